Background: an optimization exercise with open tools, aiming at small area, a short achievable clock period and few clock cycles. Do not read the settings as production practice. Only simulation tests tie the RTL to the original design; equivalence was not proved. The runs stand in the order in which they began. Some may have run side by side, so a run need not build on the results above it, and the first need not be the original design. Not every run is shown, and edits may drop behaviour that the tests do not exercise. No activity file was given, so power comes from the tool's default toggle rates.

$ cat design/flow/run.sh
#!/bin/bash
# synth_recipe.tcl (not shown) runs the flow's synth.tcl, then flattens the netlist and writes it again
# the make line also repeats each setting of config.mk as NAME=value (left out here)
make -C /OpenROAD-flow-scripts/flow DESIGN_CONFIG=/design/flow/config.mk WORK_HOME=/design/flow/orfs CLKGATE_MAP_FILE= SYNTH_SCRIPT=/design/flow/synth_recipe.tcl finish
$ cat design/flow/config.mk
export PLATFORM = sky130hd
export DESIGN_NAME = calculatorTop
export DESIGN_NICKNAME = calculatorTop
export VERILOG_FILES = /design/flow/design.v
export SDC_FILE = /design/flow/constraint.sdc
export NUM_CORES = 4
export LEC_CHECK = 0
export CAP_MARGIN = 20
export CORE_MARGIN = 2
export CORE_UTILIZATION = 40
export SLEW_MARGIN = 20
$ cat design/flow/constraint.sdc
create_clock -name core_clock -period 80.0 [get_ports {clk}]
set_input_delay 16.0000 -clock core_clock [delete_from_list [all_inputs] [get_ports {clk}]]
set_output_delay 16.0000 -clock core_clock [all_outputs]
set_load 0.01 [all_outputs]
$ cat design/flow/design.v
`timescale 1ns/1ps
package calc_pkg;
	typedef logic signed [24-1:0] operand_t;
	typedef logic [24-1:0] magnitude_t;
	typedef logic [4-1:0] keyCode_t;
	typedef logic [4-1:0] digitCount_t;
	typedef enum logic [1:0] {
		IDLE,
		FORWARD,  
		ACKED
	} entryState_t;
	typedef enum logic [2:0] {
		WAIT,
		REDUCE,
		PUSH,
		FLUSH,  
		EMIT,
		DONE
	} evalState_t;
endpackage
`timescale 1ns/1ps
import calc_pkg::*;
module keyEntry (
	input  logic     clk,
	input  logic     rst_n,
	input  logic     keyReq,
	input  calc_pkg::keyCode_t keyCode,
	input  logic     tokAck,
	output logic     keyAck,
	output logic     tokReq,
	output calc_pkg::keyCode_t tokKey,
	output calc_pkg::operand_t tokOperand
);
	localparam calc_pkg::operand_t TEN = 10;
	calc_pkg::entryState_t state;
	calc_pkg::operand_t entry;
	logic isDigit;
	assign isDigit = keyCode < 4'd10;  
	always_ff @(posedge clk or negedge rst_n) begin
		if (!rst_n) begin
			state <= IDLE;
			keyAck <= 1'b0;
			tokReq <= 1'b0;
			entry <= '0;
		end else begin
			case (state)
				IDLE: begin
					if (keyReq) begin
						if (isDigit) begin
							entry <= entry * TEN + calc_pkg::operand_t'(keyCode);  
							state <= ACKED;
						end else if (keyCode == 4'd14) begin
							entry <= entry / TEN;
							state <= ACKED;
						end else if (!tokAck) begin
							tokReq <= 1'b1;
							state <= FORWARD;
						end
					end
				end
				FORWARD: begin
					if (tokAck) begin
						tokReq <= 1'b0;
						entry <= '0;  
						state <= ACKED;
					end
				end
				ACKED: begin
					if (!keyAck)
						keyAck <= 1'b1;
					else if (!keyReq) begin
						keyAck <= 1'b0;
						state <= IDLE;
					end
				end
				default: state <= IDLE;
			endcase
		end
	end
	always_ff @(posedge clk) begin
		if (state == IDLE && keyReq) begin
			tokKey <= keyCode;
			tokOperand <= entry;
		end
	end
endmodule
`timescale 1ns/1ps
import calc_pkg::*;
module exprEvaluator (
	input  logic     clk,
	input  logic     rst_n,
	input  logic     tokReq,
	input  calc_pkg::keyCode_t tokKey,
	input  calc_pkg::operand_t tokOperand,
	input  logic     valAck,
	output logic     tokAck,
	output logic     valReq,
	output calc_pkg::operand_t valResult,
	output logic     valError
);
	localparam int IDX_W = $clog2(4);
	localparam int CNT_W = $clog2(4 + 1);
	calc_pkg::evalState_t state;
	calc_pkg::operand_t numStack [4];
	calc_pkg::keyCode_t opStack [4];
	logic [CNT_W-1:0] numCount;
	logic [CNT_W-1:0] opCount;
	logic [IDX_W-1:0] numTop;
	logic [IDX_W-1:0] numNext;
	logic [IDX_W-1:0] opTop;
	logic [IDX_W-1:0] opNext;
	calc_pkg::operand_t lhs;
	calc_pkg::operand_t rhs;
	calc_pkg::operand_t aluResult;
	logic divByZero;
	logic needReduce;
	logic needNext;
	logic reduceNow;
	function automatic logic isHigh(logic [4-1:0] k);
		isHigh = k == 4'd13 || k == 4'd15;
	endfunction
	assign numTop = IDX_W'(numCount - 1'b1);
	assign numNext = IDX_W'(numCount - 2'd2);
	assign opTop = IDX_W'(opCount - 1'b1);
	assign opNext = IDX_W'(opCount - 2'd2);
	assign lhs = numStack[numNext];
	assign rhs = numStack[numTop];
	assign needReduce = opCount != '0 && (isHigh(opStack[opTop]) || !isHigh(tokKey));
	assign needNext = opCount > CNT_W'(1) && (isHigh(opStack[opNext]) || !isHigh(tokKey));
	assign reduceNow = state == REDUCE || (state == FLUSH && opCount != '0);
	always_comb begin
		aluResult = rhs;
		divByZero = 1'b0;
		case (opStack[opTop])
			4'd10: aluResult = lhs + rhs;
			4'd11: aluResult = lhs - rhs;
			4'd13: aluResult = lhs * rhs;  
			4'd15: begin
				if (rhs == '0) begin
					aluResult = '0;
					divByZero = 1'b1;
				end else
					aluResult = lhs / rhs;  
			end
			default: aluResult = rhs;
		endcase
	end
	always_ff @(posedge clk or negedge rst_n) begin
		if (!rst_n) begin
			state <= WAIT;
			numCount <= '0;
			opCount <= '0;
			tokAck <= 1'b0;
			valReq <= 1'b0;
			valError <= 1'b0;
		end else begin
			if (reduceNow) begin
				numCount <= numCount - 1'b1;
				opCount <= opCount - 1'b1;
				if (divByZero)
					valError <= 1'b1;  
			end
			case (state)
				WAIT: begin
					if (tokReq) begin
						numCount <= numCount + 1'b1;
						if (tokKey == 4'd12)
							state <= FLUSH;
						else if (needReduce)
							state <= REDUCE;
						else
							state <= PUSH;
					end
				end
				REDUCE: state <= needNext ? REDUCE : PUSH;
				PUSH: begin
					opCount <= opCount + 1'b1;
					tokAck <= 1'b1;
					state <= DONE;
				end
				FLUSH: begin
					if (opCount == '0 && !valAck) begin
						valReq <= 1'b1;
						state <= EMIT;
					end
				end
				EMIT: begin
					if (valAck) begin
						valReq <= 1'b0;
						numCount <= '0;
						opCount <= '0;
						valError <= 1'b0;
						tokAck <= 1'b1;
						state <= DONE;
					end
				end
				DONE: begin
					if (!tokReq) begin
						tokAck <= 1'b0;
						state <= WAIT;
					end
				end
				default: state <= WAIT;
			endcase
		end
	end
	always_ff @(posedge clk) begin
		if (state == WAIT && tokReq)
			numStack[IDX_W'(numCount)] <= tokOperand;
		if (reduceNow)
			numStack[numNext] <= aluResult;
		if (state == PUSH)
			opStack[IDX_W'(opCount)] <= tokKey;
		if (state == FLUSH && opCount == '0)
			valResult <= numStack[0];  
	end
endmodule
`timescale 1ns/1ps
import calc_pkg::*;
module resultFormatter (
	input  logic        clk,
	input  logic        rst_n,
	input  logic        valReq,
	input  calc_pkg::operand_t    valResult,
	input  logic        valError,
	input  logic        resAck,
	output logic        valAck,
	output logic        resReq,
	output logic        resSign,
	output calc_pkg::magnitude_t  resMagnitude,
	output calc_pkg::digitCount_t resDigits,
	output logic        resError
);
	localparam int MAX_DIGITS = 8;  
	logic slotFull;
	logic accept;
	calc_pkg::magnitude_t absVal;
	function automatic logic [4-1:0] countDigits(logic [24-1:0] m);
		calc_pkg::digitCount_t n;
		longint unsigned limit;
		n = calc_pkg::digitCount_t'(1);
		limit = 10;
		for (int i = 1; i < MAX_DIGITS; i++) begin
			if (m >= limit)
				n = n + 1'b1;
			limit = limit * 10;
		end
		countDigits = n;
	endfunction
	assign accept = valReq && !valAck && !slotFull;
	assign absVal = valResult[24-1] ? calc_pkg::magnitude_t'(-valResult) : calc_pkg::magnitude_t'(valResult);
	always_ff @(posedge clk or negedge rst_n) begin
		if (!rst_n) begin
			valAck <= 1'b0;
			resReq <= 1'b0;
			slotFull <= 1'b0;
		end else begin
			if (accept)
				valAck <= 1'b1;
			else if (!valReq)
				valAck <= 1'b0;
			if (accept) begin
				resReq <= 1'b1;
				slotFull <= 1'b1;
			end else if (resReq && resAck)
				resReq <= 1'b0;
			else if (slotFull && !resReq && !resAck)
				slotFull <= 1'b0;  
		end
	end
	always_ff @(posedge clk) begin
		if (accept) begin
			resSign <= valResult[24-1];
			resMagnitude <= absVal;
			resDigits <= countDigits(absVal);
			resError <= valError;
		end
	end
endmodule
`timescale 1ns/1ps
import calc_pkg::*;
module calculatorTop (
	input  logic        clk,
	input  logic        rst_n,
	input  logic        keyReq,
	input  calc_pkg::keyCode_t    keyCode,
	output logic        keyAck,
	output logic        resReq,
	input  logic        resAck,
	output logic        resSign,
	output calc_pkg::magnitude_t  resMagnitude,
	output calc_pkg::digitCount_t resDigits,
	output logic        resError
);
	logic tokReq;
	logic tokAck;
	calc_pkg::keyCode_t tokKey;
	calc_pkg::operand_t tokOperand;
	logic valReq;
	logic valAck;
	calc_pkg::operand_t valResult;
	logic valError;
	keyEntry entryU (
		.clk(clk),
		.rst_n(rst_n),
		.keyReq(keyReq),
		.keyCode(keyCode),
		.tokAck(tokAck),
		.keyAck(keyAck),
		.tokReq(tokReq),
		.tokKey(tokKey),
		.tokOperand(tokOperand)
	);
	exprEvaluator evalU (
		.clk(clk),
		.rst_n(rst_n),
		.tokReq(tokReq),
		.tokKey(tokKey),
		.tokOperand(tokOperand),
		.valAck(valAck),
		.tokAck(tokAck),
		.valReq(valReq),
		.valResult(valResult),
		.valError(valError)
	);
	resultFormatter fmtU (
		.clk(clk),
		.rst_n(rst_n),
		.valReq(valReq),
		.valResult(valResult),
		.valError(valError),
		.resAck(resAck),
		.valAck(valAck),
		.resReq(resReq),
		.resSign(resSign),
		.resMagnitude(resMagnitude),
		.resDigits(resDigits),
		.resError(resError)
	);
endmodule
==> results of run 1 <==
-- layout make-up --
type                            count  area, um2
Antenna cell                        2       5.00
Sequential cell                   236       6880
Clock inverter                     16        203
Timing Repair Buffer              205       1810
Fill cell                        9940      56300
Tap cell                         1368       1710
Timing Repair inverter              1       5.00
Multi-Input combinational cell   3988      32400
Clock buffer                       28        637
Inverter                          405       1530
-- registers in the layout, summed over array words and instances (netlist names), 3 cells and up --
| register | cells |
|---|---|
| entryU.entry | 24 |
| evalU.opCount | 3 |
| evalU.valResult | 24 |
| evalU.state | 3 |
| fmtU.resDigits | 4 |
| evalU.opStack | 16 |
| entryU.tokOperand | 24 |
| entryU.tokKey | 4 |
| evalU.numStack | 96 |
| fmtU.resMagnitude | 24 |
-- layer usage --
metal,track usage,vias to the layer above,wire [um],share of wire
met3,0.0217,251,8140,0.064
met2,0.393,1213,59000,0.46
met4,0.0736,0,4920,0.039
li1,-,17400,-,-
met1,0.312,17500,55700,0.44
met5,0,-,0,0
-- through the flow --
step           TNS, ns  setup slack [ns]  instance area (um2)  instances
4_1_cts              0            0.0291                43700       6147
3_5_place_dp         0             0.322                42900       6103
3_3_place_gp         0              1.95                42900       6103
6_report             0              5.15                45200       6249
2_1_floorplan        0              3.13                40800       4816
5_1_grt         -18.53            -0.311                45100       6247
-- worst max-delay path by stage --
stage	start	end	slack, ns	depth (start not counted)
after floorplan	evalU.numCount[0]$_DFF_PN0_	evalU.numStack[0][22]$_DFFE_PP_	3.13	406
after global placement	evalU.numCount[0]$_DFF_PN0_	evalU.numStack[0][20]$_DFFE_PP_	1.95	393
after detailed placement	evalU.numCount[0]$_DFF_PN0_	evalU.numStack[0][20]$_DFFE_PP_	0.32	391
after CTS	evalU.numCount[0]$_DFF_PN0_	evalU.numStack[0][20]$_DFFE_PP_	0.03	392
after global routing	evalU.numCount[0]$_DFF_PN0_	evalU.numStack[3][22]$_DFFE_PP_	-0.31	393
final	evalU.numCount[0]$_DFF_PN0_	evalU.numStack[2][7]$_DFFE_PP_	5.15	392
-- layout by cell type, fill, tap and decap left out, drive strengths merged, types with 14 or more instances in the layout --
cell and count:
dfrtp 42, buf 164, fa 216, mux2i 40, nand3 86, and2 116, o211ai 27, o21bai 41
nand2b 48, and3 32, ha 490, a221oi 31, nor2b 32, clkbuf 31, a21o 43, xnor2 213
nand2 458, nor4 36, clkdlybuf4s50 38, mux4 42, o21ai 249, a22oi 19, or4 14, mux2 144
nor2 390, a21oi 190, o21a 206, or2 19, nand4 55, a211oi 23, inv 401, or3 46
edfxtp 194, a31oi 26, o31ai 99, xor2 128, nor3 240
-- cell families (layout without fill, tap and decap cells) --
family          Yosys count  in the layout  synth area share
xor+xnor                341            341            0.0737
fa+ha+maj               707            707             0.257
simple gates           1598           1599             0.187
compound gates         1115           1115             0.188
mux                     221            226            0.0700
flops                   236            236             0.169
buf+inv                 598            655            0.0559
other cells               0              2                 0
-- critical path, delay by kind of cell, from the launching register on --
kind / cells / cell delay [ns]
multiplexers: 19 / 5.43
buffers and inverters: 12 / 1.83
AND/OR/NAND/NOR: 68 / 9.73
flip-flops: 1 / 0.46
XOR/XNOR: 1 / 0.48
AO/OA/AOI/OAI: 269 / 49.65
adder cells (fa/ha/maj): 23 / 6.81
-- repair_timing --
action	CTS	global route
setup buffers	0	91
resized for setup	0	158
endpoints found under the setup margin	0	96
==> out/metrics.csv, run 1 <==
stage;metric;value;unit
status;status;timing/DRC/antenna clean;
critical_path;reg-to-reg endpoint;evalU.numStack[2][7]$_DFFE_PP_;
hold_path;hold endpoint;fmtU.resError$_DFFE_PP_;
critical_path;critical path's largest stage delay;0.75;ns
synthesis;ranking of synthesized cells by area;ha_1, edfxtp_1, fa_1;
synthesis;number of flops mapped to enable cells by yosys;194;
hold_path;Hold Path Class;reg -> reg;
global_route;first-pass GRT wire length;194000;um
clock_tree;Worst-Skew Late Latency;0.53;ns
clock_tree;CTS tree;done;
floorplanning;Vert. Die Dim;323;um
critical_path;reg2reg start;evalU.numCount[0]$_DFF_PN0_;
floorplanning;DIE AREA;105000;um2
route;router iterations before antenna repair;6;
synthesis;fraction of registers with async set/reset;0.178;
timing;Rel. slew slack;0.246;
clock_tree;H-tree depth;1;
clock_tree;Worst-path clk slew;0.07;ns
floorplanning;num rows;117;
critical_path;critical path capture point type;register;
route;drt first-iter violations;2998;
layout;area delta synth->final;10.7;%
critical_path;crit start category;register;
synthesis;Gate Count Post-Synth;4816;
timing;fmax;13.4;MHz
floorplanning;core area;101000;um2
timing;part of the cycle the worst path needs;0.936;
floorplanning;die width;323;um
timing;Final Skew;0.0131;ns
synthesis;Most used DFF post-synth;edfxtp_1;
route;vias;36400;
timing;WHS;0.466;ns
critical_path;Arrival @ worst endpoint;75.08;ns
layout;share of post-route cells with drive strength above 1;0.113;
global_route;largest net degree at the start of global routing;54;
hold_path;Worst Hold Depth;0;
clock_tree;CTS Sinks;236;
critical_path;r2r worst-path depth;392;
place;Port Buffers;39;
synthesis;most common cell in the netlist;ha_1;
synthesis;top cell type's share of synthesized area;0.150;
critical_path;worst endpoint required time;80.23;ns
place;gpl congestion;0.937;
synthesis;top post-synthesis cells by count;ha_1, nand2_1, inv_1;
layout;nets;5576;
synthesis;Mean Syn Cell Area;8.47;um2
clock_tree;CTS Hold Bufs;0;
critical_path;Crit Path Max Fanout;29;
timing;Setup-failing EPs final;0;
global_route;global route overflow;0;
route;antenna viol nets, final;0;
clock_tree;Clock Root Buffer;clkbuf_16;
synthesis;Synth warnings;3;
synthesis;cell taking the most area after synthesis;ha_1;
synthesis;Seq/Total Area, Yosys;0.169;
global_route;GRT Overall Usage;0.232;
critical_path;crit path kind;reg -> reg;
clock_tree;CTS Buffer Depth;3;
global_route;vias in the first global route;34700;
layout;Final Util;0.445;
timing;Least-Margin Pin Slew;1.13;ns
global_route;initial antenna violation count;0;
timing;endpoints failing hold;0;
clock_tree;TritonCTS buffer count;25;
place;Detailed Place HPWL;93400;um
timing;Final min period;74.85;ns
job;max-cap violations;0;
floorplanning;I/O pins;40;
hold_path;worst min-delay path startpoint;evalU.valError$_DFF_PN0_;
synthesis;Synth Net Count;5530;
critical_path;flop2flop setup slack;5.15;ns
synthesis;total of flip-flops plus latches after synthesis;236;
critical_path;Slowest-stage cell, CP;nor3_1;
route;DRC Markers;0;
floorplanning;initial core utilization;0.402;
route;routed wire length per instance;20.4;um
critical_path;cell mode on critical path;o21a_1;
synthesis;Post-Syn Area;40800;um2
timing;Final Slew Violations;0;
synthesis;Synth cell types;115;
route;Total Routed Length;128000;um
route;DR vias/cell;5.83;
Testbench counts, summed over its fixed seeds: cycles 65,100.
Power of run 1 is not shown: default switching activity piles up to over one toggle a cycle in this logic, so the estimate is an artifact.
==> inputs of run 2 (changes only) <==
==> design/flow/design.v (replaced) <==
`timescale 1ns/1ps
package calc_pkg;
	typedef logic signed [24-1:0] operand_t;
	typedef logic [24-1:0] magnitude_t;
	typedef logic [4-1:0] keyCode_t;
	typedef logic [4-1:0] digitCount_t;
	typedef enum logic [1:0] {
		IDLE,
		FORWARD,  
		ACKED
	} entryState_t;
	typedef enum logic [2:0] {
		WAIT,
		REDUCE,
		PUSH,
		FLUSH,  
		EMIT,
		DONE
	} evalState_t;
endpackage
`timescale 1ns/1ps
module calculatorTop (
	input  logic        clk,
	input  logic        rst_n,
	input  logic        keyReq,
	input  logic [3:0]  keyCode,
	output logic        keyAck,
	output logic        resReq,
	input  logic        resAck,
	output logic        resSign,
	output logic [23:0] resMagnitude,
	output logic [3:0]  resDigits,
	output logic        resError
);
	localparam logic [3:0] S_IDLE  = 4'd0;
	localparam logic [3:0] S_MUL   = 4'd1;
	localparam logic [3:0] S_DIV0  = 4'd2;
	localparam logic [3:0] S_DIV1  = 4'd3;
	localparam logic [3:0] S_ALIGN = 4'd4;
	localparam logic [3:0] S_STEP  = 4'd5;
	localparam logic [3:0] S_QNEG  = 4'd6;
	localparam logic [3:0] S_APPLY = 4'd7;
	localparam logic [3:0] S_FABS  = 4'd8;
	localparam logic [3:0] S_FD1   = 4'd9;
	localparam logic [3:0] S_FD2   = 4'd10;
	localparam logic [3:0] S_FD3   = 4'd11;
	localparam logic [3:0] S_FOUT  = 4'd12;
	localparam logic [3:0] S_RWAIT = 4'd13;
	logic       kv;
	logic [3:0] K;
	logic       kdone;
	logic [23:0] E;  
	logic [23:0] S;  
	logic [23:0] A;  
	logic [23:0] B;  
	logic [23:0] X;  
	logic [3:0] st;
	logic [1:0] ph;      
	logic       lowNeg;  
	logic       sZero;   
	logic       errAcc;  
	logic [1:0] nk;      
	logic       nkDiv;   
	logic       first;   
	logic       bc;      
	logic       qneg;
	logic [4:0] cnt;
	logic [1:0] bs;      
	logic [2:0] dg;      
	assign resMagnitude = S;
	logic [2:0]  dh;
	logic [1:0]  dlo;
	logic [22:0] e5;
	logic [23:0] eMul;
	assign dh = K[3:1];
	assign dlo = dh[2] ? 2'b11 : dh[1:0];
	assign e5 = {E[20:0], dlo} + E[22:0] + {22'd0, dh[2]};
	assign eMul = {e5, K[0]};
	logic [23:0] eDiv;
	logic [2:0]  dm;
	logic [3:0]  dt;
	logic [3:0]  dr;
	always_comb begin
		dt = 4'd0;  
		for (int i = 23; i >= 0; i--) begin
			eDiv[i] = dt >= 4'd5;
			dr = dt - 4'd5;
			dm = eDiv[i] ? dr[2:0] : dt[2:0];
			dt = {dm, E[i]};
		end
	end
	logic        pS, pSraw, pA, pX, invP;
	logic        qE, qB, qA, qA2, qX, qC, invQ, cin;
	logic [23:0] qConst;
	logic [23:0] pOp, qOp;
	logic [24:0] aluSum;
	logic [23:0] alu;
	logic        aluC;
	assign pOp = (({24{pS & ~sZero}} | {24{pSraw}}) & S) | ({24{pA}} & A) | ({24{pX}} & X);
	assign qOp = ({24{qE}} & E) | ({24{qB}} & B) | ({24{qA}} & A) | ({24{qA2}} & {A[22:0], 1'b0})
		| ({24{qX}} & X) | ({24{qC}} & qConst);
	assign aluSum = {1'b0, pOp ^ {24{invP}}} + {1'b0, qOp ^ {24{invQ}}} + {24'd0, cin};
	assign alu = aluSum[23:0];
	assign aluC = aluSum[24];
	always_comb begin
		qConst = 24'd10000;
		if (st == S_FD2)
			qConst = dg[2] ? 24'd1000000 : 24'd100;
		else if (st == S_FD3)
			case (dg[2:1])
				2'b00: qConst = 24'd10;
				2'b01: qConst = 24'd1000;
				2'b10: qConst = 24'd100000;
				default: qConst = 24'd10000000;
			endcase
	end
	logic [23:0] smear;
	always_comb begin
		smear[23] = A[23];
		for (int i = 22; i >= 0; i--)
			smear[i] = smear[i+1] | A[i];
	end
	logic fits1, fits4;
	assign fits1 = ~B[23] & ~|(B[22:0] & ~smear[23:1]);
	assign fits4 = ~|B[23:20] & ~|(B[19:0] & ~smear[23:4]);
	logic [2:0] bv;
	assign bv = {1'b0, B[1:0]} + {2'b0, bc};
	logic kDigit, kBack, kOp, kHigh, kEq, kMinus, kDivide;
	assign kDigit = K < 4'd10;
	assign kBack = K == 4'd14;
	assign kOp = !kDigit && !kBack;
	assign kHigh = K == 4'd13 || K == 4'd15;
	assign kEq = K == 4'd12;
	assign kMinus = K == 4'd11;
	assign kDivide = K == 4'd15;
	logic engFree;
	assign engFree = st == S_IDLE;
	logic execOp;      
	logic execBsAlu;   
	assign execOp = kv && kOp && engFree;
	assign execBsAlu = kv && kBack && engFree && (bs == 2'd0 ? E[23] : bs == 2'd2);
	always_comb begin
		pS = 0; pSraw = 0; pA = 0; pX = 0; invP = 0;
		qE = 0; qB = 0; qA = 0; qA2 = 0; qX = 0; qC = 0; invQ = 0; cin = 0;
		if (execOp) begin
			qE = 1;
			if (ph == 2'd0 && !kHigh) begin
				pS = 1;
				invQ = lowNeg;
				cin = lowNeg;
			end
		end else if (execBsAlu) begin
			qE = 1;
			invQ = 1;
			cin = 1;
		end
		case (st)
			S_MUL: begin
				pX = !first;
				case (bv)
					3'd1: qA = 1;
					3'd2: qA2 = 1;
					3'd3: begin qA = 1; invQ = 1; cin = 1; end
					default: ;
				endcase
			end
			S_DIV0: begin pA = 1; invP = 1; cin = 1; end
			S_DIV1: begin qB = 1; invQ = 1; cin = 1; end
			S_ALIGN, S_STEP: begin pA = 1; qB = 1; invQ = 1; cin = 1; end
			S_QNEG: begin pX = 1; invP = 1; cin = 1; end
			S_APPLY: begin
				qX = 1;
				if (nk != 2'd2) begin
					pS = 1;
					invQ = lowNeg;
					cin = lowNeg;
				end
			end
			S_FABS: begin pSraw = 1; invP = 1; cin = 1; end
			S_FD1, S_FD2, S_FD3: begin pSraw = 1; qC = 1; invQ = 1; cin = 1; end
			default: ;
		endcase
	end
	assign kdone = kv && (kDigit || (kBack && (bs == 2'd0 ? !E[23] : bs == 2'd2) && (bs == 2'd0 || engFree))
		|| execOp);
	always_ff @(posedge clk or negedge rst_n) begin
		if (!rst_n) begin
			keyAck <= 1'b0;
			kv <= 1'b0;
		end else begin
			if (keyReq && !keyAck && !kv) begin
				keyAck <= 1'b1;
				kv <= 1'b1;
			end else begin
				if (!keyReq)
					keyAck <= 1'b0;
				if (kdone)
					kv <= 1'b0;
			end
		end
	end
	always_ff @(posedge clk) begin
		if (keyReq && !keyAck && !kv)
			K <= keyCode;
	end
	always_ff @(posedge clk or negedge rst_n) begin
		if (!rst_n) begin
			E <= '0;
			bs <= 2'd0;
		end else if (kv) begin
			if (kDigit)
				E <= eMul;
			else if (kBack) begin
				case (bs)
					2'd0: begin
						if (!E[23])
							E <= eDiv;
						else if (engFree) begin
							E <= alu;
							bs <= 2'd1;
						end
					end
					2'd1: begin
						E <= eDiv;
						bs <= 2'd2;
					end
					default: begin
						if (engFree) begin
							E <= alu;
							bs <= 2'd0;
						end
					end
				endcase
			end else if (execOp)
				E <= '0;
		end
	end
	logic canStart;
	assign canStart = execOp && ph != 2'd0;
	always_ff @(posedge clk or negedge rst_n) begin
		if (!rst_n) begin
			st <= S_IDLE;
			ph <= 2'd0;
			lowNeg <= 1'b0;
			sZero <= 1'b1;
			errAcc <= 1'b0;
			resReq <= 1'b0;
		end else begin
			case (st)
				S_IDLE: begin
					if (execOp) begin
						if (ph != 2'd0)
							st <= ph == 2'd1 ? S_MUL : S_DIV0;
						else if (kHigh)
							ph <= kDivide ? 2'd2 : 2'd1;
						else begin
							sZero <= 1'b0;
							lowNeg <= kMinus;
							if (kEq)
								st <= S_FABS;
						end
					end
				end
				S_MUL: begin
					if (B[23:2] == 22'd0 && !(bv == 3'd3 || bv == 3'd4))
						st <= S_APPLY;
				end
				S_DIV0: begin
					if (B == 24'd0) begin
						errAcc <= 1'b1;
						st <= S_APPLY;
					end else
						st <= B[23] ? S_DIV1 : S_ALIGN;
				end
				S_DIV1: st <= S_ALIGN;
				S_ALIGN, S_STEP: begin
					if (st == S_ALIGN && (fits4 || fits1))
						st <= S_ALIGN;
					else if (cnt == 5'd0)
						st <= qneg ? S_QNEG : S_APPLY;
					else
						st <= S_STEP;
				end
				S_QNEG: st <= S_APPLY;
				S_APPLY: begin
					if (nk == 2'd2) begin
						ph <= nkDiv ? 2'd2 : 2'd1;
						st <= S_IDLE;
					end else begin
						ph <= 2'd0;
						sZero <= 1'b0;
						lowNeg <= nk == 2'd1;
						if (nk == 2'd3)
							st <= S_FABS;
						else
							st <= S_IDLE;
					end
				end
				S_FABS: begin
					lowNeg <= 1'b0;
					ph <= 2'd0;
					errAcc <= 1'b0;
					st <= S_FD1;
				end
				S_FD1: st <= S_FD2;
				S_FD2: st <= S_FD3;
				S_FD3, S_FOUT: begin
					if (!resAck) begin
						resReq <= 1'b1;
						st <= S_RWAIT;
					end else
						st <= S_FOUT;
				end
				S_RWAIT: begin
					if (resAck) begin
						resReq <= 1'b0;
						sZero <= 1'b1;
						st <= S_IDLE;
					end
				end
				default: st <= S_IDLE;
			endcase
		end
	end
	always_ff @(posedge clk) begin
		if (st == S_IDLE && execOp) begin
			nk <= kHigh ? 2'd2 : kEq ? 2'd3 : kMinus ? 2'd1 : 2'd0;
			nkDiv <= kDivide;
			first <= 1'b1;
			bc <= 1'b0;
			cnt <= 5'd0;
			X <= '0;
			if (ph != 2'd0)
				B <= E;
			else if (kHigh)
				A <= alu;
			else
				S <= alu;
		end
		case (st)
			S_MUL: begin
				X <= alu;
				first <= 1'b0;
				bc <= bv[2] | (bv == 3'd3);
				A <= {A[21:0], 2'b00};
				B <= {2'b00, B[23:2]};
			end
			S_DIV0: begin
				qneg <= A[23] ^ B[23];
				if (A[23])
					A <= alu;
			end
			S_DIV1: B <= alu;
			S_ALIGN, S_STEP: begin
				if (st == S_ALIGN && fits4) begin
					B <= {B[19:0], 4'd0};
					cnt <= cnt + 5'd4;
				end else if (st == S_ALIGN && fits1) begin
					B <= {B[22:0], 1'b0};
					cnt <= cnt + 5'd1;
				end else begin
					if (aluC)
						A <= alu;
					X <= {X[22:0], aluC};
					B <= {1'b0, B[23:1]};
					cnt <= cnt - 5'd1;
				end
			end
			S_QNEG: X <= alu;
			S_APPLY: begin
				if (nk == 2'd2)
					A <= alu;
				else
					S <= alu;
			end
			S_FABS: begin
				resSign <= S[23];
				resError <= errAcc;
				if (S[23])
					S <= alu;
			end
			S_FD1: dg <= {aluC, 2'b00};
			S_FD2: dg[1] <= aluC;
			S_FD3: begin
				dg[0] <= aluC;
				resDigits <= 4'd1 + {1'b0, dg[2:1], aluC};
			end
			default: ;
		endcase
	end
endmodule
==> out/metrics.csv, run 2 <==
stage;metric;value;unit
route;DRC Markers;0;
timing;Least-Margin Pin Slew;1.13;ns
layout;leading cell type in the layout, fill and taps excluded;nand2_1;
clock_tree;CTS Buffer Depth;2;
layout;area delta synth->final;10.2;%
clock_tree;CTS Hold Bufs;0;
timing;Final min period;25.62;ns
critical_path;worst endpoint required time;80.37;ns
clock_tree;TritonCTS buffer count;17;
floorplanning;Vert. Die Dim;192;um
synthesis;cell taking the most area after synthesis;dfxtp_1;
synthesis;Synth warnings;1;
clock_tree;Worst-path clk slew;0.07;ns
critical_path;Slowest-stage cell, CP;or4_4;
clock_tree;Clock Root Buffer;clkbuf_16;
clock_tree;Post-CTS Setup Bufs;0;
hold_path;worst min-delay path startpoint;errAcc$_DFFE_PN0P_;
floorplanning;num rows;68;
layout;number of diodes;0;
hold_path;Hold Path Class;reg -> reg;
floorplanning;core area;34600;um2
route;router iterations before antenna repair;10;
critical_path;critical path's largest stage delay;0.55;ns
clock_tree;H-tree depth;4;
synthesis;top cell type's share of synthesized area;0.104;
place;gpl congestion;0.928;
synthesis;ranking of synthesized cells by area;dfxtp_1, edfxtp_1, ha_1;
synthesis;Mean Syn Cell Area;8.12;um2
timing;Setup-failing EPs final;0;
synthesis;total of flip-flops plus latches after synthesis;157;
layout;most frequent cells in the layout;nand2_1, nor2_1, a21oi_1, inv_1, o21ai_0;
critical_path;Critical Path Start;E[22]$_DFFE_PN0P_;
route;DR vias/cell;6.47;
place;Detailed Place HPWL;35600;um
synthesis;Synth Net Count;1845;
critical_path;crit path kind;reg -> reg;
clock_tree;Worst-Skew Late Latency;0.44;ns
synthesis;top post-synthesis cells by count;nand2_1, nor2_1, a21oi_1;
clock_tree;Post-CTS Resized;0;
timing;setup_tns;0;ns
synthesis;fraction of registers with async set/reset;0.242;
synthesis;number of flops mapped to enable cells by yosys;46;
global_route;GRT Overall Usage;0.276;
critical_path;crit start category;register;
timing;part of the cycle the worst path needs;0.320;
layout;nets;1819;
global_route;largest net degree at the start of global routing;47;
floorplanning;die width;192;um
status;status;timing/DRC/antenna clean;
timing;RSZ-0062 raised after global routing;no;
global_route;first-pass GRT wire length;78000;um
synthesis;Synth cell types;99;
clock_tree;CTS tree;done;
global_route;global route overflow;0;
synthesis;Seq/Total Area, Yosys;0.269;
critical_path;reg2reg start;E[22]$_DFFE_PN0P_;
layout;share of post-route cells with drive strength above 1;0.0848;
route;drt first-iter violations;2054;
synthesis;most common cell in the netlist;nand2_1;
job;max-cap violations;0;
route;vias;14100;
floorplanning;I/O pins;40;
timing;Final Skew;0.0108;ns
route;routed wire length per instance;23.2;um
global_route;initial antenna violation count;0;
critical_path;critical path capture point type;register;
critical_path;cell mode on critical path;ha_1;
route;antenna viol nets, final;0;
timing;Rel. slew slack;0.246;
critical_path;Crit Path Max Fanout;9;
synthesis;Post-Syn Area;14100;um2
synthesis;Gate Count Post-Synth;1735;
place;Port Buffers;39;
clock_tree;CTS Sinks;157;
route;Total Routed Length;50500;um
floorplanning;initial core utilization;0.407;
timing;endpoints failing hold;0;
timing;fmax;39.0;MHz
timing;Final Slew Violations;0;
synthesis;Most used DFF post-synth;dfxtp_1;
floorplanning;DIE AREA;36800;um2
critical_path;Arrival @ worst endpoint;25.99;ns
global_route;vias in the first global route;13500;
[run 2: changes by cell type after synthesis, sizes merged, moves of 148 or more]
cell,before,now
inv,401,104
nand2,458,186
nor2,389,147
xnor2,213,62
fa,216,4
edfxtp,194,46
nor3,240,28
ha,490,98
o21a,206,7
[run 2: routing by layer]
| layer | wire, um | vias to the layer above | GRT usage |
|---|---|---|---|
| met1 | 21000 | 6791 | 0.357 |
| met5 | 0 | - | 0 |
| met3 | 4220 | 132 | 0.0512 |
| met2 | 23200 | 726 | 0.444 |
| li1 | - | 6427 | - |
| met4 | 2080 | 0 | 0.130 |
[run 2: worst max-delay path, delay by kind of cell, from the launching register on]
family | cells | cell delay, ns
flip-flops | 1 | 0.54
multiplexers | 1 | 0.30
buffers and inverters | 8 | 0.93
adder cells (fa/ha/maj) | 20 | 5.08
AND/OR/NAND/NOR | 45 | 8.53
XOR/XNOR | 15 | 3.75
AO/OA/AOI/OAI | 27 | 6.37
[run 2: final timing paths]
path | endpoint | slack [ns] | cells past startpoint
worst max-delay path | E[0]$_DFFE_PN0P_ | 54.38 | 116
worst min-delay path | resError$_DFFE_PP_ | 0.45 | 0
worst max register to register | E[0]$_DFFE_PN0P_ | 54.38 | 116
worst min register to register | resError$_DFFE_PP_ | 0.45 | 0
max in group asynchronous | E[19]$_DFFE_PN0P_ | 64.02 | 1
min in group asynchronous | E[0]$_DFFE_PN0P_ | 15.57 | 1
[run 2: through the flow]
stage	setup slack, ns	instances	instance area [um2]	hold slack, ns	utilization
floorplan	57.67	1735	14100	0.426	-
global placement	55.77	2145	14900	0.437	0.431
detailed placement	54.67	2145	14900	0.435	0.431
CTS	54.58	2177	15500	0.450	0.448
global route	52.10	2177	15500	0.461	0.448
finish	54.38	2177	15500	0.447	0.448
[run 2: logic make-up (layout without fill, tap and decap cells)]
logic type,after synthesis,in the layout,share of synthesized area
XOR/XNOR,99,99,0.0626
multiplexers,45,45,0.0350
adder cells (fa/ha/maj),102,102,0.0927
AO/OA/AOI/OAI,574,574,0.299
AND/OR/NAND/NOR,535,535,0.180
flip-flops,157,157,0.269
buffers and inverters,223,210,0.0613
[run 2: area by class of cell]
type	instances	area, um2
Clock buffer	18	429
Clock inverter	14	166
Fill cell	3406	19100
Inverter	104	390
Multi-Input combinational cell	1355	9530
Sequential cell	157	3790
Tap cell	455	569
Timing Repair Buffer	74	651
Testbench counts for the RTL of run 2, summed over its fixed seeds: cycles 36,620.
Power of run 2 is left out for the same reason.
==> inputs of run 3 (changes only) <==
--- a/design/flow/design.v
+++ b/design/flow/design.v
@@ -36,14 +36,12 @@
 	localparam logic [3:0] S_MUL   = 4'd1;
-	localparam logic [3:0] S_DIV0  = 4'd2;
-	localparam logic [3:0] S_DIV1  = 4'd3;
-	localparam logic [3:0] S_ALIGN = 4'd4;
-	localparam logic [3:0] S_STEP  = 4'd5;
-	localparam logic [3:0] S_QNEG  = 4'd6;
-	localparam logic [3:0] S_APPLY = 4'd7;
-	localparam logic [3:0] S_FABS  = 4'd8;
-	localparam logic [3:0] S_FD1   = 4'd9;
-	localparam logic [3:0] S_FD2   = 4'd10;
-	localparam logic [3:0] S_FD3   = 4'd11;
-	localparam logic [3:0] S_FOUT  = 4'd12;
-	localparam logic [3:0] S_RWAIT = 4'd13;
+	localparam logic [3:0] S_DIVNB = 4'd2;
+	localparam logic [3:0] S_ALIGN = 4'd3;
+	localparam logic [3:0] S_STEP  = 4'd4;
+	localparam logic [3:0] S_APPLY = 4'd5;
+	localparam logic [3:0] S_FABS  = 4'd6;
+	localparam logic [3:0] S_FD1   = 4'd7;
+	localparam logic [3:0] S_FD2   = 4'd8;
+	localparam logic [3:0] S_FD3   = 4'd9;
+	localparam logic [3:0] S_FOUT  = 4'd10;
+	localparam logic [3:0] S_RWAIT = 4'd11;
 	logic       kv;
@@ -57,2 +55,3 @@
 	logic [3:0] st;
+	logic       fresh;   
 	logic [1:0] ph;      
@@ -65,6 +64,5 @@
 	logic       bc;      
-	logic       qneg;
+	logic       qneg;    
 	logic [4:0] cnt;
 	logic [1:0] bs;      
-	logic [2:0] dg;      
 	assign resMagnitude = S;
@@ -76,5 +74,12 @@
 	assign dlo = dh[2] ? 2'b11 : dh[1:0];
-	assign e5 = {E[20:0], dlo} + E[22:0] + {22'd0, dh[2]};
+	logic [22:0] eA;
+	logic [23:0] eCy;
+	assign eA = {E[20:0], dlo};
+	assign eCy[0] = dh[2];
+	for (genvar i = 0; i < 23; i++) begin : g_entry
+		assign e5[i] = eA[i] ^ E[i] ^ eCy[i];
+		assign eCy[i+1] = (eA[i] & E[i]) | (eCy[i] & (eA[i] ^ E[i]));
+	end
 	assign eMul = {e5, K[0]};
-	logic [23:0] eDiv;
+	logic [11:0] eDiv;
 	logic [2:0]  dm;
@@ -82,5 +87,7 @@
 	logic [3:0]  dr;
+	logic [3:0]  bsRem;   
+	logic        bsHalf;  
 	always_comb begin
-		dt = 4'd0;  
-		for (int i = 23; i >= 0; i--) begin
+		dt = bsHalf ? bsRem : 4'd0;  
+		for (int i = 11; i >= 0; i--) begin
 			eDiv[i] = dt >= 4'd5;
@@ -88,3 +95,3 @@
 			dm = eDiv[i] ? dr[2:0] : dt[2:0];
-			dt = {dm, E[i]};
+			dt = {dm, E[i+12]};
 		end
@@ -95,3 +102,2 @@
 	logic [23:0] pOp, qOp;
-	logic [24:0] aluSum;
 	logic [23:0] alu;
@@ -101,5 +107,12 @@
 		| ({24{qX}} & X) | ({24{qC}} & qConst);
-	assign aluSum = {1'b0, pOp ^ {24{invP}}} + {1'b0, qOp ^ {24{invQ}}} + {24'd0, cin};
-	assign alu = aluSum[23:0];
-	assign aluC = aluSum[24];
+	logic [23:0] aluA, aluB;
+	logic [24:0] aluCy;
+	assign aluA = pOp ^ {24{invP}};
+	assign aluB = qOp ^ {24{invQ}};
+	assign aluCy[0] = cin;
+	for (genvar i = 0; i < 24; i++) begin : g_alu
+		assign alu[i] = aluA[i] ^ aluB[i] ^ aluCy[i];
+		assign aluCy[i+1] = (aluA[i] & aluB[i]) | (aluCy[i] & (aluA[i] ^ aluB[i]));
+	end
+	assign aluC = aluCy[24];
 	always_comb begin
@@ -107,5 +120,5 @@
 		if (st == S_FD2)
-			qConst = dg[2] ? 24'd1000000 : 24'd100;
+			qConst = resDigits[2] ? 24'd1000000 : 24'd100;
 		else if (st == S_FD3)
-			case (dg[2:1])
+			case (resDigits[2:1])
 				2'b00: qConst = 24'd10;
@@ -127,2 +140,6 @@
 	assign bv = {1'b0, B[1:0]} + {2'b0, bc};
+	logic mulLast;
+	assign mulLast = B[23:2] == 22'd0 && !(bv == 3'd3 || bv == 3'd4);
+	logic nkLow;
+	assign nkLow = nk != 2'd2;
 	logic kDigit, kBack, kOp, kHigh, kEq, kMinus, kDivide;
@@ -140,3 +157,3 @@
 	assign execOp = kv && kOp && engFree;
-	assign execBsAlu = kv && kBack && engFree && (bs == 2'd0 ? E[23] : bs == 2'd2);
+	assign execBsAlu = kv && kBack && !bsHalf && engFree && (bs == 2'd0 ? E[23] : bs == 2'd2);
 	always_comb begin
@@ -145,7 +162,13 @@
 		if (execOp) begin
-			qE = 1;
-			if (ph == 2'd0 && !kHigh) begin
-				pS = 1;
-				invQ = lowNeg;
-				cin = lowNeg;
+			if (ph == 2'd0) begin
+				qE = 1;
+				if (!kHigh) begin
+					pS = 1;
+					invQ = lowNeg;
+					cin = lowNeg;
+				end
+			end else begin
+				pA = 1;
+				invP = 1;
+				cin = 1;
 			end
@@ -159,2 +182,3 @@
 				pX = !first;
+				pS = first && nkLow;
 				case (bv)
@@ -162,17 +186,15 @@
 					3'd2: qA2 = 1;
-					3'd3: begin qA = 1; invQ = 1; cin = 1; end
+					3'd3: qA = 1;
 					default: ;
 				endcase
+				invQ = (bv == 3'd3) ^ (nkLow && lowNeg);
+				cin = invQ;
 			end
-			S_DIV0: begin pA = 1; invP = 1; cin = 1; end
-			S_DIV1: begin qB = 1; invQ = 1; cin = 1; end
+			S_DIVNB: begin qB = 1; invQ = 1; cin = 1; end
 			S_ALIGN, S_STEP: begin pA = 1; qB = 1; invQ = 1; cin = 1; end
-			S_QNEG: begin pX = 1; invP = 1; cin = 1; end
 			S_APPLY: begin
 				qX = 1;
-				if (nk != 2'd2) begin
-					pS = 1;
-					invQ = lowNeg;
-					cin = lowNeg;
-				end
+				pS = nkLow;
+				invQ = qneg ^ (nkLow && lowNeg);
+				cin = invQ;
 			end
@@ -183,4 +205,5 @@
 	end
-	assign kdone = kv && (kDigit || (kBack && (bs == 2'd0 ? !E[23] : bs == 2'd2) && (bs == 2'd0 || engFree))
-		|| execOp);
+	assign kdone = kv && (kDigit || (kBack && (bs == 2'd0 ? bsHalf : bs == 2'd2 && engFree)) || execOp);
+	logic accept;
+	assign accept = keyReq && !keyAck && (!kv || kdone);
 	always_ff @(posedge clk or negedge rst_n) begin
@@ -190,3 +213,3 @@
 		end else begin
-			if (keyReq && !keyAck && !kv) begin
+			if (accept) begin
 				keyAck <= 1'b1;
@@ -202,4 +225,5 @@
 	always_ff @(posedge clk) begin
-		if (keyReq && !keyAck && !kv)
+		if (accept)
 			K <= keyCode;
+		bsRem <= dt;
 	end
@@ -207,34 +231,29 @@
 		if (!rst_n) begin
-			E <= '0;
+			fresh <= 1'b1;
 			bs <= 2'd0;
-		end else if (kv) begin
-			if (kDigit)
-				E <= eMul;
-			else if (kBack) begin
-				case (bs)
-					2'd0: begin
-						if (!E[23])
-							E <= eDiv;
-						else if (engFree) begin
-							E <= alu;
-							bs <= 2'd1;
-						end
-					end
-					2'd1: begin
-						E <= eDiv;
+			bsHalf <= 1'b0;
+		end else begin
+			fresh <= 1'b0;
+			if (kv && kBack) begin
+				if (bsHalf || (bs == 2'd0 && !E[23]) || bs == 2'd1) begin
+					bsHalf <= !bsHalf;
+					if (bsHalf && bs == 2'd1)
 						bs <= 2'd2;
-					end
-					default: begin
-						if (engFree) begin
-							E <= alu;
-							bs <= 2'd0;
-						end
-					end
-				endcase
-			end else if (execOp)
-				E <= '0;
+				end else if (engFree)
+					bs <= bs == 2'd0 ? 2'd1 : 2'd0;
+			end
+		end
+	end
+	always_ff @(posedge clk) begin
+		if (fresh || execOp)
+			E <= '0;
+		else if (kv && kDigit)
+			E <= eMul;
+		else if (kv && kBack) begin
+			if (bsHalf || (bs == 2'd0 && !E[23]) || bs == 2'd1)
+				E <= {E[11:0], eDiv};
+			else if (engFree)
+				E <= alu;
 		end
 	end
-	logic canStart;
-	assign canStart = execOp && ph != 2'd0;
 	always_ff @(posedge clk or negedge rst_n) begin
@@ -251,5 +270,11 @@
 					if (execOp) begin
-						if (ph != 2'd0)
-							st <= ph == 2'd1 ? S_MUL : S_DIV0;
-						else if (kHigh)
+						if (ph == 2'd1)
+							st <= S_MUL;
+						else if (ph == 2'd2) begin
+							if (E == 24'd0) begin
+								errAcc <= 1'b1;
+								st <= S_APPLY;
+							end else
+								st <= E[23] ? S_DIVNB : S_ALIGN;
+						end else if (kHigh)
 							ph <= kDivide ? 2'd2 : 2'd1;
@@ -264,13 +289,15 @@
 				S_MUL: begin
-					if (B[23:2] == 22'd0 && !(bv == 3'd3 || bv == 3'd4))
-						st <= S_APPLY;
-				end
-				S_DIV0: begin
-					if (B == 24'd0) begin
-						errAcc <= 1'b1;
-						st <= S_APPLY;
-					end else
-						st <= B[23] ? S_DIV1 : S_ALIGN;
+					if (mulLast) begin
+						if (nkLow) begin
+							ph <= 2'd0;
+							sZero <= 1'b0;
+							lowNeg <= nk == 2'd1;
+							st <= nk == 2'd3 ? S_FABS : S_IDLE;
+						end else begin
+							ph <= nkDiv ? 2'd2 : 2'd1;
+							st <= S_IDLE;
+						end
+					end
 				end
-				S_DIV1: st <= S_ALIGN;
+				S_DIVNB: st <= S_ALIGN;
 				S_ALIGN, S_STEP: begin
@@ -279,3 +306,3 @@
 					else if (cnt == 5'd0)
-						st <= qneg ? S_QNEG : S_APPLY;
+						st <= S_APPLY;
 					else
@@ -283,8 +310,4 @@
 				end
-				S_QNEG: st <= S_APPLY;
 				S_APPLY: begin
-					if (nk == 2'd2) begin
-						ph <= nkDiv ? 2'd2 : 2'd1;
-						st <= S_IDLE;
-					end else begin
+					if (nkLow) begin
 						ph <= 2'd0;
@@ -292,6 +315,6 @@
 						lowNeg <= nk == 2'd1;
-						if (nk == 2'd3)
-							st <= S_FABS;
-						else
-							st <= S_IDLE;
+						st <= nk == 2'd3 ? S_FABS : S_IDLE;
+					end else begin
+						ph <= nkDiv ? 2'd2 : 2'd1;
+						st <= S_IDLE;
 					end
@@ -332,5 +355,8 @@
 			X <= '0;
-			if (ph != 2'd0)
+			qneg <= A[23] ^ E[23];
+			if (ph != 2'd0) begin
 				B <= E;
-			else if (kHigh)
+				if (ph == 2'd2 && A[23])
+					A <= alu;
+			end else if (kHigh)
 				A <= alu;
@@ -346,9 +372,10 @@
 				B <= {2'b00, B[23:2]};
+				if (mulLast) begin
+					if (nkLow)
+						S <= alu;
+					else
+						A <= alu;
+				end
 			end
-			S_DIV0: begin
-				qneg <= A[23] ^ B[23];
-				if (A[23])
-					A <= alu;
-			end
-			S_DIV1: B <= alu;
+			S_DIVNB: B <= alu;
 			S_ALIGN, S_STEP: begin
@@ -368,8 +395,7 @@
 			end
-			S_QNEG: X <= alu;
 			S_APPLY: begin
-				if (nk == 2'd2)
-					A <= alu;
-				else
+				if (nkLow)
 					S <= alu;
+				else
+					A <= alu;
 			end
@@ -381,8 +407,5 @@
 			end
-			S_FD1: dg <= {aluC, 2'b00};
-			S_FD2: dg[1] <= aluC;
-			S_FD3: begin
-				dg[0] <= aluC;
-				resDigits <= 4'd1 + {1'b0, dg[2:1], aluC};
-			end
+			S_FD1: resDigits <= {1'b0, aluC, 2'b00};
+			S_FD2: resDigits[1] <= aluC;
+			S_FD3: resDigits <= {1'b0, resDigits[2:1], aluC} + 4'd1;
 			default: ;
==> out/metrics.csv, run 3 <==
stage;metric;value;unit
layout;Fill cells;3253;
synthesis;Seq/Total Area, Yosys;0.280;
clock_tree;Worst-path clk slew;0.07;ns
synthesis;Mean Syn Cell Area;8.16;um2
place;gpl congestion;1.02;
route;DRC Markers;0;
floorplanning;I/O pins;40;
global_route;largest net degree at the start of global routing;52;
floorplanning;num rows;66;
floorplanning;die width;187;um
synthesis;most common cell in the netlist;nand2_1;
critical_path;worst endpoint required time;64.00;ns
synthesis;number of flops mapped to enable cells by yosys;44;
critical_path;reg-to-reg endpoint;A[5]$_DFF_P_;
place;Detailed Place HPWL;37500;um
critical_path;critical path capture point type;primary output;
synthesis;Synth Net Count;1736;
timing;part of the cycle the worst path needs;0.220;
place;Port Buffers;39;
global_route;GR Util met3;0.0700;
synthesis;top post-synthesis cells by count;nand2_1, nor2_1, clkbuf_1;
synthesis;top cell type's share of synthesized area;0.151;
timing;Final Slew Violations;0;
hold_path;hold endpoint;resError$_DFFE_PP_;
timing;Rel. slew slack;0.241;
floorplanning;core area;32700;um2
critical_path;Top delay family on crit path;buffers and inverters;
layout;share of post-route cells with drive strength above 1;0.0799;
floorplanning;DIE AREA;34900;um2
critical_path;Crit Path Max Fanout;8;
layout;most frequent cells in the layout;nand2_1, nor2_1, o21ai_0, a21oi_1, dfxtp_1;
layout;leading cell type in the layout, fill and taps excluded;nand2_1;
timing;endpoints failing hold;0;
timing;Final Skew;0.0152;ns
clock_tree;Post-CTS Setup Bufs;0;
global_route;GRT Overall Usage;0.307;
route;DR vias/cell;6.71;
global_route;vias in the first global route;13000;
critical_path;r2r worst-path depth;40;
status;status;timing/DRC/antenna clean;
clock_tree;Post-CTS Resized;0;
timing;setup_tns;0;ns
critical_path;Critical Path Start;resDigits[2]$_DFFE_PP_;
critical_path;critical path cell sequence;clkdlybuf4s50_1;
critical_path;critical path's largest stage delay;0.59;ns
route;vias;13700;
clock_tree;CTS Hold Bufs;0;
critical_path;Arrival @ worst endpoint;1.56;ns
route;Total Routed Length;54400;um
synthesis;Synth warnings;1;
hold_path;worst min-delay path startpoint;errAcc$_DFFE_PN0P_;
timing;Least-Margin Pin Slew;1.14;ns
layout;storage element area;3750;um2
route;router iterations before antenna repair;13;
clock_tree;H-tree depth;4;
layout;nets;1686;
synthesis;ranking of synthesized cells by area;dfxtp_1, edfxtp_1, fa_1;
global_route;met1 Use GR;0.399;
layout;area delta synth->final;10.2;%
clock_tree;CTS tree;done;
synthesis;cell taking the most area after synthesis;dfxtp_1;
critical_path;Worst Path Buf+Inv;1;
synthesis;total of flip-flops plus latches after synthesis;161;
clock_tree;CTS Sinks;161;
global_route;first-pass GRT wire length;81900;um
route;routed wire length per instance;26.6;um
timing;Final min period;17.56;ns
clock_tree;Clock Root Buffer;clkbuf_16;
global_route;grt peak-use layer;met2;
hold_path;Hold Path Class;reg -> reg;
synthesis;Synth cell types;81;
critical_path;Slowest-stage cell, CP;clkdlybuf4s50_1;
route;drt first-iter violations;2427;
global_route;initial antenna violation count;1;
hold_path;Worst Hold Depth;0;
synthesis;fraction of registers with async set/reset;0.0994;
timing;Setup-failing EPs final;0;
clock_tree;TritonCTS buffer count;17;
job;max-cap violations;0;
synthesis;Post-Syn Area;13400;um2
critical_path;flop2flop setup slack;63.29;ns
clock_tree;CTS Buffer Depth;2;
floorplanning;Vert. Die Dim;187;um
synthesis;Most used DFF post-synth;dfxtp_1;
synthesis;Gate Count Post-Synth;1640;
global_route;met2 GRT Util;0.471;
route;antenna viol nets, final;0;
layout;number of diodes;0;
timing;RSZ-0062 raised after global routing;no;
floorplanning;initial core utilization;0.409;
global_route;global route overflow;0;
critical_path;CP Depth;1;
critical_path;crit path kind;reg -> out;
layout;area of the multi-input gates;8890;um2
critical_path;reg2reg start;st[1]$_DFFE_PN0P_;
timing;fmax;56.9;MHz
critical_path;crit start category;register;
clock_tree;Worst-Skew Late Latency;0.46;ns
-- run 3: cell count changes in the layout (fill, tap and decap cells not counted), sizes merged, moves of 23 or more --
cell and delta:
mux2i +39, dfrtp -23, inv -23, a21o -25
a221o -23, nor2b -24, fa +43, o21ai +26
dfxtp +28, ha -57
-- run 3: layout make-up --
type / instances / share of cell area
Multi-Input combinational cell: 1255 / 0.603
Clock inverter: 9 / 0.00602
Timing Repair Buffer: 75 / 0.0448
Clock buffer: 23 / 0.0346
Inverter: 80 / 0.0204
Tap cell: 442 / 0.0375
Sequential cell: 161 / 0.254
-- run 3: logic make-up (layout without fill, tap and decap cells) --
| family | count (synthesis) | count (layout) | synth area share |
|---|---|---|---|
| AO/OA/AOI/OAI | 530 | 530 | 0.277 |
| XOR/XNOR | 66 | 66 | 0.0432 |
| adder cells (fa/ha/maj) | 88 | 88 | 0.109 |
| buffers and inverters | 224 | 187 | 0.0631 |
| flip-flops | 161 | 161 | 0.280 |
| multiplexers | 80 | 80 | 0.0618 |
| other | 1 | 1 | 0.000280 |
| AND/OR/NAND/NOR | 490 | 490 | 0.166 |
-- run 3: worst max path at each step --
stage	endpoint
global route	bsRem[2]$_DFF_P_
finish	resDigits[2]
CTS	resDigits[2]
detailed placement	st[1]$_DFFE_PN0P_
global placement	st[1]$_DFFE_PN0P_
floorplan	st[1]$_DFFE_PN0P_
-- run 3: per-layer routing --
metal  share of wire  up-vias
met1            0.39     6663
met2            0.44      904
met5               0        -
li1                -     5973
met3            0.11      188
met4           0.061        0
-- run 3: per-stage QoR --
step                       util  hold WS, ns  setup slack [ns]  cells  instance area, um2
final                     0.451        0.471             62.44   2045               14700
after global routing      0.451        0.475             61.93   2045               14700
after CTS                 0.451        0.469             62.42   2045               14700
after detailed placement  0.433        0.446             62.42   2013               14100
after global placement    0.433        0.446             62.45   2013               14100
after floorplan               -        0.426             63.09   1640               13400
Testbench counts for the RTL of run 3, summed over its fixed seeds: cycles 35,324.
Power of run 3 is left out for the same reason.
==> inputs of run 4 (changes only) <==
--- a/design/flow/config.mk
+++ b/design/flow/config.mk
@@ -7,5 +7,6 @@
 export LEC_CHECK = 0
-export CAP_MARGIN = 20
+export CAP_MARGIN = 0
 export CORE_MARGIN = 2
 export CORE_UTILIZATION = 40
-export SLEW_MARGIN = 20
+export GPL_TIMING_DRIVEN = 0
+export SLEW_MARGIN = 0
==> out/metrics.csv, run 4 <==
stage;metric;value;unit
place;gpl congestion;1.01;
synthesis;total of flip-flops plus latches after synthesis;161;
layout;area delta synth->final;11.3;%
layout;Fill cells;3352;
floorplanning;I/O pins;40;
synthesis;Synth Net Count;1736;
place;worst slack, placed;62.16;ns
clock_tree;Worst-Skew Late Latency;0.47;ns
layout;most frequent cells in the layout;nand2_1, nor2_1, clkbuf_1, o21ai_0, a21oi_1;
clock_tree;CTS Buffer Depth;2;
place;Port Buffers;39;
layout;share of post-route cells with drive strength above 1;0.0479;
critical_path;Worst Path Buf+Inv;4;
place;Detailed Place HPWL;44900;um
timing;Least-Margin Pin Slew;1.31;ns
synthesis;top cell type's share of synthesized area;0.151;
critical_path;r2r worst-path depth;43;
synthesis;number of flops mapped to enable cells by yosys;44;
synthesis;ranking of synthesized cells by area;dfxtp_1, edfxtp_1, fa_1;
timing;RSZ-0062 raised after global routing;no;
synthesis;Mean Syn Cell Area;8.16;um2
global_route;largest net degree at the start of global routing;17;
hold_path;Worst Hold Depth;0;
global_route;initial antenna violation count;2;
clock_tree;CTS Hold Bufs;0;
synthesis;Synth cell types;81;
timing;Setup-failing EPs final;0;
synthesis;Seq/Total Area, Yosys;0.280;
critical_path;Top delay family on crit path;adder cells;
timing;Setup WS post-layout;61.80;ns
route;router iterations before antenna repair;13;
clock_tree;TritonCTS buffer count;17;
layout;nets;1795;
critical_path;reg2reg start;st[0]$_DFFE_PN0P_;
synthesis;most common cell in the netlist;nand2_1;
clock_tree;CTS tree;done;
clock_tree;Worst-path clk slew;0.07;ns
route;DRC Markers;0;
timing;setup_tns;0;ns
floorplanning;die width;187;um
critical_path;cell mode on critical path;fa_1;
route;routed wire length per instance;28.4;um
synthesis;Most used DFF post-synth;dfxtp_1;
timing;Final min period;18.20;ns
layout;storage element area;3750;um2
timing;Final Skew;0.0146;ns
critical_path;Arrival @ worst endpoint;18.59;ns
layout;final instance area;14900;um2
synthesis;top post-synthesis cells by count;nand2_1, nor2_1, clkbuf_1;
job;max-cap violations;0;
synthesis;Post-Syn Area;13400;um2
critical_path;reg-to-reg endpoint;A[23]$_DFF_P_;
critical_path;critical path capture point type;register;
synthesis;Synth warnings;1;
global_route;global route overflow;0;
timing;fmax;54.9;MHz
floorplanning;DIE AREA;34900;um2
synthesis;fraction of registers with async set/reset;0.0994;
timing;Rel. slew slack;0.118;
floorplanning;initial core utilization;0.409;
critical_path;Crit Path Max Fanout;12;
synthesis;cell taking the most area after synthesis;dfxtp_1;
layout;area of the multi-input gates;8800;um2
floorplanning;num rows;66;
timing;Final Slew Violations;0;
critical_path;critical path's largest stage delay;0.91;ns
clock_tree;H-tree depth;4;
clock_tree;Post-CTS Resized;0;
critical_path;flop2flop setup slack;61.80;ns
global_route;first-pass GRT wire length;89500;um
hold_path;hold endpoint;resError$_DFFE_PP_;
global_route;vias in the first global route;13500;
floorplanning;core area;32700;um2
layout;Final Util;0.455;
critical_path;crit start category;register;
hold_path;Hold Path Class;reg -> reg;
global_route;GRT Overall Usage;0.346;
timing;part of the cycle the worst path needs;0.228;
critical_path;Slowest-stage cell, CP;o41ai_2;
critical_path;worst endpoint required time;80.39;ns
hold_path;worst min-delay path startpoint;errAcc$_DFFE_PN0P_;
route;Total Routed Length;61100;um
critical_path;crit path kind;reg -> reg;
timing;endpoints failing hold;0;
layout;leading cell type in the layout, fill and taps excluded;nand2_1;
status;status;timing/DRC/antenna clean;
clock_tree;Post-CTS Setup Bufs;0;
synthesis;Gate Count Post-Synth;1640;
clock_tree;Clock Root Buffer;clkbuf_16;
place;dpl cell area;14400;um2
route;DR vias/cell;6.69;
route;drt first-iter violations;2558;
route;vias;14400;
route;antenna viol nets, final;0;
clock_tree;CTS Sinks;161;
floorplanning;Vert. Die Dim;187;um
run 4: how the worst max path moves through the flow:
stage                 startpoint           endpoint  slack, ns  depth (start not counted)
6_report       st[0]$_DFFE_PN0P_      A[23]$_DFF_P_      61.80                         43
5_1_grt        st[0]$_DFFE_PN0P_      A[23]$_DFF_P_      61.46                         43
4_1_cts        st[0]$_DFFE_PN0P_      A[23]$_DFF_P_      62.15                         43
3_5_place_dp   st[0]$_DFFE_PN0P_      A[23]$_DFF_P_      62.16                         43
3_3_place_gp   st[0]$_DFFE_PN0P_      A[23]$_DFF_P_      61.76                         43
2_1_floorplan             resAck  st[1]$_DFFE_PN0P_      63.09                          4
run 4: logic make-up after synthesis:
logic type               count (synthesis)  share of synthesized area
other                                    1                   0.000280
AO/OA/AOI/OAI                          530                      0.277
XOR/XNOR                                66                     0.0432
multiplexers                            80                     0.0618
adder cells (fa/ha/maj)                 88                      0.109
AND/OR/NAND/NOR                        490                      0.166
buffers and inverters                  224                     0.0631
flip-flops                             161                      0.280
run 4: metrics by stage:
| stage | hold WS (ns) | instances |
|---|---|---|
| final | 0.468 | 2155 |
| after global routing | 0.472 | 2154 |
| after CTS | 0.465 | 2154 |
| after detailed placement | 0.449 | 2122 |
| after global placement | 0.438 | 2121 |
| after floorplan | 0.426 | 1640 |
run 4: final cells by class:
type                       instances  area share
antenna                            1    0.000168
timing repair buffer              40      0.0272
buffer                           144      0.0365
tap                              442      0.0371
clock inverter                    13     0.00706
clock buffer                      19      0.0291
inverter                          80      0.0202
sequential                       161       0.252
multi-input combinational       1255       0.591
run 4: worst reg2reg max path: cells and delay by family, from the launching register on:
family                   cells  cell delay [ns]
AND/OR/NAND/NOR              9             2.37
AO/OA/AOI/OAI                5             1.93
flip-flops                   1             0.42
buffers and inverters        4             1.83
XOR/XNOR                     1             0.19
adder cells (fa/ha/maj)     24            11.37
run 4: routing by layer:
metal	part of all wire	global-route usage	vias to the layer above
met4	0.062	0.189	0
li1	-	-	6221
met5	0	0	-
met2	0.44	0.526	956
met1	0.39	0.450	7028
met3	0.12	0.0878	205
Power of run 4 is left out for the same reason.
==> inputs of run 5 (changes only) <==
--- a/design/flow/config.mk
+++ b/design/flow/config.mk
@@ -7,2 +7,3 @@
 export LEC_CHECK = 0
+export ABC_AREA = 1
 export CAP_MARGIN = 0
==> out/metrics.csv, run 5 <==
stage;metric;value;unit
route;DRC Markers;0;
clock_tree;Worst-path clk slew;0.07;ns
timing;Rel. slew slack;0.120;
critical_path;crit start category;register;
synthesis;Synth cell types;46;
clock_tree;CTS Hold Bufs;0;
critical_path;critical path's largest stage delay;0.61;ns
timing;endpoints failing hold;0;
global_route;first-pass GRT wire length;101000;um
clock_tree;CTS Sinks;161;
timing;Least-Margin Pin Slew;1.31;ns
global_route;global route overflow;0;
clock_tree;CTS tree;done;
global_route;largest net degree at the start of global routing;25;
timing;WHS;0.458;ns
synthesis;top cell type's share of synthesized area;0.148;
synthesis;cell taking the most area after synthesis;dfxtp_1;
critical_path;Arrival @ worst endpoint;1.61;ns
synthesis;fraction of registers with async set/reset;0.0994;
synthesis;Mean Syn Cell Area;7.23;um2
timing;fmax;56.8;MHz
critical_path;reg2reg start;st[0]$_DFFE_PN0P_;
layout;final instance area;15100;um2
synthesis;Synth Net Count;1980;
clock_tree;Clock Root Buffer;clkbuf_16;
clock_tree;CTS Buffer Depth;2;
global_route;GRT Overall Usage;0.392;
critical_path;critical path capture point type;primary output;
timing;Setup-failing EPs final;0;
timing;Final Slew Violations;0;
critical_path;worst endpoint required time;64.00;ns
status;status;timing/DRC/antenna clean;
clock_tree;Worst-Skew Late Latency;0.47;ns
layout;nets;2039;
critical_path;Critical Path Start;resDigits[2]$_DFFE_PP_;
floorplanning;initial core utilization;0.406;
hold_path;hold endpoint;resError$_DFFE_PP_;
global_route;initial antenna violation count;0;
floorplanning;core area;33500;um2
route;DR vias/cell;6.52;
critical_path;Top delay family on crit path;buffers and inverters;
clock_tree;H-tree depth;4;
critical_path;Slowest-stage cell, CP;clkdlybuf4s50_1;
route;vias;15700;
layout;most frequent cells in the layout;o21ai_0, nand2_1, inv_1, nor2_1, a21oi_1;
critical_path;Crit Path Max Fanout;8;
synthesis;Post-Syn Area;13600;um2
layout;share of post-route cells with drive strength above 1;0.0501;
route;router iterations before antenna repair;6;
layout;area delta synth->final;11.1;%
critical_path;r2r worst-path depth;42;
timing;Final min period;17.61;ns
layout;Final Util;0.452;
route;routed wire length per instance;29.2;um
synthesis;ranking of synthesized cells by area;dfxtp_1, edfxtp_1, o21ai_0;
synthesis;Most used DFF post-synth;dfxtp_1;
critical_path;CP Depth;1;
synthesis;Synth warnings;1;
synthesis;Gate Count Post-Synth;1884;
timing;part of the cycle the worst path needs;0.220;
route;drt first-iter violations;2552;
floorplanning;die width;189;um
clock_tree;TritonCTS buffer count;17;
floorplanning;num rows;67;
timing;RSZ-0062 raised after global routing;no;
critical_path;Worst Path Buf+Inv;1;
synthesis;most common cell in the netlist;o21ai_0;
global_route;vias in the first global route;14600;
floorplanning;Vert. Die Dim;189;um
timing;Final Skew;0.0137;ns
floorplanning;DIE AREA;35500;um2
clock_tree;Post-CTS Setup Bufs;0;
hold_path;worst min-delay path startpoint;errAcc$_DFFE_PN0P_;
place;Detailed Place HPWL;54100;um
critical_path;reg-to-reg endpoint;X[0]$_DFF_P_;
job;max-cap violations;0;
hold_path;Worst Hold Depth;0;
critical_path;critical path cell sequence;clkdlybuf4s50_1;
timing;setup_tns;0;ns
place;dpl cell area;14600;um2
place;Port Buffers;39;
layout;leading cell type in the layout, fill and taps excluded;o21ai_0;
synthesis;top post-synthesis cells by count;o21ai_0, nand2_1, inv_1;
critical_path;flop2flop setup slack;62.67;ns
critical_path;crit path kind;reg -> out;
floorplanning;I/O pins;40;
route;antenna viol nets, final;0;
synthesis;total of flip-flops plus latches after synthesis;161;
clock_tree;Post-CTS Resized;0;
synthesis;Seq/Total Area, Yosys;0.275;
synthesis;number of flops mapped to enable cells by yosys;44;
hold_path;Hold Path Class;reg -> reg;
place;gpl congestion;1.06;
route;Total Routed Length;70300;um
run 5: cell count changes in the layout (fill, tap and decap cells not counted), sizes merged, moves of 31 or more:
cell / before / now
o2111ai: 4 / 41
inv: 83 / 215
mux2i: 59 / 0
nand2: 176 / 269
nand3: 40 / 97
o221ai: 4 / 88
xnor2: 46 / 4
a222oi: 80 / 0
o21ai: 132 / 281
xor2: 20 / 54
clkbuf: 153 / 122
run 5: logic make-up after synthesis:
logic type                 synth area share
DFF                                   0.275
xor gates and xnor gates             0.0378
buffers and inverters                0.0898
AOI/OAI and AO/OA                     0.300
adders and majority gates             0.107
other                              0.000275
and+or+nand+nor                       0.190
run 5: final cells by class:
type,instances,area [um2]
Fill cell,3517,18400
Multi-Input combinational cell,1398,8660
Sequential cell,161,3750
Inverter,217,815
Tap cell,448,561
Clock buffer,19,454
Buffer,108,409
Timing Repair Buffer,40,398
Clock inverter,13,97.6
Antenna cell,1,2.50
run 5: worst max path at each step:
stage,to,slack [ns]
2_1_floorplan,st[0]$_DFFE_PN0P_,63.26
3_3_place_gp,st[0]$_DFFE_PN0P_,62.47
3_5_place_dp,st[0]$_DFFE_PN0P_,62.47
4_1_cts,resDigits[2],62.38
5_1_grt,A[22]$_DFF_P_,62.21
6_report,resDigits[2],62.39
run 5: metrics by stage:
step / setup WS, ns / instances
final: 62.39 / 2405
after global routing: 62.21 / 2404
after CTS: 62.38 / 2404
after detailed placement: 62.47 / 2372
after global placement: 62.47 / 2371
after floorplan: 63.26 / 1884
run 5: metal layers:
layer | vias up | wire (um) | global-route usage
met4 | 2 | 4550 | 0.215
met2 | 1088 | 28500 | 0.553
met1 | 7555 | 28900 | 0.533
li1 | 6798 | - | -
met3 | 227 | 8350 | 0.115
met5 | - | 49 | 0.0110
Power of run 5 is left out for the same reason.
==> inputs of run 6 (changes only) <==
--- a/design/flow/design.v
+++ b/design/flow/design.v
@@ -21,2 +21,59 @@
 `timescale 1ns/1ps
+module div10Step (
+	input  logic [3:0] rin,
+	input  logic       b,
+	output logic       q,
+	output logic [3:0] rout
+);
+	logic [2:0] m;
+	always_comb begin
+		q = 1'b1;
+		m = 3'bxxx;
+		case (rin)
+			4'd0: begin q = 1'b0; m = 3'd0; end
+			4'd1: begin q = 1'b0; m = 3'd1; end
+			4'd2: begin q = 1'b0; m = 3'd2; end
+			4'd3: begin q = 1'b0; m = 3'd3; end
+			4'd4: begin q = 1'b0; m = 3'd4; end
+			4'd5: m = 3'd0;
+			4'd6: m = 3'd1;
+			4'd7: m = 3'd2;
+			4'd8: m = 3'd3;
+			4'd9: m = 3'd4;
+			default: ;
+		endcase
+	end
+	assign rout = {m, b};
+endmodule
+module alignTest (
+	input  logic [23:0] x,
+	input  logic [23:0] b,
+	output logic        fits1,
+	output logic        fits4
+);
+	logic [23:0] smear;
+	always_comb begin
+		smear[23] = x[23];
+		for (int i = 22; i >= 0; i--)
+			smear[i] = smear[i+1] | x[i];
+	end
+	assign fits1 = ~b[23] & ~|(b[22:0] & ~smear[23:1]);
+	assign fits4 = ~|b[23:20] & ~|(b[19:0] & ~smear[23:4]);
+endmodule
+module rippleAdd #(parameter int W = 24) (
+	input  logic [W-1:0] a,
+	input  logic [W-1:0] b,
+	input  logic         ci,
+	output logic [W-1:0] s,
+	output logic         co
+);
+	logic [W:0] c;
+	assign c[0] = ci;
+	for (genvar i = 0; i < W; i++) begin : g_bit
+		assign s[i] = a[i] ^ b[i] ^ c[i];
+		assign c[i+1] = (a[i] & b[i]) | (c[i] & (a[i] ^ b[i]));
+	end
+	assign co = c[W];
+endmodule
+`timescale 1ns/1ps
 module calculatorTop (
@@ -36,12 +93,10 @@
 	localparam logic [3:0] S_MUL   = 4'd1;
-	localparam logic [3:0] S_DIVNB = 4'd2;
-	localparam logic [3:0] S_ALIGN = 4'd3;
-	localparam logic [3:0] S_STEP  = 4'd4;
-	localparam logic [3:0] S_APPLY = 4'd5;
-	localparam logic [3:0] S_FABS  = 4'd6;
-	localparam logic [3:0] S_FD1   = 4'd7;
-	localparam logic [3:0] S_FD2   = 4'd8;
-	localparam logic [3:0] S_FD3   = 4'd9;
-	localparam logic [3:0] S_FOUT  = 4'd10;
-	localparam logic [3:0] S_RWAIT = 4'd11;
+	localparam logic [3:0] S_ALIGN = 4'd2;
+	localparam logic [3:0] S_STEP  = 4'd3;
+	localparam logic [3:0] S_APPLY = 4'd4;
+	localparam logic [3:0] S_FABS  = 4'd5;
+	localparam logic [3:0] S_FD1   = 4'd6;
+	localparam logic [3:0] S_FD2   = 4'd7;
+	localparam logic [3:0] S_FD3   = 4'd8;
+	localparam logic [3:0] S_FOUT  = 4'd9;
 	logic       kv;
@@ -65,2 +120,4 @@
 	logic       qneg;    
+	logic       xNeg;    
+	logic       dnb;     
 	logic [4:0] cnt;
@@ -72,32 +129,22 @@
 	logic [23:0] eMul;
+	logic [22:0] eA;
+	logic        eCo;
 	assign dh = K[3:1];
 	assign dlo = dh[2] ? 2'b11 : dh[1:0];
-	logic [22:0] eA;
-	logic [23:0] eCy;
 	assign eA = {E[20:0], dlo};
-	assign eCy[0] = dh[2];
-	for (genvar i = 0; i < 23; i++) begin : g_entry
-		assign e5[i] = eA[i] ^ E[i] ^ eCy[i];
-		assign eCy[i+1] = (eA[i] & E[i]) | (eCy[i] & (eA[i] ^ E[i]));
-	end
+	rippleAdd #(.W(23)) entryU (.a(eA), .b(E[22:0]), .ci(dh[2]), .s(e5), .co(eCo));
 	assign eMul = {e5, K[0]};
 	logic [11:0] eDiv;
-	logic [2:0]  dm;
-	logic [3:0]  dt;
-	logic [3:0]  dr;
+	logic [3:0]  dt [13];
 	logic [3:0]  bsRem;   
 	logic        bsHalf;  
-	always_comb begin
-		dt = bsHalf ? bsRem : 4'd0;  
-		for (int i = 11; i >= 0; i--) begin
-			eDiv[i] = dt >= 4'd5;
-			dr = dt - 4'd5;
-			dm = eDiv[i] ? dr[2:0] : dt[2:0];
-			dt = {dm, E[i+12]};
-		end
+	assign dt[0] = bsHalf ? bsRem : 4'd0;
+	for (genvar i = 0; i < 12; i++) begin : g_div10
+		div10Step stepU (.rin(dt[i]), .b(E[23-i]), .q(eDiv[11-i]), .rout(dt[i+1]));
 	end
 	logic        pS, pSraw, pA, pX, invP;
-	logic        qE, qB, qA, qA2, qX, qC, invQ, cin;
+	logic        qE, qB, qA, qA2, qC, invQ, cin;
 	logic [23:0] qConst;
 	logic [23:0] pOp, qOp;
+	logic [23:0] aluA, aluB;
 	logic [23:0] alu;
@@ -106,13 +153,6 @@
 	assign qOp = ({24{qE}} & E) | ({24{qB}} & B) | ({24{qA}} & A) | ({24{qA2}} & {A[22:0], 1'b0})
-		| ({24{qX}} & X) | ({24{qC}} & qConst);
-	logic [23:0] aluA, aluB;
-	logic [24:0] aluCy;
+		| ({24{qC}} & qConst);
 	assign aluA = pOp ^ {24{invP}};
 	assign aluB = qOp ^ {24{invQ}};
-	assign aluCy[0] = cin;
-	for (genvar i = 0; i < 24; i++) begin : g_alu
-		assign alu[i] = aluA[i] ^ aluB[i] ^ aluCy[i];
-		assign aluCy[i+1] = (aluA[i] & aluB[i]) | (aluCy[i] & (aluA[i] ^ aluB[i]));
-	end
-	assign aluC = aluCy[24];
+	rippleAdd #(.W(24)) aluU (.a(aluA), .b(aluB), .ci(cin), .s(alu), .co(aluC));
 	always_comb begin
@@ -129,11 +169,6 @@
 	end
-	logic [23:0] smear;
-	always_comb begin
-		smear[23] = A[23];
-		for (int i = 22; i >= 0; i--)
-			smear[i] = smear[i+1] | A[i];
-	end
 	logic fits1, fits4;
-	assign fits1 = ~B[23] & ~|(B[22:0] & ~smear[23:1]);
-	assign fits4 = ~|B[23:20] & ~|(B[19:0] & ~smear[23:4]);
+	alignTest alignU (.x(X), .b(B), .fits1(fits1), .fits4(fits4));
+	logic aligning;
+	assign aligning = st == S_ALIGN && (fits4 || fits1);
 	logic [2:0] bv;
@@ -154,9 +189,15 @@
 	assign engFree = st == S_IDLE;
+	logic opReady;
+	assign opReady = kv && kOp && engFree && !(resReq && !kHigh && ph != 2'd2);
+	logic execNegE;    
 	logic execOp;      
 	logic execBsAlu;   
-	assign execOp = kv && kOp && engFree;
+	assign execNegE = opReady && ph == 2'd2 && E[23] && !dnb;
+	assign execOp = opReady && !execNegE;
 	assign execBsAlu = kv && kBack && !bsHalf && engFree && (bs == 2'd0 ? E[23] : bs == 2'd2);
+	logic engHold;
+	assign engHold = resReq && nkLow && st == S_APPLY;
 	always_comb begin
 		pS = 0; pSraw = 0; pA = 0; pX = 0; invP = 0;
-		qE = 0; qB = 0; qA = 0; qA2 = 0; qX = 0; qC = 0; invQ = 0; cin = 0;
+		qE = 0; qB = 0; qA = 0; qA2 = 0; qC = 0; invQ = 0; cin = 0;
 		if (execOp) begin
@@ -171,6 +212,6 @@
 				pA = 1;
-				invP = 1;
-				cin = 1;
+				invP = A[23];
+				cin = A[23];
 			end
-		end else if (execBsAlu) begin
+		end else if (execNegE || execBsAlu) begin
 			qE = 1;
@@ -192,6 +233,10 @@
 			end
-			S_DIVNB: begin qB = 1; invQ = 1; cin = 1; end
-			S_ALIGN, S_STEP: begin pA = 1; qB = 1; invQ = 1; cin = 1; end
+			S_ALIGN, S_STEP: begin
+				pX = 1;
+				qB = !aligning;
+				invQ = !aligning && !xNeg;
+				cin = invQ;
+			end
 			S_APPLY: begin
-				qX = 1;
+				qA = 1;
 				pS = nkLow;
@@ -200,3 +245,9 @@
 			end
-			S_FABS: begin pSraw = 1; invP = 1; cin = 1; end
+			S_FABS: begin
+				pSraw = 1;
+				invP = S[23];
+				qC = !S[23];
+				invQ = !S[23];
+				cin = 1;
+			end
 			S_FD1, S_FD2, S_FD3: begin pSraw = 1; qC = 1; invQ = 1; cin = 1; end
@@ -227,3 +278,3 @@
 			K <= keyCode;
-		bsRem <= dt;
+		bsRem <= dt[12];
 	end
@@ -234,4 +285,9 @@
 			bsHalf <= 1'b0;
+			dnb <= 1'b0;
 		end else begin
 			fresh <= 1'b0;
+			if (execNegE)
+				dnb <= 1'b1;
+			else if (execOp)
+				dnb <= 1'b0;
 			if (kv && kBack) begin
@@ -249,2 +305,4 @@
 			E <= '0;
+		else if (execNegE)
+			E <= alu;
 		else if (kv && kDigit)
@@ -267,2 +325,6 @@
 		end else begin
+			if (resReq && resAck) begin
+				resReq <= 1'b0;
+				sZero <= 1'b1;
+			end
 			case (st)
@@ -277,3 +339,3 @@
 							end else
-								st <= E[23] ? S_DIVNB : S_ALIGN;
+								st <= S_ALIGN;
 						end else if (kHigh)
@@ -301,18 +363,10 @@
 				end
-				S_DIVNB: st <= S_ALIGN;
 				S_ALIGN, S_STEP: begin
-					if (st == S_ALIGN && (fits4 || fits1))
+					if (aligning)
 						st <= S_ALIGN;
-					else if (cnt == 5'd0)
-						st <= S_APPLY;
-					else
+					else if (cnt != 5'd0)
 						st <= S_STEP;
-				end
-				S_APPLY: begin
-					if (nkLow) begin
-						ph <= 2'd0;
-						sZero <= 1'b0;
-						lowNeg <= nk == 2'd1;
-						st <= nk == 2'd3 ? S_FABS : S_IDLE;
-					end else begin
+					else if (nkLow || qneg)
+						st <= S_APPLY;
+					else begin
 						ph <= nkDiv ? 2'd2 : 2'd1;
@@ -321,2 +375,15 @@
 				end
+				S_APPLY: begin
+					if (!engHold) begin
+						if (nkLow) begin
+							ph <= 2'd0;
+							sZero <= 1'b0;
+							lowNeg <= nk == 2'd1;
+							st <= nk == 2'd3 ? S_FABS : S_IDLE;
+						end else begin
+							ph <= nkDiv ? 2'd2 : 2'd1;
+							st <= S_IDLE;
+						end
+					end
+				end
 				S_FABS: begin
@@ -325,3 +392,3 @@
 					errAcc <= 1'b0;
-					st <= S_FD1;
+					st <= S[23] ? S_FD1 : S_FD2;
 				end
@@ -332,3 +399,3 @@
 						resReq <= 1'b1;
-						st <= S_RWAIT;
+						st <= S_IDLE;
 					end else
@@ -336,9 +403,2 @@
 				end
-				S_RWAIT: begin
-					if (resAck) begin
-						resReq <= 1'b0;
-						sZero <= 1'b1;
-						st <= S_IDLE;
-					end
-				end
 				default: st <= S_IDLE;
@@ -348,2 +408,17 @@
 	always_ff @(posedge clk) begin
+		X <= alu;
+		case (st)
+			S_MUL: B <= {2'b00, B[23:2]};
+			S_ALIGN, S_STEP: begin
+				if (st == S_ALIGN && fits4)
+					B <= {B[19:0], 4'd0};
+				else if (st == S_ALIGN && fits1)
+					B <= {B[22:0], 1'b0};
+				else
+					B <= {1'b0, B[23:1]};
+			end
+			default: B <= E;
+		endcase
+	end
+	always_ff @(posedge clk) begin
 		if (st == S_IDLE && execOp) begin
@@ -354,12 +429,12 @@
 			cnt <= 5'd0;
-			X <= '0;
-			qneg <= A[23] ^ E[23];
-			if (ph != 2'd0) begin
-				B <= E;
-				if (ph == 2'd2 && A[23])
+			xNeg <= 1'b0;
+			qneg <= A[23] ^ dnb;
+			if (ph == 2'd2)
+				A <= '0;
+			else if (ph == 2'd0) begin
+				if (kHigh)
 					A <= alu;
-			end else if (kHigh)
-				A <= alu;
-			else
-				S <= alu;
+				else
+					S <= alu;
+			end
 		end
@@ -367,3 +442,2 @@
 			S_MUL: begin
-				X <= alu;
 				first <= 1'b0;
@@ -371,3 +445,2 @@
 				A <= {A[21:0], 2'b00};
-				B <= {2'b00, B[23:2]};
 				if (mulLast) begin
@@ -379,15 +452,10 @@
 			end
-			S_DIVNB: B <= alu;
 			S_ALIGN, S_STEP: begin
-				if (st == S_ALIGN && fits4) begin
-					B <= {B[19:0], 4'd0};
+				if (st == S_ALIGN && fits4)
 					cnt <= cnt + 5'd4;
-				end else if (st == S_ALIGN && fits1) begin
-					B <= {B[22:0], 1'b0};
+				else if (st == S_ALIGN && fits1)
 					cnt <= cnt + 5'd1;
-				end else begin
-					if (aluC)
-						A <= alu;
-					X <= {X[22:0], aluC};
-					B <= {1'b0, B[23:1]};
+				else begin
+					xNeg <= !aluC;
+					A <= {A[22:0], aluC};
 					cnt <= cnt - 5'd1;
@@ -396,6 +464,8 @@
 			S_APPLY: begin
-				if (nkLow)
-					S <= alu;
-				else
-					A <= alu;
+				if (!engHold) begin
+					if (nkLow)
+						S <= alu;
+					else
+						A <= alu;
+				end
 			end
@@ -406,2 +476,4 @@
 					S <= alu;
+				else
+					resDigits <= {1'b0, aluC, 2'b00};
 			end
--- a/design/flow/config.mk
+++ b/design/flow/config.mk
@@ -7,7 +7,5 @@
 export LEC_CHECK = 0
-export ABC_AREA = 1
-export CAP_MARGIN = 0
+export CAP_MARGIN = 20
 export CORE_MARGIN = 2
 export CORE_UTILIZATION = 40
-export GPL_TIMING_DRIVEN = 0
-export SLEW_MARGIN = 0
+export SLEW_MARGIN = 20
==> out/metrics.csv, run 6 <==
stage;metric;value;unit
hold_path;Hold Path Class;reg -> reg;
floorplanning;DIE AREA;32100;um2
clock_tree;Clock Root Buffer;clkbuf_16;
timing;Least-Margin Pin Slew;1.10;ns
floorplanning;Vert. Die Dim;179;um
global_route;first-pass GRT wire length;68000;um
clock_tree;Worst-path clk slew;0.07;ns
synthesis;top post-synthesis cells by count;nor2_1, dfxtp_1, a21oi_1;
critical_path;Top delay family on crit path;buffers and inverters;
timing;part of the cycle the worst path needs;0.219;
layout;nets;1473;
layout;Fill cells;3032;
synthesis;Synth cell types;97;
layout;non-filler cells, final;1810;
timing;RSZ-0062 raised after global routing;no;
global_route;met1 Use GR;0.380;
hold_path;hold endpoint;resError$_DFFE_PP_;
clock_tree;H-tree depth;4;
route;drt first-iter violations;1739;
timing;Final Skew;0.0138;ns
global_route;GRT Overall Usage;0.277;
synthesis;total of flip-flops plus latches after synthesis;163;
timing;Setup-failing EPs final;0;
clock_tree;CTS Hold Bufs;0;
critical_path;crit path kind;reg -> out;
layout;storage element area;3550;um2
route;vias;12100;
layout;leading cell type in the layout, fill and taps excluded;nor2_1;
timing;Rel. slew slack;0.263;
critical_path;worst endpoint required time;64.00;ns
global_route;largest net degree at the start of global routing;50;
route;antenna viol nets, final;0;
route;routed wire length per instance;24.5;um
clock_tree;CTS tree;done;
global_route;global route overflow;0;
global_route;GR Util met3;0.0477;
clock_tree;CTS Buffer Depth;2;
layout;most frequent cells in the layout;nor2_1, dfxtp_1, a21oi_1, nand2_1, o21ai_0;
timing;fmax;57.0;MHz
synthesis;number of flops mapped to enable cells by yosys;20;
critical_path;reg-to-reg endpoint;A[23]$_DFF_P_;
place;dpl cells;1778;
global_route;initial antenna violation count;0;
global_route;grt peak-use layer;met2;
clock_tree;Post-CTS Setup Bufs;0;
critical_path;reg2reg start;st[1]$_DFFE_PN0P_;
hold_path;Worst Hold Depth;0;
place;Port Buffers;39;
floorplanning;initial core utilization;0.404;
synthesis;fraction of registers with async set/reset;0.104;
place;gpl congestion;0.945;
route;Total Routed Length;44300;um
clock_tree;Worst-Skew Late Latency;0.45;ns
clock_tree;TritonCTS buffer count;17;
global_route;met2 GRT Util;0.425;
clock_tree;Post-CTS Resized;0;
layout;number of diodes;0;
clock_tree;CTS Sinks;163;
critical_path;Worst Path Buf+Inv;1;
route;DR vias/cell;6.69;
critical_path;critical path capture point type;primary output;
timing;setup_tns;0;ns
synthesis;ranking of synthesized cells by area;dfxtp_1, fa_1, edfxtp_1;
critical_path;critical path's largest stage delay;0.60;ns
synthesis;Post-Syn Area;12300;um2
critical_path;Arrival @ worst endpoint;1.54;ns
synthesis;Synth Net Count;1512;
hold_path;worst min-delay path startpoint;errAcc$_DFFE_PN0P_;
critical_path;flop2flop setup slack;63.72;ns
synthesis;Mean Syn Cell Area;8.53;um2
synthesis;Seq/Total Area, Yosys;0.289;
floorplanning;I/O pins;40;
global_route;vias in the first global route;11300;
synthesis;cell taking the most area after synthesis;dfxtp_1;
timing;Final min period;17.54;ns
layout;area delta synth->final;9.80;%
route;DRC Markers;0;
floorplanning;core area;30400;um2
layout;share of post-route cells with drive strength above 1;0.0926;
synthesis;most common cell in the netlist;nor2_1;
layout;Final Util;0.443;
critical_path;critical path cell sequence;clkdlybuf4s50_1;
synthesis;top cell type's share of synthesized area;0.205;
critical_path;Slowest-stage cell, CP;clkdlybuf4s50_1;
synthesis;Most used DFF post-synth;dfxtp_1;
critical_path;crit start category;register;
critical_path;Crit Path Max Fanout;7;
timing;endpoints failing hold;0;
floorplanning;num rows;64;
timing;Final Slew Violations;0;
route;router iterations before antenna repair;9;
floorplanning;die width;179;um
synthesis;Synth warnings;5;
synthesis;Gate Count Post-Synth;1440;
job;max-cap violations;0;
status;status;timing/DRC/antenna clean;
place;Detailed Place HPWL;31600;um
critical_path;r2r worst-path depth;42;
layout;area of the multi-input gates;8100;um2
==> run 6: changes by cell type in the layout (fill, tap and decap cells not counted), moves of 48 or more <==
cell and delta:
xnor2_1 +48, inv_1 -162, clkbuf_1 -103, nand2_1 -140, o221ai_1 -70, o21ai_0 -168
nand3_1 -62
==> run 6: through the flow <==
step | setup slack, ns | instance area (um2) | hold slack, ns
2_1_floorplan | 63.19 | 12300 | 0.426
3_3_place_gp | 62.52 | 12900 | 0.456
3_5_place_dp | 62.49 | 12900 | 0.461
4_1_cts | 62.45 | 13500 | 0.471
5_1_grt | 62.40 | 13500 | 0.482
6_report | 62.46 | 13500 | 0.466
==> run 6: cells by family after synthesis <==
family                     count (synthesis)  synth area share
muxes                                     73            0.0632
other                                      1          0.000305
buffers and inverters                    170            0.0569
and+or+nand+nor                          402             0.156
AOI/OAI and AO/OA                        505             0.295
adders and majority gates                 65            0.0947
xor gates and xnor gates                  61            0.0441
DFF                                      163             0.289
==> run 6: per-layer routing <==
layer / up-vias / routed length [um]
li1: 5409 / -
met1: 5950 / 18800
met3: 112 / 3590
met4: 0 / 2040
met2: 644 / 19900
met5: - / 0
==> run 6: layout make-up <==
cell class / count / area share
Tap cell: 396 / 0.0367
Timing Repair Buffer: 62 / 0.0417
Multi-Input combinational cell: 1107 / 0.601
Inverter: 50 / 0.0139
Clock inverter: 13 / 0.00992
Clock buffer: 19 / 0.0337
Sequential cell: 163 / 0.263
==> run 6: how the worst max path moves through the flow <==
stage                           startpoint             end  depth (start not counted)
floorplan                           keyReq  K[0]$_DFFE_PP_                          2
global placement                    keyReq  K[0]$_DFFE_PP_                          3
detailed placement                  keyReq  K[0]$_DFFE_PP_                          3
CTS                 resDigits[1]$_DFFE_PP_    resDigits[1]                          1
global route        resDigits[1]$_DFFE_PP_    resDigits[1]                          1
finish              resDigits[1]$_DFFE_PP_    resDigits[1]                          1
Testbench counts for the RTL of run 6, summed over its fixed seeds: cycles 34,751.
Power of run 6 is left out for the same reason.
==> inputs of run 7 (changes only) <==
--- a/design/flow/config.mk
+++ b/design/flow/config.mk
@@ -10,2 +10,4 @@
 export CORE_UTILIZATION = 40
+export CTS_BUF_LIST = sky130_fd_sc_hd__clkbuf_8
+export CTS_CLUSTER_SIZE = 30
 export SLEW_MARGIN = 20
==> out/metrics.csv, run 7 <==
stage;metric;value;unit
timing;part of the cycle the worst path needs;0.220;
layout;most frequent cells in the layout;nor2_1, dfxtp_1, a21oi_1, nand2_1, o21ai_0;
floorplanning;num rows;64;
floorplanning;initial core utilization;0.404;
layout;leading cell type in the layout, fill and taps excluded;nor2_1;
critical_path;Crit Path Max Fanout;7;
place;Detailed Place HPWL;31600;um
synthesis;Seq/Total Area, Yosys;0.289;
floorplanning;core area;30400;um2
status;status;timing/DRC/antenna clean;
route;vias;12100;
clock_tree;Worst-path clk slew;0.10;ns
synthesis;top cell type's share of synthesized area;0.205;
critical_path;critical path cell sequence;clkdlybuf4s50_1;
synthesis;Synth Net Count;1512;
hold_path;worst min-delay path startpoint;errAcc$_DFFE_PN0P_;
hold_path;Hold Path Class;reg -> reg;
global_route;first-pass GRT wire length;68200;um
synthesis;Mean Syn Cell Area;8.53;um2
layout;nets;1473;
clock_tree;TritonCTS buffer count;17;
critical_path;reg2reg start;st[1]$_DFFE_PN0P_;
timing;Final Skew;0.0165;ns
global_route;vias in the first global route;11300;
job;max-cap violations;0;
timing;RSZ-0062 raised after global routing;no;
synthesis;cell taking the most area after synthesis;dfxtp_1;
critical_path;Arrival @ worst endpoint;1.60;ns
synthesis;total of flip-flops plus latches after synthesis;163;
clock_tree;Post-CTS Resized;0;
place;gpl congestion;0.945;
route;DR vias/cell;6.67;
floorplanning;Vert. Die Dim;179;um
timing;Final Slew Violations;0;
timing;fmax;56.8;MHz
layout;area delta synth->final;8.28;%
critical_path;crit start category;register;
synthesis;Gate Count Post-Synth;1440;
timing;Rel. slew slack;0.240;
critical_path;critical path capture point type;primary output;
route;routed wire length per instance;24.5;um
synthesis;Post-Syn Area;12300;um2
synthesis;Synth cell types;97;
floorplanning;die width;179;um
critical_path;worst endpoint required time;64.00;ns
layout;Fill cells;3066;
synthesis;Synth warnings;5;
floorplanning;DIE AREA;32100;um2
synthesis;top post-synthesis cells by count;nor2_1, dfxtp_1, a21oi_1;
critical_path;Slowest-stage cell, CP;clkdlybuf4s50_1;
critical_path;Worst Path Buf+Inv;1;
critical_path;Critical Path Start;resDigits[1]$_DFFE_PP_;
route;Total Routed Length;44400;um
global_route;global route overflow;0;
synthesis;most common cell in the netlist;nor2_1;
clock_tree;CTS tree;done;
global_route;initial antenna violation count;1;
route;router iterations before antenna repair;7;
layout;share of post-route cells with drive strength above 1;0.0926;
clock_tree;CTS Buffer Depth;2;
place;Port Buffers;39;
timing;Least-Margin Pin Slew;1.14;ns
clock_tree;Worst-Skew Late Latency;0.49;ns
clock_tree;Clock Root Buffer;clkbuf_8;
clock_tree;CTS Sinks;163;
clock_tree;H-tree depth;4;
timing;Setup-failing EPs final;0;
global_route;GRT Overall Usage;0.278;
clock_tree;CTS Hold Bufs;0;
timing;WHS;0.473;ns
floorplanning;I/O pins;40;
clock_tree;Post-CTS Setup Bufs;0;
critical_path;crit path kind;reg -> out;
critical_path;critical path's largest stage delay;0.60;ns
timing;Final min period;17.60;ns
synthesis;Most used DFF post-synth;dfxtp_1;
layout;number of diodes;0;
route;DRC Markers;0;
timing;endpoints failing hold;0;
timing;setup_tns;0;ns
route;drt first-iter violations;1776;
global_route;largest net degree at the start of global routing;50;
synthesis;ranking of synthesized cells by area;dfxtp_1, fa_1, edfxtp_1;
critical_path;Top delay family on crit path;buffers and inverters;
synthesis;number of flops mapped to enable cells by yosys;20;
route;antenna viol nets, final;0;
synthesis;fraction of registers with async set/reset;0.104;
run 7: kinds of logic after synthesis:
| kind of cell | share of synthesized area |
|---|---|
| adders and majority gates | 0.0947 |
| AOI/OAI and AO/OA | 0.295 |
| muxes | 0.0632 |
| other | 0.000305 |
| DFF | 0.289 |
| xor gates and xnor gates | 0.0441 |
| buffers and inverters | 0.0569 |
| and+or+nand+nor | 0.156 |
run 7: area by class of cell:
cell class,instances,area [um2],area share
clock buffer,17,234,0.0176
clock inverter,15,168,0.0126
inverter,50,188,0.0141
multi-input combinational,1107,8100,0.609
sequential,163,3550,0.267
tap,396,495,0.0372
timing repair buffer,62,563,0.0423
run 7: per-layer routing:
| layer | part of all wire | up-vias | GRT usage | routed length [um] |
|---|---|---|---|---|
| met5 | 0.00029 | - | 0 | 13 |
| met4 | 0.049 | 2 | 0.126 | 2160 |
| met3 | 0.081 | 124 | 0.0475 | 3590 |
| met2 | 0.45 | 670 | 0.427 | 19800 |
| met1 | 0.42 | 5879 | 0.380 | 18800 |
| li1 | - | 5399 | - | - |
run 7: path summary, 6_finish.rpt:
check                                           to  slack [ns]  cells after the start
worst max register to register       A[23]$_DFF_P_       63.71                     42
worst min register to register  resError$_DFFE_PP_        0.47                      0
min in group asynchronous       errAcc$_DFFE_PN0P_       15.94                      1
max in group asynchronous       lowNeg$_DFFE_PN0P_       63.57                      1
worst max-delay path                  resDigits[1]       62.40                      1
worst min-delay path            resError$_DFFE_PP_        0.47                      0
run 7: metrics by stage:
stage                     cell area, um2  setup WS, ns  utilization  instances
final                              13300         62.40        0.437       1810
after global routing               13300         62.35        0.437       1810
after CTS                          13300         62.39        0.437       1810
after detailed placement           12900         62.49        0.424       1778
after global placement             12900         62.52        0.424       1778
after floorplan                    12300         63.19            -       1440
Power of run 7 is left out for the same reason.
==> inputs of run 8 (changes only) <==
--- a/design/flow/design.v
+++ b/design/flow/design.v
@@ -47,32 +47,2 @@
 endmodule
-module alignTest (
-	input  logic [23:0] x,
-	input  logic [23:0] b,
-	output logic        fits1,
-	output logic        fits4
-);
-	logic [23:0] smear;
-	always_comb begin
-		smear[23] = x[23];
-		for (int i = 22; i >= 0; i--)
-			smear[i] = smear[i+1] | x[i];
-	end
-	assign fits1 = ~b[23] & ~|(b[22:0] & ~smear[23:1]);
-	assign fits4 = ~|b[23:20] & ~|(b[19:0] & ~smear[23:4]);
-endmodule
-module rippleAdd #(parameter int W = 24) (
-	input  logic [W-1:0] a,
-	input  logic [W-1:0] b,
-	input  logic         ci,
-	output logic [W-1:0] s,
-	output logic         co
-);
-	logic [W:0] c;
-	assign c[0] = ci;
-	for (genvar i = 0; i < W; i++) begin : g_bit
-		assign s[i] = a[i] ^ b[i] ^ c[i];
-		assign c[i+1] = (a[i] & b[i]) | (c[i] & (a[i] ^ b[i]));
-	end
-	assign co = c[W];
-endmodule
 `timescale 1ns/1ps
@@ -130,3 +100,2 @@
 	logic [22:0] eA;
-	logic        eCo;
 	assign dh = K[3:1];
@@ -134,3 +103,8 @@
 	assign eA = {E[20:0], dlo};
-	rippleAdd #(.W(23)) entryU (.a(eA), .b(E[22:0]), .ci(dh[2]), .s(e5), .co(eCo));
+	logic [23:0] eCy;
+	assign eCy[0] = dh[2];
+	for (genvar i = 0; i < 23; i++) begin : g_entry
+		assign e5[i] = eA[i] ^ E[i] ^ eCy[i];
+		assign eCy[i+1] = (eA[i] & E[i]) | (eCy[i] & (eA[i] ^ E[i]));
+	end
 	assign eMul = {e5, K[0]};
@@ -144,4 +118,4 @@
 	end
-	logic        pS, pSraw, pA, pX, invP;
-	logic        qE, qB, qA, qA2, qC, invQ, cin;
+	logic        pS, pSraw, pX;
+	logic        qE, qB, qA, qA2, qC, qS, invQ, cin;
 	logic [23:0] qConst;
@@ -151,8 +125,14 @@
 	logic        aluC;
-	assign pOp = (({24{pS & ~sZero}} | {24{pSraw}}) & S) | ({24{pA}} & A) | ({24{pX}} & X);
+	assign pOp = (({24{pS & ~sZero}} | {24{pSraw}}) & S) | ({24{pX}} & X);
 	assign qOp = ({24{qE}} & E) | ({24{qB}} & B) | ({24{qA}} & A) | ({24{qA2}} & {A[22:0], 1'b0})
-		| ({24{qC}} & qConst);
-	assign aluA = pOp ^ {24{invP}};
+		| ({24{qC}} & qConst) | ({24{qS}} & S);
+	assign aluA = pOp;
 	assign aluB = qOp ^ {24{invQ}};
-	rippleAdd #(.W(24)) aluU (.a(aluA), .b(aluB), .ci(cin), .s(alu), .co(aluC));
+	logic [24:0] aluCy;
+	assign aluCy[0] = cin;
+	for (genvar i = 0; i < 24; i++) begin : g_alu
+		assign alu[i] = aluA[i] ^ aluB[i] ^ aluCy[i];
+		assign aluCy[i+1] = (aluA[i] & aluB[i]) | (aluCy[i] & (aluA[i] ^ aluB[i]));
+	end
+	assign aluC = aluCy[24];
 	always_comb begin
@@ -170,3 +150,10 @@
 	logic fits1, fits4;
-	alignTest alignU (.x(X), .b(B), .fits1(fits1), .fits4(fits4));
+	logic [23:0] smear;
+	always_comb begin
+		smear[23] = X[23];
+		for (int i = 22; i >= 0; i--)
+			smear[i] = smear[i+1] | X[i];
+	end
+	assign fits1 = ~B[23] & ~|(B[22:0] & ~smear[23:1]);
+	assign fits4 = ~|B[23:20] & ~|(B[19:0] & ~smear[23:4]);
 	logic aligning;
@@ -200,4 +187,4 @@
 	always_comb begin
-		pS = 0; pSraw = 0; pA = 0; pX = 0; invP = 0;
-		qE = 0; qB = 0; qA = 0; qA2 = 0; qC = 0; invQ = 0; cin = 0;
+		pS = 0; pSraw = 0; pX = 0;
+		qE = 0; qB = 0; qA = 0; qA2 = 0; qC = 0; qS = 0; invQ = 0; cin = 0;
 		if (execOp) begin
@@ -211,4 +198,4 @@
 			end else begin
-				pA = 1;
-				invP = A[23];
+				qA = 1;
+				invQ = A[23];
 				cin = A[23];
@@ -246,6 +233,6 @@
 			S_FABS: begin
-				pSraw = 1;
-				invP = S[23];
+				pSraw = !S[23];
+				qS = S[23];
 				qC = !S[23];
-				invQ = !S[23];
+				invQ = 1;
 				cin = 1;
--- a/design/flow/config.mk
+++ b/design/flow/config.mk
@@ -13 +13,2 @@
 export SLEW_MARGIN = 20
+export SYNTH_HIERARCHICAL = 1
==> out/metrics.csv, run 8 <==
stage;metric;value;unit
route;routed wire length per instance;24.9;um
clock_tree;Post-CTS Setup Bufs;0;
status;status;timing/DRC/antenna clean;
synthesis;Post-Syn Area;11500;um2
layout;area delta synth->final;8.58;%
clock_tree;Worst-Skew Late Latency;0.49;ns
floorplanning;DIE AREA;30200;um2
global_route;global route overflow;0;
global_route;first-pass GRT wire length;64300;um
floorplanning;initial core utilization;0.404;
route;router iterations before antenna repair;7;
timing;endpoints failing hold;0;
route;Total Routed Length;42500;um
clock_tree;Worst-path clk slew;0.10;ns
place;gpl congestion;0.981;
route;vias;11000;
synthesis;fraction of registers with async set/reset;0.104;
clock_tree;Clock Root Buffer;clkbuf_8;
synthesis;total of flip-flops plus latches after synthesis;163;
critical_path;critical path capture point type;primary output;
place;dpl cells;1675;
route;antenna viol nets, final;0;
timing;part of the cycle the worst path needs;0.220;
clock_tree;CTS Sinks;163;
synthesis;Synth Net Count;1403;
synthesis;ranking of synthesized cells by area;dfxtp_1, fa_1, edfxtp_1;
floorplanning;I/O pins;40;
critical_path;worst endpoint required time;64.00;ns
synthesis;Gate Count Post-Synth;1332;
route;DR vias/cell;6.46;
global_route;vias in the first global route;10300;
timing;setup_tns;0;ns
critical_path;crit start category;register;
critical_path;Slowest-stage cell, CP;clkdlybuf4s50_1;
layout;most frequent cells in the layout;dfxtp_1, nor2_1, nand2_1, a21oi_1, o21ai_0;
clock_tree;CTS Hold Bufs;0;
critical_path;Top delay family on crit path;buffers and inverters;
timing;RSZ-0062 raised after global routing;no;
timing;Final Slew Violations;0;
timing;Rel. slew slack;0.271;
layout;nets;1382;
layout;Fill cells;2927;
hold_path;Hold Path Class;reg -> reg;
route;drt first-iter violations;1680;
place;Detailed Place HPWL;29100;um
critical_path;Arrival @ worst endpoint;1.58;ns
layout;share of post-route cells with drive strength above 1;0.0975;
clock_tree;H-tree depth;4;
timing;fmax;56.9;MHz
layout;storage element area;3550;um2
timing;Final min period;17.58;ns
synthesis;cell taking the most area after synthesis;dfxtp_1;
timing;Final Skew;0.0221;ns
clock_tree;CTS Buffer Depth;2;
critical_path;critical path's largest stage delay;0.59;ns
synthesis;top cell type's share of synthesized area;0.219;
critical_path;critical path cell sequence;clkdlybuf4s50_1;
layout;area of the multi-input gates;7290;um2
synthesis;top post-synthesis cells by count;dfxtp_1, nor2_1, nand2_1;
synthesis;Mean Syn Cell Area;8.66;um2
critical_path;Worst Path Buf+Inv;1;
floorplanning;die width;174;um
synthesis;Synth cell types;75;
global_route;initial antenna violation count;2;
clock_tree;TritonCTS buffer count;17;
timing;Least-Margin Pin Slew;1.09;ns
clock_tree;CTS tree;done;
floorplanning;core area;28500;um2
floorplanning;Vert. Die Dim;174;um
critical_path;Crit Path Max Fanout;7;
floorplanning;num rows;62;
global_route;GRT Overall Usage;0.277;
timing;Setup-failing EPs final;0;
global_route;largest net degree at the start of global routing;54;
route;DRC Markers;0;
job;max-cap violations;0;
synthesis;Most used DFF post-synth;dfxtp_1;
synthesis;Seq/Total Area, Yosys;0.308;
layout;non-filler cells, final;1708;
synthesis;Synth warnings;10;
clock_tree;Post-CTS Resized;0;
synthesis;number of flops mapped to enable cells by yosys;20;
place;Port Buffers;39;
critical_path;crit path kind;reg -> out;
run 8: cell count changes in the layout (fill, tap and decap cells not counted), moves of 16 or more:
| cell | delta |
|---|---|
| a211oi_1 | +27 |
| xnor2_1 | -24 |
| o22ai_1 | +29 |
| a21oi_1 | -16 |
| a222oi_1 | -20 |
| a221oi_1 | -17 |
| o221ai_1 | -17 |
| nor2_1 | -16 |
| a221o_1 | +16 |
| a22o_1 | +19 |
run 8: logic make-up (layout without fill, tap and decap cells):
| family | after synthesis | after routing | synth area share |
|---|---|---|---|
| adders and majority gates | 63 | 63 | 0.0983 |
| muxes | 69 | 69 | 0.0625 |
| other | 1 | 2 | 0.000325 |
| buffers and inverters | 166 | 157 | 0.0643 |
| AOI/OAI and AO/OA | 450 | 450 | 0.271 |
| and+or+nand+nor | 386 | 386 | 0.170 |
| DFF | 163 | 163 | 0.308 |
| xor gates and xnor gates | 34 | 34 | 0.0258 |
run 8: per-stage QoR:
step | area [um2] | utilization | setup WS [ns] | hold slack [ns]
after floorplan | 11500 | - | 63.19 | 0.425
after global placement | 12200 | 0.426 | 62.53 | 0.457
after detailed placement | 12200 | 0.426 | 62.53 | 0.441
after CTS | 12500 | 0.438 | 62.40 | 0.487
after global routing | 12500 | 0.439 | 62.35 | 0.510
final | 12500 | 0.439 | 62.42 | 0.488
run 8: worst register-to-register path: cells and delay by family (launching register included):
kind	cells	cell delay, ns
mux	1	0.37
buf+inv	3	0.63
compound gates	6	1.03
flops	1	0.86
simple gates	6	2.24
fa+ha+maj	23	10.45
run 8: metal layers:
| layer | up-vias | share of wire | track usage | routed length [um] |
|---|---|---|---|---|
| li1 | 4913 | - | - | - |
| met1 | 5296 | 0.41 | 0.368 | 17300 |
| met2 | 684 | 0.44 | 0.412 | 18600 |
| met3 | 140 | 0.11 | 0.0836 | 4830 |
| met4 | 4 | 0.041 | 0.125 | 1730 |
| met5 | - | 0.00066 | 0 | 28 |
run 8: worst paths after layout:
path                                         from                  to  cells past startpoint  slack, ns
min in group asynchronous                   rst_n  errAcc$_DFFE_PN0P_                      1      15.97
min                                  xNeg$_DFF_P_        xNeg$_DFF_P_                      2       0.49
max                        resDigits[2]$_DFFE_PP_        resDigits[2]                      1      62.42
min reg2reg                          xNeg$_DFF_P_        xNeg$_DFF_P_                      2       0.49
max in group asynchronous                   rst_n  bsHalf$_DFFE_PN0P_                      1      63.51
max reg2reg                     st[1]$_DFFE_PN0P_       A[23]$_DFF_P_                     39      64.38
run 8: layout make-up:
| type | count | share of cell area |
|---|---|---|
| Timing Repair Buffer | 70 | 0.0497 |
| Antenna cell | 1 | 0.000200 |
| Inverter | 56 | 0.0172 |
| Tap cell | 384 | 0.0384 |
| Sequential cell | 163 | 0.283 |
| Clock inverter | 14 | 0.00999 |
| Multi-Input combinational cell | 1003 | 0.582 |
| Clock buffer | 17 | 0.0187 |
run 8: per-module statistics from Yosys (local to each module, per instance):
module | area [um2] | times used | flip-flops and latches
div10Step | 77.6 | 12 | 0
calculatorTop | 10600 | 1 | 163
Testbench counts for the RTL of run 8, summed over its fixed seeds: cycles 34,751.
Power of run 8 is left out for the same reason.
==> inputs of run 9 (changes only) <==
==> design/flow/flow/run.sh (new file) <==
#!/bin/bash
# The standard layout, with the port buffers made of plain buffers
# instead of the delay cells the resizer picks by default.
set -euo pipefail
export BUFFER_PORTS_ARGS="-buffer_cell sky130_fd_sc_hd__buf_2"
bash standard.sh > standard.log 2>&1
==> design/flow/standard.sh (new file) <==
#!/bin/bash
# synth_recipe.tcl (not shown) runs the flow's synth.tcl, then flattens the netlist and writes it again
# the make line also repeats each setting of config.mk as NAME=value (left out here)
make -C /OpenROAD-flow-scripts/flow DESIGN_CONFIG=/design/flow/config.mk WORK_HOME=/design/flow/orfs CLKGATE_MAP_FILE= SYNTH_SCRIPT=/design/flow/synth_recipe.tcl "${@:-finish}"
removed: design/flow/run.sh
==> out/metrics.csv, run 9 <==
stage;metric;value;unit
status;status;timing/DRC/antenna clean;
route;router iterations before antenna repair;6;
hold_path;Worst Hold Depth;0;
place;Port Buffers;39;
route;DRC Markers;0;
synthesis;number of flops mapped to enable cells by yosys;20;
critical_path;critical path capture point type;primary output;
route;Total Routed Length;41300;um
synthesis;total of flip-flops plus latches after synthesis;163;
timing;Final min period;17.21;ns
critical_path;Arrival @ worst endpoint;1.21;ns
critical_path;Top delay family on crit path;flip-flops;
timing;Least-Margin Pin Slew;1.22;ns
timing;Final Skew;0.0339;ns
place;Detailed Place HPWL;28600;um
layout;nets;1381;
global_route;initial antenna violation count;1;
critical_path;critical path cell sequence;buf_2;
route;routed wire length per instance;24.2;um
layout;number of diodes;0;
synthesis;top post-synthesis cells by count;dfxtp_1, nor2_1, nand2_1;
synthesis;ranking of synthesized cells by area;dfxtp_1, fa_1, edfxtp_1;
critical_path;critical path's largest stage delay;0.52;ns
timing;RSZ-0062 raised after global routing;no;
clock_tree;Post-CTS Resized;0;
layout;most frequent cells in the layout;dfxtp_1, nor2_1, nand2_1, a21oi_1, o21ai_0;
synthesis;fraction of registers with async set/reset;0.104;
place;gpl congestion;0.927;
clock_tree;Worst-path clk slew;0.11;ns
critical_path;crit start category;register;
route;DR vias/cell;6.37;
clock_tree;H-tree depth;4;
synthesis;multiplexer share of the synthesized area;0.0625;
synthesis;Seq/Total Area, Yosys;0.308;
critical_path;r2r worst-path depth;39;
floorplanning;I/O pins;40;
timing;endpoints failing hold;0;
clock_tree;TritonCTS buffer count;17;
layout;area delta synth->final;7.30;%
synthesis;main combinational cell family by area after synthesis;compound AO/OA/AOI/OAI gates;
route;drt first-iter violations;1390;
floorplanning;initial core utilization;0.404;
floorplanning;die width;174;um
critical_path;crit path kind;reg -> out;
timing;setup_tns;0;ns
synthesis;Post-Syn Area;11500;um2
clock_tree;CTS Buffer Depth;2;
synthesis;Synth cell types;75;
layout;area of the multi-input gates;7290;um2
critical_path;Worst Path Buf+Inv;1;
global_route;vias in the first global route;10400;
hold_path;Hold Path Class;reg -> reg;
global_route;first-pass GRT wire length;63500;um
floorplanning;core area;28500;um2
synthesis;top cell type's share of synthesized area;0.219;
job;max-cap violations;0;
synthesis;Most used DFF post-synth;dfxtp_1;
synthesis;cell taking the most area after synthesis;dfxtp_1;
clock_tree;CTS tree;done;
floorplanning;num rows;62;
timing;Setup-failing EPs final;0;
synthesis;Synth warnings;10;
critical_path;Crit Path Max Fanout;7;
layout;Fill cells;2885;
layout;share of post-route cells with drive strength above 1;0.127;
timing;fmax;58.1;MHz
global_route;global route overflow;0;
synthesis;post-synthesis adder-cell area fraction;0.0983;
critical_path;worst endpoint required time;64.00;ns
clock_tree;Post-CTS Setup Bufs;0;
synthesis;post-synthesis compound-gate area fraction;0.271;
clock_tree;CTS Hold Bufs;0;
timing;Rel. slew slack;0.182;
critical_path;Slowest-stage cell, CP;edfxtp_1;
critical_path;CP Depth;1;
layout;storage element area;3550;um2
route;antenna viol nets, final;0;
floorplanning;Vert. Die Dim;174;um
clock_tree;Clock Root Buffer;clkbuf_8;
timing;part of the cycle the worst path needs;0.215;
synthesis;Synth Net Count;1403;
global_route;largest net degree at the start of global routing;54;
synthesis;post-synthesis xor/xnor area fraction;0.0258;
timing;Final Slew Violations;0;
clock_tree;Worst-Skew Late Latency;0.50;ns
global_route;GRT Overall Usage;0.272;
synthesis;Gate Count Post-Synth;1332;
clock_tree;CTS Sinks;163;
floorplanning;DIE AREA;30200;um2
synthesis;simple-gate share of the synthesized area;0.170;
route;vias;10900;
synthesis;Mean Syn Cell Area;8.66;um2
-- run 9: cell counts after synthesis --
Identical to the previous run, type by type.
-- run 9: cell type report --
cell class | instances | area share
inverters | 56 | 0.0174
clock buffers | 17 | 0.0189
repair buffers | 69 | 0.0340
clock inverters | 15 | 0.0151
multi-input cells | 1003 | 0.589
well taps | 384 | 0.0388
flip-flops and latches | 163 | 0.287
-- run 9: worst paths after layout --
check | endpoint | slack [ns] | startpoint
hold reg to reg | resError$_DFFE_PP_ | 0.48 | errAcc$_DFFE_PN0P_
max in group asynchronous | fresh$_DFF_PN1_ | 64.22 | rst_n
min in group asynchronous | errAcc$_DFFE_PN0P_ | 15.43 | rst_n
hold / removal | resError$_DFFE_PP_ | 0.48 | errAcc$_DFFE_PN0P_
setup / recovery | resDigits[2] | 62.79 | resDigits[2]$_DFFE_PP_
setup reg to reg | A[23]$_DFF_P_ | 64.54 | st[1]$_DFFE_PN0P_
-- run 9: per-module statistics from Yosys, one instance, submodules excluded --
module         cells  flip-flops and latches
div10Step         12                       0
calculatorTop   1188                     163
-- run 9: cells by family (layout without fill, tap and decap cells) --
logic type,after synthesis,count (layout)
AOI/OAI and AO/OA,450,450
muxes,69,69
other,1,1
DFF,163,163
buffers and inverters,166,157
and+or+nand+nor,386,386
adders and majority gates,63,63
xor gates and xnor gates,34,34
-- run 9: per-stage QoR --
step	area, um2	instances	hold slack [ns]	setup slack [ns]	utilization
6_report	12400	1707	0.485	62.79	0.434
5_1_grt	12400	1707	0.507	62.75	0.434
4_1_cts	12400	1707	0.492	62.78	0.434
3_5_place_dp	12000	1675	0.456	62.90	0.419
3_3_place_gp	12000	1675	0.458	62.93	0.419
2_1_floorplan	11500	1332	0.425	63.19	-
-- run 9: worst register-to-register path, delay by kind of cell, from the launching register on --
family | cells | cell delay (ns)
buffers and inverters | 3 | 0.61
multiplexers | 1 | 0.36
flip-flops | 1 | 0.86
AO/OA/AOI/OAI | 6 | 1.00
AND/OR/NAND/NOR | 6 | 2.25
adder cells (fa/ha/maj) | 23 | 10.33
-- run 9: per-layer routing --
layer	wire, um	global-route usage	share of wire	vias to the layer above
met5	0	0	0	-
met4	1390	0.105	0.033	0
met3	4090	0.0695	0.099	104
met2	18400	0.419	0.44	587
met1	17500	0.367	0.42	5269
li1	-	-	-	4909
Power of run 9 is left out for the same reason.
==> inputs of run 10 (changes only) <==
==> design/flow/run.sh (new file) <==
#!/bin/bash
# synth_recipe.tcl (not shown) runs the flow's synth.tcl, then flattens the netlist and writes it again
# the make line also repeats each setting of config.mk as NAME=value (left out here)
make -C /OpenROAD-flow-scripts/flow DESIGN_CONFIG=/design/flow/config.mk WORK_HOME=/design/flow/orfs CLKGATE_MAP_FILE= SYNTH_SCRIPT=/design/flow/synth_recipe.tcl finish
--- a/design/flow/config.mk
+++ b/design/flow/config.mk
@@ -10,4 +10,5 @@
 export CORE_UTILIZATION = 40
-export CTS_BUF_LIST = sky130_fd_sc_hd__clkbuf_8
-export CTS_CLUSTER_SIZE = 30
+export CTS_BUF_LIST = sky130_fd_sc_hd__clkbuf_16
+export CTS_CLUSTER_DIAMETER = 200
+export CTS_CLUSTER_SIZE = 50
 export SLEW_MARGIN = 20
removed: design/flow/flow/run.sh
removed: design/flow/standard.sh
==> out/metrics.csv, run 10 <==
stage;metric;value;unit
layout;share of post-route cells with drive strength above 1;0.0975;
global_route;GRT Overall Usage;0.277;
synthesis;Seq/Total Area, Yosys;0.308;
clock_tree;Post-CTS Setup Bufs;0;
timing;Least-Margin Pin Slew;1.11;ns
place;gpl congestion;0.981;
clock_tree;Post-CTS Resized;0;
critical_path;Top delay family on crit path;buffers and inverters;
floorplanning;num rows;62;
critical_path;critical path capture point type;primary output;
timing;Final Slew Violations;0;
timing;part of the cycle the worst path needs;0.219;
layout;area delta synth->final;10.2;%
synthesis;Post-Syn Area;11500;um2
layout;most frequent cells in the layout;dfxtp_1, nor2_1, nand2_1, a21oi_1, o21ai_0;
hold_path;Worst Hold Depth;0;
route;vias;11200;
floorplanning;die width;174;um
timing;endpoints failing hold;0;
route;DR vias/cell;6.56;
synthesis;Synth cell types;75;
synthesis;top cell type's share of synthesized area;0.219;
critical_path;r2r worst-path depth;39;
global_route;global route overflow;0;
place;dpl cells;1675;
critical_path;critical path cell sequence;clkdlybuf4s50_1;
layout;nets;1382;
synthesis;number of flops mapped to enable cells by yosys;20;
route;DRC Markers;0;
synthesis;total of flip-flops plus latches after synthesis;163;
place;Port Buffers;39;
synthesis;Gate Count Post-Synth;1332;
synthesis;top post-synthesis cells by count;dfxtp_1, nor2_1, nand2_1;
floorplanning;core area;28500;um2
layout;final instance area;12700;um2
clock_tree;H-tree depth;4;
layout;Fill cells;2898;
floorplanning;Vert. Die Dim;174;um
timing;RSZ-0062 raised after global routing;no;
critical_path;CP Depth;1;
critical_path;crit start category;register;
synthesis;Most used DFF post-synth;dfxtp_1;
critical_path;Worst Path Buf+Inv;1;
critical_path;Arrival @ worst endpoint;1.54;ns
clock_tree;Worst-path clk slew;0.08;ns
clock_tree;Clock Root Buffer;clkbuf_16;
place;Detailed Place HPWL;29100;um
critical_path;Crit Path Max Fanout;7;
floorplanning;initial core utilization;0.404;
synthesis;Synth warnings;10;
synthesis;Synth Net Count;1403;
global_route;initial antenna violation count;2;
critical_path;Slowest-stage cell, CP;clkdlybuf4s50_1;
timing;WHS;0.480;ns
synthesis;fraction of registers with async set/reset;0.104;
hold_path;Hold Path Class;reg -> reg;
timing;Setup-failing EPs final;0;
timing;Final min period;17.54;ns
synthesis;ranking of synthesized cells by area;dfxtp_1, fa_1, edfxtp_1;
timing;fmax;57.0;MHz
route;Total Routed Length;42600;um
critical_path;critical path's largest stage delay;0.59;ns
clock_tree;TritonCTS buffer count;17;
timing;Final Skew;0.0174;ns
clock_tree;CTS Sinks;163;
route;drt first-iter violations;1604;
layout;non-filler cells, final;1707;
floorplanning;I/O pins;40;
clock_tree;Worst-Skew Late Latency;0.45;ns
critical_path;crit path kind;reg -> out;
global_route;largest net degree at the start of global routing;54;
global_route;first-pass GRT wire length;64300;um
clock_tree;CTS Hold Bufs;0;
timing;setup_tns;0;ns
floorplanning;DIE AREA;30200;um2
timing;Rel. slew slack;0.257;
critical_path;worst endpoint required time;64.00;ns
synthesis;cell taking the most area after synthesis;dfxtp_1;
layout;number of diodes;0;
global_route;vias in the first global route;10400;
clock_tree;CTS tree;done;
route;antenna viol nets, final;0;
job;max-cap violations;0;
status;status;timing/DRC/antenna clean;
place;dpl cell area;12200;um2
clock_tree;CTS Buffer Depth;2;
route;router iterations before antenna repair;9;
route;routed wire length per instance;25.0;um
synthesis;Mean Syn Cell Area;8.66;um2
==> run 10: cell counts after synthesis <==
Identical to the previous run, type by type.
==> run 10: modules after synthesis, one instance, submodules excluded <==
| module | flops+latches | copies in the design | cell area, um2 |
|---|---|---|---|
| div10Step | 0 | 12 | 77.6 |
| calculatorTop | 163 | 1 | 10600 |
==> run 10: logic make-up after synthesis <==
family	synth area share
other	0.000325
adders and majority gates	0.0983
xor gates and xnor gates	0.0258
DFF	0.308
muxes	0.0625
and+or+nand+nor	0.170
buffers and inverters	0.0643
AOI/OAI and AO/OA	0.271
==> run 10: worst paths after layout <==
kind                                        start                 end  slack, ns
max in group asynchronous                   rst_n     dnb$_DFFE_PN0P_      63.44
hold reg to reg                errAcc$_DFFE_PN0P_  resError$_DFFE_PP_       0.48
hold / removal                 errAcc$_DFFE_PN0P_  resError$_DFFE_PP_       0.48
setup / recovery           resDigits[1]$_DFFE_PP_        resDigits[1]      62.46
min in group asynchronous                   rst_n  errAcc$_DFFE_PN0P_      16.03
setup reg to reg                st[1]$_DFFE_PN0P_       A[23]$_DFF_P_      64.40
==> run 10: cell type report <==
cell class / instances / area, um2 / share of cell area
multi-input combinational: 1003 / 7290 / 0.574
inverter: 56 / 215 / 0.0169
clock inverter: 14 / 125 / 0.00984
sequential: 163 / 3550 / 0.279
timing repair buffer: 70 / 623 / 0.0490
clock buffer: 17 / 425 / 0.0335
tap: 384 / 480 / 0.0378
==> run 10: metal layers <==
layer | track usage | up-vias | wire length (um)
met3 | 0.0829 | 152 | 4940
met4 | 0.132 | 4 | 2000
met1 | 0.366 | 5403 | 17300
met5 | 0 | - | 28
met2 | 0.413 | 736 | 18400
li1 | - | 4908 | -
==> run 10: metrics by stage <==
step,setup slack (ns),utilization
final,62.46,0.445
after CTS,62.46,0.445
after floorplan,63.19,-
after detailed placement,62.53,0.426
after global placement,62.53,0.426
after global routing,62.41,0.445
Power of run 10 is left out for the same reason.
==> inputs of run 11 (changes only) <==
==> design/flow/flow/run.sh (new file) <==
#!/bin/bash
# The standard layout, with the port buffers made of plain buffers
# instead of the delay cells the resizer picks by default.
set -euo pipefail
export BUFFER_PORTS_ARGS="-buffer_cell sky130_fd_sc_hd__buf_2"
bash standard.sh > standard.log 2>&1
==> design/flow/standard.sh (new file) <==
#!/bin/bash
# synth_recipe.tcl (not shown) runs the flow's synth.tcl, then flattens the netlist and writes it again
# the make line also repeats each setting of config.mk as NAME=value (left out here)
make -C /OpenROAD-flow-scripts/flow DESIGN_CONFIG=/design/flow/config.mk WORK_HOME=/design/flow/orfs CLKGATE_MAP_FILE= SYNTH_SCRIPT=/design/flow/synth_recipe.tcl "${@:-finish}"
--- a/design/flow/config.mk
+++ b/design/flow/config.mk
@@ -10,5 +10,4 @@
 export CORE_UTILIZATION = 40
-export CTS_BUF_LIST = sky130_fd_sc_hd__clkbuf_16
-export CTS_CLUSTER_DIAMETER = 200
-export CTS_CLUSTER_SIZE = 50
+export CTS_BUF_LIST = sky130_fd_sc_hd__clkbuf_8 sky130_fd_sc_hd__clkbuf_16
+export CTS_CLUSTER_SIZE = 30
 export SLEW_MARGIN = 20
removed: design/flow/run.sh
==> out/metrics.csv, run 11 <==
stage;metric;value;unit
clock_tree;CTS Hold Bufs;0;
global_route;global route overflow;0;
timing;setup_tns;0;ns
critical_path;critical path cell sequence;buf_2;
route;Total Routed Length;41500;um
clock_tree;CTS Sinks;163;
route;routed wire length per instance;24.3;um
route;router iterations before antenna repair;6;
timing;part of the cycle the worst path needs;0.214;
synthesis;fraction of registers with async set/reset;0.104;
synthesis;Mean Syn Cell Area;8.66;um2
timing;Final Skew;0.0220;ns
clock_tree;CTS Buffer Depth;2;
clock_tree;Worst-path clk slew;0.08;ns
timing;Final Slew Violations;0;
hold_path;Hold Path Class;reg -> reg;
floorplanning;die width;174;um
critical_path;critical path capture point type;primary output;
global_route;vias in the first global route;10400;
global_route;first-pass GRT wire length;63600;um
clock_tree;CTS tree;done;
synthesis;number of flops mapped to enable cells by yosys;20;
clock_tree;Post-CTS Resized;0;
clock_tree;TritonCTS buffer count;17;
timing;endpoints failing hold;0;
synthesis;multiplexer share of the synthesized area;0.0625;
timing;fmax;58.3;MHz
critical_path;worst endpoint required time;64.00;ns
global_route;largest net degree at the start of global routing;54;
place;gpl congestion;0.927;
critical_path;Arrival @ worst endpoint;1.15;ns
floorplanning;Vert. Die Dim;174;um
timing;RSZ-0062 raised after global routing;no;
floorplanning;I/O pins;40;
synthesis;post-synthesis compound-gate area fraction;0.271;
place;Port Buffers;39;
timing;Final min period;17.15;ns
synthesis;Synth warnings;10;
synthesis;top post-synthesis cells by count;dfxtp_1, nor2_1, nand2_1;
floorplanning;DIE AREA;30200;um2
synthesis;post-synthesis adder-cell area fraction;0.0983;
job;max-cap violations;0;
status;status;timing/DRC/antenna clean;
place;Detailed Place HPWL;28600;um
clock_tree;Post-CTS Setup Bufs;0;
clock_tree;Worst-Skew Late Latency;0.45;ns
critical_path;Slowest-stage cell, CP;edfxtp_1;
critical_path;flop2flop setup slack;64.54;ns
timing;Rel. slew slack;0.235;
critical_path;crit start category;register;
synthesis;ranking of synthesized cells by area;dfxtp_1, fa_1, edfxtp_1;
synthesis;Seq/Total Area, Yosys;0.308;
synthesis;cell taking the most area after synthesis;dfxtp_1;
route;DR vias/cell;6.42;
critical_path;critical path's largest stage delay;0.51;ns
layout;most frequent cells in the layout;dfxtp_1, nor2_1, nand2_1, a21oi_1, o21ai_0;
global_route;initial antenna violation count;0;
layout;number of diodes;0;
synthesis;main combinational cell family by area after synthesis;compound AO/OA/AOI/OAI gates;
floorplanning;core area;28500;um2
synthesis;total of flip-flops plus latches after synthesis;163;
clock_tree;H-tree depth;4;
critical_path;crit path kind;reg -> out;
synthesis;Synth cell types;75;
synthesis;top cell type's share of synthesized area;0.219;
route;antenna viol nets, final;0;
synthesis;Gate Count Post-Synth;1332;
synthesis;Most used DFF post-synth;dfxtp_1;
layout;nets;1381;
critical_path;Worst Path Buf+Inv;1;
timing;Least-Margin Pin Slew;1.14;ns
critical_path;Top delay family on crit path;flip-flops;
global_route;GRT Overall Usage;0.273;
layout;area delta synth->final;8.96;%
synthesis;Synth Net Count;1403;
synthesis;simple-gate share of the synthesized area;0.170;
synthesis;post-synthesis xor/xnor area fraction;0.0258;
route;drt first-iter violations;1422;
critical_path;Crit Path Max Fanout;7;
floorplanning;initial core utilization;0.404;
floorplanning;num rows;62;
synthesis;Post-Syn Area;11500;um2
timing;WHS;0.475;ns
layout;share of post-route cells with drive strength above 1;0.127;
route;DRC Markers;0;
clock_tree;Clock Root Buffer;clkbuf_16;
timing;Setup-failing EPs final;0;
route;vias;11000;
## run 11: cell counts after synthesis
No cell type changed its count.
## run 11: layout make-up
| class | instances | area [um2] |
|---|---|---|
| Clock inverter | 15 | 186 |
| Clock buffer | 17 | 425 |
| Inverter | 56 | 215 |
| Sequential cell | 163 | 3550 |
| Fill cell | 2875 | 16000 |
| Multi-Input combinational cell | 1003 | 7290 |
| Tap cell | 384 | 480 |
| Timing Repair Buffer | 69 | 420 |
## run 11: worst paths after layout
check,from,cells past startpoint,to
min in group asynchronous,rst_n,1,st[3]$_DFFE_PN0P_
min reg2reg,errAcc$_DFFE_PN0P_,0,resError$_DFFE_PP_
max reg2reg,st[1]$_DFFE_PN0P_,39,A[23]$_DFF_P_
min,errAcc$_DFFE_PN0P_,0,resError$_DFFE_PP_
max in group asynchronous,rst_n,1,fresh$_DFF_PN1_
max,resDigits[2]$_DFFE_PP_,1,resDigits[2]
## run 11: logic make-up (layout without fill, tap and decap cells)
kind of cell / count (synthesis) / count (layout)
AOI/OAI and AO/OA: 450 / 450
xor gates and xnor gates: 34 / 34
adders and majority gates: 63 / 63
buffers and inverters: 166 / 157
DFF: 163 / 163
muxes: 69 / 69
other: 1 / 1
and+or+nand+nor: 386 / 386
## run 11: per-stage QoR
step           instances  setup WS (ns)  utilization  cell area (um2)
3_3_place_gp        1675          62.93        0.419            12000
5_1_grt             1707          62.82        0.440            12600
2_1_floorplan       1332          63.19            -            11500
4_1_cts             1707          62.85        0.440            12600
6_report            1707          62.85        0.440            12600
3_5_place_dp        1675          62.90        0.419            12000
## run 11: layer usage
layer,global-route usage,vias to the layer above,part of all wire
met5,0,-,0
met3,0.0640,110,0.099
met2,0.424,627,0.44
met4,0.0984,0,0.033
li1,-,4909,-
met1,0.370,5310,0.42
## run 11: per-module statistics from Yosys (local to each module, per instance)
| module | copies in the design | cell area, um2 |
|---|---|---|
| div10Step | 12 | 77.6 |
| calculatorTop | 1 | 10600 |
Power of run 11 is left out for the same reason.
==> inputs of run 12 (changes only) <==
--- a/design/flow/config.mk
+++ b/design/flow/config.mk
@@ -10,4 +10,4 @@
 export CORE_UTILIZATION = 40
-export CTS_BUF_LIST = sky130_fd_sc_hd__clkbuf_8 sky130_fd_sc_hd__clkbuf_16
-export CTS_CLUSTER_SIZE = 30
+export CTS_BUF_LIST = sky130_fd_sc_hd__clkbuf_8
+export CTS_CLUSTER_SIZE = 12
 export SLEW_MARGIN = 20
==> out/metrics.csv, run 12 <==
stage;metric;value;unit
critical_path;Top delay family on crit path;flip-flops;
floorplanning;core area;28500;um2
floorplanning;DIE AREA;30200;um2
layout;share of post-route cells with drive strength above 1;0.127;
timing;setup_tns;0;ns
hold_path;Hold Path Class;reg -> reg;
synthesis;Gate Count Post-Synth;1332;
layout;number of diodes;0;
timing;endpoints failing hold;0;
timing;fmax;58.1;MHz
synthesis;ranking of synthesized cells by area;dfxtp_1, fa_1, edfxtp_1;
critical_path;crit start category;register;
synthesis;Synth warnings;10;
route;DRC Markers;0;
synthesis;Most used DFF post-synth;dfxtp_1;
critical_path;critical path cell sequence;buf_2;
clock_tree;Post-CTS Resized;0;
place;dpl cell area;12000;um2
route;DR vias/cell;6.37;
critical_path;worst endpoint required time;64.00;ns
clock_tree;Worst-Skew Late Latency;0.50;ns
clock_tree;Worst-path clk slew;0.11;ns
synthesis;top cell type's share of synthesized area;0.219;
clock_tree;Post-CTS Setup Bufs;0;
layout;final instance area;12400;um2
critical_path;critical path capture point type;primary output;
critical_path;Slowest-stage cell, CP;edfxtp_1;
synthesis;Post-Syn Area;11500;um2
clock_tree;CTS Sinks;163;
timing;Rel. slew slack;0.182;
clock_tree;Clock Root Buffer;clkbuf_8;
synthesis;cell taking the most area after synthesis;dfxtp_1;
floorplanning;num rows;62;
floorplanning;initial core utilization;0.404;
synthesis;Synth Net Count;1403;
route;drt first-iter violations;1390;
clock_tree;CTS Hold Bufs;0;
route;Total Routed Length;41300;um
timing;Final Skew;0.0339;ns
synthesis;Synth cell types;75;
global_route;initial antenna violation count;1;
global_route;largest net degree at the start of global routing;54;
clock_tree;CTS Buffer Depth;2;
floorplanning;Vert. Die Dim;174;um
synthesis;fraction of registers with async set/reset;0.104;
clock_tree;H-tree depth;4;
timing;part of the cycle the worst path needs;0.215;
critical_path;crit path kind;reg -> out;
synthesis;Seq/Total Area, Yosys;0.308;
timing;Least-Margin Pin Slew;1.22;ns
critical_path;Arrival @ worst endpoint;1.21;ns
place;gpl congestion;0.927;
route;router iterations before antenna repair;6;
synthesis;top post-synthesis cells by count;dfxtp_1, nor2_1, nand2_1;
global_route;vias in the first global route;10400;
layout;nets;1381;
layout;area delta synth->final;7.30;%
synthesis;Mean Syn Cell Area;8.66;um2
timing;Final Slew Violations;0;
clock_tree;TritonCTS buffer count;17;
job;max-cap violations;0;
status;status;timing/DRC/antenna clean;
route;routed wire length per instance;24.2;um
global_route;GRT Overall Usage;0.272;
synthesis;total of flip-flops plus latches after synthesis;163;
timing;RSZ-0062 raised after global routing;no;
timing;WHS;0.485;ns
place;Port Buffers;39;
critical_path;Crit Path Max Fanout;7;
place;Detailed Place HPWL;28600;um
route;vias;10900;
floorplanning;die width;174;um
timing;Final min period;17.21;ns
timing;Setup-failing EPs final;0;
layout;most frequent cells in the layout;dfxtp_1, nor2_1, nand2_1, a21oi_1, o21ai_0;
clock_tree;CTS tree;done;
global_route;first-pass GRT wire length;63500;um
critical_path;Worst Path Buf+Inv;1;
global_route;global route overflow;0;
floorplanning;I/O pins;40;
route;antenna viol nets, final;0;
synthesis;number of flops mapped to enable cells by yosys;20;
critical_path;critical path's largest stage delay;0.52;ns
-- run 12: metrics by stage --
step	utilization	worst slack (ns)	std cells
final	0.434	62.79	1707
after global routing	0.434	62.75	1707
after CTS	0.434	62.78	1707
after detailed placement	0.419	62.90	1675
after global placement	0.419	62.93	1675
after floorplan	-	63.19	1332
-- run 12: per-module statistics from Yosys (local to each module, per instance) --
module         flip-flops and latches  cells  area (um2)
div10Step                           0     12        77.6
calculatorTop                     163   1188       10600
-- run 12: kinds of logic (layout without fill, tap and decap cells) --
| logic type | after synthesis | count (layout) | share of synthesized area |
|---|---|---|---|
| AOI/OAI and AO/OA | 450 | 450 | 0.271 |
| xor gates and xnor gates | 34 | 34 | 0.0258 |
| adders and majority gates | 63 | 63 | 0.0983 |
| buffers and inverters | 166 | 157 | 0.0643 |
| DFF | 163 | 163 | 0.308 |
| muxes | 69 | 69 | 0.0625 |
| other | 1 | 1 | 0.000325 |
| and+or+nand+nor | 386 | 386 | 0.170 |
-- run 12: final cells by class --
| type | count | area, um2 |
|---|---|---|
| tap | 384 | 480 |
| timing repair buffer | 69 | 420 |
| clock buffer | 17 | 234 |
| multi-input combinational | 1003 | 7290 |
| inverter | 56 | 215 |
| fill | 2885 | 16200 |
| clock inverter | 15 | 186 |
| sequential | 163 | 3550 |
-- run 12: worst paths after layout --
path,end,cells after the start,from,slack [ns]
max reg2reg,A[23]$_DFF_P_,39,st[1]$_DFFE_PN0P_,64.54
max in group asynchronous,fresh$_DFF_PN1_,1,rst_n,64.22
min,resError$_DFFE_PP_,0,errAcc$_DFFE_PN0P_,0.48
min reg2reg,resError$_DFFE_PP_,0,errAcc$_DFFE_PN0P_,0.48
max,resDigits[2],1,resDigits[2]$_DFFE_PP_,62.79
min in group asynchronous,errAcc$_DFFE_PN0P_,1,rst_n,15.43
-- run 12: routing by layer --
metal | wire length [um] | vias up | global-route usage
li1 | - | 4909 | -
met1 | 17500 | 5269 | 0.367
met2 | 18400 | 587 | 0.419
met3 | 4090 | 104 | 0.0695
met4 | 1390 | 0 | 0.105
met5 | 0 | - | 0
Power of run 12 is left out for the same reason.
==> inputs of run 13 (changes only) <==
--- a/design/flow/config.mk
+++ b/design/flow/config.mk
@@ -9,5 +9,6 @@
 export CORE_MARGIN = 2
-export CORE_UTILIZATION = 40
+export CORE_UTILIZATION = 65
 export CTS_BUF_LIST = sky130_fd_sc_hd__clkbuf_8
-export CTS_CLUSTER_SIZE = 12
+export CTS_CLUSTER_SIZE = 30
+export PLACE_DENSITY = 0.75
 export SLEW_MARGIN = 20
==> out/metrics.csv, run 13 <==
stage;metric;value;unit
synthesis;top cell type's share of synthesized area;0.219;
hold_path;worst min-delay path startpoint;errAcc$_DFFE_PN0P_;
global_route;initial antenna violation count;1;
clock_tree;H-tree depth;4;
clock_tree;Post-CTS Setup Bufs;0;
clock_tree;TritonCTS buffer count;17;
timing;endpoints failing hold;0;
critical_path;Worst Path Buf+Inv;1;
layout;storage element area;3550;um2
timing;fmax;58.1;MHz
critical_path;worst endpoint required time;64.00;ns
critical_path;Critical Path Start;resDigits[2]$_DFFE_PP_;
clock_tree;Clock Root Buffer;clkbuf_8;
route;DR vias/cell;7.28;
critical_path;crit start category;register;
critical_path;critical path's largest stage delay;0.52;ns
synthesis;Most used DFF post-synth;dfxtp_1;
timing;Least-Margin Pin Slew;1.22;ns
layout;share of post-route cells with drive strength above 1;0.124;
global_route;first-pass GRT wire length;60700;um
floorplanning;I/O pins;40;
hold_path;Hold Path Class;reg -> reg;
job;max-cap violations;0;
layout;leading cell type in the layout, fill and taps excluded;dfxtp_1;
critical_path;CP Depth;1;
critical_path;critical path cell sequence;buf_2;
synthesis;fraction of registers with async set/reset;0.104;
layout;nets;1376;
route;antenna viol nets, final;0;
clock_tree;Worst-Skew Late Latency;0.48;ns
critical_path;Crit Path Max Fanout;7;
route;DRC Markers;0;
clock_tree;CTS Sinks;163;
route;router iterations before antenna repair;6;
critical_path;critical path capture point type;primary output;
synthesis;Gate Count Post-Synth;1332;
floorplanning;initial core utilization;0.667;
place;Detailed Place HPWL;28000;um
layout;area delta synth->final;4.86;%
floorplanning;num rows;48;
global_route;largest net degree at the start of global routing;55;
clock_tree;CTS Buffer Depth;2;
floorplanning;Vert. Die Dim;137;um
floorplanning;core area;17300;um2
timing;part of the cycle the worst path needs;0.215;
synthesis;Synth Net Count;1403;
place;Port Buffers;39;
route;vias;11200;
layout;most frequent cells in the layout;dfxtp_1, nor2_1, nand2_1, a21oi_1, o21ai_0;
layout;Fill cells;1437;
synthesis;total of flip-flops plus latches after synthesis;163;
clock_tree;CTS tree;done;
status;status;timing/DRC/antenna clean;
critical_path;r2r worst-path depth;39;
timing;Setup-failing EPs final;0;
clock_tree;Worst-path clk slew;0.10;ns
timing;Final min period;17.20;ns
timing;RSZ-0062 raised after global routing;no;
synthesis;Synth cell types;75;
timing;setup_tns;0;ns
critical_path;Slowest-stage cell, CP;edfxtp_1;
floorplanning;die width;137;um
synthesis;Mean Syn Cell Area;8.66;um2
clock_tree;CTS Hold Bufs;0;
layout;number of diodes;0;
route;Total Routed Length;39600;um
critical_path;reg2reg start;st[1]$_DFFE_PN0P_;
critical_path;crit path kind;reg -> out;
critical_path;Arrival @ worst endpoint;1.20;ns
timing;Final Skew;0.0112;ns
synthesis;number of flops mapped to enable cells by yosys;20;
global_route;vias in the first global route;10300;
critical_path;Top delay family on crit path;flip-flops;
floorplanning;DIE AREA;18800;um2
synthesis;ranking of synthesized cells by area;dfxtp_1, fa_1, edfxtp_1;
hold_path;Worst Hold Depth;0;
synthesis;top post-synthesis cells by count;dfxtp_1, nor2_1, nand2_1;
synthesis;cell taking the most area after synthesis;dfxtp_1;
global_route;GRT Overall Usage;0.427;
route;routed wire length per instance;25.7;um
clock_tree;Post-CTS Resized;0;
timing;Rel. slew slack;0.182;
synthesis;Synth warnings;10;
place;gpl congestion;0.995;
global_route;global route overflow;0;
synthesis;Seq/Total Area, Yosys;0.308;
layout;area of the multi-input gates;7300;um2
timing;Final Slew Violations;0;
synthesis;Post-Syn Area;11500;um2
route;drt first-iter violations;1730;
==> run 13: worst register-to-register path: cells and delay by family (launching register included) <==
family                     cells  cell delay [ns]
adders and majority gates     23            10.22
DFF                            1             0.88
muxes                          1             0.35
AOI/OAI and AO/OA              6             1.54
buffers and inverters          5             1.13
and+or+nand+nor                4             1.89
==> run 13: cells by family after synthesis <==
kind of cell             share of synthesized area
buffers and inverters                       0.0643
XOR/XNOR                                    0.0258
adder cells (fa/ha/maj)                     0.0983
multiplexers                                0.0625
other                                     0.000325
AO/OA/AOI/OAI                                0.271
flip-flops                                   0.308
AND/OR/NAND/NOR                              0.170
==> run 13: cell type report <==
type	instances	area share
inverter	56	0.0178
multi-input combinational	1003	0.604
clock inverter	14	0.00972
tap	225	0.0233
sequential	163	0.294
clock buffer	18	0.0205
timing repair buffer	64	0.0317
==> run 13: Yosys stat by module (local to each module, per instance) <==
module	cell area [um2]	flip-flops and latches	cells
div10Step	77.6	0	12
calculatorTop	10600	163	1188
==> run 13: worst paths after layout <==
| kind | endpoint | slack [ns] |
|---|---|---|
| max | resDigits[2] | 62.80 |
| min | resError$_DFFE_PP_ | 0.48 |
| max reg2reg | A[0]$_DFF_P_ | 63.86 |
| min reg2reg | resError$_DFFE_PP_ | 0.48 |
| max in group asynchronous | fresh$_DFF_PN1_ | 64.25 |
| min in group asynchronous | kv$_DFFE_PN0P_ | 15.43 |
==> run 13: per-layer routing <==
| layer | routed length, um | GRT usage |
|---|---|---|
| met4 | 2370 | 0.230 |
| met2 | 16300 | 0.603 |
| met1 | 15900 | 0.592 |
| met3 | 4980 | 0.121 |
| met5 | 0 | 0 |
==> run 13: per-stage QoR <==
step	instances	hold WS, ns	cell area [um2]	worst slack [ns]	utilization
final	1543	0.479	12100	62.80	0.699
after global placement	1511	0.443	11700	63.02	0.678
after CTS	1543	0.483	12100	62.81	0.699
after global routing	1543	0.494	12100	62.76	0.699
after detailed placement	1511	0.452	11700	62.97	0.678
after floorplan	1332	0.425	11500	63.19	-
Power of run 13 is left out for the same reason.
==> inputs of run 14 (changes only) <==
--- a/design/flow/design.v
+++ b/design/flow/design.v
@@ -67,5 +67,3 @@
 	localparam logic [3:0] S_FABS  = 4'd5;
-	localparam logic [3:0] S_FD1   = 4'd6;
-	localparam logic [3:0] S_FD2   = 4'd7;
-	localparam logic [3:0] S_FD3   = 4'd8;
+	localparam logic [3:0] S_FD    = 4'd6;
 	localparam logic [3:0] S_FOUT  = 4'd9;
@@ -137,14 +135,2 @@
 	assign aluC = aluCy[24];
-	always_comb begin
-		qConst = 24'd10000;
-		if (st == S_FD2)
-			qConst = resDigits[2] ? 24'd1000000 : 24'd100;
-		else if (st == S_FD3)
-			case (resDigits[2:1])
-				2'b00: qConst = 24'd10;
-				2'b01: qConst = 24'd1000;
-				2'b10: qConst = 24'd100000;
-				default: qConst = 24'd10000000;
-			endcase
-	end
 	logic fits1, fits4;
@@ -158,2 +144,18 @@
 	assign fits4 = ~|B[23:20] & ~|(B[19:0] & ~smear[23:4]);
+	logic [6:0] pAbove;   
+	logic [6:0] pUnsure;  
+	assign pAbove = {1'b0, smear[20], smear[17], smear[14], smear[10], smear[7], smear[4]};
+	assign pUnsure = {smear[23], smear[19], smear[16], smear[13], smear[9], smear[6], smear[3]} & ~pAbove;
+	assign qConst = ({24{pUnsure[0]}} & 24'd10) | ({24{pUnsure[1]}} & 24'd100)
+		| ({24{pUnsure[2]}} & 24'd1000) | ({24{pUnsure[3]}} & 24'd10000)
+		| ({24{pUnsure[4]}} & 24'd100000) | ({24{pUnsure[5]}} & 24'd1000000)
+		| ({24{pUnsure[6]}} & 24'd10000000);
+	logic [2:0] nAbove;
+	logic       unsureHit;
+	logic [3:0] digitCount;
+	assign nAbove[2] = pAbove[3];
+	assign nAbove[1] = (pAbove[1] & ~pAbove[3]) | pAbove[5];
+	assign nAbove[0] = (pAbove[0] & ~pAbove[1]) | (pAbove[2] & ~pAbove[3]) | (pAbove[4] & ~pAbove[5]);
+	assign unsureHit = |pUnsure & aluC;
+	assign digitCount = {1'b0, nAbove} + {2'b00, unsureHit, ~unsureHit};
 	logic aligning;
@@ -239,3 +241,3 @@
 			end
-			S_FD1, S_FD2, S_FD3: begin pSraw = 1; qC = 1; invQ = 1; cin = 1; end
+			S_FD: begin pSraw = 1; qC = 1; invQ = 1; cin = 1; end
 			default: ;
@@ -375,12 +377,11 @@
 				end
-				S_FABS: begin
-					lowNeg <= 1'b0;
-					ph <= 2'd0;
-					errAcc <= 1'b0;
-					st <= S[23] ? S_FD1 : S_FD2;
-				end
-				S_FD1: st <= S_FD2;
-				S_FD2: st <= S_FD3;
-				S_FD3, S_FOUT: begin
-					if (!resAck) begin
+				S_FABS, S_FD, S_FOUT: begin
+					if (st == S_FABS) begin
+						lowNeg <= 1'b0;
+						ph <= 2'd0;
+						errAcc <= 1'b0;
+					end
+					if (st == S_FABS && S[23])
+						st <= S_FD;
+					else if (!resAck) begin
 						resReq <= 1'b1;
@@ -463,10 +464,8 @@
 					S <= alu;
-				else
-					resDigits <= {1'b0, aluC, 2'b00};
 			end
-			S_FD1: resDigits <= {1'b0, aluC, 2'b00};
-			S_FD2: resDigits[1] <= aluC;
-			S_FD3: resDigits <= {1'b0, resDigits[2:1], aluC} + 4'd1;
+			S_FD: resDigits <= digitCount;
 			default: ;
 		endcase
+		if (st == S_FABS && !S[23])
+			resDigits <= digitCount;
 	end
==> out/metrics.csv, run 14 <==
stage;metric;value;unit
synthesis;fraction of registers with async set/reset;0.104;
hold_path;Hold Path Class;reg -> reg;
floorplanning;die width;138;um
timing;endpoints failing hold;0;
layout;most frequent cells in the layout;dfxtp_1, nand2_1, a21oi_1, o21ai_0, nor2_1;
clock_tree;Post-CTS Setup Bufs;0;
timing;Final Slew Violations;0;
critical_path;Worst Path Buf+Inv;1;
clock_tree;CTS tree;done;
route;drt first-iter violations;1984;
floorplanning;Vert. Die Dim;138;um
layout;area delta synth->final;5.70;%
route;DR vias/cell;7.38;
place;dpl cell area;12000;um2
layout;final instance area;12400;um2
clock_tree;Post-CTS Resized;0;
synthesis;total of flip-flops plus latches after synthesis;163;
floorplanning;num rows;49;
global_route;vias in the first global route;10800;
floorplanning;core area;17800;um2
clock_tree;CTS Buffer Depth;2;
critical_path;Top delay family on crit path;flip-flops;
pwr;PwrDens;43.6;nW/um2
timing;Final min period;17.20;ns
timing;fmax;58.1;MHz
synthesis;Synth Net Count;1408;
clock_tree;Worst-Skew Late Latency;0.49;ns
clock_tree;CTS Hold Bufs;0;
timing;setup_tns;0;ns
synthesis;Gate Count Post-Synth;1341;
global_route;largest net degree at the start of global routing;52;
synthesis;cell taking the most area after synthesis;dfxtp_1;
place;gpl congestion;1.07;
synthesis;Most used DFF post-synth;dfxtp_1;
floorplanning;I/O pins;40;
timing;Final Skew;0.0183;ns
place;Port Buffers;39;
clock_tree;H-tree depth;4;
layout;number of diodes;0;
status;status;timing/DRC/antenna clean;
timing;RSZ-0062 raised after global routing;no;
synthesis;Seq/Total Area, Yosys;0.302;
layout;leading cell type in the layout, fill and taps excluded;dfxtp_1;
critical_path;worst endpoint required time;64.00;ns
synthesis;top post-synthesis cells by count;dfxtp_1, nand2_1, a21oi_1;
synthesis;top cell type's share of synthesized area;0.215;
route;vias;11600;
synthesis;Synth cell types;83;
clock_tree;Clock Root Buffer;clkbuf_8;
critical_path;crit path kind;reg -> out;
job;max-cap violations;0;
synthesis;Synth warnings;10;
place;Detailed Place HPWL;28800;um
critical_path;Slowest-stage cell, CP;dfrtp_1;
global_route;global route overflow;0;
layout;nets;1394;
global_route;GRT Overall Usage;0.423;
clock_tree;Worst-path clk slew;0.09;ns
critical_path;critical path cell sequence;buf_2;
synthesis;Mean Syn Cell Area;8.76;um2
pwr;Final Power;0.542;mW
critical_path;crit start category;register;
synthesis;most common cell in the netlist;dfxtp_1;
clock_tree;TritonCTS buffer count;17;
critical_path;Crit Path Max Fanout;8;
critical_path;Arrival @ worst endpoint;1.20;ns
global_route;initial antenna violation count;0;
timing;Rel. slew slack;0.300;
floorplanning;DIE AREA;19200;um2
layout;share of post-route cells with drive strength above 1;0.143;
timing;WHS;0.474;ns
layout;Final Util;0.696;
synthesis;Post-Syn Area;11700;um2
clock_tree;CTS Sinks;163;
timing;part of the cycle the worst path needs;0.215;
synthesis;ranking of synthesized cells by area;dfxtp_1, fa_1, edfxtp_1;
synthesis;number of flops mapped to enable cells by yosys;20;
critical_path;critical path's largest stage delay;0.53;ns
pwr;Max VDD drop;0.0581;mV
critical_path;critical path capture point type;primary output;
pwr;P_leak;4.89;nW
timing;Setup-failing EPs final;0;
route;DRC Markers;0;
route;router iterations before antenna repair;10;
route;Total Routed Length;41000;um
route;routed wire length per instance;26.2;um
route;antenna viol nets, final;0;
global_route;first-pass GRT wire length;63400;um
layout;Fill cells;1469;
timing;Least-Margin Pin Slew;1.02;ns
floorplanning;initial core utilization;0.658;
==> run 14: layout make-up <==
cell class                      count  area (um2)  share of cell area
Clock inverter                     12        97.6             0.00786
Multi-Input combinational cell   1015        7540               0.608
Sequential cell                   163        3550               0.286
Tap cell                          229         287              0.0231
Inverter                           58         218              0.0175
Clock buffer                       20         275              0.0222
Timing Repair Buffer               72         443              0.0357
==> run 14: where the power goes <==
| group | switching [mW] | internal, mW | leakage (nW) |
|---|---|---|---|
| clock | 0.0346 | 0.0245 | 0.192 |
| sequential | 0.0362 | 0.107 | 1.44 |
| combinational | 0.203 | 0.137 | 3.26 |
==> run 14: final timing paths <==
path	startpoint	to	slack [ns]	cells after the start
max	resReq$_DFF_PN0_	resReq	62.80	1
min	xNeg$_DFF_P_	xNeg$_DFF_P_	0.47	2
max reg2reg	X[16]$_DFF_P_	resDigits[2]$_DFFE_PP_	63.41	37
min reg2reg	xNeg$_DFF_P_	xNeg$_DFF_P_	0.47	2
max in group asynchronous	rst_n	sZero$_DFF_PN1_	64.22	1
min in group asynchronous	rst_n	ph[0]$_DFFE_PN0P_	15.44	1
==> run 14: modules after synthesis, one instance, submodules excluded <==
module	times used	cells inside
div10Step	12	12
calculatorTop	1	1197
==> run 14: cell families after synthesis <==
group | synth area share
fa+ha+maj | 0.0929
mux | 0.0552
simple gates | 0.180
flops | 0.302
xor+xnor | 0.0239
other cells | 0.000319
compound gates | 0.286
buf+inv | 0.0599
==> run 14: metrics by stage <==
step / setup slack, ns / cells
2_1_floorplan: 63.19 / 1341
3_3_place_gp: 63.05 / 1537
3_5_place_dp: 62.98 / 1537
4_1_cts: 62.83 / 1569
5_1_grt: 62.80 / 1569
6_report: 62.80 / 1569
==> run 14: per-layer routing <==
layer | wire, um | track usage | vias to the layer above
li1 | - | - | 5030
met1 | 16000 | 0.576 | 5462
met2 | 17300 | 0.607 | 908
met3 | 5190 | 0.117 | 176
met4 | 2620 | 0.243 | 0
met5 | 0 | 0 | -
Testbench counts for the RTL of run 14, summed over its fixed seeds: cycles 34,221.
==> inputs of run 15 (changes only) <==
--- a/design/flow/design.v
+++ b/design/flow/design.v
@@ -85,3 +85,2 @@
 	logic       nkDiv;   
-	logic       first;   
 	logic       bc;      
@@ -199,3 +198,3 @@
 				end
-			end else begin
+			end else if (ph == 2'd2) begin
 				qA = 1;
@@ -203,3 +202,4 @@
 				cin = A[23];
-			end
+			end else
+				pS = !kHigh;
 		end else if (execNegE || execBsAlu) begin
@@ -211,4 +211,3 @@
 			S_MUL: begin
-				pX = !first;
-				pS = first && nkLow;
+				pX = 1;
 				case (bv)
@@ -414,3 +413,2 @@
 			nkDiv <= kDivide;
-			first <= 1'b1;
 			bc <= 1'b0;
@@ -430,3 +428,2 @@
 			S_MUL: begin
-				first <= 1'b0;
 				bc <= bv[2] | (bv == 3'd3);
==> out/metrics.csv, run 15 <==
stage;metric;value;unit
status;status;timing/DRC/antenna clean;
place;Port Buffers;39;
clock_tree;Post-CTS Resized;0;
critical_path;Top delay family on crit path;flip-flops;
global_route;largest net degree at the start of global routing;50;
synthesis;cell taking the most area after synthesis;dfxtp_1;
synthesis;total of flip-flops plus latches after synthesis;162;
synthesis;ranking of synthesized cells by area;dfxtp_1, fa_1, nand2_1;
critical_path;critical path capture point type;primary output;
layout;most frequent cells in the layout;nand2_1, dfxtp_1, a21oi_1, o21ai_0, nor2_1;
place;dpl cell area;11700;um2
critical_path;critical path cell sequence;buf_2;
layout;final instance area;12100;um2
synthesis;top cell type's share of synthesized area;0.217;
critical_path;Worst Path Buf+Inv;1;
floorplanning;Vert. Die Dim;137;um
route;vias;11200;
synthesis;Post-Syn Area;11500;um2
timing;RSZ-0062 raised after global routing;no;
hold_path;Hold Path Class;reg -> reg;
place;gpl congestion;0.981;
route;DR vias/cell;7.19;
timing;setup_tns;0;ns
synthesis;Synth warnings;10;
synthesis;post-synthesis adder-cell area fraction;0.0957;
clock_tree;TritonCTS buffer count;17;
floorplanning;initial core utilization;0.667;
synthesis;number of flops mapped to enable cells by yosys;20;
floorplanning;I/O pins;40;
critical_path;crit start category;register;
synthesis;post-synthesis compound-gate area fraction;0.272;
clock_tree;CTS Hold Bufs;0;
timing;Least-Margin Pin Slew;1.22;ns
clock_tree;CTS Sinks;162;
clock_tree;CTS Buffer Depth;2;
global_route;global route overflow;0;
timing;Final Skew;0.0150;ns
route;antenna viol nets, final;0;
synthesis;Most used DFF post-synth;dfxtp_1;
layout;number of diodes;0;
floorplanning;num rows;48;
global_route;vias in the first global route;10600;
layout;nets;1394;
global_route;initial antenna violation count;0;
layout;Fill cells;1443;
critical_path;crit path kind;reg -> out;
timing;WHS;0.506;ns
critical_path;critical path's largest stage delay;0.57;ns
synthesis;simple-gate share of the synthesized area;0.188;
clock_tree;H-tree depth;4;
timing;Final min period;17.25;ns
floorplanning;DIE AREA;18800;um2
floorplanning;die width;137;um
floorplanning;core area;17300;um2
critical_path;worst endpoint required time;64.00;ns
timing;Final Slew Violations;0;
layout;leading cell type in the layout, fill and taps excluded;nand2_1;
timing;fmax;58.0;MHz
clock_tree;Worst-Skew Late Latency;0.48;ns
timing;Setup-failing EPs final;0;
global_route;first-pass GRT wire length;59500;um
job;max-cap violations;0;
synthesis;Mean Syn Cell Area;8.48;um2
clock_tree;Clock Root Buffer;clkbuf_8;
route;DRC Markers;0;
clock_tree;Post-CTS Setup Bufs;0;
layout;share of post-route cells with drive strength above 1;0.108;
timing;endpoints failing hold;0;
synthesis;fraction of registers with async set/reset;0.105;
synthesis;Seq/Total Area, Yosys;0.306;
layout;area delta synth->final;4.85;%
timing;part of the cycle the worst path needs;0.216;
clock_tree;CTS tree;done;
route;routed wire length per instance;24.6;um
clock_tree;Worst-path clk slew;0.10;ns
synthesis;post-synthesis xor/xnor area fraction;0.0251;
synthesis;Synth cell types;85;
route;drt first-iter violations;1681;
timing;Rel. slew slack;0.182;
synthesis;top post-synthesis cells by count;nand2_1, dfxtp_1, a21oi_1;
layout;Final Util;0.699;
route;Total Routed Length;38500;um
place;Detailed Place HPWL;26900;um
route;router iterations before antenna repair;10;
synthesis;Synth Net Count;1428;
global_route;GRT Overall Usage;0.419;
synthesis;main combinational cell family by area after synthesis;compound AO/OA/AOI/OAI gates;
synthesis;Gate Count Post-Synth;1360;
critical_path;Arrival @ worst endpoint;1.25;ns
critical_path;Crit Path Max Fanout;8;
synthesis;multiplexer share of the synthesized area;0.0486;
synthesis;most common cell in the netlist;nand2_1;
critical_path;Slowest-stage cell, CP;dfrtp_1;
==> run 15: through the flow <==
stage	instances	setup slack [ns]
floorplan	1360	63.19
global placement	1532	63.03
detailed placement	1532	62.98
CTS	1564	62.76
global route	1564	62.71
finish	1564	62.75
==> run 15: worst paths after layout <==
check	cells past startpoint	slack, ns	startpoint	end
setup / recovery	1	62.75	resReq$_DFF_PN0_	resReq
hold / removal	1	0.51	keyAck$_DFFE_PN0P_	kv$_DFFE_PN0P_
setup reg to reg	38	64.46	X[23]$_DFF_P_	resDigits[2]$_DFFE_PN_
hold reg to reg	1	0.51	keyAck$_DFFE_PN0P_	kv$_DFFE_PN0P_
max in group asynchronous	1	64.24	rst_n	sZero$_DFF_PN1_
min in group asynchronous	1	15.43	rst_n	kv$_DFFE_PN0P_
==> run 15: logic make-up after synthesis <==
| family | after synthesis |
|---|---|
| xor gates and xnor gates | 33 |
| adders and majority gates | 60 |
| other | 1 |
| buffers and inverters | 166 |
| and+or+nand+nor | 423 |
| DFF | 162 |
| muxes | 53 |
| AOI/OAI and AO/OA | 462 |
==> run 15: layout make-up <==
type | instances | area [um2] | share of cell area
Tap cell | 225 | 282 | 0.0233
Timing Repair Buffer | 57 | 330 | 0.0273
Multi-Input combinational cell | 1032 | 7320 | 0.605
Sequential cell | 162 | 3530 | 0.292
Clock inverter | 13 | 159 | 0.0131
Clock buffer | 19 | 262 | 0.0216
Inverter | 56 | 210 | 0.0174
==> run 15: per-module statistics from Yosys, one instance, submodules excluded <==
module         cell area (um2)  flops+latches  cells
div10Step                 77.6              0     12
calculatorTop            10600            162   1216
==> run 15: routing by layer <==
layer  global-route usage  vias up  share of wire
met5                    0        -              0
li1                     -     4945              -
met2                0.628      797           0.43
met1                0.552     5351           0.39
met4                0.195        0          0.048
met3                0.132      146           0.13
Testbench counts for the RTL of run 15, summed over its fixed seeds: cycles 34,221.
Power of run 15 is not shown: the default activity estimate is doubtful for this run.
==> inputs of run 16 (changes only) <==
==> design/flow/flow/run.sh (replaced) <==
#!/bin/bash
# The standard layout, with the port buffers made of plain buffers
# instead of the delay cells the resizer picks by default, and the timing
# repair asked to work on the paths that set the achieved period (the
# 80 ns clock leaves them about 63 ns of slack) with any cell size.
set -euo pipefail
export BUFFER_PORTS_ARGS="-buffer_cell sky130_fd_sc_hd__buf_2"
export SETUP_SLACK_MARGIN=63.4
export MATCH_CELL_FOOTPRINT=0
bash standard.sh > standard.log 2>&1
==> out/metrics.csv, run 16 <==
stage;metric;value;unit
synthesis;Most used DFF post-synth;dfxtp_1;
place;Port Buffers;39;
floorplanning;num rows;48;
timing;Final Slew Violations;0;
synthesis;Post-Syn Area;11500;um2
synthesis;cell taking the most area after synthesis;dfxtp_1;
synthesis;ranking of synthesized cells by area;dfxtp_1, fa_1, nand2_1;
clock_tree;CTS Buffer Depth;2;
route;drt first-iter violations;1739;
critical_path;critical path cell sequence;buf_6;
critical_path;crit path kind;reg -> out;
place;gpl congestion;0.979;
critical_path;Worst Path Buf+Inv;1;
floorplanning;die width;137;um
synthesis;post-synthesis xor/xnor area fraction;0.0251;
synthesis;post-synthesis compound-gate area fraction;0.272;
synthesis;post-synthesis adder-cell area fraction;0.0957;
synthesis;main combinational cell family by area after synthesis;compound AO/OA/AOI/OAI gates;
synthesis;Gate Count Post-Synth;1360;
critical_path;Arrival @ worst endpoint;1.04;ns
job;max-cap violations;0;
hold_path;Hold Path Class;reg -> reg;
synthesis;Seq/Total Area, Yosys;0.306;
synthesis;simple-gate share of the synthesized area;0.188;
floorplanning;core area;17300;um2
timing;part of the cycle the worst path needs;0.213;
clock_tree;CTS Sinks;162;
layout;non-filler cells, final;1592;
clock_tree;Clock Root Buffer;clkbuf_8;
timing;Least-Margin Pin Slew;1.03;ns
synthesis;Synth cell types;85;
clock_tree;Worst-Skew Late Latency;0.49;ns
route;Total Routed Length;39200;um
route;DRC Markers;0;
clock_tree;H-tree depth;4;
timing;WHS;0.510;ns
global_route;GRT Overall Usage;0.421;
floorplanning;initial core utilization;0.667;
status;status;timing/DRC/antenna clean;
synthesis;total of flip-flops plus latches after synthesis;162;
global_route;largest net degree at the start of global routing;50;
timing;endpoints failing hold;0;
layout;area delta synth->final;8.30;%
timing;Final Skew;0.0147;ns
critical_path;critical path's largest stage delay;0.44;ns
global_route;initial antenna violation count;1;
route;DR vias/cell;7.17;
clock_tree;CTS tree;done;
route;routed wire length per instance;24.6;um
synthesis;multiplexer share of the synthesized area;0.0486;
layout;Fill cells;1385;
route;vias;11400;
floorplanning;I/O pins;40;
global_route;first-pass GRT wire length;59500;um
floorplanning;DIE AREA;18800;um2
critical_path;Crit Path Max Fanout;2;
layout;nets;1422;
clock_tree;TritonCTS buffer count;17;
layout;storage element area;3570;um2
route;router iterations before antenna repair;7;
layout;number of diodes;0;
critical_path;crit start category;register;
timing;Setup-failing EPs final;0;
layout;leading cell type in the layout, fill and taps excluded;nand2_1;
timing;Rel. slew slack;0.316;
place;dpl cells;1531;
timing;setup_tns;0;ns
synthesis;most common cell in the netlist;nand2_1;
synthesis;Synth Net Count;1428;
synthesis;number of flops mapped to enable cells by yosys;20;
clock_tree;Worst-path clk slew;0.10;ns
global_route;global route overflow;0;
critical_path;Top delay family on crit path;flip-flops;
global_route;vias in the first global route;10700;
synthesis;top cell type's share of synthesized area;0.217;
synthesis;top post-synthesis cells by count;nand2_1, dfxtp_1, a21oi_1;
layout;share of post-route cells with drive strength above 1;0.148;
synthesis;Synth warnings;10;
timing;Final min period;17.04;ns
critical_path;critical path capture point type;primary output;
floorplanning;Vert. Die Dim;137;um
route;antenna viol nets, final;0;
timing;fmax;58.7;MHz
place;Detailed Place HPWL;26600;um
layout;area of the multi-input gates;7340;um2
critical_path;Slowest-stage cell, CP;dfrtp_2;
layout;Final Util;0.722;
synthesis;fraction of registers with async set/reset;0.105;
synthesis;Mean Syn Cell Area;8.48;um2
layout;most frequent cells in the layout;nand2_1, a21oi_1, o21ai_0, dfxtp_1, nor2_1;
critical_path;worst endpoint required time;64.00;ns
timing;RSZ-0062 raised after global routing;yes;
==> run 16: cell types whose count changed in the layout (fill, tap and decap cells not counted), sizes merged <==
cell / change
buf: +28
clkinvlp: -2
clkbuf: -2
inv: +1
bufinv: -1
clkinv: +4
==> run 16: layout make-up <==
cell class | count | share of cell area
Timing Repair Buffer | 85 | 0.0558
Tap cell | 225 | 0.0225
Inverter | 56 | 0.0168
Sequential cell | 162 | 0.286
Clock buffer | 17 | 0.0187
Multi-Input combinational cell | 1032 | 0.588
Clock inverter | 15 | 0.0128
==> run 16: modules after synthesis, one instance, submodules excluded <==
module         flops+latches  copies in the design  area (um2)  cells
div10Step                  0                    12        77.6     12
calculatorTop            162                     1       10600   1216
==> run 16: worst paths after layout <==
kind	startpoint	to	depth (start not counted)	slack, ns
hold / removal	xNeg$_DFF_P_	xNeg$_DFF_P_	2	0.51
setup / recovery	resReq$_DFF_PN0_	resReq	1	62.96
setup reg to reg	ph[0]$_DFFE_PN0P_	resDigits[2]$_DFFE_PN_	39	64.52
hold reg to reg	xNeg$_DFF_P_	xNeg$_DFF_P_	2	0.51
min in group asynchronous	rst_n	keyAck$_DFFE_PN0P_	1	15.43
max in group asynchronous	rst_n	sZero$_DFF_PN1_	1	64.24
==> run 16: metal layers <==
layer,up-vias,global-route usage,part of all wire
li1,5010,-,-
met1,5354,0.545,0.37
met2,848,0.627,0.44
met3,195,0.148,0.14
met4,2,0.203,0.052
met5,-,0,0.0011
==> run 16: cells by family (layout without fill, tap and decap cells) <==
| group | count (synthesis) | in the layout |
|---|---|---|
| AOI/OAI and AO/OA | 462 | 462 |
| and+or+nand+nor | 423 | 423 |
| buffers and inverters | 166 | 173 |
| DFF | 162 | 162 |
| adders and majority gates | 60 | 60 |
| muxes | 53 | 53 |
| xor gates and xnor gates | 33 | 33 |
| other | 1 | 1 |
==> run 16: repair_timing <==
item                       4_1_cts  5_1_grt
setup buffers                   25        4
resized for setup               53        1
hold endpoints to repair         0        0
hold buffers                     0        0
setup endpoints to repair       32       32
==> run 16: stage by stage <==
step / setup WS, ns / instance area, um2
global route: 62.93 / 12500
finish: 62.96 / 12500
floorplan: 63.43 / 11500
global placement: 63.30 / 11700
CTS: 62.96 / 12400
detailed placement: 63.28 / 11700
==> run 16: worst register-to-register path, delay by kind of cell, from the launching register on <==
kind / cells / cell delay [ns]
XOR/XNOR: 1 / 0.17
buffers and inverters: 4 / 0.53
flip-flops: 1 / 0.36
AND/OR/NAND/NOR: 2 / 0.54
AO/OA/AOI/OAI: 6 / 1.95
adder cells (fa/ha/maj): 26 / 11.68
Power of run 16 is not shown: the default activity estimate is doubtful for this run.
==> inputs of run 17 (changes only) <==
==> design/flow/flow/run.sh (replaced) <==
#!/bin/bash
# The standard layout, with the port buffers made of plain buffers
# instead of the delay cells the resizer picks by default, and a clock tree
# without the dummy loads CTS adds to even out its branches.
set -euo pipefail
export BUFFER_PORTS_ARGS="-buffer_cell sky130_fd_sc_hd__buf_2"
export CTS_ARGS="-sink_clustering_enable -repair_clock_nets -sink_clustering_size 30 -buf_list sky130_fd_sc_hd__clkbuf_8 -dont_use_dummy_load"
bash standard.sh > standard.log 2>&1
==> out/metrics.csv, run 17 <==
stage;metric;value;unit
status;status;timing/DRC/antenna clean;
synthesis;top post-synthesis cells by count;nand2_1, dfxtp_1, a21oi_1;
global_route;first-pass GRT wire length;59300;um
timing;setup_tns;0;ns
floorplanning;I/O pins;40;
layout;share of post-route cells with drive strength above 1;0.0989;
clock_tree;TritonCTS buffer count;17;
clock_tree;CTS Sinks;162;
layout;most frequent cells in the layout;nand2_1, dfxtp_1, a21oi_1, o21ai_0, nor2_1;
layout;Final Util;0.688;
layout;area of the multi-input gates;7320;um2
clock_tree;Post-CTS Resized;0;
route;drt first-iter violations;1643;
clock_tree;Worst-path clk slew;0.08;ns
critical_path;crit path kind;reg -> out;
critical_path;Slowest-stage cell, CP;dfrtp_1;
synthesis;number of flops mapped to enable cells by yosys;20;
synthesis;Seq/Total Area, Yosys;0.306;
route;antenna viol nets, final;0;
synthesis;Synth Net Count;1428;
layout;storage element area;3530;um2
timing;RSZ-0062 raised after global routing;no;
clock_tree;CTS Buffer Depth;2;
timing;Rel. slew slack;0.171;
place;gpl congestion;0.981;
layout;Fill cells;1475;
critical_path;worst endpoint required time;64.00;ns
timing;Final Skew;0.0346;ns
floorplanning;core area;17300;um2
layout;final instance area;11900;um2
clock_tree;CTS Hold Bufs;0;
critical_path;reg-to-reg endpoint;resDigits[2]$_DFFE_PN_;
synthesis;Gate Count Post-Synth;1360;
critical_path;Crit Path Max Fanout;8;
route;vias;11200;
clock_tree;Clock Root Buffer;clkbuf_8;
critical_path;Critical Path Start;resReq$_DFF_PN0_;
clock_tree;CTS tree;done;
timing;Least-Margin Pin Slew;1.24;ns
critical_path;r2r worst-path depth;38;
timing;WHS;0.500;ns
hold_path;Hold Path Class;reg -> reg;
floorplanning;initial core utilization;0.667;
floorplanning;DIE AREA;18800;um2
floorplanning;Vert. Die Dim;137;um
floorplanning;die width;137;um
global_route;initial antenna violation count;0;
route;DRC Markers;0;
layout;area delta synth->final;3.23;%
timing;part of the cycle the worst path needs;0.215;
global_route;largest net degree at the start of global routing;50;
hold_path;worst min-delay path startpoint;errAcc$_DFFE_PN0P_;
clock_tree;H-tree depth;4;
route;routed wire length per instance;25.0;um
critical_path;reg2reg start;X[23]$_DFF_P_;
job;max-cap violations;0;
clock_tree;Post-CTS Setup Bufs;0;
critical_path;critical path capture point type;primary output;
route;DR vias/cell;7.23;
synthesis;top cell type's share of synthesized area;0.217;
clock_tree;Worst-Skew Late Latency;0.47;ns
synthesis;cell taking the most area after synthesis;dfxtp_1;
synthesis;Synth cell types;85;
floorplanning;num rows;48;
global_route;global route overflow;0;
synthesis;Synth warnings;10;
hold_path;Worst Hold Depth;0;
critical_path;Worst Path Buf+Inv;1;
critical_path;critical path's largest stage delay;0.56;ns
place;Detailed Place HPWL;26900;um
place;dpl cell area;11700;um2
layout;number of diodes;0;
timing;endpoints failing hold;0;
timing;fmax;58.1;MHz
synthesis;fraction of registers with async set/reset;0.105;
synthesis;Most used DFF post-synth;dfxtp_1;
synthesis;total of flip-flops plus latches after synthesis;162;
critical_path;crit start category;register;
synthesis;Post-Syn Area;11500;um2
timing;Final min period;17.22;ns
synthesis;ranking of synthesized cells by area;dfxtp_1, fa_1, nand2_1;
timing;Final Slew Violations;0;
route;Total Routed Length;38700;um
global_route;GRT Overall Usage;0.418;
critical_path;Arrival @ worst endpoint;1.22;ns
layout;leading cell type in the layout, fill and taps excluded;nand2_1;
layout;nets;1394;
route;router iterations before antenna repair;7;
place;Port Buffers;39;
critical_path;flop2flop setup slack;64.39;ns
synthesis;Mean Syn Cell Area;8.48;um2
critical_path;Top delay family on crit path;flip-flops;
timing;Setup-failing EPs final;0;
critical_path;critical path cell sequence;buf_2;
global_route;vias in the first global route;10500;
synthesis;most common cell in the netlist;nand2_1;
hold_path;hold endpoint;resError$_DFFE_PP_;
run 17: cell counts after synthesis:
Identical to the previous run, type by type.
run 17: worst register-to-register path, delay by kind of cell (launching register included):
kind	cells	cell delay [ns]
buffers and inverters	3	0.71
AO/OA/AOI/OAI	1	0.25
XOR/XNOR	2	0.37
adder cells (fa/ha/maj)	25	11.31
flip-flops	1	0.46
AND/OR/NAND/NOR	7	2.24
run 17: kinds of logic after synthesis:
kind of cell,after synthesis,synth area share
buffers and inverters,166,0.0636
other,1,0.000325
AO/OA/AOI/OAI,462,0.272
flip-flops,162,0.306
XOR/XNOR,33,0.0251
adder cells (fa/ha/maj),60,0.0957
AND/OR/NAND/NOR,423,0.188
multiplexers,53,0.0486
run 17: final cells by class:
type | count | area share
tap | 225 | 0.0236
sequential | 162 | 0.297
clock buffer | 17 | 0.0197
timing repair buffer | 57 | 0.0277
inverter | 56 | 0.0177
multi-input combinational | 1032 | 0.615
run 17: routing by layer:
layer / global-route usage / wire, um / up-vias
li1: - / - / 4933
met1: 0.559 / 14800 / 5327
met2: 0.625 / 16800 / 808
met3: 0.120 / 5310 / 137
met4: 0.194 / 1750 / 0
met5: 0 / 0 / -
run 17: worst max path at each step:
stage / cells after the start / end / slack (ns)
3_3_place_gp: 3 / K[1]$_DFFE_PP_ / 63.03
3_5_place_dp: 3 / K[1]$_DFFE_PP_ / 62.98
4_1_cts: 1 / resReq / 62.79
6_report: 1 / resReq / 62.78
5_1_grt: 1 / resReq / 62.74
2_1_floorplan: 2 / K[0]$_DFFE_PP_ / 63.19
run 17: per-module statistics from Yosys (local to each module, per instance):
module         cells inside  area, um2  times used
div10Step                12       77.6          12
calculatorTop          1216      10600           1
run 17: per-stage QoR:
stage          setup slack, ns  cells
2_1_floorplan            63.19   1360
3_3_place_gp             63.03   1532
4_1_cts                  62.79   1549
3_5_place_dp             62.98   1532
5_1_grt                  62.74   1549
6_report                 62.78   1549
Power of run 17 is not shown: the default activity estimate is doubtful for this run.
==> inputs of run 18 (changes only) <==
--- a/design/flow/design.v
+++ b/design/flow/design.v
@@ -91,2 +91,3 @@
 	logic [1:0] bs;      
+	logic       resBusy;  
 	assign resMagnitude = S;
@@ -178,3 +179,3 @@
 	logic opReady;
-	assign opReady = kv && kOp && engFree && !(resReq && !kHigh && ph != 2'd2);
+	assign opReady = kv && kOp && engFree && !(resBusy && !kHigh && ph != 2'd2);
 	logic execNegE;    
@@ -186,3 +187,3 @@
 	logic engHold;
-	assign engHold = resReq && nkLow && st == S_APPLY;
+	assign engHold = resBusy && nkLow && st == S_APPLY;
 	always_comb begin
@@ -312,5 +313,7 @@
 			resReq <= 1'b0;
+			resBusy <= 1'b0;
 		end else begin
-			if (resReq && resAck) begin
+			if (resBusy && resAck) begin
 				resReq <= 1'b0;
+				resBusy <= 1'b0;
 				sZero <= 1'b1;
@@ -386,2 +389,3 @@
 						resReq <= 1'b1;
+						resBusy <= 1'b1;
 						st <= S_IDLE;
==> out/metrics.csv, run 18 <==
stage;metric;value;unit
critical_path;reg2reg start;ph[0]$_DFFE_PN0P_;
critical_path;Critical Path Start;S[23]$_DFF_P_;
layout;area of the multi-input gates;7290;um2
timing;endpoints failing hold;0;
layout;most frequent cells in the layout;nand2_1, dfxtp_1, a21oi_1, nor2_1, o21ai_0;
clock_tree;Post-CTS Resized;0;
global_route;first-pass GRT wire length;58700;um
route;DR vias/cell;7.25;
floorplanning;I/O pins;40;
floorplanning;core area;17300;um2
floorplanning;DIE AREA;18800;um2
critical_path;Top delay family on crit path;flip-flops;
route;Total Routed Length;38000;um
place;gpl congestion;0.983;
timing;Rel. slew slack;0.263;
critical_path;Worst Path Buf+Inv;1;
synthesis;most common cell in the netlist;nand2_1;
critical_path;Slowest-stage cell, CP;dfxtp_1;
timing;Setup-failing EPs final;0;
critical_path;r2r worst-path depth;41;
clock_tree;Worst-path clk slew;0.08;ns
timing;setup_tns;0;ns
clock_tree;Clock Root Buffer;clkbuf_8;
hold_path;Hold Path Class;reg -> reg;
critical_path;critical path cell sequence;buf_2;
synthesis;number of flops mapped to enable cells by yosys;20;
critical_path;Crit Path Max Fanout;7;
clock_tree;Worst-Skew Late Latency;0.49;ns
layout;storage element area;3560;um2
synthesis;Synth Net Count;1387;
timing;Final Slew Violations;0;
synthesis;top post-synthesis cells by count;nand2_1, dfxtp_1, a21oi_1;
route;vias;11100;
route;antenna viol nets, final;0;
synthesis;fraction of registers with async set/reset;0.110;
global_route;initial antenna violation count;1;
critical_path;crit start category;register;
synthesis;Post-Syn Area;11500;um2
timing;fmax;58.6;MHz
floorplanning;initial core utilization;0.665;
critical_path;flop2flop setup slack;64.18;ns
route;drt first-iter violations;1619;
timing;Least-Margin Pin Slew;1.10;ns
critical_path;reg-to-reg endpoint;resDigits[2]$_DFFE_PN_;
clock_tree;CTS tree;done;
layout;area delta synth->final;3.83;%
status;status;timing/DRC/antenna clean;
place;Detailed Place HPWL;26700;um
synthesis;total of flip-flops plus latches after synthesis;163;
timing;RSZ-0062 raised after global routing;no;
floorplanning;die width;137;um
place;Port Buffers;39;
global_route;vias in the first global route;10300;
layout;share of post-route cells with drive strength above 1;0.124;
global_route;global route overflow;0;
clock_tree;H-tree depth;4;
global_route;GRT Overall Usage;0.411;
critical_path;Setup crit end;resMagnitude[23];
synthesis;Synth cell types;88;
synthesis;Synth warnings;10;
synthesis;ranking of synthesized cells by area;dfxtp_1, fa_1, edfxtp_1;
layout;Final Util;0.691;
timing;Final Skew;0.0363;ns
synthesis;Most used DFF post-synth;dfxtp_1;
critical_path;crit path kind;reg -> out;
synthesis;Mean Syn Cell Area;8.72;um2
layout;Fill cells;1465;
floorplanning;num rows;48;
route;router iterations before antenna repair;13;
layout;leading cell type in the layout, fill and taps excluded;nand2_1;
layout;nets;1372;
clock_tree;TritonCTS buffer count;17;
synthesis;cell taking the most area after synthesis;dfxtp_1;
route;DRC Markers;0;
floorplanning;Vert. Die Dim;137;um
critical_path;worst endpoint required time;64.00;ns
clock_tree;CTS Sinks;163;
timing;part of the cycle the worst path needs;0.213;
route;routed wire length per instance;24.8;um
critical_path;critical path capture point type;primary output;
critical_path;critical path's largest stage delay;0.43;ns
clock_tree;CTS Buffer Depth;2;
timing;Final min period;17.07;ns
critical_path;Arrival @ worst endpoint;1.07;ns
critical_path;CP Depth;1;
synthesis;Seq/Total Area, Yosys;0.309;
clock_tree;CTS Hold Bufs;0;
clock_tree;Post-CTS Setup Bufs;0;
synthesis;Gate Count Post-Synth;1319;
global_route;largest net degree at the start of global routing;46;
job;max-cap violations;0;
synthesis;top cell type's share of synthesized area;0.218;
-- run 18: cell types whose count changed in the layout (fill, tap and decap cells not counted), moves of 22 or more --
| cell | delta |
|---|---|
| nand2_1 | -45 |
| o211ai_1 | +22 |
| xnor2_1 | +22 |
| mux2_2 | +23 |
| o21ai_0 | -26 |
-- run 18: cell families (layout without fill, tap and decap cells) --
kind of cell / count (synthesis) / count (layout) / share of synthesized area
DFF: 163 / 163 / 0.309
AOI/OAI and AO/OA: 440 / 440 / 0.261
adders and majority gates: 60 / 60 / 0.0959
and+or+nand+nor: 403 / 403 / 0.184
xor gates and xnor gates: 35 / 35 / 0.0266
muxes: 68 / 68 / 0.0622
other: 1 / 3 / 0.000326
buffers and inverters: 149 / 132 / 0.0609
-- run 18: worst reg2reg max path: cells and delay by family (launching register included) --
kind | cells | cell delay (ns)
adders and majority gates | 26 | 11.79
AOI/OAI and AO/OA | 5 | 1.18
DFF | 1 | 0.40
xor gates and xnor gates | 1 | 0.18
muxes | 1 | 0.35
buffers and inverters | 6 | 0.92
and+or+nand+nor | 2 | 0.76
-- run 18: modules after synthesis (local to each module, per instance) --
module / copies in the design / cells
div10Step: 12 / 12
calculatorTop: 1 / 1175
-- run 18: worst min-delay path by stage --
stage	start	end	slack (ns)	cells past startpoint
after detailed placement	errAcc$_DFFE_PN0P_	resError$_DFFE_PP_	0.44	0
after CTS	errAcc$_DFFE_PN0P_	resError$_DFFE_PP_	0.47	0
final	errAcc$_DFFE_PN0P_	resError$_DFFE_PP_	0.46	0
after global routing	errAcc$_DFFE_PN0P_	resError$_DFFE_PP_	0.48	0
after floorplan	errAcc$_DFFE_PN0P_	resError$_DFFE_PP_	0.43	0
after global placement	errAcc$_DFFE_PN0P_	resError$_DFFE_PP_	0.45	0
-- run 18: cell type report --
type | count | share of cell area
Antenna cell | 2 | 0.000419
Clock buffer | 17 | 0.0196
Inverter | 51 | 0.0166
Multi-Input combinational cell | 1007 | 0.610
Tap cell | 225 | 0.0236
Timing Repair Buffer | 64 | 0.0321
Sequential cell | 163 | 0.298
-- run 18: per-stage QoR --
stage	cells	hold WS [ns]	instance area [um2]	setup WS, ns
floorplan	1319	0.425	11500	63.19
global placement	1510	0.450	11700	63.04
detailed placement	1510	0.443	11700	63.02
CTS	1527	0.471	11900	62.94
global route	1527	0.476	11900	62.90
finish	1529	0.464	11900	62.93
-- run 18: layer usage --
metal,GRT usage,vias up,routed length [um]
met5,0,-,0
met2,0.600,761,16300
met4,0.172,0,1520
met3,0.130,147,5230
li1,-,4853,-
met1,0.564,5324,14900
Testbench counts for the RTL of run 18, summed over its fixed seeds: cycles 34,221.
Power of run 18 is not shown: the default activity estimate is doubtful for this run.
==> inputs of run 19 (changes only) <==
--- a/design/flow/design.v
+++ b/design/flow/design.v
@@ -67,3 +67,5 @@
 	localparam logic [3:0] S_FABS  = 4'd5;
-	localparam logic [3:0] S_FD    = 4'd6;
+	localparam logic [3:0] S_FD1   = 4'd6;
+	localparam logic [3:0] S_FD2   = 4'd7;
+	localparam logic [3:0] S_FD3   = 4'd8;
 	localparam logic [3:0] S_FOUT  = 4'd9;
@@ -135,2 +137,14 @@
 	assign aluC = aluCy[24];
+	always_comb begin
+		qConst = 24'd10000;
+		if (st == S_FD2)
+			qConst = resDigits[2] ? 24'd1000000 : 24'd100;
+		else if (st == S_FD3)
+			case (resDigits[2:1])
+				2'b00: qConst = 24'd10;
+				2'b01: qConst = 24'd1000;
+				2'b10: qConst = 24'd100000;
+				default: qConst = 24'd10000000;
+			endcase
+	end
 	logic fits1, fits4;
@@ -144,18 +158,2 @@
 	assign fits4 = ~|B[23:20] & ~|(B[19:0] & ~smear[23:4]);
-	logic [6:0] pAbove;   
-	logic [6:0] pUnsure;  
-	assign pAbove = {1'b0, smear[20], smear[17], smear[14], smear[10], smear[7], smear[4]};
-	assign pUnsure = {smear[23], smear[19], smear[16], smear[13], smear[9], smear[6], smear[3]} & ~pAbove;
-	assign qConst = ({24{pUnsure[0]}} & 24'd10) | ({24{pUnsure[1]}} & 24'd100)
-		| ({24{pUnsure[2]}} & 24'd1000) | ({24{pUnsure[3]}} & 24'd10000)
-		| ({24{pUnsure[4]}} & 24'd100000) | ({24{pUnsure[5]}} & 24'd1000000)
-		| ({24{pUnsure[6]}} & 24'd10000000);
-	logic [2:0] nAbove;
-	logic       unsureHit;
-	logic [3:0] digitCount;
-	assign nAbove[2] = pAbove[3];
-	assign nAbove[1] = (pAbove[1] & ~pAbove[3]) | pAbove[5];
-	assign nAbove[0] = (pAbove[0] & ~pAbove[1]) | (pAbove[2] & ~pAbove[3]) | (pAbove[4] & ~pAbove[5]);
-	assign unsureHit = |pUnsure & aluC;
-	assign digitCount = {1'b0, nAbove} + {2'b00, unsureHit, ~unsureHit};
 	logic aligning;
@@ -241,3 +239,3 @@
 			end
-			S_FD: begin pSraw = 1; qC = 1; invQ = 1; cin = 1; end
+			S_FD1, S_FD2, S_FD3: begin pSraw = 1; qC = 1; invQ = 1; cin = 1; end
 			default: ;
@@ -379,11 +377,12 @@
 				end
-				S_FABS, S_FD, S_FOUT: begin
-					if (st == S_FABS) begin
-						lowNeg <= 1'b0;
-						ph <= 2'd0;
-						errAcc <= 1'b0;
-					end
-					if (st == S_FABS && S[23])
-						st <= S_FD;
-					else if (!resAck) begin
+				S_FABS: begin
+					lowNeg <= 1'b0;
+					ph <= 2'd0;
+					errAcc <= 1'b0;
+					st <= S[23] ? S_FD1 : S_FD2;
+				end
+				S_FD1: st <= S_FD2;
+				S_FD2: st <= S_FD3;
+				S_FD3, S_FOUT: begin
+					if (!resAck) begin
 						resReq <= 1'b1;
@@ -465,8 +464,10 @@
 					S <= alu;
+				else
+					resDigits <= {1'b0, aluC, 2'b00};
 			end
-			S_FD: resDigits <= digitCount;
+			S_FD1: resDigits <= {1'b0, aluC, 2'b00};
+			S_FD2: resDigits[1] <= aluC;
+			S_FD3: resDigits <= {1'b0, resDigits[2:1], aluC} + 4'd1;
 			default: ;
 		endcase
-		if (st == S_FABS && !S[23])
-			resDigits <= digitCount;
 	end
==> out/metrics.csv, run 19 <==
stage;metric;value;unit
status;status;timing/DRC/antenna clean;
place;worst slack, placed;62.91;ns
synthesis;Synth warnings;10;
critical_path;Slowest-stage cell, CP;dfxtp_1;
critical_path;worst endpoint required time;64.00;ns
floorplanning;Vert. Die Dim;137;um
timing;Least-Margin Pin Slew;1.14;ns
hold_path;Hold Path Class;reg -> reg;
floorplanning;num rows;48;
global_route;GRT Overall Usage;0.434;
critical_path;crit start category;register;
critical_path;Crit Path Max Fanout;7;
floorplanning;core area;17400;um2
floorplanning;I/O pins;40;
clock_tree;CTS Buffer Depth;2;
global_route;first-pass GRT wire length;61100;um
place;Port Buffers;39;
clock_tree;CTS tree;done;
timing;fmax;58.1;MHz
floorplanning;initial core utilization;0.666;
timing;endpoints failing hold;0;
timing;Rel. slew slack;0.236;
route;DRC Markers;0;
layout;most frequent cells in the layout;dfxtp_1, nand2_1, a21oi_1, o21ai_0, nor2_1;
critical_path;Arrival @ worst endpoint;1.20;ns
synthesis;Mean Syn Cell Area;8.70;um2
clock_tree;Post-CTS Resized;0;
place;gpl congestion;0.995;
clock_tree;Worst-path clk slew;0.09;ns
synthesis;most common cell in the netlist;dfxtp_1;
route;vias;11400;
clock_tree;TritonCTS buffer count;17;
place;Detailed Place HPWL;28300;um
synthesis;number of flops mapped to enable cells by yosys;20;
timing;Final Slew Violations;0;
clock_tree;Clock Root Buffer;clkbuf_8;
floorplanning;die width;137;um
global_route;initial antenna violation count;0;
critical_path;crit path kind;reg -> out;
route;Total Routed Length;40500;um
synthesis;Seq/Total Area, Yosys;0.307;
critical_path;critical path capture point type;primary output;
synthesis;fraction of registers with async set/reset;0.110;
timing;Final Skew;0.0223;ns
synthesis;Synth cell types;88;
route;DR vias/cell;7.43;
route;antenna viol nets, final;0;
layout;share of post-route cells with drive strength above 1;0.122;
timing;Setup-failing EPs final;0;
timing;RSZ-0062 raised after global routing;no;
floorplanning;DIE AREA;18900;um2
synthesis;top post-synthesis cells by count;dfxtp_1, nand2_1, a21oi_1;
timing;Final min period;17.20;ns
critical_path;Top delay family on crit path;flip-flops;
place;dpl cells;1520;
synthesis;Synth Net Count;1401;
route;router iterations before antenna repair;10;
clock_tree;Worst-Skew Late Latency;0.49;ns
layout;area delta synth->final;4.09;%
synthesis;total of flip-flops plus latches after synthesis;163;
global_route;largest net degree at the start of global routing;35;
route;routed wire length per instance;26.3;um
synthesis;ranking of synthesized cells by area;dfxtp_1, fa_1, edfxtp_1;
synthesis;Gate Count Post-Synth;1329;
clock_tree;H-tree depth;4;
synthesis;cell taking the most area after synthesis;dfxtp_1;
timing;setup_tns;0;ns
layout;non-filler cells, final;1537;
timing;Setup WS post-layout;62.80;ns
synthesis;Most used DFF post-synth;dfxtp_1;
global_route;global route overflow;0;
layout;nets;1386;
synthesis;Post-Syn Area;11600;um2
synthesis;top cell type's share of synthesized area;0.216;
clock_tree;CTS Sinks;163;
job;max-cap violations;0;
layout;number of diodes;0;
clock_tree;CTS Hold Bufs;0;
layout;leading cell type in the layout, fill and taps excluded;dfxtp_1;
global_route;vias in the first global route;10200;
critical_path;Worst Path Buf+Inv;1;
critical_path;critical path cell sequence;buf_2;
clock_tree;Post-CTS Setup Bufs;0;
timing;part of the cycle the worst path needs;0.215;
critical_path;critical path's largest stage delay;0.51;ns
route;drt first-iter violations;1876;
[run 19: layout make-up]
type,count,area [um2]
fillers,1422,5320
repair buffers,62,368
well taps,225,282
clock buffers,17,234
multi-input cells,1010,7370
inverters,60,225
flip-flops and latches,163,3560
[run 19: metrics by stage]
stage,instance area [um2],util,hold slack (ns)
4_1_cts,12000,0.693,0.490
3_3_place_gp,11800,0.680,0.479
6_report,12000,0.694,0.489
3_5_place_dp,11800,0.680,0.488
5_1_grt,12000,0.694,0.506
2_1_floorplan,11600,-,0.426
[run 19: final timing paths]
path,start,end,slack [ns],depth (start not counted)
hold / removal,errAcc$_DFFE_PN0P_,resError$_DFFE_PP_,0.49,0
min in group asynchronous,rst_n,kv$_DFFE_PN0P_,15.43,1
hold reg to reg,errAcc$_DFFE_PN0P_,resError$_DFFE_PP_,0.49,0
setup reg to reg,ph[0]$_DFFE_PN0P_,resDigits[2]$_DFFE_PP_,64.28,39
max in group asynchronous,rst_n,sZero$_DFF_PN1_,64.23,1
setup / recovery,S[23]$_DFF_P_,resMagnitude[23],62.80,1
[run 19: per-layer routing]
layer / vias up / wire length, um / GRT usage
met4: 2 / 2510 / 0.229
met2: 956 / 16300 / 0.600
met1: 5349 / 15500 / 0.602
li1: 4933 / - / -
met3: 173 / 6120 / 0.135
met5: - / 25 / 0
[run 19: cells by family (layout without fill, tap and decap cells)]
group / count (synthesis) / count (layout) / synth area share
multiplexers: 28 / 28 / 0.0268
AO/OA/AOI/OAI: 483 / 483 / 0.296
XOR/XNOR: 32 / 32 / 0.0242
AND/OR/NAND/NOR: 402 / 402 / 0.187
other: 1 / 1 / 0.000324
flip-flops: 163 / 163 / 0.307
adder cells (fa/ha/maj): 64 / 64 / 0.0991
buffers and inverters: 156 / 139 / 0.0590
[run 19: per-module statistics from Yosys, one instance, submodules excluded]
module | cells | cell area, um2 | copies in the design | flops+latches
calculatorTop | 1185 | 10600 | 1 | 163
div10Step | 12 | 77.6 | 12 | 0
[run 19: worst register-to-register path, delay by kind of cell (launching register included)]
family          cells  cell delay [ns]
xor+xnor            1             0.13
flops               1             0.40
compound gates      5             1.48
mux                 1             0.39
fa+ha+maj          25            11.32
buf+inv             5             0.99
simple gates        2             0.73
Testbench counts for the RTL of run 19, summed over its fixed seeds: cycles 34,751.
Power of run 19 is not shown: the default activity estimate is doubtful for this run.
==> inputs of run 20 (changes only) <==
==> design/flow/design.v: back to that of run 18 <==
--- a/design/flow/config.mk
+++ b/design/flow/config.mk
@@ -9,6 +9,6 @@
 export CORE_MARGIN = 2
-export CORE_UTILIZATION = 65
+export CORE_UTILIZATION = 70
 export CTS_BUF_LIST = sky130_fd_sc_hd__clkbuf_8
 export CTS_CLUSTER_SIZE = 30
-export PLACE_DENSITY = 0.75
+export PLACE_DENSITY = 0.8
 export SLEW_MARGIN = 20
==> out/metrics.csv, run 20 <==
stage;metric;value;unit
floorplanning;die width;132;um
place;Detailed Place HPWL;26200;um
critical_path;critical path's largest stage delay;0.44;ns
job;max-cap violations;0;
critical_path;reg-to-reg endpoint;resDigits[2]$_DFFE_PN_;
critical_path;flop2flop setup slack;63.95;ns
timing;Final min period;17.09;ns
timing;Final Skew;0.0340;ns
place;dpl cell area;11700;um2
critical_path;Arrival @ worst endpoint;1.09;ns
global_route;initial antenna violation count;0;
clock_tree;TritonCTS buffer count;17;
synthesis;Post-Syn Area;11500;um2
critical_path;critical path cell sequence;buf_2;
timing;endpoints failing hold;0;
synthesis;Synth Net Count;1387;
synthesis;cell taking the most area after synthesis;dfxtp_1;
clock_tree;Post-CTS Resized;0;
floorplanning;num rows;46;
layout;nets;1370;
global_route;met2 GRT Util;0.629;
clock_tree;H-tree depth;4;
clock_tree;CTS Sinks;163;
layout;most frequent cells in the layout;nand2_1, dfxtp_1, a21oi_1, nor2_1, o21ai_0;
clock_tree;Post-CTS Setup Bufs;0;
timing;Least-Margin Pin Slew;1.16;ns
clock_tree;CTS Hold Bufs;0;
synthesis;ranking of synthesized cells by area;dfxtp_1, fa_1, edfxtp_1;
critical_path;Critical Path Start;S[21]$_DFF_P_;
place;Port Buffers;39;
status;status;timing/DRC/antenna clean;
critical_path;worst endpoint required time;64.00;ns
global_route;global route overflow;0;
route;DR vias/cell;7.36;
global_route;GRT Overall Usage;0.425;
synthesis;number of flops mapped to enable cells by yosys;20;
critical_path;reg2reg start;st[2]$_DFFE_PN0P_;
layout;area delta synth->final;3.55;%
synthesis;Synth warnings;10;
global_route;grt peak-use layer;met2;
timing;RSZ-0062 raised after global routing;no;
clock_tree;CTS tree;done;
layout;leading cell type in the layout, fill and taps excluded;nand2_1;
route;DRC Markers;0;
critical_path;r2r worst-path depth;40;
synthesis;Seq/Total Area, Yosys;0.309;
place;gpl congestion;1.04;
timing;part of the cycle the worst path needs;0.214;
critical_path;crit path kind;reg -> out;
synthesis;top post-synthesis cells by count;nand2_1, dfxtp_1, a21oi_1;
global_route;largest net degree at the start of global routing;47;
clock_tree;Clock Root Buffer;clkbuf_8;
hold_path;Worst Hold Depth;0;
timing;Final Slew Violations;0;
synthesis;Most used DFF post-synth;dfxtp_1;
route;drt first-iter violations;1686;
hold_path;Hold Path Class;reg -> reg;
critical_path;crit start category;register;
synthesis;fraction of registers with async set/reset;0.110;
timing;Setup-failing EPs final;0;
route;vias;11200;
synthesis;Mean Syn Cell Area;8.72;um2
global_route;vias in the first global route;10400;
synthesis;most common cell in the netlist;nand2_1;
critical_path;Setup crit end;resMagnitude[21];
critical_path;Worst Path Buf+Inv;1;
layout;non-filler cells, final;1517;
critical_path;Slowest-stage cell, CP;dfxtp_1;
layout;final instance area;11900;um2
route;router iterations before antenna repair;9;
route;routed wire length per instance;24.8;um
floorplanning;initial core utilization;0.719;
route;Total Routed Length;37600;um
timing;setup_tns;0;ns
floorplanning;DIE AREA;17500;um2
route;antenna viol nets, final;0;
timing;Rel. slew slack;0.230;
global_route;GR Util met3;0.144;
floorplanning;Vert. Die Dim;132;um
floorplanning;I/O pins;40;
clock_tree;Worst-path clk slew;0.09;ns
floorplanning;core area;16000;um2
critical_path;critical path capture point type;primary output;
global_route;first-pass GRT wire length;58400;um
synthesis;top cell type's share of synthesized area;0.218;
critical_path;Top delay family on crit path;flip-flops;
timing;WHS;0.482;ns
synthesis;total of flip-flops plus latches after synthesis;163;
clock_tree;Worst-Skew Late Latency;0.49;ns
layout;share of post-route cells with drive strength above 1;0.122;
place;dpl cells;1499;
synthesis;Gate Count Post-Synth;1319;
global_route;met1 Use GR;0.579;
critical_path;CP Depth;1;
critical_path;Crit Path Max Fanout;4;
timing;fmax;58.5;MHz
clock_tree;CTS Buffer Depth;2;
synthesis;Synth cell types;88;
-- run 20: layout make-up --
class / count / area [um2]
Multi-Input combinational cell: 1007 / 7280
Fill cell: 1255 / 4090
Sequential cell: 163 / 3560
Timing Repair Buffer: 62 / 368
Tap cell: 216 / 270
Clock buffer: 17 / 234
Inverter: 51 / 198
Antenna cell: 1 / 2.50
-- run 20: per-stage QoR --
step / utilization / setup WS [ns]
after floorplan: - / 63.19
after global placement: 0.730 / 63.05
after detailed placement: 0.730 / 63.05
after CTS: 0.744 / 62.94
after global routing: 0.744 / 62.90
final: 0.744 / 62.91
-- run 20: how the worst min path moves through the flow --
stage / to / slack [ns] / startpoint
4_1_cts: resError$_DFFE_PP_ / 0.47 / errAcc$_DFFE_PN0P_
6_report: resError$_DFFE_PP_ / 0.48 / errAcc$_DFFE_PN0P_
3_5_place_dp: resError$_DFFE_PP_ / 0.45 / errAcc$_DFFE_PN0P_
2_1_floorplan: resError$_DFFE_PP_ / 0.43 / errAcc$_DFFE_PN0P_
3_3_place_gp: resError$_DFFE_PP_ / 0.45 / errAcc$_DFFE_PN0P_
5_1_grt: resError$_DFFE_PP_ / 0.48 / errAcc$_DFFE_PN0P_
-- run 20: cell families after synthesis --
kind of cell    Yosys count  synth area share
compound gates          440             0.261
xor+xnor                 35            0.0266
fa+ha+maj                60            0.0959
buf+inv                 149            0.0609
flops                   163             0.309
mux                      68            0.0622
other cells               1          0.000326
simple gates            403             0.184
-- run 20: metal layers --
layer / vias to the layer above / share of wire / routed length (um)
met5: - / 0 / 0
li1: 4849 / - / -
met1: 5261 / 0.39 / 14500
met4: 0 / 0.044 / 1640
met3: 177 / 0.14 / 5280
met2: 872 / 0.43 / 16100
-- run 20: modules after synthesis, one instance, submodules excluded --
module	copies in the design	flip-flops and latches
calculatorTop	1	163
div10Step	12	0
Testbench counts for the RTL of run 20, summed over its fixed seeds: cycles 34,221.
Power of run 20 is not shown: the default activity estimate is doubtful for this run.

re-timing with driven ports:
In the flow no input, the clock included, has a driving cell. The finished layouts below were timed again as built, in two steps. Step 1, drivers: a clkbuf_16 drives clk and a buf_2 each remaining input, both assumed. Step 2 moves the port delays by t, midway between the first and last clock arrival at a register: inputs arrive t later, outputs are due t later. That takes back most of the time a late clock gives input paths. a / b / c = no drivers / after step 1 / after step 2; a / b = the first two.
| run | shift t [ns] | slack for setup (ns) | hold WS [ns] | worst register clock-pin slew, ns |
|---|---|---|---|---|
| run 1 | 0.569 | 5.148 / 5.148 / 5.148 | 0.466 / 0.466 / 0.466 | 0.07 / 0.07 |
| run 2 | 0.487 | 54.384 / 54.384 / 54.384 | 0.447 / 0.447 / 0.447 | 0.07 / 0.07 |
| run 3 | 0.499 | 62.440 / 62.388 / 62.367 | 0.471 / 0.471 / 0.471 | 0.08 / 0.08 |
| run 4 | 0.523 | 61.800 / 61.800 / 61.800 | 0.468 / 0.468 / 0.468 | 0.07 / 0.07 |
| run 5 | 0.518 | 62.388 / 62.332 / 62.411 | 0.458 / 0.458 / 0.458 | 0.08 / 0.08 |
| run 6 | 0.492 | 62.455 / 62.404 / 62.531 | 0.466 / 0.466 / 0.466 | 0.08 / 0.08 |
| run 7 | 0.530 | 62.398 / 62.352 / 62.525 | 0.473 / 0.473 / 0.473 | 0.11 / 0.11 |
| run 8 | 0.524 | 62.416 / 62.369 / 62.565 | 0.488 / 0.488 / 0.488 | 0.11 / 0.11 |
| run 9 | 0.531 | 62.795 / 62.745 / 62.939 | 0.485 / 0.485 / 0.485 | 0.12 / 0.12 |
| run 10 | 0.489 | 62.461 / 62.410 / 62.559 | 0.480 / 0.480 / 0.480 | 0.08 / 0.08 |
| run 11 | 0.487 | 62.854 / 62.801 / 62.927 | 0.475 / 0.475 / 0.475 | 0.09 / 0.09 |
| run 12 | 0.531 | 62.795 / 62.745 / 62.939 | 0.485 / 0.485 / 0.485 | 0.12 / 0.12 |
| run 13 | 0.524 | 62.802 / 62.756 / 62.969 | 0.479 / 0.479 / 0.479 | 0.10 / 0.10 |
| run 14 | 0.526 | 62.803 / 62.759 / 63.012 | 0.474 / 0.474 / 0.474 | 0.10 / 0.10 |
| run 15 | 0.514 | 62.752 / 62.710 / 62.966 | 0.506 / 0.506 / 0.506 | 0.10 / 0.10 |
| run 16 | 0.524 | 62.960 / 62.915 / 63.281 | 0.510 / 0.510 / 0.510 | 0.10 / 0.10 |
| run 17 | 0.497 | 62.781 / 62.741 / 62.968 | 0.500 / 0.500 / 0.500 | 0.10 / 0.10 |
| run 18 | 0.512 | 62.932 / 62.890 / 63.030 | 0.464 / 0.464 / 0.464 | 0.10 / 0.10 |
| run 19 | 0.524 | 62.796 / 62.749 / 62.900 | 0.489 / 0.489 / 0.489 | 0.09 / 0.09 |
| run 20 | 0.512 | 62.910 / 62.867 / 63.058 | 0.482 / 0.482 / 0.482 | 0.10 / 0.10 |
After both steps setup and hold are still met in every run listed. For run 3, which loses most, drivers alone change the setup slack by -0.052 ns; drivers and shift together by -0.073 ns.
